What follows belongs to an exercise in optimizing a design on an open flow for small area, a short achievable clock period and few clock cycles; a production flow would make more cautious choices. Only simulation tests tie the RTL to the original design; equivalence was not proved. The runs stand in the order in which they began. Some may have run side by side, so a run need not build on the results above it, and the first need not be the original design. Not every run is shown, and edits may drop behaviour that the tests do not exercise. No activity file was given, so power comes from the tool's default toggle rates.

File: run.sh
#!/bin/bash
# synth_recipe.tcl (not shown) runs the flow's synth.tcl, then flattens the netlist and writes it again
# the make line also repeats each setting of config.mk as NAME=value (left out here)
make -C /OpenROAD-flow-scripts/flow DESIGN_CONFIG=/design/flow/config.mk WORK_HOME=/design/flow/orfs CLKGATE_MAP_FILE= SYNTH_SCRIPT=/design/flow/synth_recipe.tcl finish
File: constraint.sdc
create_clock -name core_clock -period 9.0 [get_ports {clk}]
set_input_delay 1.8000 -clock core_clock [delete_from_list [all_inputs] [get_ports {clk}]]
set_output_delay 1.8000 -clock core_clock [all_outputs]
set_load 0.01 [all_outputs]
File: design.v
package mips_pkg;
    typedef logic [31:0] word_t;       
    typedef logic [4:0]  reg_addr_t;   
    typedef logic [2:0]  alu_op_t;     
    localparam logic [5:0] OPC_RTYPE = 6'h00;
    localparam logic [5:0] OPC_ADDI  = 6'h08;
    localparam logic [5:0] OPC_LW    = 6'h23;
    localparam logic [5:0] OPC_SW    = 6'h2b;
    localparam logic [5:0] OPC_BEQ   = 6'h04;
    localparam logic [5:0] OPC_BNE   = 6'h05;
    localparam logic [5:0] FUNCT_ADD = 6'h20;
    localparam logic [5:0] FUNCT_SUB = 6'h22;
    localparam logic [5:0] FUNCT_AND = 6'h24;
    localparam logic [5:0] FUNCT_OR  = 6'h25;
    localparam logic [5:0] FUNCT_SLT = 6'h2a;
    localparam alu_op_t ALU_ADD = 3'd0;
    localparam alu_op_t ALU_SUB = 3'd1;
    localparam alu_op_t ALU_AND = 3'd2;
    localparam alu_op_t ALU_OR  = 3'd3;
    localparam alu_op_t ALU_SLT = 3'd4;
    typedef struct packed {
        logic reg_dst;      
        logic alu_src;      
        logic mem_to_reg;   
        logic reg_write;
        logic mem_read;
        logic mem_write;
        logic branch_eq;
        logic branch_ne;
        logic alu_sel;      
    } ctrl_t;
    typedef struct packed {
        logic       valid;
        ctrl_t      ctrl;
        word_t      pc_plus_4;
        word_t      rs_data;
        word_t      rt_data;
        word_t      imm;         
        reg_addr_t  rs;
        reg_addr_t  rt;
        reg_addr_t  rd;
        logic [5:0] funct;
    } id_ex_t;
    typedef struct packed {
        logic      valid;
        logic      mem_to_reg;
        logic      reg_write;
        logic      mem_read;
        logic      mem_write;
        word_t     alu_result;   
        word_t     store_data;
        reg_addr_t dest;
    } ex_mem_t;
    typedef struct packed {
        logic      valid;
        logic      mem_to_reg;
        logic      reg_write;
        word_t     alu_result;
        word_t     load_data;
        reg_addr_t dest;
    } mem_wb_t;
endpackage
module register_file (
    input  logic      clk,
    input  logic      rst_n,
    input  mips_pkg::reg_addr_t rs,
    input  mips_pkg::reg_addr_t rt,
    input  logic      we,
    input  mips_pkg::reg_addr_t waddr,
    input  mips_pkg::word_t     wdata,
    output mips_pkg::word_t     rs_data,
    output mips_pkg::word_t     rt_data
);
    mips_pkg::word_t regs [32];
    logic  wr_live;   
    assign wr_live = we && (waddr != '0);
    always_ff @(posedge clk or negedge rst_n) begin
        if (!rst_n) begin
            for (int i = 0; i < 32; i++) begin
                regs[i] <= '0;
            end
        end else if (wr_live) begin
            regs[waddr] <= wdata;   
        end
    end
    assign rs_data = (wr_live && waddr == rs) ? wdata : regs[rs];
    assign rt_data = (wr_live && waddr == rt) ? wdata : regs[rt];
endmodule
module fetch_stage #(
    parameter mips_pkg::word_t RESET_PC = 32'h0000_0000
) (
    input  logic  clk,
    input  logic  rst_n,
    input  mips_pkg::word_t imem_data,        
    input  logic  load_use_stall,
    input  logic  mem_stall,
    input  logic  branch_taken,
    input  mips_pkg::word_t branch_target,
    output mips_pkg::word_t imem_addr,
    output mips_pkg::word_t if_pc_plus_4,
    output mips_pkg::word_t if_instr
);
    mips_pkg::word_t pc;
    mips_pkg::word_t pc_plus_4;
    assign imem_addr = pc;
    assign pc_plus_4 = pc + 32'd4;
    always_ff @(posedge clk or negedge rst_n) begin
        if (!rst_n) begin
            pc           <= RESET_PC;
            if_pc_plus_4 <= '0;
            if_instr     <= '0;              
        end else if (mem_stall) begin
        end else if (branch_taken) begin
            pc           <= branch_target;   
            if_pc_plus_4 <= '0;
            if_instr     <= '0;              
        end else if (!load_use_stall) begin
            pc           <= pc_plus_4;
            if_pc_plus_4 <= pc_plus_4;
            if_instr     <= imem_data;
        end
    end
endmodule
module decode_stage (
    input  logic      clk,
    input  logic      rst_n,
    input  mips_pkg::word_t     if_pc_plus_4,
    input  mips_pkg::word_t     if_instr,
    input  logic      mem_stall,
    input  logic      branch_taken,
    input  logic      wb_we,        
    input  mips_pkg::reg_addr_t wb_addr,
    input  mips_pkg::word_t     wb_data,
    output mips_pkg::id_ex_t    id_ex,
    output logic      load_use_stall
);
    logic [5:0] opcode;
    logic [5:0] funct;
    mips_pkg::reg_addr_t  rs;
    mips_pkg::reg_addr_t  rt;
    mips_pkg::reg_addr_t  rd;
    mips_pkg::word_t      imm;
    mips_pkg::word_t      rs_data;
    mips_pkg::word_t      rt_data;
    mips_pkg::ctrl_t      ctrl;
    logic       legal;     
    logic       uses_rt;   
    assign opcode = if_instr[31:26];
    assign rs     = if_instr[25:21];
    assign rt     = if_instr[20:16];
    assign rd     = if_instr[15:11];
    assign funct  = if_instr[5:0];
    assign imm    = {{16{if_instr[15]}}, if_instr[15:0]};
    register_file u_register_file (
        .clk     (clk),
        .rst_n   (rst_n),
        .rs      (rs),
        .rt      (rt),
        .we      (wb_we),
        .waddr   (wb_addr),
        .wdata   (wb_data),
        .rs_data (rs_data),
        .rt_data (rt_data)
    );
    always_comb begin
        ctrl  = '0;
        legal = 1'b1;
        case (opcode)
            mips_pkg::OPC_RTYPE: begin
                if (funct == mips_pkg::FUNCT_ADD || funct == mips_pkg::FUNCT_SUB || funct == mips_pkg::FUNCT_AND
                    || funct == mips_pkg::FUNCT_OR || funct == mips_pkg::FUNCT_SLT) begin
                    ctrl.reg_dst   = 1'b1;
                    ctrl.reg_write = 1'b1;
                    ctrl.alu_sel   = 1'b1;
                end else begin
                    legal = 1'b0;   
                end
            end
            mips_pkg::OPC_ADDI: begin
                ctrl.alu_src   = 1'b1;
                ctrl.reg_write = 1'b1;
            end
            mips_pkg::OPC_LW: begin
                ctrl.alu_src    = 1'b1;
                ctrl.mem_to_reg = 1'b1;
                ctrl.reg_write  = 1'b1;
                ctrl.mem_read   = 1'b1;
            end
            mips_pkg::OPC_SW: begin
                ctrl.alu_src   = 1'b1;
                ctrl.mem_write = 1'b1;
            end
            mips_pkg::OPC_BEQ: ctrl.branch_eq = 1'b1;   
            mips_pkg::OPC_BNE: ctrl.branch_ne = 1'b1;
            default: legal = 1'b0;
        endcase
    end
    assign uses_rt = !ctrl.alu_src || ctrl.mem_write;
    assign load_use_stall = legal && id_ex.valid && id_ex.ctrl.mem_read && (id_ex.rt != '0)
                          && ((id_ex.rt == rs) || (uses_rt && id_ex.rt == rt));
    always_ff @(posedge clk or negedge rst_n) begin
        if (!rst_n) begin
            id_ex <= '0;
        end else if (!mem_stall) begin
            if (load_use_stall || branch_taken) begin
                id_ex <= '0;   
            end else begin
                id_ex.valid     <= legal;
                id_ex.ctrl      <= ctrl;
                id_ex.pc_plus_4 <= if_pc_plus_4;
                id_ex.rs_data   <= rs_data;
                id_ex.rt_data   <= rt_data;
                id_ex.imm       <= imm;
                id_ex.rs        <= rs;
                id_ex.rt        <= rt;
                id_ex.rd        <= rd;
                id_ex.funct     <= funct;
            end
        end
    end
endmodule
module execute_stage (
    input  logic      clk,
    input  logic      rst_n,
    input  mips_pkg::id_ex_t    id_ex,
    input  logic      mem_stall,
    input  logic      wb_we,           
    input  mips_pkg::reg_addr_t wb_addr,
    input  mips_pkg::word_t     wb_data,
    output mips_pkg::ex_mem_t   ex_mem,
    output logic      branch_taken,
    output mips_pkg::word_t     branch_target
);
    mips_pkg::word_t     op_a;
    mips_pkg::word_t     rt_fwd;     
    mips_pkg::word_t     op_b;
    mips_pkg::alu_op_t   alu_op;
    mips_pkg::word_t     alu_y;
    logic      zero;
    mips_pkg::reg_addr_t dest;
    logic      is_branch;
    always_comb begin
        if (id_ex.rs == '0)
            op_a = id_ex.rs_data;
        else if (ex_mem.valid && ex_mem.reg_write && !ex_mem.mem_to_reg && ex_mem.dest == id_ex.rs)
            op_a = ex_mem.alu_result;
        else if (wb_we && wb_addr == id_ex.rs)
            op_a = wb_data;
        else
            op_a = id_ex.rs_data;
    end
    always_comb begin
        if (id_ex.rt == '0)
            rt_fwd = id_ex.rt_data;
        else if (ex_mem.valid && ex_mem.reg_write && !ex_mem.mem_to_reg && ex_mem.dest == id_ex.rt)
            rt_fwd = ex_mem.alu_result;
        else if (wb_we && wb_addr == id_ex.rt)
            rt_fwd = wb_data;
        else
            rt_fwd = id_ex.rt_data;
    end
    always_comb begin
        op_b   = id_ex.ctrl.alu_src ? id_ex.imm : rt_fwd;
    end
    assign is_branch = id_ex.ctrl.branch_eq || id_ex.ctrl.branch_ne;
    always_comb begin
        alu_op = mips_pkg::ALU_ADD;                 
        if (is_branch) begin
            alu_op = mips_pkg::ALU_SUB;             
        end else if (id_ex.ctrl.alu_sel) begin
            case (id_ex.funct)
                mips_pkg::FUNCT_SUB: alu_op = mips_pkg::ALU_SUB;
                mips_pkg::FUNCT_AND: alu_op = mips_pkg::ALU_AND;
                mips_pkg::FUNCT_OR:  alu_op = mips_pkg::ALU_OR;
                mips_pkg::FUNCT_SLT: alu_op = mips_pkg::ALU_SLT;
                default:   alu_op = mips_pkg::ALU_ADD;
            endcase
        end
    end
    always_comb begin
        case (alu_op)
            mips_pkg::ALU_SUB: alu_y = op_a - op_b;
            mips_pkg::ALU_AND: alu_y = op_a & op_b;
            mips_pkg::ALU_OR:  alu_y = op_a | op_b;
            mips_pkg::ALU_SLT: alu_y = {31'd0, $signed(op_a) < $signed(op_b)};
            default: alu_y = op_a + op_b;
        endcase
    end
    assign zero = (alu_y == '0);
    assign dest = id_ex.ctrl.reg_dst ? id_ex.rd : id_ex.rt;
    assign branch_taken  = id_ex.valid && ((id_ex.ctrl.branch_eq && zero)
                                       || (id_ex.ctrl.branch_ne && !zero));
    assign branch_target = id_ex.pc_plus_4 + {id_ex.imm[29:0], 2'b00};
    always_ff @(posedge clk or negedge rst_n) begin
        if (!rst_n) begin
            ex_mem <= '0;
        end else if (!mem_stall) begin
            ex_mem.valid      <= id_ex.valid;
            ex_mem.mem_to_reg <= id_ex.ctrl.mem_to_reg;
            ex_mem.reg_write  <= id_ex.ctrl.reg_write;
            ex_mem.mem_read   <= id_ex.ctrl.mem_read;
            ex_mem.mem_write  <= id_ex.ctrl.mem_write;
            ex_mem.alu_result <= alu_y;
            ex_mem.store_data <= rt_fwd;
            ex_mem.dest       <= dest;
        end
    end
endmodule
module memory_stage (
    input  logic    clk,
    input  logic    rst_n,
    input  mips_pkg::ex_mem_t ex_mem,
    input  mips_pkg::word_t   wb_dat_r,
    input  logic    wb_ack,
    output logic    wb_cyc,
    output logic    wb_stb,
    output logic    wb_we,
    output mips_pkg::word_t   wb_adr,
    output mips_pkg::word_t   wb_dat_w,
    output mips_pkg::mem_wb_t mem_wb,
    output logic    mem_stall
);
    logic  req;      
    logic  done;     
    mips_pkg::word_t load_q;   
    assign req = ex_mem.valid && (ex_mem.mem_read || ex_mem.mem_write);
    assign wb_cyc    = req && !done;
    assign wb_stb    = wb_cyc;
    assign wb_we     = ex_mem.mem_write;
    assign wb_adr    = ex_mem.alu_result;
    assign wb_dat_w  = ex_mem.store_data;
    assign mem_stall = req && !done;   
    always_ff @(posedge clk or negedge rst_n) begin
        if (!rst_n)
            done <= 1'b0;
        else if (wb_cyc && wb_ack)
            done <= 1'b1;
        else if (!mem_stall)
            done <= 1'b0;   
    end
    always_ff @(posedge clk) begin
        if (wb_cyc && wb_ack)
            load_q <= wb_dat_r;
    end
    always_ff @(posedge clk or negedge rst_n) begin
        if (!rst_n) begin
            mem_wb <= '0;
        end else if (!mem_stall) begin
            mem_wb.valid      <= ex_mem.valid;
            mem_wb.mem_to_reg <= ex_mem.mem_to_reg;
            mem_wb.reg_write  <= ex_mem.reg_write;
            mem_wb.alu_result <= ex_mem.alu_result;
            mem_wb.load_data  <= load_q;
            mem_wb.dest       <= ex_mem.dest;
        end
    end
endmodule
module mips_core #(
    parameter mips_pkg::word_t RESET_PC = 32'h0000_0000
) (
    input  logic      clk,
    input  logic      rst_n,
    output mips_pkg::word_t     imem_addr,
    input  mips_pkg::word_t     imem_data,
    output logic      wb_cyc,
    output logic      wb_stb,
    output logic      wb_we,
    output mips_pkg::word_t     wb_adr,
    output mips_pkg::word_t     wb_dat_w,
    input  mips_pkg::word_t     wb_dat_r,
    input  logic      wb_ack,
    output logic      rf_we,
    output mips_pkg::reg_addr_t rf_waddr,
    output mips_pkg::word_t     rf_wdata
);
    mips_pkg::word_t   if_pc_plus_4;
    mips_pkg::word_t   if_instr;
    mips_pkg::id_ex_t  id_ex;
    mips_pkg::ex_mem_t ex_mem;
    mips_pkg::mem_wb_t mem_wb;
    logic    load_use_stall;
    logic    mem_stall;
    logic    branch_taken;
    mips_pkg::word_t   branch_target;
    mips_pkg::word_t   wb_result;
    assign wb_result = mem_wb.mem_to_reg ? mem_wb.load_data : mem_wb.alu_result;
    assign rf_we     = mem_wb.valid && mem_wb.reg_write && !mem_stall   
                     && (mem_wb.dest != '0);
    assign rf_waddr  = mem_wb.dest;
    assign rf_wdata  = wb_result;
    fetch_stage #(.RESET_PC(RESET_PC)) u_fetch (
        .clk (clk), .rst_n (rst_n),
        .imem_data (imem_data), .load_use_stall (load_use_stall),
        .mem_stall (mem_stall), .branch_taken (branch_taken),
        .branch_target (branch_target), .imem_addr (imem_addr),
        .if_pc_plus_4 (if_pc_plus_4), .if_instr (if_instr)
    );
    decode_stage u_decode (
        .clk (clk), .rst_n (rst_n),
        .if_pc_plus_4 (if_pc_plus_4), .if_instr (if_instr),
        .mem_stall (mem_stall), .branch_taken (branch_taken),
        .wb_we (rf_we), .wb_addr (rf_waddr), .wb_data (wb_result),
        .id_ex (id_ex), .load_use_stall (load_use_stall)
    );
    execute_stage u_execute (
        .clk (clk), .rst_n (rst_n),
        .id_ex (id_ex), .mem_stall (mem_stall),
        .wb_we (rf_we), .wb_addr (rf_waddr), .wb_data (wb_result),
        .ex_mem (ex_mem), .branch_taken (branch_taken), .branch_target (branch_target)
    );
    memory_stage u_memory (
        .clk (clk), .rst_n (rst_n),
        .ex_mem (ex_mem), .wb_dat_r (wb_dat_r), .wb_ack (wb_ack),
        .wb_cyc (wb_cyc), .wb_stb (wb_stb), .wb_we (wb_we),
        .wb_adr (wb_adr), .wb_dat_w (wb_dat_w),
        .mem_wb (mem_wb), .mem_stall (mem_stall)
    );
endmodule
File: config.mk
export PLATFORM = sky130hd
export DESIGN_NAME = mips_core
export DESIGN_NICKNAME = mips_core
export VERILOG_FILES = /design/flow/design.v
export SDC_FILE = /design/flow/constraint.sdc
export NUM_CORES = 4
export LEC_CHECK = 0
export CAP_MARGIN = 20
export CORE_MARGIN = 2
export CORE_UTILIZATION = 45
export PLACE_DENSITY = 0.6
export SLEW_MARGIN = 20
==> impl_metrics.tcl, run 1 <==
set metrics [dict create \
    path_clk_slew_ns 0.06 \
    synth-seq-cells 1428 \
    met2WireLength_um 151000 \
    clkSinkCount 1428 \
    grt_pass1_wl_um 515000 \
    critPathLaunchType "register" \
    utilization 0.518 \
    critPathSlowestCell "nor4_1" \
    synth_fa_ha_area_frac 0.0224 \
    status "finished clean" \
    rsz0062_at_grt "false" \
    max_stage_delay_ns 0.79 \
    cp_common_cell "buf_4" \
    worst_pin_slew_ns 1.43 \
    syn2layout_area_growth_pct 13.9 \
    slew_viol_final 0 \
    cap_violations 0 \
    cts_tree "built" \
    cts_root_buf "clkbuf_16" \
    fin_skew_ns 0.0788 \
    synth_cell_types 86 \
    synthMuxAreaShare 0.0124 \
    cp-end-kind "register" \
    avgSynthCellArea_um2 9.15 \
    globalplace.congestion 1.01 \
    tns_ns 0 \
    drt_iter0_markers 13400 \
    postRouteAntennaNets 0 \
    synth.area.top_cells "dfrtp_1, a21oi_1, a22o_1" \
    synth.top_cell.area_share 0.477 \
    worstSkewPairLatency_ns 0.89 \
    grt_usage 0.435 \
    h-tree-depth 4 \
    dr.pass1.iters 9 \
    post-place-ws_ns 0.676 \
    netlist_top_cells_count "dfrtp_1, nor2_1, nand2_1" \
    grt_pass1_vias 65800 \
    num_rows 147 \
    drc 0 \
    netlist_area_um2 73200 \
    cts_setup_buffers 0 \
    synth-xor-area-share 0.0132 \
    synth-compound-area-share 0.273 \
    fin_nets 7981 \
    synth_comb_area_leader "compound AO/OA/AOI/OAI gates" \
    max_freq_ghz 0.117 \
    yosysSeqAreaShare 0.491 \
    critical_path_class "reg -> reg" \
    synth.most_common_cell "dfrtp_1" \
    post-route-period-util 0.949 \
    met3_length_um 50600 \
    holdBufCountCts 0 \
    finalPower_mw 15.4 \
    relSlewSlack 0.0456 \
    synth_edf_count 32 \
    yosys.area_share.simple 0.134 \
    synth_flop_cell "dfrtp_1" \
    cp_data_required_time_ns 9.69 \
    clock_path_buffers 3 \
    num_io_pins 204 \
    wl_per_cell_um 36.8 \
    grt_overflow 0 \
    core_area_um2 161000 \
    setup_viol 0 \
    drive_above_1_share 0.0862 \
    min_period_ns 8.54 \
    start_util 0.455 \
    vias 71000 \
    dp_hpwl_um 222000 \
    top_layer_used "met5" \
    cp.arrival_ns 9.24 \
    yosys.area.top_type "dfrtp_1" \
    p_leak_nw 36.7 \
    grt_max_degree 179 \
    portBuffers 203 \
    hold_viol 0 \
    max-vdd-ir-drop_uv 180 \
    die_x_um 407 \
    worst_slack_ns 0.458 \
    async_flop_share 0.978 \
    yosysWarnings 6 \
    wl_met1_um 141000 \
    antenna_found_initial 25 \
    synth_cells 7999 \
    power.density_nw_per_um2 185 \
    die-area_um2 166000 \
    cts_resized 0 \
    cts_inserted_buffers 161 \
    hp-class "reg -> reg" \
    fillers 14800 \
    dp_cells 9779 \
    path_max_fanout 21 \
    finalNonFillerCells 10100 \
    vias_per_cell 7.03 \
    die_h_um 407 \
    detail_route.wirelength_um 372000 \
]
[cell families (layout without fill, tap and decap cells)]
kind of cell | after synthesis | in the layout
AO/OA/AOI/OAI | 2972 | 2972
XOR/XNOR | 110 | 110
adder cells (fa/ha/maj) | 129 | 129
buffers and inverters | 970 | 890
flip-flops | 1428 | 1428
multiplexers | 89 | 89
other | 0 | 16
AND/OR/NAND/NOR | 2301 | 2301
[state kept, by name, summed over array words and instances, names as in the netlist]
name,cells
u_decode.id_ex,130
u_decode.u_register_file.regs,1024
u_execute.ex_mem,73
u_fetch.if_instr,32
u_fetch.if_pc_plus_4,32
u_fetch.pc,32
u_memory.done,1
u_memory.load_q,32
u_memory.mem_wb,72
[metal layers]
metal  up-vias  GRT usage
met5         -    0.00402
met3      1727      0.164
met2      5955      0.600
li1      28700          -
met1     34600      0.569
met4        30      0.278
[per-stage QoR]
| stage | cell area (um^2) | hold slack [ns] |
|---|---|---|
| detailed placement | 77600 | 0.394 |
| floorplan | 73200 | 0.422 |
| global placement | 77500 | 0.387 |
| finish | 83400 | 0.408 |
| CTS | 83200 | 0.407 |
| global route | 83300 | 0.419 |
[cell usage in the layout, fill, tap and decap left out, types with 26 or more instances in the layout]
| cell type | instances |
|---|---|
| a211oi_1 | 35 |
| a21oi_1 | 826 |
| a221oi_1 | 337 |
| a22o_1 | 466 |
| a22oi_1 | 332 |
| a31oi_1 | 32 |
| buf_4 | 210 |
| clkbuf_1 | 29 |
| clkbuf_16 | 165 |
| clkbuf_8 | 32 |
| clkdlybuf4s50_1 | 202 |
| dfrtp_1 | 1395 |
| edfxtp_1 | 32 |
| ha_1 | 126 |
| inv_1 | 162 |
| mux2i_1 | 43 |
| mux2i_4 | 33 |
| nand2_1 | 869 |
| nand2b_1 | 26 |
| nand3_1 | 137 |
| nand4_1 | 134 |
| nor2_1 | 835 |
| nor2_4 | 83 |
| nor2b_1 | 31 |
| nor3_1 | 43 |
| o21a_1 | 44 |
| o21ai_0 | 593 |
| o22ai_1 | 52 |
| o32a_1 | 30 |
| o32ai_1 | 33 |
| xnor2_1 | 74 |
| xor2_1 | 36 |
[worst max-delay path: cells and delay by family, from the launching register on]
kind,cells,cell delay [ns]
XOR/XNOR,1,0.17
buffers and inverters,5,1.07
AND/OR/NAND/NOR,7,2.68
flip-flops,1,0.62
multiplexers,1,0.35
AO/OA/AOI/OAI,10,3.00
adder cells (fa/ha/maj),1,0.47
[cell type report]
type / count / area (um^2) / area share
diodes: 16 / 40.0 / 0.000480
well taps: 2160 / 2700 / 0.0324
clock inverters: 71 / 995 / 0.0119
inverters: 165 / 627 / 0.00752
flip-flops and latches: 1428 / 35900 / 0.431
clock buffers: 226 / 4680 / 0.0561
multi-input cells: 5601 / 34500 / 0.414
repair buffers: 428 / 3940 / 0.0473
[final timing paths]
kind / startpoint / endpoint / slack (ns) / depth (start not counted)
max in group asynchronous: rst_n / u_execute.ex_mem[33] / 5.99 / 3
setup / recovery: u_memory.mem_wb[4] / u_decode.id_ex[154] / 0.46 / 25
setup reg to reg: u_memory.mem_wb[4] / u_decode.id_ex[154] / 0.46 / 25
hold / removal: u_decode.u_register_file.regs[0][17] / u_decode.u_register_file.regs[0][17] / 0.41 / 0
min in group asynchronous: rst_n / u_decode.u_register_file.regs[10][18] / 0.93 / 1
hold reg to reg: u_decode.u_register_file.regs[0][17] / u_decode.u_register_file.regs[0][17] / 0.41 / 0
[power by group]
part | switching [mW] | internal (mW)
combinational | 1.04 | 0.501
sequential | 0.192 | 6.58
clock | 2.97 | 4.14
Testbench counts, summed over its fixed seeds: cycles 7,811.
==> run 2, diff against run 1 <==
==> design.v (replaced) <==
module register_file (
    input  logic        clk,
    input  logic        rst_n,
    input  logic [4:0]  rs,
    input  logic [4:0]  rt,
    input  logic        we,       
    input  logic [4:0]  waddr,
    input  logic [31:0] wdata,
    output logic [31:0] rs_data,
    output logic [31:0] rt_data
);
    logic [31:0] regs [1:31];
    logic [31:1] vld;
    always_ff @(posedge clk) begin
        if (we) regs[waddr] <= wdata;
    end
    always_ff @(posedge clk or negedge rst_n) begin
        if (!rst_n)
            vld <= '0;
        else if (we)
            vld[waddr] <= 1'b1;
    end
    assign rs_data = (rs != 5'd0 && vld[rs]) ? regs[rs] : 32'd0;
    assign rt_data = (rt != 5'd0 && vld[rt]) ? regs[rt] : 32'd0;
endmodule
module mips_core #(
    parameter logic [31:0] RESET_PC = 32'h0000_0000
) (
    input  logic        clk,
    input  logic        rst_n,
    output logic [31:0] imem_addr,
    input  logic [31:0] imem_data,
    output logic        wb_cyc,
    output logic        wb_stb,
    output logic        wb_we,
    output logic [31:0] wb_adr,
    output logic [31:0] wb_dat_w,
    input  logic [31:0] wb_dat_r,
    input  logic        wb_ack,
    output logic        rf_we,
    output logic [4:0]  rf_waddr,
    output logic [31:0] rf_wdata
);
    logic [29:0] pc;                  
    logic        d_valid;
    logic [31:0] d_instr;
    logic [29:0] d_pc;
    logic        d_pred;              
    logic        e_wr;                
    logic        e_ld;                
    logic        e_mem;               
    logic        e_st;                
    logic        e_br;                
    logic        e_bne;
    logic        e_pred;
    logic        e_k0;                
    logic        e_k1;                
    logic        e_sub, e_and, e_or, e_slt;
    logic        e_fwda, e_fwdb, e_fwds;
    logic [4:0]  e_dest;
    logic [31:0] e_a, e_b, e_sd;
    logic [29:0] e_alt;               
    logic        m_wr;
    logic        m_ld;
    logic [4:0]  m_dest;
    logic [31:0] m_result;
    logic        b_cyc;
    logic        b_we;
    logic [31:0] b_adr;
    logic [31:0] b_dat;
    logic        w_we;
    logic [4:0]  w_dest;
    logic [31:0] w_data;
    logic        ex_hold;             
    logic        mem_hold;            
    logic        load_use;            
    logic        kill_id;             
    logic        redir;               
    assign mem_hold = m_ld && !wb_ack;
    assign ex_hold  = !wb_ack && (m_ld || (e_mem && b_cyc));
    logic [5:0]  f_op;
    logic        f_bwd;
    logic [16:0] f_lo;
    logic [13:0] f_hi_m1;
    logic [29:0] f_tgt;
    logic [29:0] pc_inc;
    logic        if_adv;
    assign imem_addr = {pc, 2'b00};
    assign pc_inc    = pc + 30'd1;
    assign f_op    = imem_data[31:26];
    assign f_bwd   = (f_op[5:1] == 5'b00010) && imem_data[15];
    assign f_lo    = {1'b0, pc[15:0]} + {1'b0, imem_data[15:0]} + 17'd1;
    assign f_hi_m1 = pc[29:16] - 14'd1;
    assign f_tgt   = {f_lo[16] ? pc[29:16] : f_hi_m1, f_lo[15:0]};
    assign if_adv = !ex_hold && !load_use;
    always_ff @(posedge clk or negedge rst_n) begin
        if (!rst_n) begin
            pc      <= RESET_PC[31:2];
            d_valid <= 1'b0;
        end else if (redir) begin
            pc      <= e_alt;
            d_valid <= 1'b0;
        end else if (if_adv) begin
            pc      <= f_bwd ? f_tgt : pc_inc;
            d_valid <= 1'b1;
        end
    end
    always_ff @(posedge clk) begin
        if (if_adv) begin
            d_instr <= imem_data;
            d_pc    <= pc;
            d_pred  <= f_bwd;
        end
    end
    logic [5:0]  op, fn;
    logic [4:0]  rs, rt, rd, dest;
    logic        is_r, is_addi, is_lw, is_sw, is_br;
    logic        wr_nz, use_rs, use_rt, alu_src;
    logic [31:0] imm;
    logic [31:0] rf_a, rf_b, id_a, id_rt;
    logic        m_hit_a, m_hit_b;
    logic [31:0] m_val;
    logic        id_go;
    assign op  = d_instr[31:26];
    assign fn  = d_instr[5:0];
    assign rs  = d_instr[25:21];
    assign rt  = d_instr[20:16];
    assign rd  = d_instr[15:11];
    assign imm = {{16{d_instr[15]}}, d_instr[15:0]};
    assign is_r    = (op == 6'h00) && (fn == 6'h20 || fn == 6'h22 || fn == 6'h24
                                    || fn == 6'h25 || fn == 6'h2a);
    assign is_addi = (op == 6'h08);
    assign is_lw   = (op == 6'h23);
    assign is_sw   = (op == 6'h2b);
    assign is_br   = (op[5:1] == 5'b00010);
    assign alu_src = is_addi || is_lw || is_sw;
    assign dest    = is_r ? rd : rt;
    assign wr_nz   = (is_r || is_addi || is_lw) && (dest != 5'd0);
    assign use_rs  = is_r || alu_src || is_br;
    assign use_rt  = is_r || is_sw || is_br;
    register_file u_rf (
        .clk (clk), .rst_n (rst_n),
        .rs (rs), .rt (rt),
        .we (!mem_hold && m_wr), .waddr (m_dest), .wdata (m_val),
        .rs_data (rf_a), .rt_data (rf_b)
    );
    assign m_val   = m_ld ? wb_dat_r : m_result;
    assign m_hit_a = m_wr && (m_dest == rs);
    assign m_hit_b = m_wr && (m_dest == rt);
    assign id_a    = m_hit_a ? m_val : rf_a;
    assign id_rt   = m_hit_b ? m_val : rf_b;
    assign load_use = d_valid && e_ld && ((use_rs && rs == e_dest) || (use_rt && rt == e_dest));
    assign id_go = d_valid && !load_use && !kill_id;
    logic [31:0] opa, opb, sd, opb_x, sum, res;
    logic        lt, eq, taken;
    logic        e_ex_a_fwd, e_ex_b_fwd;
    assign opa   = e_fwda ? m_result : e_a;
    assign opb   = e_fwdb ? m_result : e_b;
    assign sd    = e_fwds ? m_result : e_sd;
    assign opb_x = opb ^ {32{e_sub}};
    assign sum   = opa + opb_x + {31'd0, e_sub};
    assign lt    = (opa[31] ^ opb[31]) ? opa[31] : sum[31];
    assign res   = e_and ? (opa & opb) :
                   e_or  ? (opa | opb) :
                   e_slt ? {31'd0, lt} : sum;
    assign eq    = (opa == opb);
    assign taken = e_bne ? !eq : eq;
    always_comb begin
        kill_id = 1'b0;
        redir   = 1'b0;
        if (e_br && !ex_hold) begin
            if (taken && !e_pred) begin
                if (!e_k0) begin
                    kill_id = 1'b1;
                    redir   = !(e_k1 && !d_pred);   
                end
            end else if (!taken && e_pred) begin
                kill_id = 1'b1;
                redir   = 1'b1;
            end
        end
    end
    always_ff @(posedge clk or negedge rst_n) begin
        if (!rst_n) begin
            e_wr  <= 1'b0;
            e_ld  <= 1'b0;
            e_mem <= 1'b0;
            e_br  <= 1'b0;
        end else if (!ex_hold) begin
            e_wr  <= id_go && wr_nz;
            e_ld  <= id_go && is_lw && (rt != 5'd0);
            e_mem <= id_go && (is_lw || is_sw);
            e_br  <= id_go && is_br;
        end
    end
    always_ff @(posedge clk) begin
        if (!ex_hold) begin
            e_st   <= is_sw;
            e_bne  <= op[0];
            e_pred <= d_pred;
            e_k0   <= (d_instr[15:0] == 16'd0);
            e_k1   <= (d_instr[15:0] == 16'd1);
            e_sub  <= is_r && (fn == 6'h22 || fn == 6'h2a);
            e_and  <= is_r && (fn == 6'h24);
            e_or   <= is_r && (fn == 6'h25);
            e_slt  <= is_r && (fn == 6'h2a);
            e_dest <= dest;
            e_alt  <= d_pc + 30'd1 + (d_pred ? 30'd0 : imm[29:0]);
            e_fwda <= e_wr && !e_ld && (e_dest == rs);
            e_fwdb <= e_wr && !e_ld && (e_dest == rt) && !alu_src;
            e_fwds <= e_wr && !e_ld && (e_dest == rt);
            e_a    <= id_a;
            e_b    <= alu_src ? imm : id_rt;
            e_sd   <= id_rt;
        end else begin
            e_fwda <= 1'b0;
            e_fwdb <= 1'b0;
            e_fwds <= 1'b0;
            e_a    <= opa;
            e_b    <= opb;
            e_sd   <= sd;
        end
    end
    logic push;
    assign push = !ex_hold && e_mem;
    always_ff @(posedge clk or negedge rst_n) begin
        if (!rst_n) begin
            m_wr  <= 1'b0;
            m_ld  <= 1'b0;
            b_cyc <= 1'b0;
        end else begin
            if (!mem_hold) begin
                m_wr <= !ex_hold && e_wr;
                m_ld <= !ex_hold && e_ld;
            end
            if (push)
                b_cyc <= 1'b1;
            else if (wb_ack)
                b_cyc <= 1'b0;
        end
    end
    always_ff @(posedge clk) begin
        if (!ex_hold) begin
            m_dest   <= e_dest;
            m_result <= res;
        end
        if (push) begin
            b_we  <= e_st;
            b_adr <= sum;
            b_dat <= sd;
        end
    end
    assign wb_cyc   = b_cyc;
    assign wb_stb   = b_cyc;
    assign wb_we    = b_we;
    assign wb_adr   = b_adr;
    assign wb_dat_w = b_dat;
    always_ff @(posedge clk or negedge rst_n) begin
        if (!rst_n)
            w_we <= 1'b0;
        else
            w_we <= !mem_hold && m_wr;
    end
    always_ff @(posedge clk) begin
        if (!mem_hold && m_wr) begin
            w_dest <= m_dest;
            w_data <= m_val;
        end
    end
    assign rf_we    = w_we;
    assign rf_waddr = w_dest;
    assign rf_wdata = w_data;
endmodule
==> run 2 against run 1 <==
Against the previous run: still clean on timing, DRC and antenna; sequential share of layout area grew 8.9 points; setup slack gained 3.3 ns; critical path depth shrank 16; first-iteration DRC count shrank 66%; utilization shrank 0.23 points; combinational power grew 77%; critical path type is now in -> reg; highest routed layer unchanged.
==> impl_metrics.tcl, run 2 <==
set metrics [dict create \
    status "finished clean" \
    holdBufCountCts 0 \
    relSlewSlack 0.174 \
    final_cell_mix "edfxtp_1, mux4_2, a21oi_1, mux2i_1, clkdlybuf4s50_1" \
    synth-seq-cells 1417 \
    cp-end-kind "register" \
    vias_per_cell 6.25 \
    wl_per_cell_um 30.5 \
    finalPower_mw 17.3 \
    synth_edf_count 1238 \
    setup_viol 0 \
    path_clk_slew_ns 0.06 \
    synth.area.top_cells "edfxtp_1, mux4_2, mux2i_1" \
    post-place-ws_ns 2.92 \
    vias 41600 \
    cts_setup_buffers 0 \
    avgSynthCellArea_um2 16.1 \
    start_util 0.452 \
    postRouteAntennaNets 0 \
    portBuffers 201 \
    slew_viol_final 0 \
    drive_above_1_share 0.223 \
    grt_overflow 0 \
    globalplace.congestion 0.859 \
    max-vdd-ir-drop_uv 220 \
    fin_nets 4706 \
    drt_iter0_markers 4548 \
    dp_hpwl_um 124000 \
    grt_max_degree 107 \
    drc 0 \
    power.density_nw_per_um2 219 \
    num_io_pins 204 \
    h-tree-depth 4 \
    max_freq_ghz 0.191 \
    largest_reg_flops 992 \
    die-area_um2 158000 \
    clkSinkCount 1417 \
    fin_skew_ns 0.0334 \
    die_h_um 397 \
    rsz0062_at_grt "false" \
    cts_resized 0 \
    antenna_found_initial 3 \
    synth_cells 4312 \
    worst_pin_slew_ns 1.20 \
    p_leak_nw 27.9 \
    tns_ns 0 \
    dr.pass1.iters 7 \
    netlist_area_um2 69500 \
    fillers 12500 \
    cts_root_buf "clkbuf_16" \
    cp_data_required_time_ns 9.41 \
    num_rows 144 \
    yosysWarnings 2 \
    core_area_um2 154000 \
    yosys.area.top_type "edfxtp_1" \
    synth.most_common_cell "edfxtp_1" \
    cap_violations 0 \
    worstSkewPairLatency_ns 0.80 \
    syn2layout_area_growth_pct 14.1 \
    grt_usage 0.258 \
    min_period_ns 5.24 \
    worst_slack_ns 3.76 \
    hold_viol 0 \
    critical_path_class "in -> reg" \
    hp-class "reg -> reg" \
    cts_inserted_buffers 157 \
    fin_hold_ws_ns 0.418 \
    netlist_top_cells_count "edfxtp_1, mux4_2, a21oi_1" \
    critPathLaunchType "input port" \
    clock_path_buffers 3 \
    cp.arrival_ns 5.66 \
    mostFrequentLayoutCell "edfxtp_1" \
    path_max_fanout 28 \
    grt_pass1_vias 41100 \
    synth.top_cell.area_share 0.535 \
    async_flop_share 0.0494 \
    die_x_um 397 \
    synth_cell_types 86 \
    regMostFlops "u_rf.regs" \
    grt_pass1_wl_um 294000 \
    post-route-period-util 0.582 \
    detail_route.wirelength_um 203000 \
    yosysSeqAreaShare 0.592 \
    cts_tree "built" \
    synth_flop_cell "edfxtp_1" \
]
## run 2: final timing paths
kind	start	end	slack [ns]	cells past startpoint
worst max-delay path	wb_ack	u_rf.regs[2][8]	3.76	9
worst min-delay path	e_st	b_we	0.42	0
worst max register to register	e_fwda	pc[15]	3.89	13
worst min register to register	e_st	b_we	0.42	0
max in group asynchronous	rst_n	m_ld	7.06	2
min in group asynchronous	rst_n	u_rf.vld[22]	0.88	1
## run 2: layer usage
layer  GRT usage  part of all wire  up-vias
li1            -                 -    17700
met1       0.366              0.42    21900
met2       0.405              0.47     1765
met3      0.0518             0.083      287
met4      0.0727             0.025        2
met5           0          0.000035        -
## run 2: kinds of logic after synthesis
| family | Yosys count | synth area share |
|---|---|---|
| flops | 1417 | 0.592 |
| mux | 862 | 0.232 |
| compound gates | 659 | 0.0616 |
| simple gates | 631 | 0.0426 |
| buf+inv | 437 | 0.0247 |
| fa+ha+maj | 161 | 0.0293 |
| xor+xnor | 144 | 0.0185 |
| other cells | 1 | 0.0000540 |
## run 2: critical path, stage by stage
cell,delay [ns]
clkdlybuf4s50_1,0.52
inv_1,0.09
nand2_1,0.13
nand2_1,0.16
inv_2,0.48
buf_4,0.57
nand2_1,0.57
nor2_4,0.74
buf_4,0.54
## run 2: cell type report
class	instances	area (um^2)	share of cell area
tap	2044	2560	0.0323
sequential	1417	41100	0.519
clock inverter	98	1050	0.0132
timing repair buffer	279	2750	0.0347
antenna	2	5.00	0.0000631
multi-input combinational	2459	27000	0.340
inverter	164	624	0.00788
clock buffer	193	4160	0.0525
## run 2: stage by stage
step / instances / util / cell area (um^2)
2_1_floorplan: 4313 / - / 69500
3_3_place_gp: 6361 / 0.482 / 74000
3_5_place_dp: 6363 / 0.482 / 74000
4_1_cts: 6654 / 0.516 / 79300
5_1_grt: 6654 / 0.516 / 79300
6_report: 6656 / 0.516 / 79300
## run 2: power by group
part	switching, mW	total, mW	internal (mW)
clock	2.73	6.54	3.82
sequential	0.343	8.05	7.71
combinational	1.56	2.73	1.17
Testbench counts for the RTL of run 2, summed over its fixed seeds: cycles 6,079.
==> run 3, diff against run 2 <==
--- a/design.v
+++ b/design.v
@@ -20,8 +20,14 @@
         else if (we)
             vld[waddr] <= 1'b1;
     end
-    assign rs_data = (rs != 5'd0 && vld[rs]) ? regs[rs] : 32'd0;
-    assign rt_data = (rt != 5'd0 && vld[rt]) ? regs[rt] : 32'd0;
+    always_comb begin
+        rs_data = '0;
+        rt_data = '0;
+        for (int i = 1; i < 32; i++) begin
+            rs_data = rs_data | ({32{rs == i[4:0] && vld[i]}} & regs[i]);
+            rt_data = rt_data | ({32{rt == i[4:0] && vld[i]}} & regs[i]);
+        end
+    end
 endmodule
 module mips_core #(
     parameter logic [31:0] RESET_PC = 32'h0000_0000
@@ -118,7 +124,7 @@
     logic        wr_nz, use_rs, use_rt, alu_src;
     logic [31:0] imm;
     logic [31:0] rf_a, rf_b, id_a, id_rt;
-    logic        m_hit_a, m_hit_b;
+    logic        m_hit_a, m_hit_b, w_hit_a, w_hit_b;
     logic [31:0] m_val;
     logic        id_go;
     assign op  = d_instr[31:26];
@@ -141,14 +147,16 @@
     register_file u_rf (
         .clk (clk), .rst_n (rst_n),
         .rs (rs), .rt (rt),
-        .we (!mem_hold && m_wr), .waddr (m_dest), .wdata (m_val),
+        .we (w_we), .waddr (w_dest), .wdata (w_data),
         .rs_data (rf_a), .rt_data (rf_b)
     );
     assign m_val   = m_ld ? wb_dat_r : m_result;
     assign m_hit_a = m_wr && (m_dest == rs);
     assign m_hit_b = m_wr && (m_dest == rt);
-    assign id_a    = m_hit_a ? m_val : rf_a;
-    assign id_rt   = m_hit_b ? m_val : rf_b;
+    assign w_hit_a = w_we && (w_dest == rs);
+    assign w_hit_b = w_we && (w_dest == rt);
+    assign id_a    = m_hit_a ? m_val : w_hit_a ? w_data : rf_a;
+    assign id_rt   = m_hit_b ? m_val : w_hit_b ? w_data : rf_b;
     assign load_use = d_valid && e_ld && ((use_rs && rs == e_dest) || (use_rt && rt == e_dest));
     assign id_go = d_valid && !load_use && !kill_id;
     logic [31:0] opa, opb, sd, opb_x, sum, res;
--- a/config.mk
+++ b/config.mk
@@ -9,4 +9,5 @@
 export CORE_MARGIN = 2
 export CORE_UTILIZATION = 45
 export PLACE_DENSITY = 0.6
+export SETUP_SLACK_MARGIN = 5
 export SLEW_MARGIN = 20
==> run 3 against run 2 <==
Against the previous run: still clean; maximum frequency grew 23%; sequential power shrank 4.7%; wire length grew 43%; largest power group unchanged.
==> impl_metrics.tcl, run 3 <==
set metrics [dict create \
    dr.pass1.iters 11 \
    fin_hold_ws_ns 0.440 \
    synth_cells 4914 \
    synth.top_cell.area_share 0.574 \
    final_cell_mix "edfxtp_1, a22oi_1, a221oi_1, a22o_1, a21oi_1" \
    cp_data_required_time_ns 9.66 \
    synth.most_common_cell "edfxtp_1" \
    yosysSeqAreaShare 0.632 \
    grt_overflow 0 \
    yosys.area.top_type "edfxtp_1" \
    finalNonFillerCells 7148 \
    tns_ns 0 \
    crit_path_cell_trace "nor2b_2 > and3_2 > buf_4 > a22o_1 > a221oi_1 > nand3_1 > nor4_1 > a211oi_1 > a211oi_1 > a21oi_1" \
    synth.area.top_cells "edfxtp_1, a22oi_1, a221oi_1" \
    h-tree-depth 4 \
    die_h_um 383 \
    cts_root_buf "clkbuf_16" \
    path_delay_family "simple AND/OR/NAND/NOR gates" \
    worstSkewPairLatency_ns 0.81 \
    yosysWarnings 2 \
    mostFrequentLayoutCell "edfxtp_1" \
    cap_violations 0 \
    min_period_ns 4.26 \
    path_max_fanout 32 \
    vias 53200 \
    avgSynthCellArea_um2 13.2 \
    path_clk_slew_ns 0.06 \
    synth_cell_types 78 \
    p_leak_nw 26.5 \
    vias_per_cell 7.45 \
    synth_edf_count 1238 \
    power.density_nw_per_um2 205 \
    rsz0062_at_grt "true" \
    globalplace.congestion 0.961 \
    grt_max_degree 94 \
    regMostFlops "u_rf.regs" \
    netlist_area_um2 64700 \
    postRouteAntennaNets 0 \
    hp-class "reg -> reg" \
    cp.arrival_ns 4.91 \
    grt_pass1_wl_um 395000 \
    synth_flop_cell "edfxtp_1" \
    critPathSlowestCell "nor4_1" \
    hold_viol 0 \
    cp-end-kind "register" \
    worst-path-buf-inv 1 \
    drt_iter0_markers 12300 \
    worst_pin_slew_ns 1.39 \
    wl_per_cell_um 40.7 \
    detail_route.wirelength_um 291000 \
    max_stage_delay_ns 1.13 \
    clkSinkCount 1407 \
    die-area_um2 147000 \
    whs_path_depth 0 \
    cp_common_cell "a211oi_1" \
    cts_inserted_buffers 149 \
    die_x_um 383 \
    clock_path_buffers 3 \
    num_io_pins 204 \
    largest_reg_flops 992 \
    status "finished clean" \
    grt_pass1_vias 49900 \
    drc 0 \
    dp_hpwl_um 161000 \
    portBuffers 201 \
    max-vdd-ir-drop_uv 184 \
    synth-seq-cells 1407 \
    core_area_um2 143000 \
    worst_slack_ns 4.74 \
    cts_tree "built" \
    dp_cells 6806 \
    relSlewSlack 0.0621 \
    rr_worst_depth 10 \
    start_util 0.452 \
    fin_nets 5339 \
    fin_skew_ns 0.0440 \
    post-route-period-util 0.473 \
    syn2layout_area_growth_pct 16.7 \
    max_freq_ghz 0.235 \
    antenna_found_initial 14 \
    post-place-ws_ns 3.83 \
    num_rows 139 \
    netlist_top_cells_count "edfxtp_1, a22oi_1, clkbuf_1" \
    critPathLaunchType "register" \
    slew_viol_final 0 \
    grt_usage 0.385 \
    drive_above_1_share 0.150 \
    critical_path_class "reg -> reg" \
    async_flop_share 0.0498 \
    setup_viol 0 \
    cp.depth 10 \
]
## run 3: cell types whose count changed after synthesis, moves of 57 or more
cell and change:
a211oi_1 +79, a21oi_1 -59, a221oi_1 +227, a222oi_1 +64, a22o_1 +228, a22oi_1 +439, and3_1 +57, clkbuf_1 +107
mux2_2 +64, mux2i_1 -189, mux4_2 -592, nand3_1 +108, nand4_1 +116, nor3_1 +67
## run 3: layer usage
layer  routed length, um  global-route usage
met2              118000               0.540
met5                 475              0.0159
met3               48800               0.164
met1               98700               0.484
met4               25100               0.251
## run 3: cell families after synthesis
| family | Yosys count | synth area share |
|---|---|---|
| other | 1 | 0.0000579 |
| AOI/OAI and AO/OA | 1601 | 0.186 |
| and+or+nand+nor | 959 | 0.0763 |
| muxes | 145 | 0.0246 |
| xor gates and xnor gates | 149 | 0.0202 |
| DFF | 1407 | 0.632 |
| adders and majority gates | 157 | 0.0307 |
| buffers and inverters | 495 | 0.0303 |
## run 3: power by group
| part | switching [mW] | leakage, nW | internal [mW] |
|---|---|---|---|
| combinational | 0.880 | 11.0 | 0.730 |
| clock | 2.71 | 2.37 | 3.50 |
| sequential | 0.295 | 13.2 | 7.37 |
| total | 3.89 | 26.5 | 11.6 |
## run 3: timing repair
item | CTS | global route
setup buffers | 26 | 32
gates cloned | 2 | 1
setup endpoints to repair | 210 | 110
pin swaps | 5 | 16
resized for setup | 79 | 89
hold buffers | 0 | 0
## run 3: cell type report
| class | instances | area (um^2) |
|---|---|---|
| flip-flops and latches | 1407 | 40900 |
| clock buffers | 191 | 4010 |
| multi-input cells | 3013 | 22900 |
| fillers | 12000 | 67600 |
| diodes | 4 | 10.0 |
| well taps | 1903 | 2380 |
| repair buffers | 427 | 3970 |
| inverters | 117 | 458 |
| clock inverters | 86 | 867 |
## run 3: path summary, 6_finish.rpt
path	to	start	slack, ns
max reg2reg	e_a[18]	d_instr[21]	4.74
min in group asynchronous	u_rf.vld[27]	rst_n	0.86
min	b_we	e_st	0.44
min reg2reg	b_we	e_st	0.44
max in group asynchronous	pc[28]	rst_n	6.93
max	e_a[18]	d_instr[21]	4.74
## run 3: through the flow
step	power [mW]	cell area, um^2	util
after global placement	9.33	69300	0.484
after detailed placement	9.33	69300	0.484
after floorplan	8.71	64800	-
after global routing	15.9	75500	0.528
after CTS	15.5	74800	0.523
final	15.5	75500	0.528
## run 3: worst register-to-register path: stages (launching register included)
cell      delay [ns]
edfxtp_1        0.59
nor2b_2         0.31
and3_2          0.24
buf_4           0.42
a22o_1          0.35
a221oi_1        0.34
nand3_1         0.12
nor4_1          1.13
a211oi_1        0.23
a211oi_1        0.32
a21oi_1         0.07
Testbench counts for the RTL of run 3, summed over its fixed seeds: cycles 6,079.
==> run 4, diff against run 3 <==
--- a/design.v
+++ b/design.v
@@ -62,7 +62,8 @@
     logic        e_k0;                
     logic        e_k1;                
     logic        e_sub, e_and, e_or, e_slt;
-    logic        e_fwda, e_fwdb, e_fwds;
+    logic        e_fwda, e_fwdb, e_fwds;      
+    logic        e_wfwda, e_wfwdb, e_wfwds;   
     logic [4:0]  e_dest;
     logic [31:0] e_a, e_b, e_sd;
     logic [29:0] e_alt;               
@@ -124,7 +125,7 @@
     logic        wr_nz, use_rs, use_rt, alu_src;
     logic [31:0] imm;
     logic [31:0] rf_a, rf_b, id_a, id_rt;
-    logic        m_hit_a, m_hit_b, w_hit_a, w_hit_b;
+    logic        e_hit_a, e_hit_b, m_hit_a, m_hit_b;
     logic [31:0] m_val;
     logic        id_go;
     assign op  = d_instr[31:26];
@@ -147,24 +148,24 @@
     register_file u_rf (
         .clk (clk), .rst_n (rst_n),
         .rs (rs), .rt (rt),
-        .we (w_we), .waddr (w_dest), .wdata (w_data),
+        .we (m_wr && !mem_hold), .waddr (m_dest), .wdata (m_val),
         .rs_data (rf_a), .rt_data (rf_b)
     );
     assign m_val   = m_ld ? wb_dat_r : m_result;
+    assign e_hit_a = e_wr && !e_ld && (e_dest == rs);
+    assign e_hit_b = e_wr && !e_ld && (e_dest == rt);
     assign m_hit_a = m_wr && (m_dest == rs);
     assign m_hit_b = m_wr && (m_dest == rt);
-    assign w_hit_a = w_we && (w_dest == rs);
-    assign w_hit_b = w_we && (w_dest == rt);
-    assign id_a    = m_hit_a ? m_val : w_hit_a ? w_data : rf_a;
-    assign id_rt   = m_hit_b ? m_val : w_hit_b ? w_data : rf_b;
+    assign id_a    = rf_a;
+    assign id_rt   = rf_b;
     assign load_use = d_valid && e_ld && ((use_rs && rs == e_dest) || (use_rt && rt == e_dest));
     assign id_go = d_valid && !load_use && !kill_id;
     logic [31:0] opa, opb, sd, opb_x, sum, res;
     logic        lt, eq, taken;
     logic        e_ex_a_fwd, e_ex_b_fwd;
-    assign opa   = e_fwda ? m_result : e_a;
-    assign opb   = e_fwdb ? m_result : e_b;
-    assign sd    = e_fwds ? m_result : e_sd;
+    assign opa   = e_fwda ? m_result : e_wfwda ? w_data : e_a;
+    assign opb   = e_fwdb ? m_result : e_wfwdb ? w_data : e_b;
+    assign sd    = e_fwds ? m_result : e_wfwds ? w_data : e_sd;
     assign opb_x = opb ^ {32{e_sub}};
     assign sum   = opa + opb_x + {31'd0, e_sub};
     assign lt    = (opa[31] ^ opb[31]) ? opa[31] : sum[31];
@@ -214,16 +215,22 @@
             e_slt  <= is_r && (fn == 6'h2a);
             e_dest <= dest;
             e_alt  <= d_pc + 30'd1 + (d_pred ? 30'd0 : imm[29:0]);
-            e_fwda <= e_wr && !e_ld && (e_dest == rs);
-            e_fwdb <= e_wr && !e_ld && (e_dest == rt) && !alu_src;
-            e_fwds <= e_wr && !e_ld && (e_dest == rt);
+            e_fwda  <= e_hit_a;
+            e_fwdb  <= e_hit_b && !alu_src;
+            e_fwds  <= e_hit_b;
+            e_wfwda <= m_hit_a && !e_hit_a;
+            e_wfwdb <= m_hit_b && !e_hit_b && !alu_src;
+            e_wfwds <= m_hit_b && !e_hit_b;
             e_a    <= id_a;
             e_b    <= alu_src ? imm : id_rt;
             e_sd   <= id_rt;
         end else begin
-            e_fwda <= 1'b0;
-            e_fwdb <= 1'b0;
-            e_fwds <= 1'b0;
+            e_fwda  <= 1'b0;
+            e_fwdb  <= 1'b0;
+            e_fwds  <= 1'b0;
+            e_wfwda <= 1'b0;
+            e_wfwdb <= 1'b0;
+            e_wfwds <= 1'b0;
             e_a    <= opa;
             e_b    <= opb;
             e_sd   <= sd;
@@ -248,10 +255,9 @@
         end
     end
     always_ff @(posedge clk) begin
-        if (!ex_hold) begin
-            m_dest   <= e_dest;
-            m_result <= res;
-        end
+        if (!mem_hold)
+            m_dest <= e_dest;
+        m_result <= res;
         if (push) begin
             b_we  <= e_st;
             b_adr <= sum;
@@ -270,10 +276,8 @@
             w_we <= !mem_hold && m_wr;
     end
     always_ff @(posedge clk) begin
-        if (!mem_hold && m_wr) begin
-            w_dest <= m_dest;
-            w_data <= m_val;
-        end
+        w_dest <= m_dest;
+        w_data <= m_val;
     end
     assign rf_we    = w_we;
     assign rf_waddr = w_dest;
==> run 4 against run 3 <==
Against the previous run: maximum frequency rose by 3.4%; clock-buffer cell count is 6 lower; combinational power rose by 28%; area after synthesis about the same; largest power group unchanged; critical path type is now in -> reg; cell count up 1.2%; die area barely moved; largest cell class unchanged; register-to-register slack improved by 0.25 ns; non-clock buffer count shrank 52; clock skew rose by 0.020 ns; synthesized cell count increased by 3.0%; sequential share of layout area decreased by 0.48 points.
==> impl_metrics.tcl, run 4 <==
set metrics [dict create \
    grt_overflow 0 \
    yosysWarnings 2 \
    synth_flop_cell "edfxtp_1" \
    start_util 0.452 \
    fin_nets 5431 \
    min_period_ns 4.12 \
    dp_hpwl_um 152000 \
    die_h_um 383 \
    worst_pin_slew_ns 1.32 \
    rsz0062_at_grt "true" \
    final_cell_mix "edfxtp_1, a22oi_1, a22o_1, a221oi_1, nor2_1" \
    cts_tree "built" \
    path_max_fanout 25 \
    fillers 12000 \
    synth_edf_count 1169 \
    largest_reg_flops 992 \
    p_leak_nw 26.7 \
    regMostFlops "u_rf.regs" \
    synth.top_cell.area_share 0.542 \
    finalPower_mw 16.3 \
    antenna_found_initial 16 \
    num_rows 139 \
    hp-class "reg -> reg" \
    portBuffers 201 \
    netlist_area_um2 64700 \
    slew_viol_final 0 \
    cts_root_buf "clkbuf_16" \
    syn2layout_area_growth_pct 16.0 \
    yosys.area.top_type "edfxtp_1" \
    post-route-period-util 0.457 \
    grt_pass1_wl_um 384000 \
    globalplace.congestion 0.945 \
    power.density_nw_per_um2 217 \
    drt_iter0_markers 10900 \
    avgSynthCellArea_um2 12.8 \
    grt_max_degree 90 \
    cp_data_required_time_ns 9.67 \
    cp-end-kind "register" \
    worst_slack_ns 4.88 \
    wl_per_cell_um 39.4 \
    synth.most_common_cell "edfxtp_1" \
    tns_ns 0 \
    p_sw_frac 0.268 \
    netlist_top_cells_count "edfxtp_1, a22oi_1, clkbuf_1" \
    clockPowerShare 0.390 \
    h-tree-depth 4 \
    cap_violations 0 \
    vias 53000 \
    grt_usage 0.374 \
    grt_pass1_vias 49000 \
    p_seq_frac 0.484 \
    vias_per_cell 7.32 \
    worstSkewPairLatency_ns 0.84 \
    p_sw_mw 4.37 \
    detail_route.wirelength_um 285000 \
    setup_viol 0 \
    synth.area.top_cells "edfxtp_1, dfxtp_1, a22oi_1" \
    die-area_um2 147000 \
    path_clk_slew_ns 0.06 \
    die_x_um 383 \
    synth_cell_types 95 \
    synth_cells 5060 \
    mostFrequentLayoutCell "edfxtp_1" \
    drc 0 \
    cts_inserted_buffers 148 \
    num_io_pins 204 \
    intPower_mw 11.9 \
    clock_path_buffers 3 \
    synth-seq-cells 1410 \
    dr.pass1.iters 10 \
    relSlewSlack 0.114 \
    max_freq_ghz 0.243 \
    drive_above_1_share 0.119 \
    yosysSeqAreaShare 0.622 \
    critical_path_class "in -> reg" \
    hold_viol 0 \
    cp.arrival_ns 4.79 \
    share_comb_of_total_power 0.126 \
    core_area_um2 143000 \
    fin_skew_ns 0.0641 \
    postRouteAntennaNets 0 \
    max-vdd-ir-drop_uv 216 \
    async_flop_share 0.0496 \
    status "finished clean" \
    clkSinkCount 1410 \
    post-place-ws_ns 3.40 \
    critPathLaunchType "input port" \
]
[run 4: layout make-up]
type                            count  area [um^2]  share of cell area
Clock inverter                     83         1060              0.0141
Multi-Input combinational cell   3151        23100               0.308
Tap cell                         1903         2380              0.0317
Antenna cell                        7         17.5            0.000233
Sequential cell                  1410        40300               0.537
Clock buffer                      185         3910              0.0521
Inverter                          121          503             0.00670
Timing Repair Buffer              375         3760              0.0501
[run 4: path summary, 6_finish.rpt]
kind                             startpoint  depth (start not counted)  slack (ns)           end
worst max-delay path                 wb_ack                          8        4.88       e_a[21]
worst min-delay path                   e_st                          0        0.42          b_we
min in group asynchronous             rst_n                          1        0.94  u_rf.vld[25]
max in group asynchronous             rst_n                          2        7.46         pc[0]
worst max register to register  d_instr[19]                          8        4.99       e_b[11]
worst min register to register         e_st                          0        0.42          b_we
[run 4: kinds of logic after synthesis]
| kind of cell | Yosys count | synth area share |
|---|---|---|
| compound gates | 1605 | 0.185 |
| flops | 1410 | 0.622 |
| simple gates | 1116 | 0.0899 |
| buf+inv | 501 | 0.0315 |
| fa+ha+maj | 157 | 0.0307 |
| mux | 149 | 0.0239 |
| xor+xnor | 121 | 0.0164 |
| other cells | 1 | 0.0000580 |
[run 4: worst max-delay path, cell delays in order]
cell	delay, ns
clkdlybuf4s50_1	0.69
nor2_4	0.13
buf_4	0.24
buf_4	0.40
a21oi_1	0.25
nand4_1	0.12
nor3_1	1.05
a21oi_1	0.06
[run 4: per-stage QoR]
| step | hold slack [ns] | cells | area (um^2) | util |
|---|---|---|---|---|
| after floorplan | 0.346 | 5061 | 64800 | - |
| after global placement | 0.407 | 6897 | 68800 | 0.481 |
| after detailed placement | 0.410 | 6897 | 68800 | 0.481 |
| after CTS | 0.425 | 7194 | 74300 | 0.519 |
| after global routing | 0.429 | 7228 | 75100 | 0.524 |
| final | 0.423 | 7235 | 75100 | 0.524 |
[run 4: what timing repair did]
| action | 4_1_cts | 5_1_grt |
|---|---|---|
| setup buffers | 29 | 29 |
| resized for setup | 79 | 92 |
| pin swaps | 11 | 10 |
| setup endpoints to repair | 1090 | 905 |
| cloned | 0 | 4 |
| hold buffers | 0 | 0 |
[run 4: layer usage]
metal  track usage  up-vias  wire, um
met1         0.473    25700     99600
met4         0.214       28     20900
li1              -    20600         -
met5       0.00628        -       416
met3         0.158     1454     46700
met2         0.534     5194    117000
[run 4: power by group through the flow]
stage	sequential [mW]	combinational, mW	clock [mW]
floorplan	7.89	1.26	0
global placement	8.03	1.92	0
detailed placement	8.03	1.95	0
CTS	7.90	1.98	6.37
global route	7.93	2.24	6.63
finish	7.90	2.06	6.36
Testbench counts for the RTL of run 4, summed over its fixed seeds: cycles 6,079.
==> run 5, diff against run 4 <==
--- a/design.v
+++ b/design.v
@@ -1,8 +1,8 @@
 module register_file (
     input  logic        clk,
     input  logic        rst_n,
-    input  logic [4:0]  rs,
-    input  logic [4:0]  rt,
+    input  logic [31:1] rs_oh,
+    input  logic [31:1] rt_oh,
     input  logic        we,       
     input  logic [4:0]  waddr,
     input  logic [31:0] wdata,
@@ -24,8 +24,8 @@
         rs_data = '0;
         rt_data = '0;
         for (int i = 1; i < 32; i++) begin
-            rs_data = rs_data | ({32{rs == i[4:0] && vld[i]}} & regs[i]);
-            rt_data = rt_data | ({32{rt == i[4:0] && vld[i]}} & regs[i]);
+            rs_data = rs_data | ({32{rs_oh[i] && vld[i]}} & regs[i]);
+            rt_data = rt_data | ({32{rt_oh[i] && vld[i]}} & regs[i]);
         end
     end
 endmodule
@@ -50,6 +50,7 @@
     logic [29:0] pc;                  
     logic        d_valid;
     logic [31:0] d_instr;
+    logic [31:1] d_rs_oh, d_rt_oh;    
     logic [29:0] d_pc;
     logic        d_pred;              
     logic        e_wr;                
@@ -78,13 +79,11 @@
     logic        w_we;
     logic [4:0]  w_dest;
     logic [31:0] w_data;
-    logic        ex_hold;             
-    logic        mem_hold;            
+    logic        hold;                
     logic        load_use;            
     logic        kill_id;             
     logic        redir;               
-    assign mem_hold = m_ld && !wb_ack;
-    assign ex_hold  = !wb_ack && (m_ld || (e_mem && b_cyc));
+    assign hold = !wb_ack && (m_ld || (e_mem && b_cyc));
     logic [5:0]  f_op;
     logic        f_bwd;
     logic [16:0] f_lo;
@@ -92,6 +91,7 @@
     logic [29:0] f_tgt;
     logic [29:0] pc_inc;
     logic        if_adv;
+    logic [31:0] f_rs_oh, f_rt_oh;
     assign imem_addr = {pc, 2'b00};
     assign pc_inc    = pc + 30'd1;
     assign f_op    = imem_data[31:26];
@@ -99,7 +99,9 @@
     assign f_lo    = {1'b0, pc[15:0]} + {1'b0, imem_data[15:0]} + 17'd1;
     assign f_hi_m1 = pc[29:16] - 14'd1;
     assign f_tgt   = {f_lo[16] ? pc[29:16] : f_hi_m1, f_lo[15:0]};
-    assign if_adv = !ex_hold && !load_use;
+    assign f_rs_oh = 32'd1 << imem_data[25:21];
+    assign f_rt_oh = 32'd1 << imem_data[20:16];
+    assign if_adv = !hold && !load_use;
     always_ff @(posedge clk or negedge rst_n) begin
         if (!rst_n) begin
             pc      <= RESET_PC[31:2];
@@ -115,6 +117,8 @@
     always_ff @(posedge clk) begin
         if (if_adv) begin
             d_instr <= imem_data;
+            d_rs_oh <= f_rs_oh[31:1];
+            d_rt_oh <= f_rt_oh[31:1];
             d_pc    <= pc;
             d_pred  <= f_bwd;
         end
@@ -124,7 +128,7 @@
     logic        is_r, is_addi, is_lw, is_sw, is_br;
     logic        wr_nz, use_rs, use_rt, alu_src;
     logic [31:0] imm;
-    logic [31:0] rf_a, rf_b, id_a, id_rt;
+    logic [31:0] rf_a, rf_b;
     logic        e_hit_a, e_hit_b, m_hit_a, m_hit_b;
     logic [31:0] m_val;
     logic        id_go;
@@ -145,24 +149,21 @@
     assign wr_nz   = (is_r || is_addi || is_lw) && (dest != 5'd0);
     assign use_rs  = is_r || alu_src || is_br;
     assign use_rt  = is_r || is_sw || is_br;
+    assign m_val = m_ld ? wb_dat_r : m_result;
     register_file u_rf (
         .clk (clk), .rst_n (rst_n),
-        .rs (rs), .rt (rt),
-        .we (m_wr && !mem_hold), .waddr (m_dest), .wdata (m_val),
+        .rs_oh (d_rs_oh), .rt_oh (d_rt_oh),
+        .we (m_wr && !hold), .waddr (m_dest), .wdata (m_val),
         .rs_data (rf_a), .rt_data (rf_b)
     );
-    assign m_val   = m_ld ? wb_dat_r : m_result;
     assign e_hit_a = e_wr && !e_ld && (e_dest == rs);
     assign e_hit_b = e_wr && !e_ld && (e_dest == rt);
     assign m_hit_a = m_wr && (m_dest == rs);
     assign m_hit_b = m_wr && (m_dest == rt);
-    assign id_a    = rf_a;
-    assign id_rt   = rf_b;
     assign load_use = d_valid && e_ld && ((use_rs && rs == e_dest) || (use_rt && rt == e_dest));
     assign id_go = d_valid && !load_use && !kill_id;
     logic [31:0] opa, opb, sd, opb_x, sum, res;
     logic        lt, eq, taken;
-    logic        e_ex_a_fwd, e_ex_b_fwd;
     assign opa   = e_fwda ? m_result : e_wfwda ? w_data : e_a;
     assign opb   = e_fwdb ? m_result : e_wfwdb ? w_data : e_b;
     assign sd    = e_fwds ? m_result : e_wfwds ? w_data : e_sd;
@@ -177,7 +178,7 @@
     always_comb begin
         kill_id = 1'b0;
         redir   = 1'b0;
-        if (e_br && !ex_hold) begin
+        if (e_br && !hold) begin
             if (taken && !e_pred) begin
                 if (!e_k0) begin
                     kill_id = 1'b1;
@@ -195,7 +196,7 @@
             e_ld  <= 1'b0;
             e_mem <= 1'b0;
             e_br  <= 1'b0;
-        end else if (!ex_hold) begin
+        end else if (!hold) begin
             e_wr  <= id_go && wr_nz;
             e_ld  <= id_go && is_lw && (rt != 5'd0);
             e_mem <= id_go && (is_lw || is_sw);
@@ -203,50 +204,40 @@
         end
     end
     always_ff @(posedge clk) begin
-        if (!ex_hold) begin
-            e_st   <= is_sw;
-            e_bne  <= op[0];
-            e_pred <= d_pred;
-            e_k0   <= (d_instr[15:0] == 16'd0);
-            e_k1   <= (d_instr[15:0] == 16'd1);
-            e_sub  <= is_r && (fn == 6'h22 || fn == 6'h2a);
-            e_and  <= is_r && (fn == 6'h24);
-            e_or   <= is_r && (fn == 6'h25);
-            e_slt  <= is_r && (fn == 6'h2a);
-            e_dest <= dest;
-            e_alt  <= d_pc + 30'd1 + (d_pred ? 30'd0 : imm[29:0]);
+        if (!hold) begin
+            e_st    <= is_sw;
+            e_bne   <= op[0];
+            e_pred  <= d_pred;
+            e_k0    <= (d_instr[15:0] == 16'd0);
+            e_k1    <= (d_instr[15:0] == 16'd1);
+            e_sub   <= is_r && (fn == 6'h22 || fn == 6'h2a);
+            e_and   <= is_r && (fn == 6'h24);
+            e_or    <= is_r && (fn == 6'h25);
+            e_slt   <= is_r && (fn == 6'h2a);
+            e_dest  <= dest;
+            e_alt   <= d_pc + 30'd1 + (d_pred ? 30'd0 : imm[29:0]);
             e_fwda  <= e_hit_a;
             e_fwdb  <= e_hit_b && !alu_src;
             e_fwds  <= e_hit_b;
             e_wfwda <= m_hit_a && !e_hit_a;
             e_wfwdb <= m_hit_b && !e_hit_b && !alu_src;
             e_wfwds <= m_hit_b && !e_hit_b;
-            e_a    <= id_a;
-            e_b    <= alu_src ? imm : id_rt;
-            e_sd   <= id_rt;
-        end else begin
-            e_fwda  <= 1'b0;
-            e_fwdb  <= 1'b0;
-            e_fwds  <= 1'b0;
-            e_wfwda <= 1'b0;
-            e_wfwdb <= 1'b0;
-            e_wfwds <= 1'b0;
-            e_a    <= opa;
-            e_b    <= opb;
-            e_sd   <= sd;
+            e_a     <= rf_a;
+            e_b     <= alu_src ? imm : rf_b;
+            e_sd    <= rf_b;
         end
     end
     logic push;
-    assign push = !ex_hold && e_mem;
+    assign push = !hold && e_mem;
     always_ff @(posedge clk or negedge rst_n) begin
         if (!rst_n) begin
             m_wr  <= 1'b0;
             m_ld  <= 1'b0;
             b_cyc <= 1'b0;
         end else begin
-            if (!mem_hold) begin
-                m_wr <= !ex_hold && e_wr;
-                m_ld <= !ex_hold && e_ld;
+            if (!hold) begin
+                m_wr <= e_wr;
+                m_ld <= e_ld;
             end
             if (push)
                 b_cyc <= 1'b1;
@@ -255,9 +246,10 @@
         end
     end
     always_ff @(posedge clk) begin
-        if (!mem_hold)
-            m_dest <= e_dest;
-        m_result <= res;
+        if (!hold) begin
+            m_dest   <= e_dest;
+            m_result <= res;
+        end
         if (push) begin
             b_we  <= e_st;
             b_adr <= sum;
@@ -273,11 +265,13 @@
         if (!rst_n)
             w_we <= 1'b0;
         else
-            w_we <= !mem_hold && m_wr;
-    end
-    always_ff @(posedge clk) begin
-        w_dest <= m_dest;
-        w_data <= m_val;
+            w_we <= !hold && m_wr;
+    end
+    always_ff @(posedge clk) begin
+        if (!hold) begin
+            w_dest <= m_dest;
+            w_data <= m_val;
+        end
     end
     assign rf_we    = w_we;
     assign rf_waddr = w_dest;
==> flow/run.sh (new file) <==
#!/bin/bash
set -euo pipefail
MARGIN=${MARGIN:-5.5}
bash standard.sh SETUP_SLACK_MARGIN=$MARGIN finish > standard.log 2>&1
==> standard.sh (new file) <==
#!/bin/bash
# synth_recipe.tcl (not shown) runs the flow's synth.tcl, then flattens the netlist and writes it again
# the make line also repeats each setting of config.mk as NAME=value (left out here)
make -C /OpenROAD-flow-scripts/flow DESIGN_CONFIG=/design/flow/config.mk WORK_HOME=/design/flow/orfs CLKGATE_MAP_FILE= SYNTH_SCRIPT=/design/flow/synth_recipe.tcl "${@:-finish}"
removed: run.sh
==> run 5 against run 4 <==
Against the previous run: sequential cell count is 62 higher; first-iteration DRC count decreased by 1.2%; power is 7.3% higher; maximum frequency rose by 0.67%; die area rose by 3.4%; clock power grew 3%; clock skew decreased by 0.030 ns; global-route usage is 1.3 points lower; area after synthesis grew 3.4%; sequential power rose by 6.6%; critical endpoint is now m_result[30].
==> impl_metrics.tcl, run 5 <==
set metrics [dict create \
    async_flop_share 0.0476 \
    h-tree-depth 4 \
    holdPathEnd "b_we" \
    netlist_top_cells_count "edfxtp_1, a22oi_1, clkbuf_1" \
    synth_cell_types 81 \
    detail_route.wirelength_um 282000 \
    vias 52700 \
    clock_path_buffers 3 \
    netlist_area_um2 66900 \
    hold_viol 0 \
    synth_edf_count 1402 \
    power.density_nw_per_um2 221 \
    tns_ns 0 \
    fillers 12000 \
    globalplace.congestion 0.891 \
    fin_nets 5390 \
    cp_common_cell "a221o_1" \
    cp_data_required_time_ns 9.55 \
    cp.arrival_ns 4.63 \
    grt_pass1_wl_um 383000 \
    fin_skew_ns 0.0342 \
    portBuffers 201 \
    grt_max_degree 84 \
    yosys.area.top_type "edfxtp_1" \
    max_stage_delay_ns 0.42 \
    drc 0 \
    die-area_um2 152000 \
    finalPower_mw 17.5 \
    rsz0062_at_grt "true" \
    postRouteAntennaNets 0 \
    core_area_um2 148000 \
    final_cell_mix "edfxtp_1, a22oi_1, a22o_1, a221oi_1, buf_4" \
    die_h_um 390 \
    hp-class "reg -> reg" \
    wl_per_cell_um 38.9 \
    critPathSlowestCell "edfxtp_1" \
    grt_overflow 0 \
    avgSynthCellArea_um2 13.7 \
    r2r_start "e_wfwdb" \
    max_freq_ghz 0.245 \
    worst-path-buf-inv 3 \
    die_x_um 390 \
    finalNonFillerCells 7233 \
    dp_cells 6760 \
    min_period_ns 4.09 \
    cp-end-kind "register" \
    crit_path_cell_trace "buf_12 > buf_4 > buf_16 > mux2i_1 > nor2_1 > a21oi_2 > xnor2_1 > ha_1 > a21o_1 > a221o_1 > o21a_1 > o221a_4 > o22a_4 > o21ai_4 > o21ai_2 > xor2_1 > a221o_1" \
    antenna_found_initial 12 \
    grt_pass1_vias 49400 \
    worst_pin_slew_ns 1.15 \
    vias_per_cell 7.28 \
    rr_worst_depth 17 \
    seq_area_um2 43900 \
    yosysSeqAreaShare 0.655 \
    finish.instance_area_um2 79100 \
    grt_usage 0.361 \
    path_max_fanout 8 \
    synth.area.top_cells "edfxtp_1, a22oi_1, a221oi_1" \
    clkSinkCount 1472 \
    critPathLaunchType "register" \
    rr_endpoint "m_result[30]" \
    num_rows 141 \
    path_delay_family "compound AO/OA/AOI/OAI gates" \
    holdBufCountCts 0 \
    dpl_cell_area_um2 71300 \
    path_clk_slew_ns 0.06 \
    whs_path_depth 0 \
    relSlewSlack 0.234 \
    synth_flop_cell "edfxtp_1" \
    cts_root_buf "clkbuf_16" \
    multi_input_area_um2 23000 \
    start_util 0.453 \
    status "finished clean" \
    synth.most_common_cell "edfxtp_1" \
    regMostFlops "u_rf.regs" \
    critical_path_class "reg -> reg" \
    yosysWarnings 2 \
    min_from "e_st" \
    synth-seq-cells 1472 \
    dp_hpwl_um 141000 \
    largest_reg_flops 992 \
    dr.pass1.iters 12 \
    regToRegSetupSlack_ns 4.91 \
    synth_cells 4888 \
    setup_viol 0 \
    num_io_pins 204 \
    slew_viol_final 0 \
    max-vdd-ir-drop_uv 173 \
    cap_violations 0 \
    cts_inserted_buffers 152 \
    p_leak_nw 28.6 \
    cts_tree "built" \
    utilization 0.536 \
    syn2layout_area_growth_pct 18.2 \
    worstSkewPairLatency_ns 0.81 \
    drive_above_1_share 0.165 \
    synth.top_cell.area_share 0.629 \
    mostFrequentLayoutCell "edfxtp_1" \
    drt_iter0_markers 10700 \
    post-route-period-util 0.454 \
]
==> run 5: cell types whose count changed after synthesis, sizes merged, moves of 37 or more <==
cell    before   now
clkbuf     265   302
a22oi      450   410
and2        11    73
dfxtp      171     0
and3        53    14
a21oi      202   142
edfxtp    1169  1402
buf        115    45
nor2       264   208
==> run 5: where the power goes <==
part           switching, mW  internal [mW]
Clock                   2.79           3.74
Combinational           1.54           1.02
Sequential             0.276           8.14
==> run 5: routing by layer <==
layer,vias to the layer above,GRT usage,share of wire
li1,20300,-,-
met1,25600,0.454,0.35
met2,5279,0.518,0.41
met3,1418,0.150,0.16
met4,8,0.213,0.076
met5,-,0.0144,0.0012
==> run 5: worst max path at each step <==
stage               slack [ns]         start  cells past startpoint      endpoint
floorplan                 5.02       e_wfwda                     16  m_result[27]
global placement          3.81  imem_data[0]                     15        pc[20]
detailed placement        3.85  imem_data[0]                     15        pc[29]
CTS                       4.95       e_wfwdb                     17  m_result[31]
global route              4.74       e_wfwdb                     17  m_result[27]
finish                    4.91       e_wfwdb                     17  m_result[30]
==> run 5: worst reg2reg max path: cells and delay by family (launching register included) <==
family | cells | cell delay, ns
XOR/XNOR | 2 | 0.25
buffers and inverters | 3 | 0.47
adder cells (fa/ha/maj) | 1 | 0.37
AND/OR/NAND/NOR | 1 | 0.07
flip-flops | 1 | 0.42
AO/OA/AOI/OAI | 9 | 2.13
multiplexers | 1 | 0.15
==> run 5: kinds of logic after synthesis <==
family | share of synthesized area
adder cells (fa/ha/maj) | 0.0297
flip-flops | 0.655
multiplexers | 0.0244
other | 0.0000560
AO/OA/AOI/OAI | 0.168
AND/OR/NAND/NOR | 0.0785
buffers and inverters | 0.0257
XOR/XNOR | 0.0182
==> run 5: repair_timing <==
item | in CTS | in global routing
endpoints found under the setup margin | 1337 | 266
cloned | 13 | 0
pin swaps | 78 | 43
hold endpoints to repair | 0 | 0
resized for setup | 351 | 79
setup buffers | 133 | 36
==> run 5: stage by stage <==
stage,hold slack [ns],setup slack (ns)
after floorplan,0.400,5.02
after global placement,0.423,3.81
after detailed placement,0.406,3.85
after CTS,0.420,4.95
after global routing,0.431,4.74
final,0.420,4.91
==> run 5: area by class of cell <==
type / count / area share
diodes: 11 / 0.000348
inverters: 107 / 0.00598
well taps: 1930 / 0.0305
clock buffers: 184 / 0.0513
multi-input cells: 2970 / 0.290
repair inverters: 2 / 0.000269
clock inverters: 96 / 0.0127
repair buffers: 461 / 0.0537
flip-flops and latches: 1472 / 0.555
Testbench counts for the RTL of run 5, summed over its fixed seeds: cycles 6,079.
==> run 6, diff against run 5 <==
--- a/design.v
+++ b/design.v
@@ -63,10 +63,12 @@
     logic        e_k0;                
     logic        e_k1;                
     logic        e_sub, e_and, e_or, e_slt;
-    logic        e_fwda, e_fwdb, e_fwds;      
-    logic        e_wfwda, e_wfwdb, e_wfwds;   
+    logic        e_fwda, e_fwdb;      
+    logic        e_wfwda, e_wfwdb;    
+    logic        e_alusrc;            
     logic [4:0]  e_dest;
-    logic [31:0] e_a, e_b, e_sd;
+    logic [31:0] e_a, e_b;            
+    logic [15:0] e_imm;
     logic [29:0] e_alt;               
     logic        m_wr;
     logic        m_ld;
@@ -83,6 +85,9 @@
     logic        load_use;            
     logic        kill_id;             
     logic        redir;               
+    logic        id_redir;            
+    logic        id_res;              
+    logic [29:0] id_alt;
     assign hold = !wb_ack && (m_ld || (e_mem && b_cyc));
     logic [5:0]  f_op;
     logic        f_bwd;
@@ -108,6 +113,9 @@
             d_valid <= 1'b0;
         end else if (redir) begin
             pc      <= e_alt;
+            d_valid <= 1'b0;
+        end else if (id_redir) begin
+            pc      <= id_alt;
             d_valid <= 1'b0;
         end else if (if_adv) begin
             pc      <= f_bwd ? f_tgt : pc_inc;
@@ -162,11 +170,11 @@
     assign m_hit_b = m_wr && (m_dest == rt);
     assign load_use = d_valid && e_ld && ((use_rs && rs == e_dest) || (use_rt && rt == e_dest));
     assign id_go = d_valid && !load_use && !kill_id;
-    logic [31:0] opa, opb, sd, opb_x, sum, res;
+    logic [31:0] opa, rtv, opb, opb_x, sum, res;
     logic        lt, eq, taken;
     assign opa   = e_fwda ? m_result : e_wfwda ? w_data : e_a;
-    assign opb   = e_fwdb ? m_result : e_wfwdb ? w_data : e_b;
-    assign sd    = e_fwds ? m_result : e_wfwds ? w_data : e_sd;
+    assign rtv   = e_fwdb ? m_result : e_wfwdb ? w_data : e_b;
+    assign opb   = e_alusrc ? {{16{e_imm[15]}}, e_imm} : rtv;
     assign opb_x = opb ^ {32{e_sub}};
     assign sum   = opa + opb_x + {31'd0, e_sub};
     assign lt    = (opa[31] ^ opb[31]) ? opa[31] : sum[31];
@@ -175,6 +183,9 @@
                    e_slt ? {31'd0, lt} : sum;
     assign eq    = (opa == opb);
     assign taken = e_bne ? !eq : eq;
+    logic [29:0] imm30;
+    assign imm30 = {{14{e_imm[15]}}, e_imm};
+    assign e_alt = d_pc + (e_pred ? (~imm30 + 30'd1) : imm30);
     always_comb begin
         kill_id = 1'b0;
         redir   = 1'b0;
@@ -190,6 +201,14 @@
             end
         end
     end
+    logic e_addsub, z_sum, id_taken;
+    assign e_addsub = !e_and && !e_or && !e_slt;
+    assign z_sum    = e_sub ? eq : ((opa ^ opb) == {opa[30:0] | opb[30:0], 1'b0});
+    assign id_taken = op[0] ? !z_sum : z_sum;
+    assign id_alt   = d_pc + 30'd1 + (d_pred ? 30'd0 : imm[29:0]);
+    assign id_res   = d_valid && is_br && (rt == 5'd0) && e_hit_a && e_addsub;
+    assign id_redir = id_res && !hold && !kill_id && !(d_instr[15:0] == 16'd0)
+                    && (id_taken != d_pred);
     always_ff @(posedge clk or negedge rst_n) begin
         if (!rst_n) begin
             e_wr  <= 1'b0;
@@ -200,7 +219,7 @@
             e_wr  <= id_go && wr_nz;
             e_ld  <= id_go && is_lw && (rt != 5'd0);
             e_mem <= id_go && (is_lw || is_sw);
-            e_br  <= id_go && is_br;
+            e_br  <= id_go && is_br && !id_res;
         end
     end
     always_ff @(posedge clk) begin
@@ -215,16 +234,14 @@
             e_or    <= is_r && (fn == 6'h25);
             e_slt   <= is_r && (fn == 6'h2a);
             e_dest  <= dest;
-            e_alt   <= d_pc + 30'd1 + (d_pred ? 30'd0 : imm[29:0]);
             e_fwda  <= e_hit_a;
-            e_fwdb  <= e_hit_b && !alu_src;
-            e_fwds  <= e_hit_b;
+            e_fwdb  <= e_hit_b;
             e_wfwda <= m_hit_a && !e_hit_a;
-            e_wfwdb <= m_hit_b && !e_hit_b && !alu_src;
-            e_wfwds <= m_hit_b && !e_hit_b;
+            e_wfwdb <= m_hit_b && !e_hit_b;
+            e_alusrc <= alu_src;
             e_a     <= rf_a;
-            e_b     <= alu_src ? imm : rf_b;
-            e_sd    <= rf_b;
+            e_b     <= rf_b;
+            e_imm   <= d_instr[15:0];
         end
     end
     logic push;
@@ -253,7 +270,7 @@
         if (push) begin
             b_we  <= e_st;
             b_adr <= sum;
-            b_dat <= sd;
+            b_dat <= rtv;
         end
     end
     assign wb_cyc   = b_cyc;
==> flow/run.sh (replaced) <==
#!/bin/bash
# Standard layout (standard.sh, unchanged synthesis), with:
set -euo pipefail
MARGIN=${MARGIN:-5.5}
bash standard.sh "SETUP_SLACK_MARGIN=$MARGIN" \
    "BUFFER_PORTS_ARGS=-buffer_cell sky130_fd_sc_hd__buf_2" \
    finish > standard.log 2>&1
--- a/config.mk
+++ b/config.mk
@@ -8,6 +8,7 @@
 export CAP_MARGIN = 20
 export CORE_MARGIN = 2
 export CORE_UTILIZATION = 45
+export CTS_BUF_LIST = sky130_fd_sc_hd__clkbuf_4 sky130_fd_sc_hd__clkbuf_8
 export PLACE_DENSITY = 0.6
 export SETUP_SLACK_MARGIN = 5
 export SLEW_MARGIN = 20
==> run 6 against run 5 <==
Against the previous run: design area rose by 0.83%; clock skew up 0.036 ns; first-iteration DRC count increased by 6.8%; still clean; highest routed layer unchanged.
==> impl_metrics.tcl, run 6 <==
set metrics [dict create \
    status "finished clean" \
    cp.arrival_ns 5.23 \
    antenna_found_initial 18 \
    netlist_area_um2 67200 \
    clock_path_buffers 3 \
    synth.area.top_cells "edfxtp_1, a22oi_1, ha_1" \
    grt_pass1_wl_um 406000 \
    cts_inserted_buffers 225 \
    finalPower_mw 17.7 \
    post-route-period-util 0.481 \
    startpoint "e_wfwdb" \
    num_rows 141 \
    postRouteAntennaNets 0 \
    critical_path_class "reg -> reg" \
    num_io_pins 204 \
    slew_viol_final 0 \
    power.density_nw_per_um2 222 \
    path_delay_family "buffers and inverters" \
    dr.pass1.iters 12 \
    critPathLaunchType "register" \
    holdBufCountCts 0 \
    synth-seq-cells 1425 \
    yosys.area.top_type "edfxtp_1" \
    critPathSlowestCell "edfxtp_1" \
    vias_per_cell 7.27 \
    die_x_um 390 \
    mostFrequentLayoutCell "edfxtp_1" \
    synth.most_common_cell "edfxtp_1" \
    cts_tree "built" \
    setup_viol 0 \
    regMostFlops "u_rf.regs" \
    core_area_um2 148000 \
    min_from "e_st" \
    cp_data_required_time_ns 9.90 \
    fin_skew_ns 0.0705 \
    max_freq_ghz 0.231 \
    die-area_um2 152000 \
    max_stage_delay_ns 0.39 \
    rsz0062_at_grt "true" \
    start_util 0.454 \
    synth_flop_cell "edfxtp_1" \
    path_max_fanout 8 \
    fin_nets 5784 \
    grt_usage 0.382 \
    dp_hpwl_um 159000 \
    netlist_top_cells_count "edfxtp_1, a22oi_1, clkbuf_1" \
    async_flop_share 0.0491 \
    syn2layout_area_growth_pct 18.7 \
    cts_root_buf "clkbuf_8" \
    clkSinkCount 1425 \
    cp-end-kind "register" \
    grt_pass1_vias 51700 \
    synth.top_cell.area_share 0.605 \
    globalplace.congestion 0.931 \
    yosysWarnings 2 \
    largest_reg_flops 992 \
    yosysSeqAreaShare 0.631 \
    drive_above_1_share 0.243 \
    cap_violations 0 \
    regToRegSetupSlack_ns 4.67 \
    die_h_um 390 \
    max-vdd-ir-drop_uv 162 \
    path_clk_slew_ns 0.06 \
    grt_max_degree 157 \
    final_cell_mix "edfxtp_1, a22oi_1, buf_4, a22o_1, a221oi_1" \
    hold_viol 0 \
    p_leak_nw 29.5 \
    portBuffers 201 \
    wl_per_cell_um 39.3 \
    drt_iter0_markers 11500 \
    vias 55800 \
    synth_edf_count 1355 \
    detail_route.wirelength_um 301000 \
    h-tree-depth 4 \
    hp-class "reg -> reg" \
    synth_cell_types 79 \
    min_period_ns 4.33 \
    drc 0 \
    tns_ns 0 \
    relSlewSlack 0.208 \
    crit_path_cell_trace "buf_8 > buf_12 > buf_16 > mux2i_1 > nor2_1 > a21oi_2 > o21a_1 > ha_4 > nor4_4 > nand4_1 > nor2_4 > buf_4 > a22oi_2 > xnor2_2 > buf_4 > o211ai_1 > buf_4 > buf_8 > o211ai_1 > o21ai_1 > mux2i_1" \
    worstSkewPairLatency_ns 1.03 \
    cp_common_cell "buf_4" \
    avgSynthCellArea_um2 13.2 \
    worst_pin_slew_ns 1.19 \
    grt_overflow 0 \
    worst-path-buf-inv 7 \
    synth_cells 5095 \
    r2r_start "e_wfwdb" \
]
[run 6: cell families (layout without fill, tap and decap cells)]
kind of cell / after synthesis / after routing / share of synthesized area
adder cells (fa/ha/maj): 188 / 188 / 0.0354
multiplexers: 115 / 115 / 0.0179
buffers and inverters: 499 / 1117 / 0.0281
flip-flops: 1425 / 1425 / 0.631
XOR/XNOR: 223 / 223 / 0.0291
AND/OR/NAND/NOR: 1075 / 1079 / 0.0814
other: 1 / 17 / 0.0000558
AO/OA/AOI/OAI: 1569 / 1572 / 0.177
[run 6: path summary, 6_finish.rpt]
check | end | depth (start not counted)
setup / recovery | pc[17] | 21
hold / removal | b_we | 0
setup reg to reg | pc[17] | 21
hold reg to reg | b_we | 0
max in group asynchronous | pc[10] | 1
min in group asynchronous | u_rf.vld[20] | 1
[run 6: routing by layer]
metal | up-vias | global-route usage | share of wire
met5 | - | 0.00223 | 0.0012
met4 | 16 | 0.211 | 0.072
li1 | 21400 | - | -
met3 | 1535 | 0.155 | 0.16
met1 | 27200 | 0.477 | 0.34
met2 | 5633 | 0.564 | 0.42
[run 6: what timing repair did]
item,4_1_cts,5_1_grt
pin swaps,120,128
endpoints found under the setup margin,1248,445
gates cloned,15,2
gates resized for setup,322,150
setup buffers,154,64
[run 6: where the power goes]
part,switching [mW],internal [mW],leakage (nW)
Combinational,2.11,1.37,12.9
Clock,2.83,3.24,2.54
Sequential,0.375,7.75,14.1
Total,5.32,12.4,29.5
[run 6: final cells by class]
class                   count  area (um^2)
diodes                     15         37.5
clock buffers             288         3600
clock inverters           131         1260
fillers                 12100        68300
inverters                 157          603
multi-input cells        3179        25400
flip-flops and latches   1425        42500
well taps                1930         2410
repair buffers            540         4000
repair inverters            1         5.00
[run 6: worst register-to-register path, cell delays in order (launching register included)]
cell	delay, ns
edfxtp_1	0.39
buf_8	0.17
buf_12	0.14
buf_16	0.15
mux2i_1	0.18
nor2_1	0.08
a21oi_2	0.17
o21a_1	0.20
ha_4	0.23
nor4_4	0.28
nand4_1	0.32
nor2_4	0.32
buf_4	0.16
a22oi_2	0.08
xnor2_2	0.20
buf_4	0.21
o211ai_1	0.15
buf_4	0.23
buf_8	0.15
o211ai_1	0.20
o21ai_1	0.10
mux2i_1	0.13
[run 6: stage by stage]
| stage | cell area [um^2] | utilization | hold WS (ns) | cells | worst slack (ns) |
|---|---|---|---|---|---|
| 3_3_place_gp | 70700 | 0.478 | 0.402 | 6997 | 3.56 |
| 3_5_place_dp | 70700 | 0.478 | 0.405 | 6997 | 3.51 |
| 2_1_floorplan | 67700 | - | 0.400 | 5096 | 3.24 |
| 6_report | 79700 | 0.539 | 0.419 | 7666 | 4.67 |
| 5_1_grt | 79700 | 0.539 | 0.432 | 7652 | 4.59 |
| 4_1_cts | 78400 | 0.530 | 0.419 | 7585 | 4.77 |
Testbench counts for the RTL of run 6, summed over its fixed seeds: cycles 5,913.
==> run 7, diff against run 6 <==
--- a/design.v
+++ b/design.v
@@ -29,6 +29,39 @@
         end
     end
 endmodule
+module prefix_adder #(
+    parameter int W = 32
+) (
+    input  logic [W-1:0] a,
+    input  logic [W-1:0] b,
+    input  logic         cin,
+    output logic [W-1:0] s,
+    output logic         cout
+);
+    localparam int L = (W > 16) ? 5 : (W > 8) ? 4 : (W > 4) ? 3 : 2;   
+    logic [L:0][W-1:0] g;         
+    logic [L:0][W-1:0] p;         
+    logic [W-1:0]      hp;        
+    assign hp   = a ^ b;
+    assign g[0] = {a[W-1:1] & b[W-1:1], (a[0] & b[0]) | (hp[0] & cin)};
+    assign p[0] = hp;
+    genvar l, i;
+    generate
+        for (l = 1; l <= L; l++) begin : lvl
+            for (i = 0; i < W; i++) begin : bit_
+                if (i >= (1 << (l - 1))) begin : comb
+                    assign g[l][i] = g[l-1][i] | (p[l-1][i] & g[l-1][i - (1 << (l - 1))]);
+                    assign p[l][i] = p[l-1][i] & p[l-1][i - (1 << (l - 1))];
+                end else begin : pass
+                    assign g[l][i] = g[l-1][i];
+                    assign p[l][i] = p[l-1][i];
+                end
+            end
+        end
+    endgenerate
+    assign s    = hp ^ {g[L][W-2:0], cin};
+    assign cout = g[L][W-1];
+endmodule
 module mips_core #(
     parameter logic [31:0] RESET_PC = 32'h0000_0000
 ) (
@@ -63,9 +96,9 @@
     logic        e_k0;                
     logic        e_k1;                
     logic        e_sub, e_and, e_or, e_slt;
-    logic        e_fwda, e_fwdb;      
-    logic        e_wfwda, e_wfwdb;    
-    logic        e_alusrc;            
+    logic        e_sa_m, e_sa_w, e_sa_r;           
+    logic        e_sb_m, e_sb_w, e_sb_r, e_sb_i;   
+    logic        e_sd_m, e_sd_w, e_sd_r;           
     logic [4:0]  e_dest;
     logic [31:0] e_a, e_b;            
     logic [15:0] e_imm;
@@ -101,7 +134,10 @@
     assign pc_inc    = pc + 30'd1;
     assign f_op    = imem_data[31:26];
     assign f_bwd   = (f_op[5:1] == 5'b00010) && imem_data[15];
-    assign f_lo    = {1'b0, pc[15:0]} + {1'b0, imem_data[15:0]} + 17'd1;
+    prefix_adder #(.W(16)) u_f_add (
+        .a (pc[15:0]), .b (imem_data[15:0]), .cin (1'b1),
+        .s (f_lo[15:0]), .cout (f_lo[16])
+    );
     assign f_hi_m1 = pc[29:16] - 14'd1;
     assign f_tgt   = {f_lo[16] ? pc[29:16] : f_hi_m1, f_lo[15:0]};
     assign f_rs_oh = 32'd1 << imem_data[25:21];
@@ -172,11 +208,16 @@
     assign id_go = d_valid && !load_use && !kill_id;
     logic [31:0] opa, rtv, opb, opb_x, sum, res;
     logic        lt, eq, taken;
-    assign opa   = e_fwda ? m_result : e_wfwda ? w_data : e_a;
-    assign rtv   = e_fwdb ? m_result : e_wfwdb ? w_data : e_b;
-    assign opb   = e_alusrc ? {{16{e_imm[15]}}, e_imm} : rtv;
+    assign opa   = ({32{e_sa_m}} & m_result) | ({32{e_sa_w}} & w_data)
+                 | ({32{e_sa_r}} & e_a);
+    assign opb   = ({32{e_sb_m}} & m_result) | ({32{e_sb_w}} & w_data)
+                 | ({32{e_sb_r}} & e_b) | ({32{e_sb_i}} & {{16{e_imm[15]}}, e_imm});
+    assign rtv   = ({32{e_sd_m}} & m_result) | ({32{e_sd_w}} & w_data)
+                 | ({32{e_sd_r}} & e_b);
     assign opb_x = opb ^ {32{e_sub}};
-    assign sum   = opa + opb_x + {31'd0, e_sub};
+    prefix_adder #(.W(32)) u_alu_add (
+        .a (opa), .b (opb_x), .cin (e_sub), .s (sum), .cout ()
+    );
     assign lt    = (opa[31] ^ opb[31]) ? opa[31] : sum[31];
     assign res   = e_and ? (opa & opb) :
                    e_or  ? (opa | opb) :
@@ -185,7 +226,9 @@
     assign taken = e_bne ? !eq : eq;
     logic [29:0] imm30;
     assign imm30 = {{14{e_imm[15]}}, e_imm};
-    assign e_alt = d_pc + (e_pred ? (~imm30 + 30'd1) : imm30);
+    prefix_adder #(.W(30)) u_e_alt (
+        .a (d_pc), .b (e_pred ? ~imm30 : imm30), .cin (e_pred), .s (e_alt), .cout ()
+    );
     always_comb begin
         kill_id = 1'b0;
         redir   = 1'b0;
@@ -205,7 +248,9 @@
     assign e_addsub = !e_and && !e_or && !e_slt;
     assign z_sum    = e_sub ? eq : ((opa ^ opb) == {opa[30:0] | opb[30:0], 1'b0});
     assign id_taken = op[0] ? !z_sum : z_sum;
-    assign id_alt   = d_pc + 30'd1 + (d_pred ? 30'd0 : imm[29:0]);
+    prefix_adder #(.W(30)) u_id_alt (
+        .a (d_pc), .b (d_pred ? 30'd0 : imm[29:0]), .cin (1'b1), .s (id_alt), .cout ()
+    );
     assign id_res   = d_valid && is_br && (rt == 5'd0) && e_hit_a && e_addsub;
     assign id_redir = id_res && !hold && !kill_id && !(d_instr[15:0] == 16'd0)
                     && (id_taken != d_pred);
@@ -234,11 +279,16 @@
             e_or    <= is_r && (fn == 6'h25);
             e_slt   <= is_r && (fn == 6'h2a);
             e_dest  <= dest;
-            e_fwda  <= e_hit_a;
-            e_fwdb  <= e_hit_b;
-            e_wfwda <= m_hit_a && !e_hit_a;
-            e_wfwdb <= m_hit_b && !e_hit_b;
-            e_alusrc <= alu_src;
+            e_sa_m  <= e_hit_a;
+            e_sa_w  <= m_hit_a && !e_hit_a;
+            e_sa_r  <= !e_hit_a && !m_hit_a;
+            e_sb_m  <= e_hit_b && !alu_src;
+            e_sb_w  <= m_hit_b && !e_hit_b && !alu_src;
+            e_sb_r  <= !e_hit_b && !m_hit_b && !alu_src;
+            e_sb_i  <= alu_src;
+            e_sd_m  <= e_hit_b;
+            e_sd_w  <= m_hit_b && !e_hit_b;
+            e_sd_r  <= !e_hit_b && !m_hit_b;
             e_a     <= rf_a;
             e_b     <= rf_b;
             e_imm   <= d_instr[15:0];
==> run 7 against run 6 <==
Against the previous run: synthesized cell count down 1.0%; wire length decreased by 1.0%; clock skew rose by 0.0091 ns; power fell by 2.5%; clock-buffer cell count down 2; utilization fell by 0.78 points; critical path type unchanged; critical endpoint is now pc[2]; largest cell class unchanged.
==> impl_metrics.tcl, run 7 <==
set metrics [dict create \
    synth_edf_count 1360 \
    h-tree-depth 4 \
    max_freq_ghz 0.221 \
    cp-end-kind "register" \
    synth_flop_cell "edfxtp_1" \
    postRouteAntennaNets 0 \
    vias 55200 \
    grt_max_degree 115 \
    fillers 12300 \
    rsz0062_at_grt "true" \
    min_from "e_st" \
    avgSynthCellArea_um2 13.3 \
    dr.pass1.iters 12 \
    drt_iter0_markers 11700 \
    startpoint "e_sa_m" \
    num_rows 141 \
    fin_skew_ns 0.0797 \
    tns_ns 0 \
    grt_overflow 0 \
    cts_root_buf "clkbuf_8" \
    worst-path-buf-inv 6 \
    path_delay_family "compound AO/OA/AOI/OAI gates" \
    hold_viol 0 \
    die_x_um 390 \
    die_h_um 390 \
    grt_pass1_wl_um 399000 \
    mostFrequentLayoutCell "edfxtp_1" \
    yosysWarnings 2 \
    globalplace.congestion 0.937 \
    async_flop_share 0.0490 \
    regMostFlops "u_rf.regs" \
    holdBufCountCts 0 \
    largest_reg_flops 992 \
    dp_hpwl_um 155000 \
    relSlewSlack 0.226 \
    path_max_fanout 8 \
    drc 0 \
    drive_above_1_share 0.223 \
    finalNonFillerCells 7534 \
    vias_per_cell 7.33 \
    setup_viol 0 \
    grt_pass1_vias 50900 \
    yosys.area.top_type "edfxtp_1" \
    worst_slack_ns 4.48 \
    post-route-period-util 0.502 \
    wl_per_cell_um 39.6 \
    synth_cells 5042 \
    max-vdd-ir-drop_uv 165 \
    cap_violations 0 \
    hp-class "reg -> reg" \
    worstSkewPairLatency_ns 1.00 \
    cp_common_cell "buf_6" \
    detail_route.wirelength_um 298000 \
    netlist_top_cells_count "edfxtp_1, a22oi_1, clkbuf_1" \
    cp_data_required_time_ns 9.84 \
    power.density_nw_per_um2 219 \
    synth_cell_types 90 \
    clock_path_buffers 3 \
    yosysSeqAreaShare 0.634 \
    critical_path_class "reg -> reg" \
    antenna_found_initial 22 \
    core_area_um2 148000 \
    synth.top_cell.area_share 0.608 \
    cts_tree "built" \
    netlist_area_um2 67200 \
    syn2layout_area_growth_pct 17.0 \
    die-area_um2 152000 \
    synth.most_common_cell "edfxtp_1" \
    clkSinkCount 1430 \
    p_leak_nw 29.0 \
    path_clk_slew_ns 0.06 \
    start_util 0.454 \
    slew_viol_final 0 \
    synth.area.top_cells "edfxtp_1, a22oi_1, ha_1" \
    post-place-ws_ns 3.13 \
    num_io_pins 204 \
    worst_pin_slew_ns 1.16 \
    crit_path_cell_trace "buf_6 > clkbuf_16 > a222oi_1 > inv_1 > ha_4 > xor2_1 > nand4_1 > nor4_4 > a22oi_2 > xnor2_2 > buf_4 > a211o_4 > buf_6 > buf_8 > o211ai_1 > a21oi_1 > a31oi_1 > o21ai_1" \
    dp_cells 6930 \
    critPathSlowestCell "nor4_4" \
    portBuffers 201 \
    utilization 0.531 \
    max_stage_delay_ns 0.53 \
    synth-seq-cells 1430 \
    status "finished clean" \
    fin_nets 5651 \
    cp.arrival_ns 5.36 \
    grt_usage 0.375 \
    critPathLaunchType "register" \
    cts_inserted_buffers 227 \
    final_cell_mix "edfxtp_1, a22oi_1, a221oi_1, a22o_1, clkbuf_8" \
    min_period_ns 4.52 \
    r2r_start "e_sa_m" \
]
run 7: cell types whose count changed in the layout (fill, tap and decap cells not counted), moves of 54 or more:
cell,previous run,this run
a222oi_1,64,128
a21oi_2,73,19
mux2i_1,73,2
a22oi_1,409,474
nand3_1,161,215
buf_4,278,196
run 7: report_power, final:
group | internal, mW | switching (mW) | total (mW)
Sequential | 7.71 | 0.335 | 8.04
Clock | 3.18 | 2.83 | 6.01
Combinational | 1.24 | 1.95 | 3.19
Total | 12.1 | 5.11 | 17.2
run 7: metal layers:
| metal | GRT usage | share of wire | vias up |
|---|---|---|---|
| met5 | 0.00829 | 0.00096 | - |
| met4 | 0.231 | 0.075 | 20 |
| met3 | 0.151 | 0.17 | 1491 |
| met2 | 0.542 | 0.42 | 5631 |
| met1 | 0.469 | 0.34 | 26800 |
| li1 | - | - | 21200 |
run 7: metrics by stage:
stage	total power [mW]	instance area [um^2]	hold slack [ns]
after CTS	17.0	76600	0.425
final	17.2	78600	0.423
after global placement	10.9	70500	0.403
after global routing	17.8	78600	0.438
after detailed placement	10.9	70500	0.411
after floorplan	9.95	67300	0.400
run 7: worst reg2reg max path: stages (launching register included):
cell       delay, ns
edfxtp_1        0.38
buf_6           0.16
clkbuf_16       0.18
a222oi_1        0.44
inv_1           0.16
ha_4            0.32
xor2_1          0.36
nand4_1         0.21
nor4_4          0.53
a22oi_2         0.15
xnor2_2         0.21
buf_4           0.15
a211o_4         0.33
buf_6           0.15
buf_8           0.13
o211ai_1        0.08
a21oi_1         0.09
a31oi_1         0.25
o21ai_1         0.09
run 7: path summary, 6_finish.rpt:
kind	depth (start not counted)	slack, ns	to
max in group asynchronous	2	7.15	u_rf.vld[9]
worst max register to register	18	4.48	pc[2]
worst max-delay path	18	4.48	pc[2]
worst min-delay path	0	0.42	b_we
worst min register to register	0	0.42	b_we
min in group asynchronous	1	0.80	pc[18]
run 7: cell type report:
class | count | area, um^2 | area share
well taps | 1930 | 2410 | 0.0307
clock buffers | 286 | 3610 | 0.0459
diodes | 12 | 30.0 | 0.000382
multi-input cells | 3109 | 24600 | 0.313
repair inverters | 1 | 11.3 | 0.000143
inverters | 161 | 639 | 0.00813
flip-flops and latches | 1430 | 42600 | 0.542
repair buffers | 466 | 3470 | 0.0441
clock inverters | 139 | 1200 | 0.0153
run 7: logic make-up (layout without fill, tap and decap cells):
group / after synthesis / in the layout / synth area share
AOI/OAI and AO/OA: 1584 / 1585 / 0.184
xor gates and xnor gates: 211 / 211 / 0.0276
adders and majority gates: 188 / 188 / 0.0355
buffers and inverters: 509 / 1053 / 0.0290
DFF: 1430 / 1430 / 0.634
muxes: 46 / 46 / 0.00771
other: 1 / 14 / 0.0000558
and+or+nand+nor: 1073 / 1077 / 0.0824
run 7: repair_timing:
action,CTS,global route
resized for setup,176,233
pin swaps,45,121
endpoints found under the setup margin,1215,803
endpoints found under the hold margin,0,0
setup buffers,68,85
cloned,3,11
Testbench counts for the RTL of run 7, summed over its fixed seeds: cycles 5,913.
==> run 8, diff against run 7 <==
--- a/design.v
+++ b/design.v
@@ -1,8 +1,8 @@
 module register_file (
     input  logic        clk,
     input  logic        rst_n,
-    input  logic [31:1] rs_oh,
-    input  logic [31:1] rt_oh,
+    input  logic [4:0]  rs,
+    input  logic [4:0]  rt,
     input  logic        we,       
     input  logic [4:0]  waddr,
     input  logic [31:0] wdata,
@@ -24,8 +24,8 @@
         rs_data = '0;
         rt_data = '0;
         for (int i = 1; i < 32; i++) begin
-            rs_data = rs_data | ({32{rs_oh[i] && vld[i]}} & regs[i]);
-            rt_data = rt_data | ({32{rt_oh[i] && vld[i]}} & regs[i]);
+            rs_data = rs_data | ({32{rs == i[4:0] && vld[i]}} & regs[i]);
+            rt_data = rt_data | ({32{rt == i[4:0] && vld[i]}} & regs[i]);
         end
     end
 endmodule
@@ -83,12 +83,12 @@
     logic [29:0] pc;                  
     logic        d_valid;
     logic [31:0] d_instr;
-    logic [31:1] d_rs_oh, d_rt_oh;    
     logic [29:0] d_pc;
     logic        d_pred;              
     logic        e_wr;                
     logic        e_ld;                
     logic        e_mem;               
+    logic        e_iss;               
     logic        e_st;                
     logic        e_br;                
     logic        e_bne;
@@ -104,7 +104,8 @@
     logic [15:0] e_imm;
     logic [29:0] e_alt;               
     logic        m_wr;
-    logic        m_ld;
+    logic        m_ld;                
+    logic        m_lb;                
     logic [4:0]  m_dest;
     logic [31:0] m_result;
     logic        b_cyc;
@@ -121,27 +122,28 @@
     logic        id_redir;            
     logic        id_res;              
     logic [29:0] id_alt;
-    assign hold = !wb_ack && (m_ld || (e_mem && b_cyc));
+    assign hold = !wb_ack && (m_ld || (e_mem && !e_iss && b_cyc));
     logic [5:0]  f_op;
-    logic        f_bwd;
+    logic        f_br, f_same, f_bwd;
     logic [16:0] f_lo;
-    logic [13:0] f_hi_m1;
+    logic [13:0] f_hi_m1, f_hi_p1;
     logic [29:0] f_tgt;
     logic [29:0] pc_inc;
     logic        if_adv;
-    logic [31:0] f_rs_oh, f_rt_oh;
     assign imem_addr = {pc, 2'b00};
     assign pc_inc    = pc + 30'd1;
     assign f_op    = imem_data[31:26];
-    assign f_bwd   = (f_op[5:1] == 5'b00010) && imem_data[15];
+    assign f_br    = (f_op[5:1] == 5'b00010);
+    assign f_same  = (imem_data[25:21] == imem_data[20:16]);
+    assign f_bwd   = f_br && (f_same ? !f_op[0] : imem_data[15]);
     prefix_adder #(.W(16)) u_f_add (
         .a (pc[15:0]), .b (imem_data[15:0]), .cin (1'b1),
         .s (f_lo[15:0]), .cout (f_lo[16])
     );
     assign f_hi_m1 = pc[29:16] - 14'd1;
-    assign f_tgt   = {f_lo[16] ? pc[29:16] : f_hi_m1, f_lo[15:0]};
-    assign f_rs_oh = 32'd1 << imem_data[25:21];
-    assign f_rt_oh = 32'd1 << imem_data[20:16];
+    assign f_hi_p1 = pc[29:16] + 14'd1;
+    assign f_tgt   = {imem_data[15] ? (f_lo[16] ? pc[29:16] : f_hi_m1)
+                                    : (f_lo[16] ? f_hi_p1 : pc[29:16]), f_lo[15:0]};
     assign if_adv = !hold && !load_use;
     always_ff @(posedge clk or negedge rst_n) begin
         if (!rst_n) begin
@@ -161,8 +163,6 @@
     always_ff @(posedge clk) begin
         if (if_adv) begin
             d_instr <= imem_data;
-            d_rs_oh <= f_rs_oh[31:1];
-            d_rt_oh <= f_rt_oh[31:1];
             d_pc    <= pc;
             d_pred  <= f_bwd;
         end
@@ -193,10 +193,10 @@
     assign wr_nz   = (is_r || is_addi || is_lw) && (dest != 5'd0);
     assign use_rs  = is_r || alu_src || is_br;
     assign use_rt  = is_r || is_sw || is_br;
-    assign m_val = m_ld ? wb_dat_r : m_result;
+    assign m_val = m_ld ? wb_dat_r : m_lb ? b_dat : m_result;
     register_file u_rf (
         .clk (clk), .rst_n (rst_n),
-        .rs_oh (d_rs_oh), .rt_oh (d_rt_oh),
+        .rs (rs), .rt (rt),
         .we (m_wr && !hold), .waddr (m_dest), .wdata (m_val),
         .rs_data (rf_a), .rt_data (rf_b)
     );
@@ -259,8 +259,10 @@
             e_wr  <= 1'b0;
             e_ld  <= 1'b0;
             e_mem <= 1'b0;
+            e_iss <= 1'b0;
             e_br  <= 1'b0;
         end else if (!hold) begin
+            e_iss <= early_push;
             e_wr  <= id_go && wr_nz;
             e_ld  <= id_go && is_lw && (rt != 5'd0);
             e_mem <= id_go && (is_lw || is_sw);
@@ -294,19 +296,23 @@
             e_imm   <= d_instr[15:0];
         end
     end
-    logic push;
-    assign push = !hold && e_mem;
+    logic early_push, late_push;
+    assign early_push = !hold && d_valid && is_lw && (rs == 5'd0) && !e_br
+                      && !(e_mem && !e_iss) && (!b_cyc || wb_ack);
+    assign late_push  = !hold && e_mem && !e_iss;
     always_ff @(posedge clk or negedge rst_n) begin
         if (!rst_n) begin
             m_wr  <= 1'b0;
             m_ld  <= 1'b0;
+            m_lb  <= 1'b0;
             b_cyc <= 1'b0;
         end else begin
             if (!hold) begin
                 m_wr <= e_wr;
-                m_ld <= e_ld;
+                m_ld <= e_ld && !(e_iss && wb_ack);
+                m_lb <= e_ld && e_iss && wb_ack;
             end
-            if (push)
+            if (early_push || late_push)
                 b_cyc <= 1'b1;
             else if (wb_ack)
                 b_cyc <= 1'b0;
@@ -317,11 +323,17 @@
             m_dest   <= e_dest;
             m_result <= res;
         end
-        if (push) begin
+        if (late_push) begin
             b_we  <= e_st;
             b_adr <= sum;
-            b_dat <= rtv;
+        end else if (early_push) begin
+            b_we  <= 1'b0;
+            b_adr <= imm;
         end
+        if (late_push)
+            b_dat <= rtv;
+        else if (e_iss && wb_ack)
+            b_dat <= wb_dat_r;
     end
     assign wb_cyc   = b_cyc;
     assign wb_stb   = b_cyc;
==> flow/run.sh (replaced) <==
#!/bin/bash
set -euo pipefail
bash standard.sh "BUFFER_PORTS_ARGS=-buffer_cell sky130_fd_sc_hd__buf_2" \
    finish > standard.log 2>&1
--- a/config.mk
+++ b/config.mk
@@ -8,7 +8,6 @@
 export CAP_MARGIN = 20
 export CORE_MARGIN = 2
 export CORE_UTILIZATION = 45
-export CTS_BUF_LIST = sky130_fd_sc_hd__clkbuf_4 sky130_fd_sc_hd__clkbuf_8
 export PLACE_DENSITY = 0.6
 export SETUP_SLACK_MARGIN = 5
 export SLEW_MARGIN = 20
==> run 8 against run 7 <==
Against the previous run: clock skew is 0.033 ns lower; setup slack improved by 0.23 ns; register-to-register slack better by 0.23 ns; combinational power about the same; wire length up 1.2%; global-route usage grew 1.0 points; cell count down 1.1%; critical endpoint is now pc[27].
==> impl_metrics.tcl, run 8 <==
set metrics [dict create \
    status "finished clean" \
    critical_path_class "reg -> reg" \
    synth_edf_count 1298 \
    worst_slack_ns 4.71 \
    final_cell_mix "edfxtp_1, a22oi_1, nand2_1, buf_4, nand3_1" \
    worstSkewPairLatency_ns 0.84 \
    die_h_um 388 \
    path_clk_slew_ns 0.06 \
    cp-end-kind "register" \
    fin_nets 5661 \
    synth.area.top_cells "edfxtp_1, a22oi_1, ha_1" \
    drt_iter0_markers 12800 \
    multi_input_area_um2 25500 \
    h-tree-depth 4 \
    critPathSlowestCell "nor4_4" \
    synth_flop_cell "edfxtp_1" \
    vias 56300 \
    cts_tree "built" \
    start_util 0.454 \
    fin_hold_ws_ns 0.498 \
    drive_above_1_share 0.189 \
    synth_cells 5134 \
    core_area_um2 146000 \
    netlist_top_cells_count "edfxtp_1, a22oi_1, clkbuf_1" \
    cts_root_buf "clkbuf_16" \
    seq_area_um2 40800 \
    drc 0 \
    cap_violations 0 \
    vias_per_cell 7.55 \
    die_x_um 388 \
    synth.most_common_cell "edfxtp_1" \
    num_rows 140 \
    clkSinkCount 1370 \
    syn2layout_area_growth_pct 16.8 \
    portBuffers 201 \
    synth_cell_types 83 \
    yosysWarnings 2 \
    regMostFlops "u_rf.regs" \
    finalPower_mw 17.3 \
    path_delay_family "compound AO/OA/AOI/OAI gates" \
    grt_overflow 0 \
    avgSynthCellArea_um2 12.9 \
    max_stage_delay_ns 0.60 \
    yosys.area.top_type "edfxtp_1" \
    mostFrequentLayoutCell "edfxtp_1" \
    tns_ns 0 \
    fillers 12200 \
    holdBufCountCts 0 \
    max-vdd-ir-drop_uv 218 \
    critPathLaunchType "register" \
    worst-path-buf-inv 5 \
    num_io_pins 204 \
    largest_reg_flops 992 \
    utilization 0.531 \
    post-place-ws_ns 3.05 \
    die-area_um2 151000 \
    path_max_fanout 8 \
    worst_pin_slew_ns 1.19 \
    synth.top_cell.area_share 0.587 \
    cts_inserted_buffers 148 \
    relSlewSlack 0.205 \
    antenna_found_initial 16 \
    async_flop_share 0.0526 \
    detail_route.wirelength_um 302000 \
    globalplace.congestion 0.944 \
    post-route-period-util 0.476 \
    dp_hpwl_um 160000 \
    wl_per_cell_um 40.5 \
    hold_viol 0 \
    grt_usage 0.386 \
    fin_skew_ns 0.0463 \
    synth-seq-cells 1370 \
    grt_pass1_wl_um 407000 \
    cp_data_required_time_ns 9.74 \
    p_leak_nw 28.3 \
    grt_max_degree 94 \
    crit_path_cell_trace "buf_6 > buf_16 > a222oi_1 > inv_1 > ha_4 > xor2_2 > nand4_1 > nor4_4 > a22oi_2 > xnor2_2 > and3_4 > buf_12 > a311o_2 > buf_6 > o211ai_1 > o221a_4" \
    cp_common_cell "buf_6" \
    min_period_ns 4.29 \
    dr.pass1.iters 11 \
    hp-class "reg -> reg" \
    yosysSeqAreaShare 0.615 \
    cp.arrival_ns 5.03 \
    netlist_area_um2 66400 \
    clock_path_buffers 3 \
    grt_pass1_vias 51700 \
    power.density_nw_per_um2 224 \
    postRouteAntennaNets 0 \
    rsz0062_at_grt "true" \
    setup_viol 0 \
    max_freq_ghz 0.233 \
    slew_viol_final 0 \
]
## run 8: changes by cell type after synthesis, moves of 20 or more
cell	previous run	this run
nand2_1	172	255
o21ai_0	102	184
and3_1	15	79
nor2_1	219	155
and2_1	73	11
edfxtp_1	1360	1298
inv_1	160	115
mux2i_1	3	45
a22oi_1	478	513
nor3_1	30	50
## run 8: worst register-to-register path, delay by kind of cell (launching register included)
family	cells	cell delay, ns
adder cells (fa/ha/maj)	1	0.33
flip-flops	1	0.44
XOR/XNOR	2	0.32
AO/OA/AOI/OAI	5	1.36
buffers and inverters	5	0.83
AND/OR/NAND/NOR	3	0.95
## run 8: repair_timing
action,in CTS,in global routing
cloned,10,3
gates resized for setup,114,143
setup buffers,88,37
pin swaps,48,92
setup endpoints to repair,387,778
hold endpoints to repair,0,0
## run 8: logic make-up (layout without fill, tap and decap cells)
family | count (synthesis) | count (layout) | share of synthesized area
xor+xnor | 237 | 237 | 0.0313
other cells | 1 | 20 | 0.0000565
simple gates | 1116 | 1119 | 0.0868
mux | 69 | 69 | 0.0109
buf+inv | 481 | 860 | 0.0277
compound gates | 1663 | 1665 | 0.191
flops | 1370 | 1370 | 0.615
fa+ha+maj | 197 | 197 | 0.0377
## run 8: metrics by stage
stage               instance area [um^2]  instances
global route                       77500       7436
floorplan                          66700       5135
finish                             77500       7454
detailed placement                 70000       7026
global placement                   70000       7025
CTS                                76500       7396
## run 8: layer usage
metal / part of all wire / vias to the layer above / GRT usage
met1: 0.34 / 27300 / 0.478
met2: 0.41 / 5835 / 0.551
li1: - / 21500 / -
met4: 0.081 / 20 / 0.227
met3: 0.17 / 1633 / 0.175
met5: 0.00078 / - / 0.0102
## run 8: cell type report
cell class | count | area share
sequential | 1370 | 0.526
multi-input combinational | 3289 | 0.328
clock buffer | 174 | 0.0493
timing repair buffer | 470 | 0.0432
tap | 1917 | 0.0309
clock inverter | 98 | 0.0153
inverter | 117 | 0.00616
antenna | 18 | 0.000581
timing repair inverter | 1 | 0.000210
## run 8: final timing paths
check	to	slack, ns	start	cells after the start
worst max-delay path	pc[27]	4.71	e_sa_m	16
worst min-delay path	u_rf.vld[21]	0.50	u_rf.vld[21]	1
worst max register to register	pc[27]	4.71	e_sa_m	16
worst min register to register	u_rf.vld[21]	0.50	u_rf.vld[21]	1
max in group asynchronous	m_ld	7.06	rst_n	2
min in group asynchronous	w_we	0.99	rst_n	1
## run 8: power breakdown
| part | internal [mW] | leakage, nW | switching (mW) |
|---|---|---|---|
| Clock | 3.61 | 2.43 | 2.78 |
| Sequential | 7.36 | 13.4 | 0.394 |
| Combinational | 1.28 | 12.5 | 1.93 |
Testbench counts for the RTL of run 8, summed over its fixed seeds: cycles 5,640.
==> run 9, diff against run 8 <==
==> run.sh (new file) <==
#!/bin/bash
# synth_recipe.tcl (not shown) runs the flow's synth.tcl, then flattens the netlist and writes it again
# the make line also repeats each setting of config.mk as NAME=value (left out here)
make -C /OpenROAD-flow-scripts/flow DESIGN_CONFIG=/design/flow/config.mk WORK_HOME=/design/flow/orfs CLKGATE_MAP_FILE= SYNTH_SCRIPT=/design/flow/synth_recipe.tcl finish
removed: flow/run.sh
removed: standard.sh
==> run 9 against run 8 <==
Against the previous run: non-clock buffer count up 43; largest power group unchanged; synthesized cell count unchanged; clock-buffer cell count down 7; critical path type unchanged; area after synthesis unchanged; setup slack better by 0.0054 ns; clock power down 3.9%; hold slack worse by 0.015 ns; first-iteration DRC count up 3.3%; largest cell class unchanged; cell count up 0.66%.
==> impl_metrics.tcl, run 9 <==
set metrics [dict create \
    avgSynthCellArea_um2 12.9 \
    cts_inserted_buffers 146 \
    p_leak_nw 28.4 \
    final_cell_mix "edfxtp_1, a22oi_1, buf_4, nand2_1, nand3_1" \
    clkSinkCount 1370 \
    drt_iter0_markers 13200 \
    netlist_area_um2 66400 \
    num_rows 140 \
    postRouteAntennaNets 0 \
    slew_viol_final 0 \
    vias_per_cell 7.55 \
    portBuffers 201 \
    tns_ns 0 \
    cp-end-kind "register" \
    rsz0062_at_grt "true" \
    relSlewSlack 0.195 \
    fillers 12100 \
    min_period_ns 4.28 \
    core_area_um2 146000 \
    max_stage_delay_ns 0.45 \
    setup_viol 0 \
    yosysSeqAreaShare 0.615 \
    cap_violations 0 \
    critPathLaunchType "register" \
    max-vdd-ir-drop_uv 164 \
    die_x_um 388 \
    synth.top_cell.area_share 0.587 \
    seq_area_um2 40800 \
    multi_input_area_um2 25300 \
    worst_slack_ns 4.72 \
    worstSkewPairLatency_ns 0.83 \
    yosys.area.top_type "edfxtp_1" \
    finalPower_mw 17.1 \
    antenna_found_initial 14 \
    netlist_top_cells_count "edfxtp_1, a22oi_1, clkbuf_1" \
    path_clk_slew_ns 0.07 \
    crit_path_cell_trace "buf_4 > clkbuf_16 > a222oi_1 > inv_1 > ha_1 > xor2_1 > nand4_1 > nor4_2 > a22oi_2 > xnor2_4 > and3_4 > buf_4 > a311o_2 > buf_4 > nor2_1 > a31oi_1" \
    grt_max_degree 69 \
    async_flop_share 0.0526 \
    cp_common_cell "buf_4" \
    max_freq_ghz 0.233 \
    worst-path-buf-inv 5 \
    status "finished clean" \
    synth_flop_cell "edfxtp_1" \
    worst_pin_slew_ns 1.21 \
    die-area_um2 151000 \
    post-route-period-util 0.476 \
    regMostFlops "u_rf.regs" \
    grt_pass1_wl_um 412000 \
    dr.pass1.iters 10 \
    start_util 0.454 \
    path_delay_family "compound AO/OA/AOI/OAI gates" \
    cp_data_required_time_ns 9.67 \
    critPathSlowestCell "a222oi_1" \
    fin_skew_ns 0.0461 \
    clock_path_buffers 3 \
    grt_overflow 0 \
    globalplace.congestion 0.931 \
    dp_cells 7025 \
    finalNonFillerCells 7503 \
    drive_above_1_share 0.154 \
    cp.arrival_ns 4.96 \
    die_h_um 388 \
    grt_pass1_vias 51700 \
    syn2layout_area_growth_pct 18.5 \
    cts_root_buf "clkbuf_16" \
    drc 0 \
    detail_route.wirelength_um 307000 \
    power.density_nw_per_um2 218 \
    yosysWarnings 2 \
    dp_hpwl_um 165000 \
    wl_per_cell_um 40.9 \
    hp-class "reg -> reg" \
    num_io_pins 204 \
    synth-seq-cells 1370 \
    synth.area.top_cells "edfxtp_1, a22oi_1, ha_1" \
    post-place-ws_ns 2.68 \
    synth_cell_types 83 \
    grt_usage 0.391 \
    synth.most_common_cell "edfxtp_1" \
    critical_path_class "reg -> reg" \
    path_max_fanout 16 \
    fin_nets 5705 \
    mostFrequentLayoutCell "edfxtp_1" \
    vias 56600 \
    hold_viol 0 \
    synth_cells 5134 \
    synth_edf_count 1298 \
    h-tree-depth 4 \
    cts_tree "built" \
    largest_reg_flops 992 \
]
-- run 9: what timing repair did --
action | in CTS | in global routing
gates resized for setup | 119 | 107
setup buffers | 92 | 80
hold endpoints to repair | 0 | 0
pin swaps | 51 | 56
setup endpoints to repair | 1144 | 854
hold buffers | 0 | 0
cloned | 10 | 3
-- run 9: path summary, 6_finish.rpt --
check	slack (ns)	depth (start not counted)	start	to
max	4.72	16	e_sa_m	pc[23]
max reg2reg	4.72	16	e_sa_m	pc[23]
max in group asynchronous	7.04	2	rst_n	m_ld
min reg2reg	0.48	1	u_rf.vld[24]	u_rf.vld[24]
min	0.48	1	u_rf.vld[24]	u_rf.vld[24]
min in group asynchronous	0.98	1	rst_n	w_we
-- run 9: through the flow --
| step | instance area, um^2 | util | hold WS [ns] |
|---|---|---|---|
| floorplan | 66700 | - | 0.433 |
| global placement | 71000 | 0.486 | 0.461 |
| detailed placement | 71000 | 0.486 | 0.465 |
| CTS | 77300 | 0.529 | 0.479 |
| global route | 78600 | 0.538 | 0.492 |
| finish | 78700 | 0.538 | 0.483 |
-- run 9: layer usage --
| layer | part of all wire | routed length (um) | global-route usage |
|---|---|---|---|
| met5 | 0.0016 | 495 | 0.00861 |
| met4 | 0.074 | 22700 | 0.220 |
| met3 | 0.17 | 51400 | 0.174 |
| met2 | 0.41 | 127000 | 0.558 |
| met1 | 0.34 | 106000 | 0.491 |
-- run 9: logic make-up after synthesis --
family / count (synthesis) / share of synthesized area
DFF: 1370 / 0.615
other: 1 / 0.0000565
AOI/OAI and AO/OA: 1663 / 0.191
muxes: 69 / 0.0109
and+or+nand+nor: 1116 / 0.0868
buffers and inverters: 481 / 0.0277
xor gates and xnor gates: 237 / 0.0313
adders and majority gates: 197 / 0.0377
-- run 9: area by class of cell --
type                    instances  area share
multi-input cells            3292       0.322
flip-flops and latches       1370       0.518
inverters                     117     0.00612
diodes                         22    0.000700
clock inverters               104      0.0132
repair buffers                513      0.0612
well taps                    1917      0.0305
clock buffers                 167      0.0480
repair inverters                1    0.000207
-- run 9: power breakdown --
group | total, mW | internal, mW | switching [mW]
Combinational | 3.26 | 1.37 | 1.89
Sequential | 7.75 | 7.36 | 0.398
Clock | 6.13 | 3.34 | 2.79
==> run 10, diff against run 9 <==
--- a/design.v
+++ b/design.v
@@ -29,39 +29,6 @@
         end
     end
 endmodule
-module prefix_adder #(
-    parameter int W = 32
-) (
-    input  logic [W-1:0] a,
-    input  logic [W-1:0] b,
-    input  logic         cin,
-    output logic [W-1:0] s,
-    output logic         cout
-);
-    localparam int L = (W > 16) ? 5 : (W > 8) ? 4 : (W > 4) ? 3 : 2;   
-    logic [L:0][W-1:0] g;         
-    logic [L:0][W-1:0] p;         
-    logic [W-1:0]      hp;        
-    assign hp   = a ^ b;
-    assign g[0] = {a[W-1:1] & b[W-1:1], (a[0] & b[0]) | (hp[0] & cin)};
-    assign p[0] = hp;
-    genvar l, i;
-    generate
-        for (l = 1; l <= L; l++) begin : lvl
-            for (i = 0; i < W; i++) begin : bit_
-                if (i >= (1 << (l - 1))) begin : comb
-                    assign g[l][i] = g[l-1][i] | (p[l-1][i] & g[l-1][i - (1 << (l - 1))]);
-                    assign p[l][i] = p[l-1][i] & p[l-1][i - (1 << (l - 1))];
-                end else begin : pass
-                    assign g[l][i] = g[l-1][i];
-                    assign p[l][i] = p[l-1][i];
-                end
-            end
-        end
-    endgenerate
-    assign s    = hp ^ {g[L][W-2:0], cin};
-    assign cout = g[L][W-1];
-endmodule
 module mips_core #(
     parameter logic [31:0] RESET_PC = 32'h0000_0000
 ) (
@@ -96,9 +63,9 @@
     logic        e_k0;                
     logic        e_k1;                
     logic        e_sub, e_and, e_or, e_slt;
-    logic        e_sa_m, e_sa_w, e_sa_r;           
-    logic        e_sb_m, e_sb_w, e_sb_r, e_sb_i;   
-    logic        e_sd_m, e_sd_w, e_sd_r;           
+    logic        e_fwda, e_fwdb;      
+    logic        e_wfwda, e_wfwdb;    
+    logic        e_alusrc;            
     logic [4:0]  e_dest;
     logic [31:0] e_a, e_b;            
     logic [15:0] e_imm;
@@ -136,10 +103,7 @@
     assign f_br    = (f_op[5:1] == 5'b00010);
     assign f_same  = (imem_data[25:21] == imem_data[20:16]);
     assign f_bwd   = f_br && (f_same ? !f_op[0] : imem_data[15]);
-    prefix_adder #(.W(16)) u_f_add (
-        .a (pc[15:0]), .b (imem_data[15:0]), .cin (1'b1),
-        .s (f_lo[15:0]), .cout (f_lo[16])
-    );
+    assign f_lo    = {1'b0, pc[15:0]} + {1'b0, imem_data[15:0]} + 17'd1;
     assign f_hi_m1 = pc[29:16] - 14'd1;
     assign f_hi_p1 = pc[29:16] + 14'd1;
     assign f_tgt   = {imem_data[15] ? (f_lo[16] ? pc[29:16] : f_hi_m1)
@@ -149,11 +113,8 @@
         if (!rst_n) begin
             pc      <= RESET_PC[31:2];
             d_valid <= 1'b0;
-        end else if (redir) begin
-            pc      <= e_alt;
-            d_valid <= 1'b0;
-        end else if (id_redir) begin
-            pc      <= id_alt;
+        end else if (redir || id_redir) begin
+            pc      <= r_tgt;
             d_valid <= 1'b0;
         end else if (if_adv) begin
             pc      <= f_bwd ? f_tgt : pc_inc;
@@ -208,16 +169,11 @@
     assign id_go = d_valid && !load_use && !kill_id;
     logic [31:0] opa, rtv, opb, opb_x, sum, res;
     logic        lt, eq, taken;
-    assign opa   = ({32{e_sa_m}} & m_result) | ({32{e_sa_w}} & w_data)
-                 | ({32{e_sa_r}} & e_a);
-    assign opb   = ({32{e_sb_m}} & m_result) | ({32{e_sb_w}} & w_data)
-                 | ({32{e_sb_r}} & e_b) | ({32{e_sb_i}} & {{16{e_imm[15]}}, e_imm});
-    assign rtv   = ({32{e_sd_m}} & m_result) | ({32{e_sd_w}} & w_data)
-                 | ({32{e_sd_r}} & e_b);
+    assign opa   = e_fwda ? m_result : e_wfwda ? w_data : e_a;
+    assign rtv   = e_fwdb ? m_result : e_wfwdb ? w_data : e_b;
+    assign opb   = e_alusrc ? {{16{e_imm[15]}}, e_imm} : rtv;
     assign opb_x = opb ^ {32{e_sub}};
-    prefix_adder #(.W(32)) u_alu_add (
-        .a (opa), .b (opb_x), .cin (e_sub), .s (sum), .cout ()
-    );
+    assign sum   = opa + opb_x + {31'd0, e_sub};
     assign lt    = (opa[31] ^ opb[31]) ? opa[31] : sum[31];
     assign res   = e_and ? (opa & opb) :
                    e_or  ? (opa | opb) :
@@ -226,9 +182,7 @@
     assign taken = e_bne ? !eq : eq;
     logic [29:0] imm30;
     assign imm30 = {{14{e_imm[15]}}, e_imm};
-    prefix_adder #(.W(30)) u_e_alt (
-        .a (d_pc), .b (e_pred ? ~imm30 : imm30), .cin (e_pred), .s (e_alt), .cout ()
-    );
+    assign e_alt = d_pc + (e_pred ? (~imm30 + 30'd1) : imm30);
     always_comb begin
         kill_id = 1'b0;
         redir   = 1'b0;
@@ -244,16 +198,17 @@
             end
         end
     end
-    logic e_addsub, z_sum, id_taken;
-    assign e_addsub = !e_and && !e_or && !e_slt;
-    assign z_sum    = e_sub ? eq : ((opa ^ opb) == {opa[30:0] | opb[30:0], 1'b0});
+    logic        z_sum, id_taken;
+    logic [31:0] e_nimm;
+    logic [29:0] r_tgt;
+    assign e_nimm   = 32'd0 - {{16{e_imm[15]}}, e_imm};
+    assign z_sum    = (opa == e_nimm);
     assign id_taken = op[0] ? !z_sum : z_sum;
-    prefix_adder #(.W(30)) u_id_alt (
-        .a (d_pc), .b (d_pred ? 30'd0 : imm[29:0]), .cin (1'b1), .s (id_alt), .cout ()
-    );
-    assign id_res   = d_valid && is_br && (rt == 5'd0) && e_hit_a && e_addsub;
-    assign id_redir = id_res && !hold && !kill_id && !(d_instr[15:0] == 16'd0)
+    assign id_alt   = d_pc + 30'd1 + (d_pred ? 30'd0 : imm[29:0]);
+    assign id_res   = d_valid && is_br && (rt == 5'd0) && e_hit_a && e_alusrc;
+    assign id_redir = id_res && !hold && !(d_instr[15:0] == 16'd0)
                     && (id_taken != d_pred);
+    assign r_tgt    = e_br ? e_alt : id_alt;
     always_ff @(posedge clk or negedge rst_n) begin
         if (!rst_n) begin
             e_wr  <= 1'b0;
@@ -281,16 +236,11 @@
             e_or    <= is_r && (fn == 6'h25);
             e_slt   <= is_r && (fn == 6'h2a);
             e_dest  <= dest;
-            e_sa_m  <= e_hit_a;
-            e_sa_w  <= m_hit_a && !e_hit_a;
-            e_sa_r  <= !e_hit_a && !m_hit_a;
-            e_sb_m  <= e_hit_b && !alu_src;
-            e_sb_w  <= m_hit_b && !e_hit_b && !alu_src;
-            e_sb_r  <= !e_hit_b && !m_hit_b && !alu_src;
-            e_sb_i  <= alu_src;
-            e_sd_m  <= e_hit_b;
-            e_sd_w  <= m_hit_b && !e_hit_b;
-            e_sd_r  <= !e_hit_b && !m_hit_b;
+            e_fwda  <= e_hit_a;
+            e_fwdb  <= e_hit_b;
+            e_wfwda <= m_hit_a && !e_hit_a;
+            e_wfwdb <= m_hit_b && !e_hit_b;
+            e_alusrc <= alu_src;
             e_a     <= rf_a;
             e_b     <= rf_b;
             e_imm   <= d_instr[15:0];
==> flow/run.sh (new file) <==
#!/bin/bash
set -euo pipefail
bash standard.sh "BUFFER_PORTS_ARGS=-buffer_cell sky130_fd_sc_hd__buf_2" \
    finish > standard.log 2>&1
==> standard.sh (new file) <==
#!/bin/bash
# synth_recipe.tcl (not shown) runs the flow's synth.tcl, then flattens the netlist and writes it again
# the make line also repeats each setting of config.mk as NAME=value (left out here)
make -C /OpenROAD-flow-scripts/flow DESIGN_CONFIG=/design/flow/config.mk WORK_HOME=/design/flow/orfs CLKGATE_MAP_FILE= SYNTH_SCRIPT=/design/flow/synth_recipe.tcl "${@:-finish}"
removed: run.sh
==> run 10 against run 9 <==
Against the previous run: critical path depth up 1; sequential share of layout area is 0.27 points lower; synthesized cell count increased by 1.3%; still clean; global-route usage fell by 1.4 points; hold slack got worse by 0.0041 ns; largest cell class unchanged; non-clock buffer count up 11; die area is 0.59% higher; setup slack worse by 0.054 ns; utilization is 0.42 points lower.
==> impl_metrics.tcl, run 10 <==
set metrics [dict create \
    cts_tree "built" \
    drt_iter0_markers 11900 \
    share_comb_of_total_power 0.192 \
    post-place-ws_ns 3.43 \
    fin_skew_ns 0.0944 \
    rr_worst_depth 17 \
    clockPowerShare 0.361 \
    drc 0 \
    die_x_um 389 \
    syn2layout_area_growth_pct 18.0 \
    synth-seq-cells 1365 \
    vias 56200 \
    grt_pass1_wl_um 401000 \
    num_io_pins 204 \
    yosys.area.top_type "edfxtp_1" \
    p_seq_frac 0.447 \
    cts_root_buf "clkbuf_16" \
    relSlewSlack 0.147 \
    fin_nets 5769 \
    p_sw_mw 5.07 \
    hold_viol 0 \
    drive_above_1_share 0.218 \
    p_sw_frac 0.294 \
    synth_cell_types 109 \
    vias_per_cell 7.43 \
    synth.most_common_cell "edfxtp_1" \
    globalplace.congestion 0.973 \
    final_cell_mix "edfxtp_1, a22oi_1, buf_4, nand2_1, a22o_1" \
    cp_data_required_time_ns 9.68 \
    mostFrequentLayoutCell "edfxtp_1" \
    status "finished clean" \
    dr.pass1.iters 13 \
    die-area_um2 151000 \
    cp-end-kind "register" \
    core_area_um2 147000 \
    p_leak_nw 29.0 \
    netlist_top_cells_count "edfxtp_1, a22oi_1, clkbuf_1" \
    hp-class "reg -> reg" \
    yosysSeqAreaShare 0.609 \
    cp.arrival_ns 5.02 \
    antenna_found_initial 19 \
    yosysWarnings 2 \
    cts_inserted_buffers 146 \
    grt_usage 0.377 \
    intPower_mw 12.2 \
    holdBufCountCts 0 \
    min_period_ns 4.34 \
    slew_viol_final 0 \
    grt_max_degree 110 \
    netlist_area_um2 66800 \
    max_freq_ghz 0.231 \
    h-tree-depth 4 \
    portBuffers 201 \
    synth.area.top_cells "edfxtp_1, a22oi_1, ha_1" \
    critPathLaunchType "register" \
    path_clk_slew_ns 0.06 \
    postRouteAntennaNets 0 \
    clkSinkCount 1365 \
    synth_flop_cell "edfxtp_1" \
    start_util 0.453 \
    worst_slack_ns 4.66 \
    worstSkewPairLatency_ns 0.87 \
    grt_overflow 0 \
    dp_hpwl_um 162000 \
    max-vdd-ir-drop_uv 226 \
    synth_cells 5201 \
    regMostFlops "u_rf.regs" \
    num_rows 141 \
    rsz0062_at_grt "true" \
    avgSynthCellArea_um2 12.8 \
    clock_path_buffers 3 \
    cap_violations 0 \
    critical_path_class "reg -> reg" \
    whs_path_depth 1 \
    async_flop_share 0.0527 \
    wl_per_cell_um 39.3 \
    tns_ns 0 \
    synth_edf_count 1293 \
    worst_pin_slew_ns 1.28 \
    detail_route.wirelength_um 298000 \
    setup_viol 0 \
    synth.top_cell.area_share 0.582 \
    power.density_nw_per_um2 219 \
    post-route-period-util 0.482 \
    grt_pass1_vias 51200 \
    largest_reg_flops 992 \
    die_h_um 389 \
    path_max_fanout 5 \
]
-- run 10: cell types whose count changed after synthesis, moves of 19 or more --
cell / delta
a21oi_1: +62
a222oi_1: -31
a22oi_1: -91
mux2_2: +25
mux2i_1: +61
nand3_1: -37
nor2_1: +39
nor3_1: +21
o211ai_1: -19
o21a_1: +25
or3_1: -19
xnor2_1: +42
xor2_1: -87
-- run 10: path summary, 6_finish.rpt --
path	startpoint	end	slack [ns]
hold reg to reg	u_rf.vld[26]	u_rf.vld[26]	0.48
max in group asynchronous	rst_n	m_ld	7.05
setup reg to reg	e_imm[0]	pc[29]	4.66
setup / recovery	e_imm[0]	pc[29]	4.66
hold / removal	u_rf.vld[26]	u_rf.vld[26]	0.48
min in group asynchronous	rst_n	u_rf.vld[4]	0.94
-- run 10: power by group through the flow --
stage	logic, mW	registers [mW]	clock network [mW]
after floorplan	2.03	7.70	0
after global placement	2.84	7.83	0
after detailed placement	2.87	7.82	0
final	3.32	7.71	6.22
after global routing	3.58	7.73	6.46
after CTS	3.10	7.69	6.22
-- run 10: logic make-up (layout without fill, tap and decap cells) --
| kind of cell | after synthesis | count (layout) | synth area share |
|---|---|---|---|
| flip-flops | 1365 | 1365 | 0.609 |
| buffers and inverters | 490 | 908 | 0.0290 |
| XOR/XNOR | 195 | 195 | 0.0261 |
| adder cells (fa/ha/maj) | 199 | 199 | 0.0379 |
| AO/OA/AOI/OAI | 1664 | 1665 | 0.187 |
| multiplexers | 160 | 160 | 0.0253 |
| other | 1 | 14 | 0.0000562 |
| AND/OR/NAND/NOR | 1127 | 1128 | 0.0861 |
-- run 10: final cells by class --
cell class | instances | area, um^2
Fill cell | 12200 | 68700
Sequential cell | 1365 | 40600
Multi-Input combinational cell | 3349 | 26300
Timing Repair Buffer | 524 | 3970
Clock buffer | 168 | 3760
Tap cell | 1930 | 2410
Clock inverter | 99 | 1160
Inverter | 117 | 484
Antenna cell | 12 | 30.0
-- run 10: what timing repair did --
action                                  in CTS  in global routing
hold endpoints to repair                     0                  0
resized for setup                          207                146
endpoints found under the setup margin     267                309
pin swaps                                  118                100
cloned                                       8                  6
setup buffers                              125                 42
-- run 10: metrics by stage --
step | cell area [um^2] | utilization | instances | hold WS, ns | total power, mW
floorplan | 67200 | - | 5202 | 0.433 | 9.74
global placement | 70500 | 0.478 | 7104 | 0.451 | 10.7
detailed placement | 70500 | 0.478 | 7104 | 0.461 | 10.7
CTS | 77600 | 0.526 | 7504 | 0.474 | 17.0
global route | 78800 | 0.534 | 7552 | 0.495 | 17.8
finish | 78800 | 0.534 | 7564 | 0.479 | 17.3
-- run 10: per-layer routing --
metal  up-vias  routed length (um)  global-route usage
li1      21700                   -                   -
met1     27200              102000               0.473
met2      5745              125000               0.549
met3      1542               47800               0.152
met4        24               22700               0.221
met5         -                 559             0.00287
-- run 10: critical path, stage by stage (launching register included) --
cell and delay, ns:
edfxtp_1 0.49, inv_2 0.13, ha_4 0.14, or3b_4 0.41, or3_4 0.39, o31ai_4 0.22, xnor2_2 0.15, ha_1 0.28
o21ai_1 0.09, o21bai_1 0.11, or3_4 0.35, a221oi_4 0.34, a31oi_4 0.16, o41ai_4 0.27, o21ai_1 0.13, xnor2_1 0.20
mux2i_1 0.10, o22a_1 0.25
Testbench counts for the RTL of run 10, summed over its fixed seeds: cycles 5,640.
==> run 11, diff against run 10 <==
--- a/design.v
+++ b/design.v
@@ -65,9 +65,10 @@
     logic        e_sub, e_and, e_or, e_slt;
     logic        e_fwda, e_fwdb;      
     logic        e_wfwda, e_wfwdb;    
+    logic        e_fwds, e_wfwds;     
     logic        e_alusrc;            
     logic [4:0]  e_dest;
-    logic [31:0] e_a, e_b;            
+    logic [31:0] e_a, e_b, e_sd;      
     logic [15:0] e_imm;
     logic [29:0] e_alt;               
     logic        m_wr;
@@ -91,9 +92,9 @@
     logic [29:0] id_alt;
     assign hold = !wb_ack && (m_ld || (e_mem && !e_iss && b_cyc));
     logic [5:0]  f_op;
-    logic        f_br, f_same, f_bwd;
-    logic [16:0] f_lo;
-    logic [13:0] f_hi_m1, f_hi_p1;
+    logic        f_br, f_same, f_short, f_bwd;
+    logic [6:0]  f_lo;
+    logic [23:0] f_hi_m1, f_hi_p1;
     logic [29:0] f_tgt;
     logic [29:0] pc_inc;
     logic        if_adv;
@@ -102,12 +103,13 @@
     assign f_op    = imem_data[31:26];
     assign f_br    = (f_op[5:1] == 5'b00010);
     assign f_same  = (imem_data[25:21] == imem_data[20:16]);
-    assign f_bwd   = f_br && (f_same ? !f_op[0] : imem_data[15]);
-    assign f_lo    = {1'b0, pc[15:0]} + {1'b0, imem_data[15:0]} + 17'd1;
-    assign f_hi_m1 = pc[29:16] - 14'd1;
-    assign f_hi_p1 = pc[29:16] + 14'd1;
-    assign f_tgt   = {imem_data[15] ? (f_lo[16] ? pc[29:16] : f_hi_m1)
-                                    : (f_lo[16] ? f_hi_p1 : pc[29:16]), f_lo[15:0]};
+    assign f_short = (imem_data[15:6] == 10'h000) || (imem_data[15:6] == 10'h3ff);
+    assign f_bwd   = f_br && f_short && (f_same ? !f_op[0] : imem_data[15]);
+    assign f_lo    = {1'b0, pc[5:0]} + {1'b0, imem_data[5:0]} + 7'd1;
+    assign f_hi_m1 = pc[29:6] - 24'd1;
+    assign f_hi_p1 = pc[29:6] + 24'd1;
+    assign f_tgt   = {imem_data[15] ? (f_lo[6] ? pc[29:6] : f_hi_m1)
+                                    : (f_lo[6] ? f_hi_p1 : pc[29:6]), f_lo[5:0]};
     assign if_adv = !hold && !load_use;
     always_ff @(posedge clk or negedge rst_n) begin
         if (!rst_n) begin
@@ -170,8 +172,8 @@
     logic [31:0] opa, rtv, opb, opb_x, sum, res;
     logic        lt, eq, taken;
     assign opa   = e_fwda ? m_result : e_wfwda ? w_data : e_a;
-    assign rtv   = e_fwdb ? m_result : e_wfwdb ? w_data : e_b;
-    assign opb   = e_alusrc ? {{16{e_imm[15]}}, e_imm} : rtv;
+    assign opb   = e_fwdb ? m_result : e_wfwdb ? w_data : e_b;
+    assign rtv   = e_fwds ? m_result : e_wfwds ? w_data : e_sd;
     assign opb_x = opb ^ {32{e_sub}};
     assign sum   = opa + opb_x + {31'd0, e_sub};
     assign lt    = (opa[31] ^ opb[31]) ? opa[31] : sum[31];
@@ -199,10 +201,10 @@
         end
     end
     logic        z_sum, id_taken;
-    logic [31:0] e_nimm;
+    logic [31:0] immx;
     logic [29:0] r_tgt;
-    assign e_nimm   = 32'd0 - {{16{e_imm[15]}}, e_imm};
-    assign z_sum    = (opa == e_nimm);
+    assign immx     = {{16{e_imm[15]}}, e_imm};
+    assign z_sum    = ((opa ^ immx) == {opa[30:0] | immx[30:0], 1'b0});
     assign id_taken = op[0] ? !z_sum : z_sum;
     assign id_alt   = d_pc + 30'd1 + (d_pred ? 30'd0 : imm[29:0]);
     assign id_res   = d_valid && is_br && (rt == 5'd0) && e_hit_a && e_alusrc;
@@ -237,12 +239,15 @@
             e_slt   <= is_r && (fn == 6'h2a);
             e_dest  <= dest;
             e_fwda  <= e_hit_a;
-            e_fwdb  <= e_hit_b;
+            e_fwdb  <= e_hit_b && !alu_src;
             e_wfwda <= m_hit_a && !e_hit_a;
-            e_wfwdb <= m_hit_b && !e_hit_b;
+            e_wfwdb <= m_hit_b && !e_hit_b && !alu_src;
+            e_fwds  <= e_hit_b;
+            e_wfwds <= m_hit_b && !e_hit_b;
             e_alusrc <= alu_src;
             e_a     <= rf_a;
-            e_b     <= rf_b;
+            e_b     <= alu_src ? imm : rf_b;
+            e_sd    <= rf_b;
             e_imm   <= d_instr[15:0];
         end
     end
==> run 11 against run 10 <==
Against the previous run: clock power is 2% higher; power is 0.76% higher; utilization is 1.1 points lower; wire length is 0.17% lower; sequential cell count is 34 higher; synthesized cell count is 4.5% higher; non-clock buffer count is 81 lower; clock skew is 0.025 ns lower; still clean; critical endpoint is now e_b[9].
==> impl_metrics.tcl, run 11 <==
set metrics [dict create \
    yosysWarnings 2 \
    cap_violations 0 \
    globalplace.congestion 0.980 \
    setup_viol 0 \
    synth_edf_count 1327 \
    grt_max_degree 86 \
    cts_root_buf "clkbuf_16" \
    yosys.area.top_type "edfxtp_1" \
    mostFrequentLayoutCell "edfxtp_1" \
    met2WireLength_um 123000 \
    final_cell_mix "edfxtp_1, a22oi_1, nand2_1, nand3_1, buf_4" \
    avgSynthCellArea_um2 12.7 \
    tns_ns 0 \
    cp.arrival_ns 4.67 \
    regMostFlops "u_rf.regs" \
    wl_met1_um 105000 \
    antenna_found_initial 27 \
    holdBufCountCts 0 \
    fin_nets 5947 \
    p_leak_nw 29.1 \
    synth.top_cell.area_share 0.579 \
    die-area_um2 156000 \
    status "finished clean" \
    critical_path_class "reg -> reg" \
    detail_route.wirelength_um 297000 \
    synth_flop_cell "edfxtp_1" \
    worst_slack_ns 4.90 \
    hold_viol 0 \
    netlist_area_um2 68800 \
    met3_length_um 46800 \
    holdPathEnd "u_rf.vld[10]" \
    path_max_fanout 22 \
    relSlewSlack 0.224 \
    fin_skew_ns 0.0692 \
    cts_inserted_buffers 152 \
    max-vdd-ir-drop_uv 205 \
    drive_above_1_share 0.176 \
    yosysSeqAreaShare 0.605 \
    postRouteAntennaNets 0 \
    clkSinkCount 1399 \
    hp-class "reg -> reg" \
    async_flop_share 0.0515 \
    fillers 12700 \
    power.density_nw_per_um2 219 \
    cp_data_required_time_ns 9.57 \
    slew_viol_final 0 \
    num_io_pins 204 \
    grt_pass1_wl_um 405000 \
    core_area_um2 152000 \
    fin_hold_ws_ns 0.502 \
    whs_path_depth 1 \
    dp_cells 7417 \
    dp_hpwl_um 162000 \
    syn2layout_area_growth_pct 15.5 \
    cp-end-kind "register" \
    synth_cells 5433 \
    synth.area.top_cells "edfxtp_1, a22oi_1, ha_1" \
    drt_iter0_markers 12200 \
    vias 56900 \
    drc 0 \
    portBuffers 201 \
    vias_per_cell 7.28 \
    worstSkewPairLatency_ns 0.83 \
    utilization 0.523 \
    finalNonFillerCells 7812 \
    rr_worst_depth 8 \
    post-route-period-util 0.456 \
    start_util 0.453 \
    rsz0062_at_grt "true" \
    num_rows 143 \
    synth.most_common_cell "edfxtp_1" \
    worst_pin_slew_ns 1.16 \
    cts_tree "built" \
    r2r_start "d_instr[16]" \
    regToRegSetupSlack_ns 4.90 \
    rr_endpoint "e_b[9]" \
    critPathLaunchType "register" \
    synth-seq-cells 1399 \
    die_x_um 395 \
    wl_per_cell_um 38.0 \
    post-place-ws_ns 3.78 \
    synth_cell_types 86 \
    min_from "u_rf.vld[10]" \
    grt_usage 0.366 \
    top_layer_used "met5" \
    min_period_ns 4.10 \
    clock_path_buffers 3 \
    grt_overflow 0 \
    grt_pass1_vias 52300 \
    dr.pass1.iters 13 \
    largest_reg_flops 992 \
    die_h_um 395 \
    netlist_top_cells_count "edfxtp_1, a22oi_1, clkbuf_1" \
    startpoint "d_instr[16]" \
    h-tree-depth 4 \
    max_freq_ghz 0.244 \
    path_clk_slew_ns 0.06 \
]
[run 11: cell types whose count changed in the layout (fill, tap and decap cells not counted), moves of 32 or more]
| cell | before | now |
|---|---|---|
| a22oi_1 | 422 | 565 |
| ha_1 | 168 | 217 |
| nand3_1 | 192 | 241 |
| buf_4 | 265 | 219 |
| xnor2_1 | 110 | 153 |
| a22o_1 | 209 | 167 |
| a221oi_1 | 207 | 166 |
| a21oi_1 | 129 | 166 |
| mux2i_1 | 97 | 134 |
| edfxtp_1 | 1293 | 1327 |
| o21ai_0 | 120 | 154 |
| a222oi_1 | 97 | 65 |
[run 11: stage by stage]
| step | cell area [um^2] | power (mW) |
|---|---|---|
| final | 79500 | 17.4 |
| after global routing | 79500 | 17.9 |
| after CTS | 78200 | 17.2 |
| after detailed placement | 72500 | 10.9 |
| after global placement | 72500 | 10.9 |
| after floorplan | 69000 | 9.91 |
[run 11: kinds of logic after synthesis]
group | Yosys count | share of synthesized area
compound gates | 1740 | 0.185
flops | 1399 | 0.605
simple gates | 1161 | 0.0849
buf+inv | 510 | 0.0286
fa+ha+maj | 230 | 0.0424
xor+xnor | 216 | 0.0275
mux | 176 | 0.0263
other cells | 1 | 0.0000545
[run 11: final cells by class]
class / instances / area (um^2) / share of cell area
clock buffer: 183 / 4040 / 0.0508
inverter: 129 / 526 / 0.00661
clock inverter: 92 / 995 / 0.0125
timing repair buffer: 443 / 3090 / 0.0388
tap: 2030 / 2540 / 0.0320
sequential: 1399 / 41700 / 0.524
antenna: 11 / 27.5 / 0.000346
multi-input combinational: 3525 / 26600 / 0.335
[run 11: worst max path at each step]
| stage | cells after the start | slack [ns] | to |
|---|---|---|---|
| floorplan | 6 | 4.88 | u_rf.regs[5][0] |
| global placement | 11 | 3.82 | pc[20] |
| detailed placement | 11 | 3.78 | pc[20] |
| CTS | 18 | 4.89 | m_result[0] |
| global route | 18 | 4.88 | m_result[0] |
| finish | 8 | 4.90 | e_b[9] |
[run 11: worst max-delay path, stage by stage, from the launching register on]
cell	delay [ns]
edfxtp_1	0.66
and3_1	0.33
and3_2	0.44
buf_4	0.46
a22o_1	0.27
a221oi_1	0.28
nand3_1	0.12
or4_1	0.85
mux2_2	0.40
[run 11: layer usage]
layer / vias up / track usage
li1: 22200 / -
met4: 36 / 0.205
met5: - / 0.0117
met2: 5550 / 0.527
met1: 27500 / 0.464
met3: 1545 / 0.153
[run 11: timing repair]
item | 4_1_cts | 5_1_grt
pin swaps | 21 | 62
endpoints found under the setup margin | 149 | 344
setup buffers | 24 | 78
gates cloned | 3 | 4
gates resized for setup | 98 | 118
[run 11: where the power goes]
group / switching (mW) / internal, mW / total (mW)
sequential: 0.411 / 7.51 / 7.92
clock: 2.79 / 3.53 / 6.33
combinational: 1.85 / 1.29 / 3.13
Testbench counts for the RTL of run 11, summed over its fixed seeds: cycles 5,640.
==> run 12, diff against run 11 <==
==> design.v (replaced) <==
module register_file (
    input  logic        clk,
    input  logic        rst_n,
    input  logic [4:0]  rs,
    input  logic [4:0]  rt,
    input  logic        we,       
    input  logic [4:0]  waddr,
    input  logic [31:0] wdata,
    output logic [31:0] rs_data,
    output logic [31:0] rt_data
);
    logic [31:0] regs [1:31];
    logic [31:1] vld;
    always_ff @(posedge clk) begin
        if (we) regs[waddr] <= wdata;
    end
    always_ff @(posedge clk or negedge rst_n) begin
        if (!rst_n)
            vld <= '0;
        else if (we)
            vld[waddr] <= 1'b1;
    end
    always_comb begin
        rs_data = '0;
        rt_data = '0;
        for (int i = 1; i < 32; i++) begin
            rs_data = rs_data | ({32{rs == i[4:0] && vld[i]}} & regs[i]);
            rt_data = rt_data | ({32{rt == i[4:0] && vld[i]}} & regs[i]);
        end
    end
endmodule
module mips_core #(
    parameter logic [31:0] RESET_PC = 32'h0000_0000
) (
    input  logic        clk,
    input  logic        rst_n,
    output logic [31:0] imem_addr,
    input  logic [31:0] imem_data,
    output logic        wb_cyc,
    output logic        wb_stb,
    output logic        wb_we,
    output logic [31:0] wb_adr,
    output logic [31:0] wb_dat_w,
    input  logic [31:0] wb_dat_r,
    input  logic        wb_ack,
    output logic        rf_we,
    output logic [4:0]  rf_waddr,
    output logic [31:0] rf_wdata
);
    logic [29:0] pc;                  
    logic        d_valid;
    logic [31:0] d_instr;
    logic [29:0] d_pc;
    logic        d_pred;              
    logic        e_wr;                
    logic        e_ld;                
    logic        e_mem;               
    logic        e_iss;               
    logic        e_st;                
    logic        e_br;                
    logic        e_bne;
    logic        e_pred;
    logic        e_k0;                
    logic        e_k1;                
    logic        e_sub, e_and, e_or, e_slt;
    logic        e_fwda, e_fwdb, e_fwds;      
    logic        e_wfwda, e_wfwdb, e_wfwds;   
    logic [4:0]  e_dest;
    logic [31:0] e_a, e_b, e_sd;
    logic [29:0] e_alt;               
    logic        m_wr;
    logic        m_ld;                
    logic        m_lb;                
    logic [4:0]  m_dest;
    logic [31:0] m_result;
    logic        b_cyc;
    logic        b_we;
    logic [31:0] b_adr;
    logic [31:0] b_dat;
    logic        w_we;
    logic [4:0]  w_dest;
    logic [31:0] w_data;
    logic        ex_hold;             
    logic        mem_hold;            
    logic        load_use;            
    logic        kill_id;             
    logic        redir;               
    assign mem_hold = m_ld && !wb_ack;
    assign ex_hold  = !wb_ack && (m_ld || (e_mem && !e_iss && b_cyc));
    logic [5:0]  f_op;
    logic        f_br, f_same, f_bwd;
    logic [16:0] f_lo;
    logic [13:0] f_hi_m1, f_hi_p1;
    logic [29:0] f_tgt;
    logic [29:0] pc_inc;
    logic        if_adv;
    assign imem_addr = {pc, 2'b00};
    assign pc_inc    = pc + 30'd1;
    assign f_op    = imem_data[31:26];
    assign f_br    = (f_op[5:1] == 5'b00010);
    assign f_same  = (imem_data[25:21] == imem_data[20:16]);
    assign f_bwd   = f_br && (f_same ? !f_op[0] : imem_data[15]);
    assign f_lo    = {1'b0, pc[15:0]} + {1'b0, imem_data[15:0]} + 17'd1;
    assign f_hi_m1 = pc[29:16] - 14'd1;
    assign f_hi_p1 = pc[29:16] + 14'd1;
    assign f_tgt   = {imem_data[15] ? (f_lo[16] ? pc[29:16] : f_hi_m1)
                                    : (f_lo[16] ? f_hi_p1 : pc[29:16]), f_lo[15:0]};
    assign if_adv = !ex_hold && !load_use;
    always_ff @(posedge clk or negedge rst_n) begin
        if (!rst_n) begin
            pc      <= RESET_PC[31:2];
            d_valid <= 1'b0;
        end else if (redir) begin
            pc      <= e_alt;
            d_valid <= 1'b0;
        end else if (if_adv) begin
            pc      <= f_bwd ? f_tgt : pc_inc;
            d_valid <= 1'b1;
        end
    end
    always_ff @(posedge clk) begin
        if (if_adv) begin
            d_instr <= imem_data;
            d_pc    <= pc;
            d_pred  <= f_bwd;
        end
    end
    logic [5:0]  op, fn;
    logic [4:0]  rs, rt, rd, dest;
    logic        is_r, is_addi, is_lw, is_sw, is_br;
    logic        wr_nz, use_rs, use_rt, alu_src;
    logic [31:0] imm;
    logic [31:0] rf_a, rf_b, id_a, id_rt;
    logic        e_hit_a, e_hit_b, m_hit_a, m_hit_b;
    logic [31:0] m_val;
    logic        id_go;
    assign op  = d_instr[31:26];
    assign fn  = d_instr[5:0];
    assign rs  = d_instr[25:21];
    assign rt  = d_instr[20:16];
    assign rd  = d_instr[15:11];
    assign imm = {{16{d_instr[15]}}, d_instr[15:0]};
    assign is_r    = (op == 6'h00) && (fn == 6'h20 || fn == 6'h22 || fn == 6'h24
                                    || fn == 6'h25 || fn == 6'h2a);
    assign is_addi = (op == 6'h08);
    assign is_lw   = (op == 6'h23);
    assign is_sw   = (op == 6'h2b);
    assign is_br   = (op[5:1] == 5'b00010);
    assign alu_src = is_addi || is_lw || is_sw;
    assign dest    = is_r ? rd : rt;
    assign wr_nz   = (is_r || is_addi || is_lw) && (dest != 5'd0);
    assign use_rs  = is_r || alu_src || is_br;
    assign use_rt  = is_r || is_sw || is_br;
    register_file u_rf (
        .clk (clk), .rst_n (rst_n),
        .rs (rs), .rt (rt),
        .we (m_wr && !mem_hold), .waddr (m_dest), .wdata (m_val),
        .rs_data (rf_a), .rt_data (rf_b)
    );
    assign m_val   = m_ld ? wb_dat_r : m_lb ? b_dat : m_result;
    assign e_hit_a = e_wr && !e_ld && (e_dest == rs);
    assign e_hit_b = e_wr && !e_ld && (e_dest == rt);
    assign m_hit_a = m_wr && (m_dest == rs);
    assign m_hit_b = m_wr && (m_dest == rt);
    assign id_a    = rf_a;
    assign id_rt   = rf_b;
    assign load_use = d_valid && e_ld && ((use_rs && rs == e_dest) || (use_rt && rt == e_dest));
    assign id_go = d_valid && !load_use && !kill_id;
    logic [31:0] opa, opb, sd, opb_x, sum, res;
    logic        lt, eq, taken;
    logic        e_ex_a_fwd, e_ex_b_fwd;
    assign opa   = e_fwda ? m_result : e_wfwda ? w_data : e_a;
    assign opb   = e_fwdb ? m_result : e_wfwdb ? w_data : e_b;
    assign sd    = e_fwds ? m_result : e_wfwds ? w_data : e_sd;
    assign opb_x = opb ^ {32{e_sub}};
    assign sum   = opa + opb_x + {31'd0, e_sub};
    assign lt    = (opa[31] ^ opb[31]) ? opa[31] : sum[31];
    assign res   = e_and ? (opa & opb) :
                   e_or  ? (opa | opb) :
                   e_slt ? {31'd0, lt} : sum;
    assign eq    = (opa == opb);
    assign taken = e_bne ? !eq : eq;
    always_comb begin
        kill_id = 1'b0;
        redir   = 1'b0;
        if (e_br && !ex_hold) begin
            if (taken && !e_pred) begin
                if (!e_k0) begin
                    kill_id = 1'b1;
                    redir   = !(e_k1 && !d_pred);   
                end
            end else if (!taken && e_pred) begin
                kill_id = 1'b1;
                redir   = 1'b1;
            end
        end
    end
    always_ff @(posedge clk or negedge rst_n) begin
        if (!rst_n) begin
            e_wr  <= 1'b0;
            e_ld  <= 1'b0;
            e_mem <= 1'b0;
            e_iss <= 1'b0;
            e_br  <= 1'b0;
        end else if (!ex_hold) begin
            e_iss <= early_push;
            e_wr  <= id_go && wr_nz;
            e_ld  <= id_go && is_lw && (rt != 5'd0);
            e_mem <= id_go && (is_lw || is_sw);
            e_br  <= id_go && is_br;
        end
    end
    always_ff @(posedge clk) begin
        if (!ex_hold) begin
            e_st   <= is_sw;
            e_bne  <= op[0];
            e_pred <= d_pred;
            e_k0   <= (d_instr[15:0] == 16'd0);
            e_k1   <= (d_instr[15:0] == 16'd1);
            e_sub  <= is_r && (fn == 6'h22 || fn == 6'h2a);
            e_and  <= is_r && (fn == 6'h24);
            e_or   <= is_r && (fn == 6'h25);
            e_slt  <= is_r && (fn == 6'h2a);
            e_dest <= dest;
            e_alt  <= d_pc + 30'd1 + (d_pred ? 30'd0 : imm[29:0]);
            e_fwda  <= e_hit_a;
            e_fwdb  <= e_hit_b && !alu_src;
            e_fwds  <= e_hit_b;
            e_wfwda <= m_hit_a && !e_hit_a;
            e_wfwdb <= m_hit_b && !e_hit_b && !alu_src;
            e_wfwds <= m_hit_b && !e_hit_b;
            e_a    <= id_a;
            e_b    <= alu_src ? imm : id_rt;
            e_sd   <= id_rt;
        end else begin
            e_fwda  <= 1'b0;
            e_fwdb  <= 1'b0;
            e_fwds  <= 1'b0;
            e_wfwda <= 1'b0;
            e_wfwdb <= 1'b0;
            e_wfwds <= 1'b0;
            e_a    <= opa;
            e_b    <= opb;
            e_sd   <= sd;
        end
    end
    logic early_push, late_push;
    assign early_push = !ex_hold && d_valid && is_lw && (rs == 5'd0) && !e_br
                      && !(e_mem && !e_iss) && (!b_cyc || wb_ack);
    assign late_push  = !ex_hold && e_mem && !e_iss;
    always_ff @(posedge clk or negedge rst_n) begin
        if (!rst_n) begin
            m_wr  <= 1'b0;
            m_ld  <= 1'b0;
            m_lb  <= 1'b0;
            b_cyc <= 1'b0;
        end else begin
            if (!mem_hold) begin
                m_wr <= !ex_hold && e_wr;
                m_ld <= !ex_hold && e_ld && !(e_iss && wb_ack);
                m_lb <= !ex_hold && e_ld && e_iss && wb_ack;
            end
            if (early_push || late_push)
                b_cyc <= 1'b1;
            else if (wb_ack)
                b_cyc <= 1'b0;
        end
    end
    always_ff @(posedge clk) begin
        if (!mem_hold)
            m_dest <= e_dest;
        m_result <= res;
        if (late_push) begin
            b_we  <= e_st;
            b_adr <= sum;
        end else if (early_push) begin
            b_we  <= 1'b0;
            b_adr <= imm;
        end
        if (late_push)
            b_dat <= sd;
        else if (e_iss && wb_ack)
            b_dat <= wb_dat_r;
    end
    assign wb_cyc   = b_cyc;
    assign wb_stb   = b_cyc;
    assign wb_we    = b_we;
    assign wb_adr   = b_adr;
    assign wb_dat_w = b_dat;
    always_ff @(posedge clk or negedge rst_n) begin
        if (!rst_n)
            w_we <= 1'b0;
        else
            w_we <= !mem_hold && m_wr;
    end
    always_ff @(posedge clk) begin
        w_dest <= m_dest;
        w_data <= m_val;
    end
    assign rf_we    = w_we;
    assign rf_waddr = w_dest;
    assign rf_wdata = w_data;
endmodule
==> run 12 against run 11 <==
Against the previous run: cell count down 4.8%; power shrank 4.4%; hold slack lost 0.044 ns; area after synthesis decreased by 4.9%; via count shrank 4.7%; sequential power is essentially flat; clock-buffer cell count up 13; combinational power fell by about 30%; setup slack improved by 0.12 ns; wire length decreased by 3.4%; design area fell by 5.3%; critical endpoint is now e_b[8]; largest cell class unchanged.
==> impl_metrics.tcl, run 12 <==
set metrics [dict create \
    wl_per_cell_um 38.6 \
    r2r_start "d_instr[19]" \
    syn2layout_area_growth_pct 15.0 \
    critPathLaunchType "register" \
    post-place-ws_ns 3.85 \
    drc 0 \
    drive_above_1_share 0.164 \
    finish.instance_area_um2 75300 \
    synth.most_common_cell "edfxtp_1" \
    crit_path_cell_trace "nor3b_1 > and3_2 > buf_4 > a22o_1 > a221oi_1 > nand3_1 > or4_1 > mux2_2 > nor2_1 > a21oi_1" \
    grt_max_degree 98 \
    path_clk_slew_ns 0.06 \
    dr.pass1.iters 12 \
    synth.area.top_cells "edfxtp_1, a22oi_1, dfxtp_1" \
    mostFrequentLayoutCell "edfxtp_1" \
    avgSynthCellArea_um2 12.5 \
    cp.arrival_ns 4.66 \
    synth_edf_count 1169 \
    start_util 0.455 \
    num_rows 139 \
    synth_flop_cell "edfxtp_1" \
    async_flop_share 0.0510 \
    fin_skew_ns 0.0637 \
    post-route-period-util 0.442 \
    dp_hpwl_um 154000 \
    max_stage_delay_ns 0.85 \
    cts_inserted_buffers 151 \
    grt_pass1_vias 50800 \
    synth_cells 5225 \
    max_freq_ghz 0.251 \
    power.density_nw_per_um2 221 \
    grt_overflow 0 \
    relSlewSlack 0.130 \
    min_from "e_alt[28]" \
    vias 54200 \
    drt_iter0_markers 10600 \
    rr_worst_depth 10 \
    clockPowerShare 0.392 \
    core_area_um2 144000 \
    portBuffers 201 \
    yosysSeqAreaShare 0.616 \
    finalPower_mw 16.6 \
    cts_root_buf "clkbuf_16" \
    cts_tree "built" \
    regToRegSetupSlack_ns 5.02 \
    grt_pass1_wl_um 387000 \
    intPower_mw 12.1 \
    synth_cell_types 88 \
    yosys.area.top_type "edfxtp_1" \
    postRouteAntennaNets 0 \
    max-vdd-ir-drop_uv 206 \
    worst_pin_slew_ns 1.29 \
    die_h_um 385 \
    rsz0062_at_grt "true" \
    status "finished clean" \
    netlist_top_cells_count "edfxtp_1, a22oi_1, a21oi_1" \
    regMostFlops "u_rf.regs" \
    min_period_ns 3.98 \
    whs_path_depth 1 \
    detail_route.wirelength_um 287000 \
    clkSinkCount 1412 \
    cp-end-kind "register" \
    yosysWarnings 2 \
    die-area_um2 149000 \
    slew_viol_final 0 \
    fin_nets 5639 \
    p_leak_nw 27.3 \
    final_cell_mix "edfxtp_1, a22oi_1, a21oi_1, nand2_1, a22o_1" \
    path_max_fanout 22 \
    startpoint "d_instr[19]" \
    holdPathEnd "pc[28]" \
    critPathSlowestCell "or4_1" \
    netlist_area_um2 65500 \
    worst_slack_ns 5.02 \
    p_sw_mw 4.51 \
    p_seq_frac 0.476 \
    cap_violations 0 \
    synth-seq-cells 1412 \
    utilization 0.523 \
    share_comb_of_total_power 0.132 \
    grt_usage 0.373 \
    worstSkewPairLatency_ns 0.82 \
    p_sw_frac 0.271 \
    hold_viol 0 \
    largest_reg_flops 992 \
    path_delay_family "simple AND/OR/NAND/NOR gates" \
    dpl_cell_area_um2 69100 \
    globalplace.congestion 0.934 \
    setup_viol 0 \
    tns_ns 0 \
    cp_data_required_time_ns 9.68 \
    vias_per_cell 7.28 \
    h-tree-depth 4 \
    clock_path_buffers 3 \
    hp-class "reg -> reg" \
    critical_path_class "reg -> reg" \
    num_io_pins 204 \
    antenna_found_initial 14 \
    synth.top_cell.area_share 0.536 \
    worst-path-buf-inv 1 \
    die_x_um 385 \
    rr_endpoint "e_b[8]" \
]
==> run 12: final cells by class <==
class | instances | area (um^2)
sequential | 1412 | 40300
multi-input combinational | 3313 | 24000
fill | 12300 | 68700
clock inverter | 83 | 987
inverter | 110 | 432
timing repair inverter | 1 | 7.51
clock buffer | 196 | 4180
antenna | 5 | 12.5
timing repair buffer | 415 | 2910
tap | 1903 | 2380
==> run 12: timing repair <==
item	4_1_cts	5_1_grt
resized for setup	30	61
setup endpoints to repair	187	258
hold buffers	0	0
pin swaps	5	15
setup buffers	13	34
cloned	2	3
==> run 12: power groups by stage <==
stage               logic, mW  registers [mW]  clock network (mW)
finish                   2.19            7.91                6.52
global route             2.40            7.94                6.75
CTS                      2.13            7.91                6.50
detailed placement       2.11            8.04                   0
global placement         2.07            8.05                   0
floorplan                1.43            7.91                   0
==> run 12: worst register-to-register path: stages (launching register included) <==
cell,delay [ns]
edfxtp_1,0.54
nor3b_1,0.25
and3_2,0.49
buf_4,0.51
a22o_1,0.32
a221oi_1,0.27
nand3_1,0.11
or4_1,0.85
mux2_2,0.39
nor2_1,0.08
a21oi_1,0.05
==> run 12: worst max-delay path by stage <==
stage	endpoint	slack (ns)	cells after the start
5_1_grt	u_rf.vld[16]	4.96	13
2_1_floorplan	u_rf.regs[13][0]	4.77	6
3_3_place_gp	pc[16]	3.84	14
6_report	e_b[8]	5.02	10
3_5_place_dp	pc[16]	3.85	14
4_1_cts	pc[16]	4.89	14
==> run 12: metrics by stage <==
| stage | std cells | hold WS, ns |
|---|---|---|
| 2_1_floorplan | 5226 | 0.346 |
| 3_3_place_gp | 7099 | 0.450 |
| 4_1_cts | 7396 | 0.459 |
| 6_report | 7438 | 0.458 |
| 5_1_grt | 7434 | 0.484 |
| 3_5_place_dp | 7102 | 0.442 |
==> run 12: cells by family after synthesis <==
| family | Yosys count | share of synthesized area |
|---|---|---|
| AOI/OAI and AO/OA | 1720 | 0.189 |
| xor gates and xnor gates | 151 | 0.0202 |
| muxes | 180 | 0.0283 |
| other | 1 | 0.0000573 |
| DFF | 1412 | 0.616 |
| buffers and inverters | 501 | 0.0307 |
| and+or+nand+nor | 1092 | 0.0834 |
| adders and majority gates | 168 | 0.0326 |
==> run 12: routing by layer <==
| layer | global-route usage | vias to the layer above | share of wire |
|---|---|---|---|
| li1 | - | 21200 | - |
| met1 | 0.476 | 26300 | 0.35 |
| met4 | 0.243 | 10 | 0.081 |
| met3 | 0.139 | 1314 | 0.16 |
| met5 | 0 | - | 0.00022 |
| met2 | 0.531 | 5327 | 0.41 |
Testbench counts for the RTL of run 12, summed over its fixed seeds: cycles 5,824.
==> run 13, diff against run 12 <==
--- a/design.v
+++ b/design.v
@@ -63,10 +63,13 @@
     logic        e_k0;                
     logic        e_k1;                
     logic        e_sub, e_and, e_or, e_slt;
-    logic        e_fwda, e_fwdb, e_fwds;      
-    logic        e_wfwda, e_wfwdb, e_wfwds;   
+    logic        e_fwda, e_fwdb;      
+    logic        e_wfwda, e_wfwdb;    
+    logic        e_fwds, e_wfwds;     
+    logic        e_alusrc;            
     logic [4:0]  e_dest;
-    logic [31:0] e_a, e_b, e_sd;
+    logic [31:0] e_a, e_b, e_sd;      
+    logic [15:0] e_imm;
     logic [29:0] e_alt;               
     logic        m_wr;
     logic        m_ld;                
@@ -80,17 +83,18 @@
     logic        w_we;
     logic [4:0]  w_dest;
     logic [31:0] w_data;
-    logic        ex_hold;             
-    logic        mem_hold;            
+    logic        hold;                
     logic        load_use;            
     logic        kill_id;             
     logic        redir;               
-    assign mem_hold = m_ld && !wb_ack;
-    assign ex_hold  = !wb_ack && (m_ld || (e_mem && !e_iss && b_cyc));
+    logic        id_redir;            
+    logic        id_res;              
+    logic [29:0] id_alt;
+    assign hold = !wb_ack && (m_ld || (e_mem && !e_iss && b_cyc));
     logic [5:0]  f_op;
-    logic        f_br, f_same, f_bwd;
-    logic [16:0] f_lo;
-    logic [13:0] f_hi_m1, f_hi_p1;
+    logic        f_br, f_same, f_short, f_bwd;
+    logic [6:0]  f_lo;
+    logic [23:0] f_hi_m1, f_hi_p1;
     logic [29:0] f_tgt;
     logic [29:0] pc_inc;
     logic        if_adv;
@@ -99,19 +103,20 @@
     assign f_op    = imem_data[31:26];
     assign f_br    = (f_op[5:1] == 5'b00010);
     assign f_same  = (imem_data[25:21] == imem_data[20:16]);
-    assign f_bwd   = f_br && (f_same ? !f_op[0] : imem_data[15]);
-    assign f_lo    = {1'b0, pc[15:0]} + {1'b0, imem_data[15:0]} + 17'd1;
-    assign f_hi_m1 = pc[29:16] - 14'd1;
-    assign f_hi_p1 = pc[29:16] + 14'd1;
-    assign f_tgt   = {imem_data[15] ? (f_lo[16] ? pc[29:16] : f_hi_m1)
-                                    : (f_lo[16] ? f_hi_p1 : pc[29:16]), f_lo[15:0]};
-    assign if_adv = !ex_hold && !load_use;
+    assign f_short = (imem_data[15:6] == 10'h000) || (imem_data[15:6] == 10'h3ff);
+    assign f_bwd   = f_br && f_short && (f_same ? !f_op[0] : imem_data[15]);
+    assign f_lo    = {1'b0, pc[5:0]} + {1'b0, imem_data[5:0]} + 7'd1;
+    assign f_hi_m1 = pc[29:6] - 24'd1;
+    assign f_hi_p1 = pc[29:6] + 24'd1;
+    assign f_tgt   = {imem_data[15] ? (f_lo[6] ? pc[29:6] : f_hi_m1)
+                                    : (f_lo[6] ? f_hi_p1 : pc[29:6]), f_lo[5:0]};
+    assign if_adv = !hold && !load_use;
     always_ff @(posedge clk or negedge rst_n) begin
         if (!rst_n) begin
             pc      <= RESET_PC[31:2];
             d_valid <= 1'b0;
-        end else if (redir) begin
-            pc      <= e_alt;
+        end else if (redir || id_redir) begin
+            pc      <= r_tgt;
             d_valid <= 1'b0;
         end else if (if_adv) begin
             pc      <= f_bwd ? f_tgt : pc_inc;
@@ -130,7 +135,7 @@
     logic        is_r, is_addi, is_lw, is_sw, is_br;
     logic        wr_nz, use_rs, use_rt, alu_src;
     logic [31:0] imm;
-    logic [31:0] rf_a, rf_b, id_a, id_rt;
+    logic [31:0] rf_a, rf_b;
     logic        e_hit_a, e_hit_b, m_hit_a, m_hit_b;
     logic [31:0] m_val;
     logic        id_go;
@@ -151,27 +156,24 @@
     assign wr_nz   = (is_r || is_addi || is_lw) && (dest != 5'd0);
     assign use_rs  = is_r || alu_src || is_br;
     assign use_rt  = is_r || is_sw || is_br;
+    assign m_val = m_ld ? wb_dat_r : m_lb ? b_dat : m_result;
     register_file u_rf (
         .clk (clk), .rst_n (rst_n),
         .rs (rs), .rt (rt),
-        .we (m_wr && !mem_hold), .waddr (m_dest), .wdata (m_val),
+        .we (m_wr && !hold), .waddr (m_dest), .wdata (m_val),
         .rs_data (rf_a), .rt_data (rf_b)
     );
-    assign m_val   = m_ld ? wb_dat_r : m_lb ? b_dat : m_result;
     assign e_hit_a = e_wr && !e_ld && (e_dest == rs);
     assign e_hit_b = e_wr && !e_ld && (e_dest == rt);
     assign m_hit_a = m_wr && (m_dest == rs);
     assign m_hit_b = m_wr && (m_dest == rt);
-    assign id_a    = rf_a;
-    assign id_rt   = rf_b;
     assign load_use = d_valid && e_ld && ((use_rs && rs == e_dest) || (use_rt && rt == e_dest));
     assign id_go = d_valid && !load_use && !kill_id;
-    logic [31:0] opa, opb, sd, opb_x, sum, res;
+    logic [31:0] opa, rtv, opb, opb_x, sum, res;
     logic        lt, eq, taken;
-    logic        e_ex_a_fwd, e_ex_b_fwd;
     assign opa   = e_fwda ? m_result : e_wfwda ? w_data : e_a;
     assign opb   = e_fwdb ? m_result : e_wfwdb ? w_data : e_b;
-    assign sd    = e_fwds ? m_result : e_wfwds ? w_data : e_sd;
+    assign rtv   = e_fwds ? m_result : e_wfwds ? w_data : e_sd;
     assign opb_x = opb ^ {32{e_sub}};
     assign sum   = opa + opb_x + {31'd0, e_sub};
     assign lt    = (opa[31] ^ opb[31]) ? opa[31] : sum[31];
@@ -180,10 +182,13 @@
                    e_slt ? {31'd0, lt} : sum;
     assign eq    = (opa == opb);
     assign taken = e_bne ? !eq : eq;
+    logic [29:0] imm30;
+    assign imm30 = {{14{e_imm[15]}}, e_imm};
+    assign e_alt = d_pc + (e_pred ? ~imm30 : imm30) + {29'd0, e_pred};
     always_comb begin
         kill_id = 1'b0;
         redir   = 1'b0;
-        if (e_br && !ex_hold) begin
+        if (e_br && !hold) begin
             if (taken && !e_pred) begin
                 if (!e_k0) begin
                     kill_id = 1'b1;
@@ -195,6 +200,17 @@
             end
         end
     end
+    logic        z_sum, id_taken;
+    logic [31:0] immx;
+    logic [29:0] r_tgt;
+    assign immx     = {{16{e_imm[15]}}, e_imm};
+    assign z_sum    = ((opa ^ immx) == {opa[30:0] | immx[30:0], 1'b0});
+    assign id_taken = op[0] ? !z_sum : z_sum;
+    assign id_alt   = d_pc + 30'd1 + (d_pred ? 30'd0 : imm[29:0]);
+    assign id_res   = d_valid && is_br && (rt == 5'd0) && e_hit_a && e_alusrc;
+    assign id_redir = id_res && !hold && !(d_instr[15:0] == 16'd0)
+                    && (id_taken != d_pred);
+    assign r_tgt    = e_br ? e_alt : id_alt;
     always_ff @(posedge clk or negedge rst_n) begin
         if (!rst_n) begin
             e_wr  <= 1'b0;
@@ -202,52 +218,43 @@
             e_mem <= 1'b0;
             e_iss <= 1'b0;
             e_br  <= 1'b0;
-        end else if (!ex_hold) begin
+        end else if (!hold) begin
             e_iss <= early_push;
             e_wr  <= id_go && wr_nz;
             e_ld  <= id_go && is_lw && (rt != 5'd0);
             e_mem <= id_go && (is_lw || is_sw);
-            e_br  <= id_go && is_br;
+            e_br  <= id_go && is_br && !id_res;
         end
     end
     always_ff @(posedge clk) begin
-        if (!ex_hold) begin
-            e_st   <= is_sw;
-            e_bne  <= op[0];
-            e_pred <= d_pred;
-            e_k0   <= (d_instr[15:0] == 16'd0);
-            e_k1   <= (d_instr[15:0] == 16'd1);
-            e_sub  <= is_r && (fn == 6'h22 || fn == 6'h2a);
-            e_and  <= is_r && (fn == 6'h24);
-            e_or   <= is_r && (fn == 6'h25);
-            e_slt  <= is_r && (fn == 6'h2a);
-            e_dest <= dest;
-            e_alt  <= d_pc + 30'd1 + (d_pred ? 30'd0 : imm[29:0]);
+        if (!hold) begin
+            e_st    <= is_sw;
+            e_bne   <= op[0];
+            e_pred  <= d_pred;
+            e_k0    <= (d_instr[15:0] == 16'd0);
+            e_k1    <= (d_instr[15:0] == 16'd1);
+            e_sub   <= is_r && (fn == 6'h22 || fn == 6'h2a);
+            e_and   <= is_r && (fn == 6'h24);
+            e_or    <= is_r && (fn == 6'h25);
+            e_slt   <= is_r && (fn == 6'h2a);
+            e_dest  <= dest;
             e_fwda  <= e_hit_a;
             e_fwdb  <= e_hit_b && !alu_src;
-            e_fwds  <= e_hit_b;
             e_wfwda <= m_hit_a && !e_hit_a;
             e_wfwdb <= m_hit_b && !e_hit_b && !alu_src;
+            e_fwds  <= e_hit_b;
             e_wfwds <= m_hit_b && !e_hit_b;
-            e_a    <= id_a;
-            e_b    <= alu_src ? imm : id_rt;
-            e_sd   <= id_rt;
-        end else begin
-            e_fwda  <= 1'b0;
-            e_fwdb  <= 1'b0;
-            e_fwds  <= 1'b0;
-            e_wfwda <= 1'b0;
-            e_wfwdb <= 1'b0;
-            e_wfwds <= 1'b0;
-            e_a    <= opa;
-            e_b    <= opb;
-            e_sd   <= sd;
+            e_alusrc <= alu_src;
+            e_a     <= rf_a;
+            e_b     <= alu_src ? imm : rf_b;
+            e_sd    <= rf_b;
+            e_imm   <= d_instr[15:0];
         end
     end
     logic early_push, late_push;
-    assign early_push = !ex_hold && d_valid && is_lw && (rs == 5'd0) && !e_br
+    assign early_push = !hold && d_valid && is_lw && (rs == 5'd0) && !e_br
                       && !(e_mem && !e_iss) && (!b_cyc || wb_ack);
-    assign late_push  = !ex_hold && e_mem && !e_iss;
+    assign late_push  = !hold && e_mem && !e_iss;
     always_ff @(posedge clk or negedge rst_n) begin
         if (!rst_n) begin
             m_wr  <= 1'b0;
@@ -255,10 +262,10 @@
             m_lb  <= 1'b0;
             b_cyc <= 1'b0;
         end else begin
-            if (!mem_hold) begin
-                m_wr <= !ex_hold && e_wr;
-                m_ld <= !ex_hold && e_ld && !(e_iss && wb_ack);
-                m_lb <= !ex_hold && e_ld && e_iss && wb_ack;
+            if (!hold) begin
+                m_wr <= e_wr;
+                m_ld <= e_ld && !(e_iss && wb_ack);
+                m_lb <= e_ld && e_iss && wb_ack;
             end
             if (early_push || late_push)
                 b_cyc <= 1'b1;
@@ -267,9 +274,10 @@
         end
     end
     always_ff @(posedge clk) begin
-        if (!mem_hold)
-            m_dest <= e_dest;
-        m_result <= res;
+        if (!hold) begin
+            m_dest   <= e_dest;
+            m_result <= res;
+        end
         if (late_push) begin
             b_we  <= e_st;
             b_adr <= sum;
@@ -278,7 +286,7 @@
             b_adr <= imm;
         end
         if (late_push)
-            b_dat <= sd;
+            b_dat <= rtv;
         else if (e_iss && wb_ack)
             b_dat <= wb_dat_r;
     end
@@ -291,11 +299,13 @@
         if (!rst_n)
             w_we <= 1'b0;
         else
-            w_we <= !mem_hold && m_wr;
+            w_we <= !hold && m_wr;
     end
     always_ff @(posedge clk) begin
-        w_dest <= m_dest;
-        w_data <= m_val;
+        if (!hold) begin
+            w_dest <= m_dest;
+            w_data <= m_val;
+        end
     end
     assign rf_we    = w_we;
     assign rf_waddr = w_dest;
==> run 13 against run 12 <==
Against the previous run: still clean on timing, DRC and antenna; setup slack worse by 0.14 ns; critical path depth grew 8; wire length rose by 4.0%; synthesized cell count grew 4.1%; sequential share of layout area down 1.2 points; via count rose by 4.3%; utilization grew 0.093 points; power increased by 4.4%; non-clock buffer count rose by 45; clock skew down 0.024 ns.
==> impl_metrics.tcl, run 13 <==
set metrics [dict create \
    slew_viol_final 0 \
    synth.area.top_cells "edfxtp_1, a22oi_1, ha_1" \
    min_period_ns 4.12 \
    fin_nets 5972 \
    die-area_um2 156000 \
    cts_tree "built" \
    die_h_um 395 \
    regMostFlops "u_rf.regs" \
    dp_cells 7433 \
    rsz0062_at_grt "true" \
    grt_pass1_wl_um 407000 \
    cp_data_required_time_ns 9.54 \
    netlist_top_cells_count "edfxtp_1, a22oi_1, clkbuf_1" \
    critical_path_class "reg -> reg" \
    max_freq_ghz 0.242 \
    wl_per_cell_um 38.0 \
    rr_worst_depth 18 \
    antenna_found_initial 15 \
    drt_iter0_markers 11600 \
    mostFrequentLayoutCell "edfxtp_1" \
    vias_per_cell 7.19 \
    largest_reg_flops 992 \
    status "finished clean" \
    postRouteAntennaNets 0 \
    post-route-period-util 0.458 \
    fillers 12800 \
    holdBufCountCts 0 \
    path_clk_slew_ns 0.06 \
    grt_max_degree 136 \
    synth-seq-cells 1399 \
    power.density_nw_per_um2 218 \
    seq_area_um2 41700 \
    rr_endpoint "m_result[30]" \
    synth.most_common_cell "edfxtp_1" \
    dp_hpwl_um 166000 \
    p_leak_nw 29.4 \
    synth_edf_count 1327 \
    dr.pass1.iters 15 \
    setup_viol 0 \
    syn2layout_area_growth_pct 15.6 \
    grt_overflow 0 \
    num_rows 143 \
    multi_input_area_um2 26400 \
    cp-endpoint "m_result[30]" \
    cts_inserted_buffers 151 \
    netlist_area_um2 68800 \
    clkSinkCount 1399 \
    grt_usage 0.370 \
    portBuffers 201 \
    hold_viol 0 \
    critPathLaunchType "register" \
    hp-class "reg -> reg" \
    synth_cells 5441 \
    finalNonFillerCells 7852 \
    clock_path_buffers 3 \
    num_io_pins 204 \
    die_x_um 395 \
    regToRegSetupSlack_ns 4.88 \
    async_flop_share 0.0515 \
    yosysWarnings 2 \
    start_util 0.453 \
    r2r_start "e_wfwdb" \
    synth_cell_types 87 \
    synth_flop_cell "edfxtp_1" \
    cts_root_buf "clkbuf_16" \
    grt_pass1_vias 52300 \
    startpoint "e_wfwdb" \
    vias 56500 \
    cap_violations 0 \
    max-vdd-ir-drop_uv 219 \
    relSlewSlack 0.214 \
    worstSkewPairLatency_ns 0.83 \
    detail_route.wirelength_um 299000 \
    worst_pin_slew_ns 1.18 \
    tns_ns 0 \
    path_max_fanout 8 \
    final_cell_mix "edfxtp_1, a22oi_1, nand3_1, nand2_1, buf_4" \
    cp.arrival_ns 4.66 \
    avgSynthCellArea_um2 12.6 \
    yosysSeqAreaShare 0.606 \
    fin_skew_ns 0.0395 \
    drc 0 \
    h-tree-depth 4 \
    yosys.area.top_type "edfxtp_1" \
    drive_above_1_share 0.175 \
    core_area_um2 152000 \
    synth.top_cell.area_share 0.579 \
    cp-end-kind "register" \
    globalplace.congestion 0.960 \
]
-- run 13: how the worst min path moves through the flow --
stage	slack (ns)	start	cells after the start	end
4_1_cts	0.50	u_rf.vld[21]	1	u_rf.vld[21]
5_1_grt	0.52	u_rf.vld[30]	1	u_rf.vld[30]
6_report	0.51	u_rf.vld[28]	1	u_rf.vld[28]
2_1_floorplan	0.42	d_pred	0	e_pred
3_3_place_gp	0.49	u_rf.vld[18]	1	u_rf.vld[18]
3_5_place_dp	0.49	u_rf.vld[21]	1	u_rf.vld[21]
-- run 13: power by group --
| part | internal, mW | total (mW) | leakage, nW | switching (mW) |
|---|---|---|---|---|
| sequential | 7.50 | 7.92 | 13.8 | 0.419 |
| clock | 3.59 | 6.38 | 2.47 | 2.79 |
| combinational | 1.22 | 3.05 | 13.1 | 1.83 |
| total | 12.3 | 17.4 | 29.4 | 5.04 |
-- run 13: per-stage QoR --
step	power [mW]	hold slack [ns]	instance area, um^2	setup slack (ns)	util
final	17.4	0.509	79500	4.88	0.524
after global routing	17.9	0.521	79500	4.78	0.523
after CTS	17.2	0.504	78400	4.86	0.516
after detailed placement	10.9	0.487	72500	3.74	0.477
after global placement	10.9	0.485	72500	3.78	0.477
after floorplan	9.89	0.424	68900	4.88	-
-- run 13: critical path: stages, from the launching register on --
cell and delay [ns]:
edfxtp_1 0.34, buf_6 0.16, buf_6 0.13, buf_16 0.15
mux2i_4 0.28, nor2_4 0.06, a21oi_2 0.19, xnor2_1 0.15
ha_1 0.27, a21o_1 0.16, a21o_1 0.17, a21o_1 0.22
a221o_1 0.33, a21o_1 0.26, a2111oi_4 0.31, o31ai_2 0.13
a31o_2 0.27, xnor2_2 0.16, o21ai_1 0.10
-- run 13: timing repair --
item,CTS,global route
gates cloned,6,1
pin swaps,29,47
setup buffers,47,66
resized for setup,87,119
endpoints found under the setup margin,523,967
-- run 13: routing by layer --
layer  wire length (um)  track usage  vias to the layer above
li1                   -            -                    22300
met1             105000        0.466                    27300
met2             123000        0.533                     5407
met3              47600        0.166                     1537
met4              22300        0.196                       26
met5                861       0.0132                        -
-- run 13: logic make-up (layout without fill, tap and decap cells) --
kind of cell | count (synthesis) | in the layout | synth area share
compound gates | 1721 | 1721 | 0.184
flops | 1399 | 1399 | 0.606
fa+ha+maj | 228 | 228 | 0.0420
simple gates | 1190 | 1190 | 0.0875
buf+inv | 524 | 884 | 0.0295
xor+xnor | 210 | 210 | 0.0267
mux | 168 | 168 | 0.0251
other cells | 1 | 22 | 0.0000545
-- run 13: cell type report --
class,instances,share of cell area
sequential,1399,0.524
multi-input combinational,3519,0.332
clock buffer,184,0.0501
timing repair buffer,460,0.0407
tap,2030,0.0319
clock inverter,94,0.0135
inverter,144,0.00722
antenna,20,0.000629
timing repair inverter,2,0.000205
Testbench counts for the RTL of run 13, summed over its fixed seeds: cycles 5,640.
==> run 14, diff against run 13 <==
==> design.v: back to that of run 12 <==
==> flow/run.sh (replaced) <==
#!/bin/bash
# Standard layout (standard.sh, unchanged synthesis), except that
#  - the port buffers are plain buf_2 cells (repair may still resize them)
set -euo pipefail
bash standard.sh "SETUP_SLACK_MARGIN=5.3" \
    "BUFFER_PORTS_ARGS=-buffer_cell sky130_fd_sc_hd__buf_2" \
    finish > standard.log 2>&1
==> run 14 against run 13 <==
Against the previous run: clock-buffer cell count increased by 22; sequential power about the same; highest routed layer unchanged; non-clock buffer count increased by 4; global-route usage grew 1.2 points; sequential share of layout area rose by 0.54 points.
==> impl_metrics.tcl, run 14 <==
set metrics [dict create \
    cts_tree "built" \
    worstSkewPairLatency_ns 0.81 \
    r2r_start "e_wfwda" \
    synth.area.top_cells "edfxtp_1, a22oi_1, dfxtp_1" \
    path_max_fanout 10 \
    setup_viol 0 \
    avgSynthCellArea_um2 12.5 \
    cp_data_required_time_ns 9.69 \
    clkSinkCount 1412 \
    mostFrequentLayoutCell "edfxtp_1" \
    start_util 0.455 \
    p_seq_frac 0.485 \
    post-route-period-util 0.437 \
    synth_cell_types 88 \
    synth-seq-cells 1412 \
    num_io_pins 204 \
    drc 0 \
    grt_usage 0.382 \
    hp-class "reg -> reg" \
    cts_inserted_buffers 148 \
    fin_nets 5686 \
    num_rows 139 \
    async_flop_share 0.0510 \
    wl_per_cell_um 39.0 \
    regToRegSetupSlack_ns 5.06 \
    die_h_um 385 \
    whs_path_depth 1 \
    globalplace.congestion 0.936 \
    drive_above_1_share 0.190 \
    vias 54700 \
    netlist_top_cells_count "edfxtp_1, a22oi_1, a21oi_1" \
    clock_path_buffers 3 \
    largest_reg_flops 992 \
    finish.instance_area_um2 76200 \
    h-tree-depth 4 \
    intPower_mw 11.9 \
    min_period_ns 3.94 \
    vias_per_cell 7.31 \
    detail_route.wirelength_um 292000 \
    synth.most_common_cell "edfxtp_1" \
    drt_iter0_markers 11300 \
    rsz0062_at_grt "true" \
    utilization 0.529 \
    grt_pass1_wl_um 396000 \
    dr.pass1.iters 11 \
    max_stage_delay_ns 0.44 \
    max_freq_ghz 0.254 \
    power.density_nw_per_um2 215 \
    rr_endpoint "pc[16]" \
    p_sw_mw 4.47 \
    slew_viol_final 0 \
    status "finished clean" \
    yosys.area.top_type "edfxtp_1" \
    antenna_found_initial 10 \
    fin_hold_ws_ns 0.477 \
    postRouteAntennaNets 0 \
    yosysSeqAreaShare 0.616 \
    tns_ns 0 \
    final_cell_mix "edfxtp_1, a22oi_1, a21oi_1, a22o_1, a221oi_1" \
    yosysWarnings 2 \
    grt_pass1_vias 51100 \
    dp_hpwl_um 153000 \
    synth_cells 5225 \
    cp-endpoint "pc[16]" \
    portBuffers 201 \
    finalNonFillerCells 7482 \
    worst_pin_slew_ns 1.29 \
    fin_skew_ns 0.0462 \
    hold_viol 0 \
    finalPower_mw 16.4 \
    regMostFlops "u_rf.regs" \
    share_comb_of_total_power 0.140 \
    clockPowerShare 0.375 \
    holdBufCountCts 0 \
    relSlewSlack 0.139 \
    dpl_cell_area_um2 69000 \
    grt_overflow 0 \
    rr_worst_depth 17 \
    die-area_um2 149000 \
    grt_max_degree 87 \
    cap_violations 0 \
    cp-end-kind "register" \
    path_clk_slew_ns 0.06 \
    max-vdd-ir-drop_uv 203 \
    core_area_um2 144000 \
    critPathLaunchType "register" \
    syn2layout_area_growth_pct 16.5 \
    cp_common_cell "buf_12" \
    fillers 12100 \
    post-place-ws_ns 3.87 \
    critical_path_class "reg -> reg" \
    worst_slack_ns 5.06 \
    cts_root_buf "clkbuf_16" \
    synth_edf_count 1169 \
    p_sw_frac 0.273 \
    netlist_area_um2 65500 \
    synth.top_cell.area_share 0.536 \
    dp_cells 7083 \
    die_x_um 385 \
    synth_flop_cell "edfxtp_1" \
    startpoint "e_wfwda" \
    cp.arrival_ns 4.62 \
    crit_path_cell_trace "buf_12 > buf_16 > buf_12 > mux2i_1 > nor2_1 > a21oi_2 > ha_1 > nor4_4 > nand4_1 > nor2_4 > xnor2_2 > or3_1 > a21o_1 > a21oi_4 > buf_6 > buf_12 > mux2_2" \
    p_leak_nw 27.7 \
    critPathSlowestCell "dfxtp_4" \
]
==> run 14: changes by cell type after synthesis, moves of 48 or more <==
cell and delta:
ha_1 -59, nand4_1 +52, dfxtp_1 +171, edfxtp_1 -158, xnor2_1 -48, a21oi_1 +78
a22oi_1 -66, nand3_1 -95, a22o_1 +52
==> run 14: worst min path at each step <==
stage                start     endpoint  slack, ns
2_1_floorplan    m_dest[2]    w_dest[2]       0.35
3_3_place_gp     e_alt[10]       pc[10]       0.45
3_5_place_dp     e_alt[10]       pc[10]       0.45
4_1_cts          e_alt[10]       pc[10]       0.47
5_1_grt          e_alt[28]       pc[28]       0.50
6_report       u_rf.vld[2]  u_rf.vld[2]       0.48
==> run 14: area by class of cell <==
cell class | instances | area [um^2] | area share
clock buffers | 206 | 4100 | 0.0537
repair buffers | 464 | 3570 | 0.0468
inverters | 110 | 435 | 0.00571
well taps | 1903 | 2380 | 0.0312
multi-input cells | 3314 | 24700 | 0.324
clock inverters | 63 | 676 | 0.00886
repair inverters | 1 | 7.51 | 0.0000985
flip-flops and latches | 1412 | 40300 | 0.529
diodes | 9 | 22.5 | 0.000295
==> run 14: what timing repair did <==
item                       4_1_cts  5_1_grt
pin swaps                       24       79
setup endpoints to repair      756      567
gates cloned                     8        4
resized for setup              122      192
setup buffers                   54       55
==> run 14: cell families after synthesis <==
group	Yosys count	synth area share
AOI/OAI and AO/OA	1720	0.189
DFF	1412	0.616
and+or+nand+nor	1092	0.0834
buffers and inverters	501	0.0307
muxes	180	0.0283
adders and majority gates	168	0.0326
xor gates and xnor gates	151	0.0202
other	1	0.0000573
==> run 14: metal layers <==
layer	vias up	global-route usage	share of wire
met5	-	0.0117	0.00090
met4	12	0.262	0.091
met3	1451	0.147	0.16
met2	5318	0.537	0.41
met1	26600	0.483	0.35
li1	21300	-	-
==> run 14: critical path, delay by kind of cell (launching register included) <==
kind            cells  cell delay (ns)
simple gates        5             1.35
buf+inv             5             0.61
compound gates      3             0.51
mux                 2             0.50
flops               1             0.44
fa+ha+maj           1             0.28
xor+xnor            1             0.11
==> run 14: power by group through the flow <==
stage	clock, mW	sequential, mW	combinational, mW
after floorplan	0	7.91	1.44
after global placement	0	8.05	2.08
after detailed placement	0	8.04	2.11
after CTS	6.13	7.91	2.19
after global routing	6.39	7.97	2.51
final	6.14	7.94	2.30
Testbench counts for the RTL of run 14, summed over its fixed seeds: cycles 5,824.
==> run 15, diff against run 14 <==
==> flow/run.sh (replaced) <==
#!/bin/bash
set -euo pipefail
bash standard.sh "BUFFER_PORTS_ARGS=-buffer_cell sky130_fd_sc_hd__buf_2" \
    finish > standard.log 2>&1
--- a/config.mk
+++ b/config.mk
@@ -8,6 +8,8 @@
 export CAP_MARGIN = 20
 export CORE_MARGIN = 2
 export CORE_UTILIZATION = 45
+export CTS_CLUSTER_DIAMETER = 80
+export CTS_CLUSTER_SIZE = 20
 export PLACE_DENSITY = 0.6
 export SETUP_SLACK_MARGIN = 5
 export SLEW_MARGIN = 20
==> run 15 against run 14 <==
Against the previous run: design area fell by 4.3%; largest cell class unchanged; combinational power down 4%; sequential cell count unchanged.
==> impl_metrics.tcl, run 15 <==
set metrics [dict create \
    status "finished clean" \
    cp-end-kind "register" \
    grt_max_degree 98 \
    portBuffers 201 \
    grt_pass1_wl_um 386000 \
    regMostFlops "u_rf.regs" \
    min_period_ns 4.07 \
    max-vdd-ir-drop_uv 183 \
    netlist_area_um2 65500 \
    finalNonFillerCells 7328 \
    synth_edf_count 1169 \
    clkSinkCount 1412 \
    worst_pin_slew_ns 1.37 \
    globalplace.congestion 0.934 \
    worst-path-buf-inv 4 \
    final_cell_mix "edfxtp_1, a22oi_1, a21oi_1, nand2_1, a22o_1" \
    synth.most_common_cell "edfxtp_1" \
    synth_cell_types 88 \
    worstSkewPairLatency_ns 0.76 \
    utilization 0.507 \
    die_x_um 385 \
    die_h_um 385 \
    seq_area_um2 40300 \
    drt_iter0_markers 10100 \
    largest_reg_flops 992 \
    dp_hpwl_um 154000 \
    dp_cells 7102 \
    slew_viol_final 0 \
    rsz0062_at_grt "true" \
    vias_per_cell 7.31 \
    dr.pass1.iters 9 \
    async_flop_share 0.0510 \
    start_util 0.455 \
    synth.top_cell.area_share 0.536 \
    max_stage_delay_ns 0.38 \
    netlist_top_cells_count "edfxtp_1, a22oi_1, a21oi_1" \
    grt_usage 0.371 \
    fin_skew_ns 0.0748 \
    yosysWarnings 2 \
    wl_per_cell_um 38.9 \
    crit_path_cell_trace "buf_4 > buf_12 > buf_12 > mux2i_1 > o21a_1 > ha_1 > nor4_2 > nand4_1 > nor2_4 > xnor2_1 > or3_1 > a21o_1 > a21oi_4 > buf_12 > mux2_2" \
    critPathSlowestCell "dfxtp_4" \
    max_freq_ghz 0.246 \
    synth.area.top_cells "edfxtp_1, a22oi_1, dfxtp_1" \
    synth_cells 5225 \
    finalPower_mw 14.4 \
    path_max_fanout 16 \
    avgSynthCellArea_um2 12.5 \
    hold_viol 0 \
    hp-class "reg -> reg" \
    cp_data_required_time_ns 9.65 \
    cp_common_cell "buf_12" \
    drive_above_1_share 0.152 \
    cap_violations 0 \
    fin_nets 5596 \
    setup_viol 0 \
    relSlewSlack 0.0780 \
    critPathLaunchType "register" \
    syn2layout_area_growth_pct 11.5 \
    post-route-period-util 0.452 \
    cts_inserted_buffers 88 \
    cts_tree "built" \
    grt_overflow 0 \
    mostFrequentLayoutCell "edfxtp_1" \
    drc 0 \
    vias 53500 \
    synth-seq-cells 1412 \
    core_area_um2 144000 \
    cp.arrival_ns 4.72 \
    num_io_pins 204 \
    detail_route.wirelength_um 285000 \
    fillers 12500 \
    die-area_um2 149000 \
    grt_pass1_vias 50200 \
    path_clk_slew_ns 0.09 \
    yosysSeqAreaShare 0.616 \
    yosys.area.top_type "edfxtp_1" \
    h-tree-depth 3 \
    power.density_nw_per_um2 197 \
    synth_flop_cell "edfxtp_1" \
    postRouteAntennaNets 0 \
    clock_path_buffers 3 \
    path_delay_family "simple AND/OR/NAND/NOR gates" \
    tns_ns 0 \
    cts_root_buf "clkbuf_16" \
    critical_path_class "reg -> reg" \
    p_leak_nw 26.2 \
    num_rows 139 \
    multi_input_area_um2 24000 \
    antenna_found_initial 10 \
]
[run 15: cell count changes in the layout (fill, tap and decap cells not counted), sizes merged]
cell,before,now
or2,8,7
buf,461,432
clkbuf,209,118
bufinv,8,0
clkinvlp,8,7
clkinv,44,16
inv,114,118
[run 15: cell type report]
| cell class | count | share of cell area |
|---|---|---|
| Tap cell | 1903 | 0.0326 |
| Timing Repair Buffer | 435 | 0.0422 |
| Clock buffer | 115 | 0.0321 |
| Antenna cell | 9 | 0.000309 |
| Timing Repair inverter | 1 | 0.000103 |
| Multi-Input combinational cell | 3313 | 0.329 |
| Clock inverter | 30 | 0.00458 |
| Inverter | 110 | 0.00597 |
| Sequential cell | 1412 | 0.553 |
[run 15: final timing paths]
check	start	depth (start not counted)	to	slack, ns
max	e_wfwdb	15	pc[16]	4.93
min	e_alt[28]	1	pc[28]	0.46
max reg2reg	e_wfwdb	15	pc[16]	4.93
min reg2reg	e_alt[28]	1	pc[28]	0.46
max in group asynchronous	rst_n	2	u_rf.vld[10]	7.00
min in group asynchronous	rst_n	1	pc[0]	0.90
[run 15: logic make-up after synthesis]
logic type	Yosys count	synth area share
other cells	1	0.0000573
fa+ha+maj	168	0.0326
buf+inv	501	0.0307
flops	1412	0.616
mux	180	0.0283
xor+xnor	151	0.0202
simple gates	1092	0.0834
compound gates	1720	0.189
[run 15: metrics by stage]
stage	worst slack [ns]	hold WS (ns)	instance area (um^2)
floorplan	4.77	0.346	65500
global placement	3.84	0.450	69000
detailed placement	3.85	0.442	69100
CTS	4.93	0.464	72200
global route	4.91	0.492	73000
finish	4.93	0.462	73000
[run 15: per-layer routing]
| metal | GRT usage | wire length, um | up-vias |
|---|---|---|---|
| met5 | 0.00130 | 62 | - |
| met4 | 0.242 | 23800 | 4 |
| met2 | 0.530 | 118000 | 5106 |
| met1 | 0.478 | 99100 | 26100 |
| met3 | 0.127 | 44300 | 1258 |
| li1 | - | - | 21000 |
[run 15: report_power, final]
part           total [mW]  switching (mW)  internal [mW]
registers            7.90           0.365           7.53
clock network        4.26            2.37           1.89
logic                2.20            1.33          0.867
total                14.4            4.07           10.3
[run 15: repair_timing]
action                                  CTS  global route
setup buffers                            16            51
endpoints found under the setup margin  237           570
resized for setup                        36            73
pin swaps                                 6            20
hold buffers                              0             0
cloned                                    3             2
==> run 16, diff against run 15 <==
--- a/config.mk
+++ b/config.mk
@@ -8,8 +8,8 @@
 export CAP_MARGIN = 20
 export CORE_MARGIN = 2
 export CORE_UTILIZATION = 45
-export CTS_CLUSTER_DIAMETER = 80
-export CTS_CLUSTER_SIZE = 20
+export CTS_CLUSTER_DIAMETER = 90
+export CTS_CLUSTER_SIZE = 24
 export PLACE_DENSITY = 0.6
 export SETUP_SLACK_MARGIN = 5
 export SLEW_MARGIN = 20
==> run 16 against run 15 <==
Against the previous run: global-route usage fell by 0.16 points; synthesized cell count stayed put; clock skew fell by 0.043 ns; combinational power is essentially flat; sequential power barely moved; wire length is 0.45% lower; critical path type is now in -> reg; area after synthesis stayed put; sequential share of layout area up 0.59 points.
==> impl_metrics.tcl, run 16 <==
set metrics [dict create \
    setup_viol 0 \
    drt_iter0_markers 10600 \
    hp-class "reg -> reg" \
    finalPower_mw 13.9 \
    holdBufCountCts 0 \
    postRouteAntennaNets 0 \
    globalplace.congestion 0.934 \
    avgSynthCellArea_um2 12.5 \
    synth_edf_count 1169 \
    drive_above_1_share 0.143 \
    dr.pass1.iters 10 \
    synth-seq-cells 1412 \
    critPathLaunchType "input port" \
    yosysSeqAreaShare 0.616 \
    die_h_um 385 \
    min_period_ns 3.97 \
    fin_skew_ns 0.0322 \
    max-vdd-ir-drop_uv 153 \
    synth.area.top_cells "edfxtp_1, a22oi_1, dfxtp_1" \
    dpl_cell_area_um2 69100 \
    synth.top_cell.area_share 0.536 \
    detail_route.wirelength_um 284000 \
    core_area_um2 144000 \
    grt_overflow 0 \
    synth_cells 5225 \
    p_sw_frac 0.281 \
    async_flop_share 0.0510 \
    worstSkewPairLatency_ns 0.74 \
    relSlewSlack 0.147 \
    synth.most_common_cell "edfxtp_1" \
    die_x_um 385 \
    cp-end-kind "register" \
    share_comb_of_total_power 0.157 \
    tns_ns 0 \
    num_rows 139 \
    syn2layout_area_growth_pct 10.3 \
    synth_flop_cell "edfxtp_1" \
    cp.arrival_ns 4.34 \
    cts_tree "built" \
    fin_nets 5558 \
    portBuffers 201 \
    cap_violations 0 \
    antenna_found_initial 12 \
    intPower_mw 9.96 \
    yosys.area.top_type "edfxtp_1" \
    max_freq_ghz 0.252 \
    status "finished clean" \
    clkSinkCount 1412 \
    p_seq_frac 0.570 \
    r2r_start "d_instr[24]" \
    grt_pass1_wl_um 383000 \
    die-area_um2 149000 \
    final_cell_mix "edfxtp_1, a22oi_1, a21oi_1, nand2_1, a22o_1" \
    mostFrequentLayoutCell "edfxtp_1" \
    yosysWarnings 2 \
    grt_max_degree 98 \
    h-tree-depth 3 \
    critical_path_class "in -> reg" \
    cp_data_required_time_ns 9.36 \
    startpoint "wb_ack" \
    vias 53400 \
    wl_per_cell_um 39.0 \
    slew_viol_final 0 \
    netlist_top_cells_count "edfxtp_1, a22oi_1, a21oi_1" \
    regMostFlops "u_rf.regs" \
    hold_viol 0 \
    start_util 0.455 \
    min_from "e_alt[28]" \
    grt_usage 0.369 \
    vias_per_cell 7.34 \
    power.density_nw_per_um2 192 \
    grt_pass1_vias 49900 \
    worst_pin_slew_ns 1.27 \
    clock_path_buffers 3 \
    cts_root_buf "clkbuf_16" \
    finish.instance_area_um2 72200 \
    post-route-period-util 0.441 \
    fillers 12600 \
    p_leak_nw 25.8 \
    rsz0062_at_grt "true" \
    largest_reg_flops 992 \
    path_max_fanout 32 \
    synth_cell_types 88 \
    netlist_area_um2 65500 \
    clockPowerShare 0.272 \
    drc 0 \
    num_io_pins 204 \
    p_sw_mw 3.89 \
    path_clk_slew_ns 0.10 \
    cts_inserted_buffers 71 \
    dp_hpwl_um 154000 \
]
==> run 16: layout make-up <==
class                   instances  area, um^2  share of cell area
inverters                     110         435             0.00603
repair inverters                1        7.51            0.000104
multi-input cells            3314       24000               0.333
flip-flops and latches       1412       40300               0.559
well taps                    1903        2380              0.0330
diodes                          8        20.0            0.000277
repair buffers                413        2870              0.0398
clock inverters                15         204             0.00282
clock buffers                  94        1920              0.0265
==> run 16: cell families (layout without fill, tap and decap cells) <==
group | count (synthesis) | after routing | synth area share
other | 1 | 10 | 0.0000573
buffers and inverters | 501 | 633 | 0.0307
XOR/XNOR | 151 | 151 | 0.0202
adder cells (fa/ha/maj) | 168 | 168 | 0.0326
AND/OR/NAND/NOR | 1092 | 1093 | 0.0834
AO/OA/AOI/OAI | 1720 | 1720 | 0.189
multiplexers | 180 | 180 | 0.0283
flip-flops | 1412 | 1412 | 0.616
==> run 16: repair_timing <==
action	in CTS	in global routing
pin swaps	5	15
hold endpoints to repair	0	0
cloned	2	3
resized for setup	35	67
setup buffers	18	28
setup endpoints to repair	237	530
==> run 16: through the flow <==
| stage | utilization | hold WS (ns) | cells | worst slack [ns] |
|---|---|---|---|---|
| after detailed placement | 0.480 | 0.442 | 7102 | 3.85 |
| after global routing | 0.501 | 0.496 | 7262 | 4.93 |
| after CTS | 0.497 | 0.466 | 7231 | 4.88 |
| after global placement | 0.479 | 0.450 | 7099 | 3.84 |
| final | 0.501 | 0.465 | 7270 | 5.03 |
| after floorplan | - | 0.346 | 5226 | 4.77 |
==> run 16: worst paths after layout <==
check	to	slack, ns	cells past startpoint
max reg2reg	e_a[11]	5.07	8
min in group asynchronous	pc[0]	0.93	1
min	pc[28]	0.46	1
max in group asynchronous	u_rf.vld[18]	7.01	2
max	u_rf.regs[15][30]	5.03	9
min reg2reg	pc[28]	0.46	1
==> run 16: per-layer routing <==
metal	up-vias	track usage	wire, um
met5	-	0	69
met4	10	0.242	23900
met3	1267	0.131	43900
met2	5101	0.526	117000
met1	26100	0.474	98900
li1	20900	-	-
==> run 16: critical path, cell delays in order <==
cell and delay [ns]:
buf_2 0.15, nor2b_1 0.07, buf_4 0.16, inv_1 0.19, nand2_1 0.22, inv_1 0.21
nand2_1 0.46, nor2_4 0.22, buf_4 0.80
==> run 16: power by group through the flow <==
stage / Combinational, mW / Clock, mW / Sequential [mW]
floorplan: 1.43 / 0 / 7.91
global placement: 2.07 / 0 / 8.05
detailed placement: 2.11 / 0 / 8.04
CTS: 2.13 / 3.77 / 7.90
global route: 2.40 / 3.97 / 7.93
finish: 2.18 / 3.77 / 7.90
==> run 17, diff against run 16 <==
--- a/config.mk
+++ b/config.mk
@@ -8,8 +8,8 @@
 export CAP_MARGIN = 20
 export CORE_MARGIN = 2
 export CORE_UTILIZATION = 45
-export CTS_CLUSTER_DIAMETER = 90
-export CTS_CLUSTER_SIZE = 24
+export CTS_CLUSTER_DIAMETER = 100
+export CTS_CLUSTER_SIZE = 28
 export PLACE_DENSITY = 0.6
 export SETUP_SLACK_MARGIN = 5
 export SLEW_MARGIN = 20
==> run 17 against run 16 <==
Against the previous run: area after synthesis unchanged; design area decreased by 0.46%; sequential cell count unchanged; clock-buffer cell count decreased by 19; maximum frequency decreased by 0.54%; die area unchanged; global-route usage decreased by 0.088 points; register-to-register slack got worse by 0.06 ns; non-clock buffer count increased by 14.
==> impl_metrics.tcl, run 17 <==
set metrics [dict create \
    status "finished clean" \
    cp-end-kind "register" \
    cap_violations 0 \
    max_freq_ghz 0.250 \
    synth_edf_count 1169 \
    hp-class "reg -> reg" \
    max_stage_delay_ns 0.43 \
    crit_path_cell_trace "buf_12 > buf_12 > mux2i_1 > o21a_1 > ha_1 > nor4_2 > nand4_1 > nor2_4 > xnor2_1 > or3_1 > a21o_1 > a21oi_4 > buf_12 > mux2_2" \
    cp_common_cell "buf_12" \
    p_leak_nw 25.7 \
    cp.arrival_ns 4.65 \
    intPower_mw 9.67 \
    yosys.area.top_type "edfxtp_1" \
    fin_nets 5557 \
    yosys.area_share.simple 0.0834 \
    die-area_um2 149000 \
    synth_comb_area_leader "compound AO/OA/AOI/OAI gates" \
    path_max_fanout 16 \
    post-route-period-util 0.444 \
    yosysSeqAreaShare 0.616 \
    grt_overflow 0 \
    synth_fa_ha_area_frac 0.0326 \
    critPathSlowestCell "dfxtp_4" \
    die_x_um 385 \
    synth.top_cell.area_share 0.536 \
    antenna_found_initial 10 \
    synth-seq-cells 1412 \
    vias_per_cell 7.35 \
    cts_tree "built" \
    rsz0062_at_grt "true" \
    p_seq_frac 0.586 \
    cts_root_buf "clkbuf_16" \
    dpl_cell_area_um2 69100 \
    fillers 12600 \
    final_cell_mix "edfxtp_1, a22oi_1, a21oi_1, nand2_1, a22o_1" \
    synth_flop_cell "edfxtp_1" \
    grt_pass1_wl_um 383000 \
    met3_usage 0.125 \
    detail_route.wirelength_um 283000 \
    grt.busiest_layer "met2" \
    synth-xor-area-share 0.0202 \
    worst_pin_slew_ns 1.30 \
    setup_viol 0 \
    critical_path_class "reg -> reg" \
    portBuffers 201 \
    mostFrequentLayoutCell "edfxtp_1" \
    start_util 0.455 \
    min_period_ns 3.99 \
    slew_viol_final 0 \
    clockPowerShare 0.251 \
    drt_iter0_markers 10400 \
    synth.most_common_cell "edfxtp_1" \
    p_sw_frac 0.282 \
    synth-compound-area-share 0.189 \
    dr.pass1.iters 10 \
    regMostFlops "u_rf.regs" \
    wl_per_cell_um 39.1 \
    h-tree-depth 2 \
    hold_viol 0 \
    drive_above_1_share 0.142 \
    grt_pass1_vias 49700 \
    synthMuxAreaShare 0.0283 \
    finish.instance_area_um2 71900 \
    synth_cell_types 88 \
    core_area_um2 144000 \
    met2_usage 0.529 \
    cp_data_required_time_ns 9.66 \
    clkSinkCount 1412 \
    relSlewSlack 0.123 \
    clock_path_buffers 3 \
    worstSkewPairLatency_ns 0.79 \
    num_io_pins 204 \
    largest_reg_flops 992 \
    path_delay_family "simple AND/OR/NAND/NOR gates" \
    num_rows 139 \
    fin_skew_ns 0.0785 \
    die_h_um 385 \
    holdBufCountCts 0 \
    dp_hpwl_um 154000 \
    grt_usage 0.368 \
    p_sw_mw 3.80 \
    yosysWarnings 2 \
    vias 53300 \
    netlist_area_um2 65500 \
    synth.area.top_cells "edfxtp_1, a22oi_1, dfxtp_1" \
    path_clk_slew_ns 0.11 \
    power.density_nw_per_um2 187 \
    drc 0 \
    cts_inserted_buffers 57 \
    postRouteAntennaNets 0 \
    share_comb_of_total_power 0.162 \
    netlist_top_cells_count "edfxtp_1, a22oi_1, a21oi_1" \
    avgSynthCellArea_um2 12.5 \
    globalplace.congestion 0.934 \
    critPathLaunchType "register" \
    synth_cells 5225 \
    max-vdd-ir-drop_uv 188 \
    async_flop_share 0.0510 \
    syn2layout_area_growth_pct 9.79 \
    grt_use_met1 0.476 \
    worst-path-buf-inv 3 \
    grt_max_degree 98 \
    tns_ns 0 \
]
==> run 17: path summary, 6_finish.rpt <==
check                          start     end  slack [ns]  cells past startpoint
max                          e_wfwdb  pc[16]        5.01                     14
min                        e_alt[28]  pc[28]        0.47                      1
max reg2reg                  e_wfwdb  pc[16]        5.01                     14
min reg2reg                e_alt[28]  pc[28]        0.47                      1
max in group asynchronous      rst_n  pc[24]        7.09                      2
min in group asynchronous      rst_n   pc[2]        0.91                      1
==> run 17: through the flow <==
| step | util | worst slack [ns] | total power [mW] | std cells | hold slack (ns) |
|---|---|---|---|---|---|
| final | 0.499 | 5.01 | 13.5 | 7258 | 0.471 |
| after global routing | 0.499 | 4.91 | 13.9 | 7252 | 0.501 |
| after CTS | 0.494 | 4.89 | 13.4 | 7208 | 0.468 |
| after detailed placement | 0.480 | 3.85 | 10.1 | 7102 | 0.442 |
| after global placement | 0.479 | 3.84 | 10.1 | 7099 | 0.450 |
| after floorplan | - | 4.77 | 9.34 | 5226 | 0.346 |
==> run 17: cell families (layout without fill, tap and decap cells) <==
logic type / Yosys count / in the layout
buffers and inverters: 501 / 624
AND/OR/NAND/NOR: 1092 / 1092
adder cells (fa/ha/maj): 168 / 168
XOR/XNOR: 151 / 151
AO/OA/AOI/OAI: 1720 / 1720
flip-flops: 1412 / 1412
other: 1 / 8
multiplexers: 180 / 180
==> run 17: cell type report <==
type                    count  area (um^2)  share of cell area
diodes                      6         15.0            0.000209
clock buffers              75         1530              0.0212
clock inverters            11          175             0.00244
inverters                 110          435             0.00606
multi-input cells        3313        24000               0.334
flip-flops and latches   1412        40300               0.561
well taps                1903         2380              0.0331
repair buffers            427         2980              0.0415
repair inverters            1         7.51            0.000104
==> run 17: what timing repair did <==
item                       in CTS  in global routing
setup endpoints to repair     208                340
cloned                          2                  2
setup buffers                  18                 40
gates resized for setup        35                 70
pin swaps                       5                 11
==> run 17: power by group through the flow <==
stage / logic [mW] / clock network, mW / registers [mW]
after detailed placement: 2.11 / 0 / 8.04
after floorplan: 1.43 / 0 / 7.91
after global placement: 2.07 / 0 / 8.05
final: 2.19 / 3.39 / 7.90
after CTS: 2.13 / 3.38 / 7.90
after global routing: 2.41 / 3.57 / 7.93
==> run 17: per-layer routing <==
| metal | vias to the layer above | part of all wire |
|---|---|---|
| met5 | - | 0.00011 |
| met4 | 6 | 0.081 |
| met3 | 1198 | 0.16 |
| met2 | 5132 | 0.41 |
| met1 | 26100 | 0.35 |
| li1 | 20900 | - |

-- static timing again, ports no longer ideal --
In the flow no input, the clock included, has a driving cell. The finished layouts below were timed again as built, in two steps.
Step 1 (the two cells are an assumption about what drives the block):
set clk [get_ports {clk}]
set_driving_cell -lib_cell sky130_fd_sc_hd__clkbuf_16 $clk
set_driving_cell -lib_cell sky130_fd_sc_hd__buf_2 [delete_from_list [all_inputs] $clk]
Step 2 moves the port delays by t, midway between the first and last clock arrival at a register: inputs arrive t later, outputs are due t later. That takes back most of the time a late clock gives input paths.
Slacks: ideal / step 1 / step 2; pairs: ideal / step 1.
run	t, ns	slack for setup (ns)	worst register clock-pin slew, ns	worst slew at a driven data input, ns
run 1	0.942	0.458 / 0.458 / 0.458	0.07 / 0.07	0.13
run 2	0.879	3.759 / 3.775 / 2.896	0.06 / 0.06	0.07
run 3	0.866	4.745 / 4.745 / 4.306	0.07 / 0.07	0.07
run 4	0.893	4.884 / 4.946 / 4.053	0.07 / 0.07	0.07
run 5	0.883	4.911 / 4.911 / 4.332	0.07 / 0.07	0.06
run 6	1.078	4.673 / 4.673 / 4.013	0.09 / 0.09	0.05
run 7	1.041	4.481 / 4.481 / 3.831	0.07 / 0.07	0.06
run 8	0.887	4.712 / 4.712 / 4.031	0.07 / 0.07	0.11
run 9	0.887	4.717 / 4.717 / 4.077	0.07 / 0.07	0.10
run 10	0.900	4.663 / 4.663 / 4.077	0.07 / 0.07	0.08
run 11	0.896	4.900 / 4.900 / 4.232	0.07 / 0.07	0.09
run 12	0.877	5.019 / 5.019 / 4.265	0.07 / 0.07	0.10
run 13	0.901	4.876 / 4.876 / 4.109	0.07 / 0.07	0.09
run 14	0.861	5.063 / 5.063 / 4.469	0.07 / 0.07	0.11
run 15	0.802	4.934 / 4.934 / 4.270	0.09 / 0.09	0.10
run 16	0.817	5.029 / 5.067 / 4.269	0.10 / 0.10	0.12
run 17	0.837	5.008 / 5.008 / 4.261	0.12 / 0.12	0.12
After both steps setup and hold are still met in every run listed. The setup slack of run 2, which loses most, moves by +0.016 ns with the drivers and by -0.863 ns with both steps.
